Context: an optimization exercise on an open-source flow, tuned for small area. The choices shown serve that exercise and are no tape-out recipe.
At most, simulation tests tie the RTL to the original design; equivalence was not proved.
Runs are listed by start time; runs that overlapped did not see each other's results, and the first one shown may already differ from the original design.
Some runs may be left out. An edit can pass the tests and still lose a function that they never use.
Only the layout flow was run in runs 14 to 17; the RTL was not checked for function there. The clock port is modelled as an ideal driver; clocking choices that lean on that would not hold on a real chip.

==> flow/design.v <==
package img_params_pkg;
  localparam int IMG_WIDTH_DEF  = 220;
  localparam int IMG_HEIGHT_DEF = 220;
  localparam int DATA_WIDTH_DEF = 8;
  localparam int WIN_ELEMS  = 9;
  localparam int WIN_CENTRE = 4;
  typedef enum logic [2:0] {
    ST_IDLE   = 3'd0,
    ST_ACTIVE = 3'd1,
    ST_EOL    = 3'd2,
    ST_FLUSH  = 3'd3,
    ST_DONE   = 3'd4
  } gw_state_e;
  function automatic logic [1:0] clamp_sel(input int idx, input logic lo_pad,
                                           input logic hi_pad);
    if ((idx == 0 && lo_pad) || (idx == 2 && hi_pad)) clamp_sel = 2'd1;
    else clamp_sel = idx[1:0];
  endfunction
endpackage
module gray_line_ram #(
  parameter int DEPTH = 220,
  parameter int DW    = 8,
  parameter int AW    = $clog2(DEPTH)
) (
  input  logic          clk,
  input  logic          we,
  input  logic [AW-1:0] waddr,
  input  logic [DW-1:0] wdata,
  input  logic [AW-1:0] raddr,
  output logic [DW-1:0] rdata
);
  logic [DW-1:0] mem [DEPTH];
  logic [DW-1:0] rdata_q;
  always_ff @(posedge clk) begin
    if (we) mem[waddr] <= wdata;
    rdata_q <= mem[raddr];
  end
  assign rdata = rdata_q;
endmodule
import img_params_pkg::*;
module gray_window_3x3 #(
  parameter int IMG_WIDTH  = img_params_pkg::IMG_WIDTH_DEF,
  parameter int IMG_HEIGHT = img_params_pkg::IMG_HEIGHT_DEF,
  parameter int DATA_WIDTH = img_params_pkg::DATA_WIDTH_DEF
) (
  input  logic                              clk,
  input  logic                              rstn,
  input  logic                              start,
  input  logic                              in_valid,
  input  logic [DATA_WIDTH-1:0]             in_data,
  output logic                              in_ready,
  output logic                              win_valid,
  output logic [9*DATA_WIDTH-1:0]           win_data,
  output logic [$clog2(IMG_HEIGHT)-1:0]     out_row,
  output logic [$clog2(IMG_WIDTH)-1:0]      out_col,
  output logic                              busy,
  output logic                              done
);
  localparam int DW = DATA_WIDTH;
  localparam int AW = $clog2(IMG_WIDTH);
  localparam int RW = $clog2(IMG_HEIGHT);
  localparam int CW = $clog2(IMG_WIDTH + 1);
  img_params_pkg::gw_state_e                  state_q, state_d;
  logic [CW-1:0]                col_q, col_d;
  logic [RW-1:0]                row_q, row_d;
  logic [WIN_ELEMS-1:0][DW-1:0] win_q, win_d;
  logic                         win_valid_q, win_valid_d;
  logic [WIN_ELEMS-1:0][DW-1:0] win_data_q, win_data_d;
  logic [RW-1:0]                out_row_q, out_row_d;
  logic [AW-1:0]                out_col_q, out_col_d;
  logic                         busy_q, busy_d;
  logic                         done_q, done_d;
  logic                         in_ready_q, in_ready_d;
  logic                         accept;
  logic [DW-1:0]                line0_rd, line1_rd;
  logic [AW-1:0]                raddr;
  logic                         shift_en;
  logic [WIN_ELEMS-1:0][DW-1:0] win_sh, win_pad;
  logic                         emit;
  logic [RW-1:0]                ctr_row;
  logic [AW-1:0]                ctr_col;
  logic                         pt, pb, pl, pr;
  assign accept = in_valid && in_ready_q;
  assign raddr = (col_d < CW'(IMG_WIDTH)) ? AW'(col_d) : '0;
  gray_line_ram #(.DEPTH(IMG_WIDTH), .DW(DW), .AW(AW)) u_line0 (
    .clk   (clk),
    .we    (accept),
    .waddr (AW'(col_q)),
    .wdata (in_data),
    .raddr (raddr),
    .rdata (line0_rd)
  );
  gray_line_ram #(.DEPTH(IMG_WIDTH), .DW(DW), .AW(AW)) u_line1 (
    .clk   (clk),
    .we    (accept),
    .waddr (AW'(col_q)),
    .wdata (line0_rd),
    .raddr (raddr),
    .rdata (line1_rd)
  );
  assign shift_en = accept || (state_q == ST_EOL) || (state_q == ST_FLUSH);
  always_comb begin
    for (int i = 0; i < 3; i++) begin
      win_sh[3*i]   = win_q[3*i+1];
      win_sh[3*i+1] = win_q[3*i+2];
    end
    win_sh[2] = line1_rd;
    win_sh[5] = line0_rd;
    win_sh[8] = in_data;
  end
  always_comb begin
    emit    = 1'b0;
    ctr_row = '0;
    ctr_col = '0;
    case (state_q)
      ST_ACTIVE: begin
        emit    = accept && (row_q != '0) && (col_q != '0);
        ctr_row = row_q - RW'(1);
        ctr_col = AW'(col_q - CW'(1));
      end
      ST_EOL: begin
        emit    = (row_q != '0);
        ctr_row = row_q - RW'(1);
        ctr_col = AW'(IMG_WIDTH - 1);
      end
      ST_FLUSH: begin
        emit    = 1'b1;
        ctr_row = RW'(IMG_HEIGHT - 1);
        ctr_col = AW'(col_q - CW'(1));
      end
      default: ;
    endcase
  end
  assign pt = (ctr_row == '0);
  assign pb = (ctr_row == RW'(IMG_HEIGHT - 1));
  assign pl = (ctr_col == '0);
  assign pr = (ctr_col == AW'(IMG_WIDTH - 1));
  for (genvar gi = 0; gi < 3; gi++) begin : g_r
    for (genvar gj = 0; gj < 3; gj++) begin : g_c
      localparam int K = 3*gi + gj;
      logic kill;
      assign kill = (gi == 0 && pt) || (gi == 2 && pb) ||
                    (gj == 0 && pl) || (gj == 2 && pr);
      assign win_pad[K] = kill ? '0 : win_sh[K];
    end
  end
  always_comb begin
    state_d = state_q;
    col_d   = col_q;
    row_d   = row_q;
    busy_d  = busy_q;
    done_d  = 1'b0;
    case (state_q)
      ST_IDLE: begin
        if (start) begin
          state_d = ST_ACTIVE;
          busy_d  = 1'b1;
          col_d   = '0;
          row_d   = '0;
        end
      end
      ST_ACTIVE: begin
        if (accept) begin
          if (col_q == CW'(IMG_WIDTH - 1)) begin
            col_d   = '0;
            state_d = ST_EOL;
          end else begin
            col_d = col_q + CW'(1);
          end
        end
      end
      ST_EOL: begin
        if (row_q == RW'(IMG_HEIGHT - 1)) begin
          state_d = ST_FLUSH;
          col_d   = CW'(1);
        end else begin
          state_d = ST_ACTIVE;
          row_d   = row_q + RW'(1);
        end
      end
      ST_FLUSH: begin
        if (col_q == CW'(IMG_WIDTH)) begin
          state_d = ST_DONE;
          col_d   = '0;
        end else begin
          col_d = col_q + CW'(1);
        end
      end
      ST_DONE: begin
        state_d = ST_IDLE;
        busy_d  = 1'b0;
        done_d  = 1'b1;
        col_d   = '0;
        row_d   = '0;
      end
      default: state_d = ST_IDLE;
    endcase
    in_ready_d  = (state_d == ST_ACTIVE);
    win_d       = shift_en ? win_sh : win_q;
    win_valid_d = emit;
    win_data_d  = emit ? win_pad : win_data_q;
    out_row_d   = emit ? ctr_row : out_row_q;
    out_col_d   = emit ? ctr_col : out_col_q;
  end
  always_ff @(posedge clk or negedge rstn) begin
    if (!rstn) begin
      state_q     <= ST_IDLE;
      col_q       <= '0;
      row_q       <= '0;
      win_q       <= '0;
      win_valid_q <= 1'b0;
      win_data_q  <= '0;
      out_row_q   <= '0;
      out_col_q   <= '0;
      busy_q      <= 1'b0;
      done_q      <= 1'b0;
      in_ready_q  <= 1'b0;
    end else begin
      state_q     <= state_d;
      col_q       <= col_d;
      row_q       <= row_d;
      win_q       <= win_d;
      win_valid_q <= win_valid_d;
      win_data_q  <= win_data_d;
      out_row_q   <= out_row_d;
      out_col_q   <= out_col_d;
      busy_q      <= busy_d;
      done_q      <= done_d;
      in_ready_q  <= in_ready_d;
    end
  end
  assign in_ready  = in_ready_q;
  assign win_valid = win_valid_q;
  assign win_data  = win_data_q;
  assign out_row   = out_row_q;
  assign out_col   = out_col_q;
  assign busy      = busy_q;
  assign done      = done_q;
endmodule
==> flow/run.sh <==
#!/bin/bash
# synth_recipe.tcl (not shown) runs the flow's synth.tcl, then flattens the netlist and writes it again
# the make line also repeats each setting of config.mk as NAME=value (left out here)
make -C /OpenROAD-flow-scripts/flow DESIGN_CONFIG=/design/flow/config.mk WORK_HOME=/design/flow/orfs CLKGATE_MAP_FILE= SYNTH_SCRIPT=/design/flow/synth_recipe.tcl finish
==> flow/config.mk <==
export PLATFORM = sky130hd
export DESIGN_NAME = gray_window_3x3
export DESIGN_NICKNAME = gray_window_3x3
export VERILOG_FILES = /design/flow/design.v
export SDC_FILE = /design/flow/constraint.sdc
export NUM_CORES = 4
export LEC_CHECK = 0
export CAP_MARGIN = 20
export CORE_MARGIN = 2
export CORE_UTILIZATION = 22
export PLACE_DENSITY = 0.35
export SLEW_MARGIN = 20
==> flow/constraint.sdc <==
create_clock -name core_clock -period 10.0 [get_ports {clk}]
set_input_delay 2.0000 -clock core_clock [delete_from_list [all_inputs] [get_ports {clk}]]
set_output_delay 2.0000 -clock core_clock [all_outputs]
set_load 0.01 [all_outputs]
==> results.toml, run 1 <==
[routing]
wl_met1_mm = 296
num_vias = 99123
ant_nets = 0
drc = 0
topRoutingLayerUsed = "met5"
route.met3.wl_mm = 47.8
first_pass_iters = 8
drt-vias-per-instance = 4.98
first_iter_violations = 12542
wl_per_cell_um = 33.9
wl_mm = 675
wl_met2_mm = 307

[timing]
period_needed_ns = 7.91
post-route-period-util_pct = 79.1
setup_viol = 0
worst_pin_slew_ns = 1.37
finalHoldViolations = 0
tns_ns = 0
slew_violations = 0
rsz0062_at_grt = "false"
timing.fmax_ghz = 0.126
finClkSkew_ns = 0.0829
slew_headroom_pct = 8.24

[critical_path]
crit_path_frequent_cell = "buf_4"
criticalPathCategory = "in2reg"
cp.arrival_ns = 8.88
critPathBufInv = 4
required_ns = 10.97
start_kind = "input port"
max_stage_delay_ns = 0.69
critPathMaxFanout = 27
cpMaxStageDelayCell = "o221ai_1"
critPathTopFamily = "compound AO/OA/AOI/OAI gates"
path_cells = "clkdlybuf4s50_1, and2_1, o2111ai_2, a21oi_1, a221oi_4, buf_4, a21oi_4, buf_4, o21ai_4, buf_12, o311ai_0, o211ai_1, and4_1, o221ai_1, o311a_1"
end_kind = "flop"

[finish]
area_growth_syn_to_layout_pct = 20.6
fill_cells = 67957
drive_gt1_share_pct = 15.3
fin_nets = 10663

[synthesis]
ys_seq_area_share_pct = 75.2
synth_area_um2 = 146000
synth_top_cell_by_area = "edfxtp_1"
synth_edf_count = 3520
ys_ff_latch = 3695
yosysWarningCount = 2
synth_area_leaders = "edfxtp_1 (72%), nor2_1 (2.9%), dfrtp_1 (2.7%), nand2_1 (2.5%), o221ai_1 (2.0%)"
netlist_top_cells_count = "edfxtp_1 (3,520), nor2_1 (1,148), nand2_1 (976)"
async_reset_ff_share_pct = 4.30
syn-mean-instance-area_um2 = 14.3
post-synth-top-count-cell = "edfxtp_1"
synth_fp_nets = 10263
yosysUniqueCellTypes = 106
ys.flop_type = "edfxtp_1"
synth_top_area_share_pct = 72.2
syn_inst = 10242

[floorplan]
core_area_um2 = 663000
rows = 299
start_util_pct = 22.1
die_h_um = 820
die_w_um = 820
ios = 104
dieArea_um2 = 672000

[outcome]
outcome = "finished clean"

[clock_tree]
numCtsBuffers = 433
cts_setup_buffers = 0
cts_sinks = 3695
root_buffer = "clkbuf_16"
cts_tree = "done"
clk_latency_ns = 1.07
clock_path_buffers = 4
cts_resized = 0
hold_buffers = 0
clk_pin_slew_ns = 0.06
cts_max_level = 5

[worst_hold_path]
hold_path_class = "reg2reg"

[grt]
grt_max_degree = 127
grtUsageTotal_pct = 19.3
overflow = 0
grt_pass1_wl_mm = 899
grt_antenna_before_repair = 79
grt_pass1_vias = 95135

[flow_run]
cap_violations = 0

[placement]
gp_congestion = 0.849
portBuffers = 103
hpwl_mm = 410
[state kept, by name, indices dropped and copies added, names as in the netlist]
name	count
win_valid_q	1
out_row_q	8
row_q	8
u_line0.mem	1760
done_q	1
out_col_q	8
state_q	3
u_line1.rdata_q	8
busy_q	1
u_line1.mem	1760
col_q	8
in_ready_q	1
u_line0.rdata_q	8
win_q	48
win_data_q	72
[cell type report]
| type | instances | area [µm²] | share of cell area [%] |
|---|---|---|---|
| sequential | 3695 | 110000 | 62.4 |
| multi-input combinational | 5743 | 34200 | 19.4 |
| antenna | 20 | 50.0 | 0.0284 |
| tap | 8879 | 11100 | 6.30 |
| clock buffer | 539 | 11400 | 6.48 |
| timing repair buffer | 750 | 6940 | 3.93 |
| clock inverter | 275 | 2600 | 1.47 |
| inverter | 19 | 85.1 | 0.0482 |
[per-stage QoR]
stage                     worst slack, ns  util [%]  instances  cell area, µm²  hold WS [ns]
after global routing                 1.98      26.6      19902          176000         0.489
final                                2.09      26.6      19920          176000         0.465
after CTS                            2.16      26.6      19895          176000         0.468
after floorplan                      4.92         -      10242          146000         0.444
after global placement              0.888      24.4      19062          162000         0.458
after detailed placement             1.07      24.5      19081          162000         0.455
[worst paths after layout]
check,from,end,slack [ns],cells after the start
setup reg to reg,col_q[1],u_line0.rdata_q[2],2.51,15
max in group asynchronous,rstn,win_q[57],7.45,2
min in group asynchronous,rstn,win_data_q[17],1.02,1
hold reg to reg,win_data_q[56],win_data_q[56],0.46,2
setup / recovery,in_valid,u_line0.rdata_q[0],2.09,15
hold / removal,win_data_q[56],win_data_q[56],0.46,2
[worst min-delay path, stage by stage (launching register included)]
cell and delay (ns):
dfrtp_1 0.34, nand2_1 0.05, nand2_1 0.05
[logic make-up (layout without fill, tap and decap cells)]
group           after synthesis  in the layout  share of synthesized area [%]
flops                      3695           3695                           75.2
other cells                   0             20                              0
xor+xnor                     19             19                          0.114
compound gates             2357           2357                           11.4
simple gates               3132           3132                           9.26
fa+ha+maj                     9              9                         0.0770
mux                         226            226                           1.60
buf+inv                     804           1583                           2.37
[layout by cell type, fill, tap and decap left out, types with 147 or more instances in the layout]
| cell | count |
|---|---|
| edfxtp_1 | 3520 |
| o21ai_0 | 452 |
| nor3_1 | 419 |
| o221ai_1 | 335 |
| nor2_2 | 147 |
| dfrtp_1 | 159 |
| clkbuf_16 | 438 |
| nand2_1 | 957 |
| mux2i_1 | 161 |
| nand3_1 | 221 |
| a21oi_1 | 297 |
| o22ai_1 | 185 |
| a31oi_1 | 155 |
| nor2_1 | 970 |
| buf_4 | 562 |
[metal layers]
metal / GRT usage, % / vias to the layer above
met5: 0 / -
met4: 5.96 / 16
met3: 2.87 / 883
met2: 30.8 / 4469
met1: 27.1 / 52890
li1: - / 40865
Power of run 1 is not shown: the default activity estimate is doubtful for this run.
==> run 2: changes to the inputs <==
==> flow/design.v (replaced) <==
package img_params_pkg;
  localparam int IMG_WIDTH_DEF  = 220;
  localparam int IMG_HEIGHT_DEF = 220;
  localparam int DATA_WIDTH_DEF = 8;
  localparam int WIN_ELEMS  = 9;
  localparam int WIN_CENTRE = 4;
  typedef enum logic [2:0] {
    ST_IDLE   = 3'd0,
    ST_ACTIVE = 3'd1,
    ST_EOL    = 3'd2,
    ST_FLUSH  = 3'd3,
    ST_DONE   = 3'd4
  } gw_state_e;
endpackage
module gray_line_ram #(
  parameter int DEPTH = 443,
  parameter int DW    = 8
) (
  input  logic                clk,
  input  logic                en,
  input  logic [DW-1:0]       din,
  output logic [DEPTH*DW-1:0] q
);
  logic [DEPTH*DW-1:0] sr_q;
  always_ff @(posedge clk) begin
    if (en) sr_q <= {sr_q[(DEPTH-1)*DW-1:0], din};
  end
  assign q = sr_q;
endmodule
import img_params_pkg::*;
module gray_window_3x3 #(
  parameter int IMG_WIDTH  = img_params_pkg::IMG_WIDTH_DEF,
  parameter int IMG_HEIGHT = img_params_pkg::IMG_HEIGHT_DEF,
  parameter int DATA_WIDTH = img_params_pkg::DATA_WIDTH_DEF
) (
  input  logic                              clk,
  input  logic                              rstn,
  input  logic                              start,
  input  logic                              in_valid,
  input  logic [DATA_WIDTH-1:0]             in_data,
  output logic                              in_ready,
  output logic                              win_valid,
  output logic [9*DATA_WIDTH-1:0]           win_data,
  output logic [$clog2(IMG_HEIGHT)-1:0]     out_row,
  output logic [$clog2(IMG_WIDTH)-1:0]      out_col,
  output logic                              busy,
  output logic                              done
);
  localparam int DW    = DATA_WIDTH;
  localparam int W     = IMG_WIDTH;
  localparam int AW    = $clog2(IMG_WIDTH);
  localparam int RW    = $clog2(IMG_HEIGHT);
  localparam int DEPTH = 2 * W + 3;
  img_params_pkg::gw_state_e    state_q, state_d;
  logic [AW-1:0]                ccol_q, ccol_d;
  logic [RW-1:0]                crow_q, crow_d;
  logic                         win_valid_q, win_valid_d;
  logic                         vshift_q, vshift_d;
  logic                         done_q, done_d;
  logic                         in_ready_q, in_ready_d;
  logic                         accept;
  logic                         shift_en;
  logic [DEPTH*DW-1:0]          line_q;
  logic                         pt, pb, pl, pr;
  assign accept   = in_valid && in_ready_q;
  assign shift_en = accept || (state_q == ST_FLUSH);
  gray_line_ram #(.DEPTH(DEPTH), .DW(DW)) u_line (
    .clk  (clk),
    .en   (shift_en),
    .din  (in_data),
    .q    (line_q)
  );
  always_comb begin
    state_d     = state_q;
    ccol_d      = ccol_q;
    crow_d      = crow_q;
    win_valid_d = 1'b0;
    vshift_d    = 1'b0;
    done_d      = 1'b0;
    case (state_q)
      ST_IDLE: begin
        if (start) begin
          state_d = ST_ACTIVE;
          ccol_d  = AW'(W - 1);
          crow_d  = RW'(-2);
        end
      end
      ST_ACTIVE: begin
        if (accept) begin
          ccol_d = (ccol_q == AW'(W)) ? '0 : ccol_q + AW'(1);
          if (ccol_q == AW'(W - 1)) begin
            crow_d = crow_q + RW'(1);
          end else begin
            win_valid_d = (crow_q != '1);
          end
          if (ccol_q == AW'(W - 3)) state_d = ST_EOL;
        end
      end
      ST_EOL: begin
        ccol_d      = AW'(W - 1);
        win_valid_d = (crow_q != '1);
        vshift_d    = 1'b1;
        state_d     = (crow_q == RW'(IMG_HEIGHT - 2)) ? ST_FLUSH : ST_ACTIVE;
      end
      ST_FLUSH: begin
        win_valid_d = 1'b1;
        vshift_d    = 1'b1;
        crow_d      = RW'(IMG_HEIGHT - 1);
        if (crow_q != RW'(IMG_HEIGHT - 1)) ccol_d = '0;
        else                               ccol_d = ccol_q + AW'(1);
        if (crow_q == RW'(IMG_HEIGHT - 1) && ccol_q == AW'(W - 2))
          state_d = ST_DONE;
      end
      ST_DONE: begin
        state_d = ST_IDLE;
        done_d  = 1'b1;
      end
      default: state_d = ST_IDLE;
    endcase
    in_ready_d = (state_d == ST_ACTIVE);
  end
  always_ff @(posedge clk or negedge rstn) begin
    if (!rstn) begin
      state_q     <= ST_IDLE;
      win_valid_q <= 1'b0;
      done_q      <= 1'b0;
      in_ready_q  <= 1'b0;
    end else begin
      state_q     <= state_d;
      win_valid_q <= win_valid_d;
      done_q      <= done_d;
      in_ready_q  <= in_ready_d;
    end
  end
  always_ff @(posedge clk) begin
    ccol_q   <= ccol_d;
    crow_q   <= crow_d;
    vshift_q <= vshift_d;
  end
  assign pt = (crow_q == '0);
  assign pb = (crow_q == RW'(IMG_HEIGHT - 1));
  assign pl = (ccol_q == '0);
  assign pr = (ccol_q == AW'(W - 1));
  for (genvar gi = 0; gi < 3; gi++) begin : g_r
    for (genvar gj = 0; gj < 3; gj++) begin : g_c
      localparam int K  = 3*gi + gj;
      localparam int PN = (2 - gi) * W + (2 - gj);
      localparam int PS = (PN > 0) ? PN - 1 : 0;
      logic kill;
      assign kill = (gi == 0 && pt) || (gi == 2 && pb) ||
                    (gj == 0 && pl) || (gj == 2 && pr);
      assign win_data[DW*K +: DW] =
        kill ? '0 : (vshift_q ? line_q[DW*PS +: DW] : line_q[DW*PN +: DW]);
    end
  end
  assign in_ready  = in_ready_q;
  assign win_valid = win_valid_q;
  assign out_row   = crow_q;
  assign out_col   = ccol_q;
  assign busy      = (state_q != ST_IDLE);
  assign done      = done_q;
endmodule
==> results.toml, run 2 <==
[timing]
worst_pin_slew_ns = 1.20
tns_ns = 0
hold_ws_ns = 0.364
finalHoldViolations = 0
rsz0062_at_grt = "false"
timing.fmax_ghz = 0.176
finClkSkew_ns = 0.0939
period_needed_ns = 5.69
setup_viol = 0
slew_violations = 0
fin_ws_ns = 4.31
post-route-period-util_pct = 56.9
slew_headroom_pct = 20.0

[worst_hold_path]
hp-start = "u_line.sr_q[2463]"
hold_path_class = "reg2reg"

[floorplan]
start_util_pct = 22.1
rows = 258
ios = 104
die_w_um = 707
core_area_um2 = 493000
dieArea_um2 = 500000
die_h_um = 707

[clock_tree]
clock_path_buffers = 4
cts_max_level = 5
cts_setup_buffers = 0
cts_resized = 0
numCtsBuffers = 391
cts_tree = "done"
clk_latency_ns = 0.95
clk_pin_slew_ns = 0.06
root_buffer = "clkbuf_16"
cts_sinks = 3567
hold_buffers = 0

[grt]
grt_pass1_vias = 38204
grtUsageTotal_pct = 5.55
overflow = 0
grt_pass1_wl_mm = 228
grt_antenna_before_repair = 5
grt_max_degree = 199

[synthesis]
syn_inst = 3821
ys.flop_type = "edfxtp_1"
syn-mean-instance-area_um2 = 28.5
netlist_top_cells_count = "edfxtp_1 (3,560), nor2_1 (61), mux2i_1 (56)"
ys_seq_area_share_pct = 98.4
synth_area_leaders = "edfxtp_1 (98%), mux2i_1 (0.52%), nor2_1 (0.21%), dfrtp_1 (0.14%), mux2_2 (0.083%)"
synth_top_cell_by_area = "edfxtp_1"
async_reset_ff_share_pct = 0.168
ys_ff_latch = 3567
yosysUniqueCellTypes = 42
yosysWarningCount = 2
post-synth-top-count-cell = "edfxtp_1"
synth_top_area_share_pct = 98.3
synth_area_um2 = 109000
synth_edf_count = 3560
synth_fp_nets = 3840

[finish]
fin_nets = 4365
stdcell_area_um2 = 131000
layout_commonest_cell = "edfxtp_1"
largest_registers = "u_line.sr_q: 3544 flops, ccol_q: 8 flops, crow_q: 8 flops"
area_growth_syn_to_layout_pct = 20.1
largest_reg_flops = 3544
fill_cells = 48659
regMostFlops = "u_line.sr_q"
final_cell_mix = "edfxtp_1 (3,560), clkbuf_16 (396), clkinv_1 (122)"
drive_gt1_share_pct = 12.8

[critical_path]
timing.rr.start = "state_q[0]"
crit_start = "ccol_q[2]"
critPathMaxFanout = 11
required_ns = 8.00
cp.arrival_ns = 3.69
end_kind = "output pin"
start_kind = "flop"
criticalPathCategory = "reg2out"

[routing]
wl_mm = 145
wl_per_cell_um = 13.0
first_pass_iters = 5
wl_met2_mm = 53.6
ant_nets = 0
drc = 0
wl_met1_mm = 75.6
route.met3.wl_mm = 8.93
num_vias = 37094
first_iter_violations = 3343
topRoutingLayerUsed = "met4"
drt-vias-per-instance = 3.32

[placement]
place_area_um2 = 118000
preCtsSetupSlack_ns = 4.47
gp_congestion = 0.681
hpwl_mm = 57.3
portBuffers = 103

[flow_run]
cap_violations = 0

[outcome]
outcome = "finished clean"
run 2: changes by cell type in the layout (fill, tap and decap cells not counted), sizes merged, moves of 185 or more:
cell / before / now
buf: 656 / 44
nor2: 1154 / 63
o221ai: 335 / 1
nand3: 231 / 9
nor3: 427 / 5
nand2: 977 / 12
o22ai: 185 / 0
o21ai: 472 / 11
a21oi: 309 / 6
run 2: per-layer routing:
| metal | global-route usage (%) | up-vias |
|---|---|---|
| met5 | 0 | - |
| li1 | - | 16689 |
| met4 | 2.77 | 0 |
| met1 | 8.55 | 19303 |
| met3 | 1.78 | 456 |
| met2 | 6.75 | 646 |
run 2: final timing paths:
| kind | end | slack, ns | cells past startpoint |
|---|---|---|---|
| setup / recovery | win_data[64] | 4.31 | 5 |
| hold / removal | u_line.sr_q[2471] | 0.36 | 0 |
| setup reg to reg | u_line.sr_q[3421] | 5.66 | 6 |
| hold reg to reg | u_line.sr_q[2471] | 0.36 | 0 |
| max in group asynchronous | win_valid_q | 8.46 | 1 |
| min in group asynchronous | done_q | 1.30 | 1 |
run 2: layout make-up:
type	instances	area (µm²)	area share, %
flip-flops and latches	3567	107000	81.9
clock buffers	465	10200	7.78
well taps	6500	8130	6.22
clock inverters	258	2060	1.57
multi-input cells	230	1650	1.26
repair buffers	147	1590	1.21
inverters	9	33.8	0.0258
diodes	1	2.50	0.00191
run 2: kinds of logic (layout without fill, tap and decap cells):
family | Yosys count | after routing | share of synthesized area (%)
other | 0 | 1 | 0
DFF | 3567 | 3567 | 98.4
and+or+nand+nor | 125 | 125 | 0.574
xor gates and xnor gates | 11 | 11 | 0.0885
buffers and inverters | 24 | 879 | 0.113
adders and majority gates | 7 | 7 | 0.0805
muxes | 64 | 64 | 0.598
AOI/OAI and AO/OA | 23 | 23 | 0.135
run 2: per-stage QoR:
stage          util [%]  instances
2_1_floorplan         -       3821
3_3_place_gp       24.0      10453
3_5_place_dp       24.0      10453
4_1_cts            26.5      11176
5_1_grt            26.5      11177
6_report           26.5      11177
run 2: critical path, stage by stage, from the launching register on:
cell and delay (ns):
edfxtp_1 0.49, and4bb_2 0.39, and4_2 0.82, nor2_1 0.29, and2_1 0.25, clkdlybuf4s50_1 0.48
Power of run 2 is not shown: the default activity estimate is doubtful for this run.
==> run 3: changes to the inputs <==
==> flow/config.mk (replaced) <==
export PLATFORM = sky130hd
export DESIGN_NAME = gray_window_3x3
export DESIGN_NICKNAME = gray_window_3x3
export VERILOG_FILES = /design/flow/design.v
export SDC_FILE = /design/flow/constraint.sdc
export NUM_CORES = 4
export LEC_CHECK = 0
export CAP_MARGIN = 5
export CORE_MARGIN = 2
export CORE_UTILIZATION = 60
export CTS_BUF_LIST = sky130_fd_sc_hd__clkbuf_8
export CTS_CLUSTER_SIZE = 30
export PLACE_DENSITY = 0.7
export SLEW_MARGIN = 5
==> results.toml, run 3 <==
[synthesis]
ys_seq_area_share_pct = 98.4
ys.flop_type = "edfxtp_1"
post-synth-top-count-cell = "edfxtp_1"
synth_top_cell_by_area = "edfxtp_1"
syn_inst = 3821
netlist_top_cells_count = "edfxtp_1 (3,560), nor2_1 (61), mux2i_1 (56)"
yosysWarningCount = 2
yosysUniqueCellTypes = 42
async_reset_ff_share_pct = 0.168
ys_ff_latch = 3567
synth_area_leaders = "edfxtp_1 (98%), mux2i_1 (0.52%), nor2_1 (0.21%), dfrtp_1 (0.14%), mux2_2 (0.083%)"
synth_area_um2 = 109000
synth_edf_count = 3560
synth_top_area_share_pct = 98.3
syn-mean-instance-area_um2 = 28.5
synth_fp_nets = 3840

[worst_hold_path]
hold_path_class = "reg2reg"

[timing]
period_needed_ns = 6.16
slew_violations = 0
worst_pin_slew_ns = 1.19
tns_ns = 0
rsz0062_at_grt = "false"
finalHoldViolations = 0
hold_ws_ns = 0.380
fin_ws_ns = 3.84
timing.fmax_ghz = 0.162
post-route-period-util_pct = 61.6
finClkSkew_ns = 0.0440
setup_viol = 0
slew_headroom_pct = 19.3

[clock_tree]
clk_pin_slew_ns = 0.06
cts_tree = "done"
numCtsBuffers = 547
clock_path_buffers = 4
root_buffer = "clkbuf_8"
cts_max_level = 6
hold_buffers = 0
clk_latency_ns = 1.00
cts_resized = 0
cts_sinks = 3567
cts_setup_buffers = 0

[placement]
portBuffers = 103
place_area_um2 = 113000
preCtsSetupSlack_ns = 4.57
gp_congestion = 0.753
hpwl_mm = 56.7

[finish]
stdcell_area_um2 = 122000
largest_reg_flops = 3544
largest_registers = "u_line.sr_q: 3544 flops, ccol_q: 8 flops, crow_q: 8 flops"
drive_gt1_share_pct = 13.9
layout_commonest_cell = "edfxtp_1"
final_cell_mix = "edfxtp_1 (3,560), clkbuf_8 (568), inv_1 (179)"
regMostFlops = "u_line.sr_q"
area_growth_syn_to_layout_pct = 12.6
fin_nets = 4510

[floorplan]
start_util_pct = 60.3
dieArea_um2 = 185000
rows = 156
ios = 104
die_w_um = 430
core_area_um2 = 181000
die_h_um = 430

[critical_path]
ff2ff_setup_slack_ns = 5.74
cpMaxStageDelayCell = "nor2_1"
cp.arrival_ns = 4.16
critPathMaxFanout = 12
max_stage_delay_ns = 0.80
criticalPathCategory = "reg2out"
crit_path_frequent_cell = "and2_1"
end_kind = "output pin"
start_kind = "flop"
required_ns = 8.00
path_cells = "ha_1, and3_1, and2_1, buf_4, nor2_1, and2_1, clkdlybuf4s50_1"

[grt]
use_met2_pct = 17.3
grtUsageTotal_pct = 14.0
grt_pass1_vias = 35655
gr-max-usage-layer = "met1"
gr-usage-met1_pct = 23.0
grt_antenna_before_repair = 5
met3_usage_pct = 3.94
grt_pass1_wl_mm = 200
overflow = 0
grt_max_degree = 219

[routing]
num_vias = 36771
ant_nets = 0
drc = 0
first_iter_violations = 3723
drt-vias-per-instance = 5.09
wl_mm = 130
first_pass_iters = 6
wl_per_cell_um = 18.0

[outcome]
outcome = "finished clean"

[flow_run]
cap_violations = 0
## run 3: logic make-up (layout without fill, tap and decap cells)
logic type | count (synthesis) | count (layout) | synth area share (%)
flip-flops | 3567 | 3567 | 98.4
AND/OR/NAND/NOR | 125 | 125 | 0.574
multiplexers | 64 | 64 | 0.598
buffers and inverters | 24 | 1051 | 0.113
AO/OA/AOI/OAI | 23 | 23 | 0.135
XOR/XNOR | 11 | 11 | 0.0885
adder cells (fa/ha/maj) | 7 | 7 | 0.0805
other | 0 | 2 | 0
## run 3: layer usage
metal	share of wire [%]	routed length, µm
met2	41	53900
met4	2.9	3780
met1	50	65400
met3	5.4	7010
met5	0	0
## run 3: cell type report
type | instances | area [µm²]
Antenna cell | 2 | 5.00
Sequential cell | 3567 | 107000
Multi-Input combinational cell | 230 | 1640
Clock buffer | 568 | 7820
Inverter | 9 | 33.8
Tap cell | 2370 | 2970
Timing Repair Buffer | 136 | 1490
Fill cell | 10544 | 58000
Clock inverter | 338 | 1470
## run 3: worst max-delay path: cells and delay by family, from the launching register on
| kind | cells | cell delay, ns |
|---|---|---|
| AND/OR/NAND/NOR | 4 | 1.53 |
| buffers and inverters | 2 | 0.78 |
| adder cells (fa/ha/maj) | 1 | 0.33 |
| flip-flops | 1 | 0.49 |
## run 3: per-stage QoR
step | std cells | utilization, %
finish | 7220 | 67.8
detailed placement | 6312 | 62.7
floorplan | 3821 | -
global placement | 6312 | 62.7
CTS | 7218 | 67.8
global route | 7219 | 67.8
## run 3: path summary, 6_finish.rpt
check                      depth (start not counted)                end              from
max reg2reg                                        6  u_line.sr_q[3216]        state_q[0]
min reg2reg                                        0   u_line.sr_q[535]  u_line.sr_q[527]
max in group asynchronous                          1         state_q[1]              rstn
min in group asynchronous                          1             done_q              rstn
max                                                7       win_data[71]         crow_q[0]
min                                                0   u_line.sr_q[535]  u_line.sr_q[527]
Power of run 3 is not shown: the default activity estimate is doubtful for this run.
==> run 4: changes to the inputs <==
==> flow/flow/run.sh (new file) <==
#!/bin/bash
cp standard.sh standard.sh.txt
cp synth_recipe.tcl synth_recipe.tcl.txt
export CTS_ARGS="-sink_clustering_enable -repair_clock_nets -dont_use_dummy_load -buf_list {sky130_fd_sc_hd__clkbuf_4 sky130_fd_sc_hd__clkbuf_8 sky130_fd_sc_hd__clkbuf_16} -sink_clustering_size 30 -sink_clustering_max_diameter 60"
bash standard.sh > standard_sh.log 2>&1
==> flow/standard.sh (new file) <==
#!/bin/bash
# synth_recipe.tcl (not shown) runs the flow's synth.tcl, then flattens the netlist and writes it again
# the make line also repeats each setting of config.mk as NAME=value (left out here)
make -C /OpenROAD-flow-scripts/flow DESIGN_CONFIG=/design/flow/config.mk WORK_HOME=/design/flow/orfs CLKGATE_MAP_FILE= SYNTH_SCRIPT=/design/flow/synth_recipe.tcl "${@:-finish}"
==> flow/config.mk (replaced) <==
export PLATFORM = sky130hd
export DESIGN_NAME = gray_window_3x3
export DESIGN_NICKNAME = gray_window_3x3
export VERILOG_FILES = /design/flow/design.v
export SDC_FILE = /design/flow/constraint.sdc
export NUM_CORES = 4
export LEC_CHECK = 0
export CAP_MARGIN = 20
export CORE_MARGIN = 2
export CORE_UTILIZATION = 60
export PLACE_DENSITY = 0.7
export SLEW_MARGIN = 20
removed: flow/run.sh
==> results.toml, run 4 <==
[floorplan]
ios = 104
rows = 156
core_area_um2 = 181000
die_w_um = 430
start_util_pct = 60.3
dieArea_um2 = 185000
die_h_um = 430

[clock_tree]
root_buffer = "clkbuf_16"
hold_buffers = 0
cts_max_level = 4
clk_pin_slew_ns = 0.10
cts_sinks = 3567
cts_resized = 0
numCtsBuffers = 169
clk_latency_ns = 0.78
cts_tree = "done"
cts_setup_buffers = 0
clock_path_buffers = 3

[grt]
grt_pass1_vias = 31568
grt_antenna_before_repair = 5
grtUsageTotal_pct = 12.8
grt_pass1_wl_mm = 184
grt_max_degree = 219
overflow = 0

[synthesis]
synth_edf_count = 3560
synth_top_cell_by_area = "edfxtp_1"
ys_seq_area_share_pct = 98.4
ys.flop_type = "edfxtp_1"
syn-mean-instance-area_um2 = 28.5
async_reset_ff_share_pct = 0.168
synth_area_leaders = "edfxtp_1 (98%), mux2i_1 (0.52%), nor2_1 (0.21%), dfrtp_1 (0.14%), mux2_2 (0.083%)"
synth_top_area_share_pct = 98.3
syn_inst = 3821
yosysWarningCount = 2
synth_fp_nets = 3840
yosysUniqueCellTypes = 42
synth_area_um2 = 109000
post-synth-top-count-cell = "edfxtp_1"
ys_ff_latch = 3567
netlist_top_cells_count = "edfxtp_1 (3,560), nor2_1 (61), mux2i_1 (56)"

[finish]
area_growth_syn_to_layout_pct = 7.97
layout_commonest_cell = "edfxtp_1"
regMostFlops = "u_line.sr_q"
stdcell_area_um2 = 117000
largest_reg_flops = 3544
largest_registers = "u_line.sr_q: 3544 flops, ccol_q: 8 flops, crow_q: 8 flops"
fin_nets = 4133
drive_gt1_share_pct = 5.50
final_cell_mix = "edfxtp_1 (3,560), clkbuf_16 (169), clkdlybuf4s50_1 (103)"

[placement]
hpwl_mm = 56.7
gp_congestion = 0.753
portBuffers = 103
place_area_um2 = 113000

[flow_run]
cap_violations = 0

[routing]
drc = 0
first_iter_violations = 3633
wl_mm = 120
wl_per_cell_um = 18.6
drt-vias-per-instance = 5.27
num_vias = 34158
ant_nets = 0
first_pass_iters = 7

[timing]
worst_pin_slew_ns = 1.17
hold_ws_ns = 0.351
slew_headroom_pct = 22.3
rsz0062_at_grt = "false"
timing.fmax_ghz = 0.169
finClkSkew_ns = 0.0666
slew_violations = 0
post-route-period-util_pct = 59.0
setup_viol = 0
tns_ns = 0
period_needed_ns = 5.90
finalHoldViolations = 0

[outcome]
outcome = "finished clean"

[critical_path]
required_ns = 8.00
cp.arrival_ns = 3.90
critPathMaxFanout = 12
criticalPathCategory = "reg2out"
end_kind = "output pin"
start_kind = "flop"

[worst_hold_path]
hold_path_class = "reg2reg"
## run 4: through the flow
step | utilization [%] | instances | setup slack (ns)
floorplan | - | 3821 | -6.47
global placement | 62.7 | 6312 | 4.68
detailed placement | 62.7 | 6312 | 4.57
CTS | 65.0 | 6481 | 3.96
global route | 65.1 | 6483 | 3.89
finish | 65.1 | 6483 | 4.10
## run 4: path summary, 6_finish.rpt
path / slack, ns / cells after the start / to / start
max reg2reg: 5.76 / 6 / u_line.sr_q[380] / state_q[0]
max: 4.10 / 7 / win_data[71] / crow_q[0]
min in group asynchronous: 1.46 / 1 / done_q / rstn
min: 0.35 / 0 / u_line.sr_q[2014] / u_line.sr_q[2006]
max in group asynchronous: 8.26 / 1 / state_q[2] / rstn
min reg2reg: 0.35 / 0 / u_line.sr_q[2014] / u_line.sr_q[2006]
## run 4: final cells by class
class | count | area, µm²
multi-input cells | 230 | 1650
clock buffers | 169 | 4230
fillers | 11014 | 63100
repair buffers | 137 | 1520
well taps | 2370 | 2970
inverters | 9 | 33.8
diodes | 1 | 2.50
flip-flops and latches | 3567 | 107000
## run 4: per-layer routing
metal	routed length, µm	vias to the layer above	GRT usage, %
li1	-	15832	-
met1	62500	17613	22.1
met2	50400	514	16.8
met3	4640	199	2.39
met4	2910	0	3.85
met5	0	-	0
## run 4: critical path, stage by stage, from the launching register on
cell             delay, ns
edfxtp_1              0.49
ha_1                  0.32
and3_1                0.19
and2_1                0.17
buf_4                 0.21
nor2_1                0.80
and2_1                0.35
clkdlybuf4s50_1       0.57
## run 4: cell families (layout without fill, tap and decap cells)
logic type	after synthesis	after routing	share of synthesized area, %
flip-flops	3567	3567	98.4
AND/OR/NAND/NOR	125	125	0.574
XOR/XNOR	11	11	0.0885
adder cells (fa/ha/maj)	7	7	0.0805
other	0	1	0
buffers and inverters	24	315	0.113
multiplexers	64	64	0.598
AO/OA/AOI/OAI	23	23	0.135
Power of run 4 is not shown: the default activity estimate is doubtful for this run.
==> run 5: changes to the inputs <==
==> flow/flow/run.sh (replaced) <==
#!/bin/bash
cp standard.sh standard.sh.txt
cp synth_recipe.tcl synth_recipe.tcl.txt
export CTS_ARGS="-sink_clustering_enable -repair_clock_nets -dont_use_dummy_load -buf_list sky130_fd_sc_hd__clkbuf_8"
bash standard.sh > standard_sh.log 2>&1
==> results.toml, run 5 <==
[outcome]
outcome = "finished clean"

[finish]
layout_commonest_cell = "edfxtp_1"
final_cell_mix = "edfxtp_1 (3,560), clkbuf_8 (547), clkdlybuf4s50_1 (103)"
regMostFlops = "u_line.sr_q"
fill_cells = 10610
largest_registers = "u_line.sr_q: 3544 flops, ccol_q: 8 flops, crow_q: 8 flops"
drive_gt1_share_pct = 13.5
area_growth_syn_to_layout_pct = 11.0
layoutNonFillerInstCount = 6864
fin_nets = 4511
largest_reg_flops = 3544

[routing]
first_iter_violations = 3746
num_vias = 36092
wl_met2_mm = 52.7
wl_met1_mm = 64.7
drc = 0
topRoutingLayerUsed = "met4"
wl_mm = 128
wl_per_cell_um = 18.7
first_pass_iters = 5
route.met3.wl_mm = 6.96
drt-vias-per-instance = 5.26
ant_nets = 0

[critical_path]
critPathMaxFanout = 11
criticalPathCategory = "reg2out"
cp.arrival_ns = 4.12
path_cells = "ha_1, and4_1, nor2_1, and2_1, clkdlybuf4s50_1"
max_stage_delay_ns = 0.89
required_ns = 8.00
end_kind = "output pin"
ff2ff_setup_slack_ns = 5.72
cpMaxStageDelayCell = "nor2_1"
start_kind = "flop"

[synthesis]
post-synth-top-count-cell = "edfxtp_1"
ys.flop_type = "edfxtp_1"
syn_inst = 3821
synth_area_um2 = 109000
synth_fp_nets = 3840
syn-mean-instance-area_um2 = 28.5
synth_edf_count = 3560
yosysUniqueCellTypes = 42
ys_seq_area_share_pct = 98.4
ys_ff_latch = 3567
async_reset_ff_share_pct = 0.168
yosysWarningCount = 2
netlist_top_cells_count = "edfxtp_1 (3,560), nor2_1 (61), mux2i_1 (56)"
synth_top_area_share_pct = 98.3
synth_top_cell_by_area = "edfxtp_1"
synth_area_leaders = "edfxtp_1 (98%), mux2i_1 (0.52%), nor2_1 (0.21%), dfrtp_1 (0.14%), mux2_2 (0.083%)"

[clock_tree]
clock_path_buffers = 4
cts_resized = 0
numCtsBuffers = 547
hold_buffers = 0
cts_sinks = 3567
cts_setup_buffers = 0
clk_latency_ns = 1.00
cts_tree = "done"
cts_max_level = 6
clk_pin_slew_ns = 0.06
root_buffer = "clkbuf_8"

[timing]
finalHoldViolations = 0
period_needed_ns = 6.12
rsz0062_at_grt = "false"
slew_violations = 0
timing.fmax_ghz = 0.164
post-route-period-util_pct = 61.2
tns_ns = 0
setup_viol = 0
worst_pin_slew_ns = 1.13
slew_headroom_pct = 24.8
finClkSkew_ns = 0.0693

[grt]
overflow = 0
grt_pass1_wl_mm = 197
grt_max_degree = 219
grt_pass1_vias = 35171
grtUsageTotal_pct = 13.8
grt_antenna_before_repair = 6

[floorplan]
rows = 156
die_w_um = 430
die_h_um = 430
ios = 104
core_area_um2 = 181000
start_util_pct = 60.3
dieArea_um2 = 185000

[placement]
dp.cells = 6312
gp_congestion = 0.753
hpwl_mm = 56.7
portBuffers = 103

[worst_hold_path]
hold_path_class = "reg2reg"

[flow_run]
cap_violations = 0
-- run 5: worst max-delay path, delay by kind of cell (launching register included) --
kind,cells,cell delay (ns)
AND/OR/NAND/NOR,3,1.74
flip-flops,1,0.49
buffers and inverters,1,0.58
adder cells (fa/ha/maj),1,0.32
-- run 5: worst paths after layout --
| kind | startpoint | end | cells after the start |
|---|---|---|---|
| min in group asynchronous | rstn | in_ready_q | 1 |
| max in group asynchronous | rstn | state_q[2] | 1 |
| worst max register to register | state_q[0] | u_line.sr_q[3224] | 6 |
| worst max-delay path | ccol_q[0] | win_data[71] | 5 |
| worst min-delay path | u_line.sr_q[65] | u_line.sr_q[73] | 0 |
| worst min register to register | u_line.sr_q[65] | u_line.sr_q[73] | 0 |
-- run 5: cell families after synthesis --
kind of cell / Yosys count / synth area share [%]
simple gates: 125 / 0.574
compound gates: 23 / 0.135
xor+xnor: 11 / 0.0885
fa+ha+maj: 7 / 0.0805
buf+inv: 24 / 0.113
flops: 3567 / 98.4
mux: 64 / 0.598
-- run 5: cell type report --
type                            count  area, µm²  area share, %
Antenna cell                        4       10.0        0.00829
Clock buffer                      547       7530           6.23
Inverter                            9       33.8         0.0280
Multi-Input combinational cell    230       1650           1.36
Sequential cell                  3567     107000           88.7
Tap cell                         2370       2970           2.46
Timing Repair Buffer              137       1520           1.26
-- run 5: metal layers --
| layer | vias to the layer above | global-route usage (%) |
|---|---|---|
| met3 | 343 | 3.81 |
| met1 | 18327 | 22.8 |
| met5 | - | 0 |
| li1 | 16562 | - |
| met2 | 860 | 17.0 |
| met4 | 0 | 6.58 |
-- run 5: per-stage QoR --
| stage | area [µm²] | hold slack, ns | utilization [%] | worst slack, ns |
|---|---|---|---|---|
| CTS | 121000 | 0.362 | 66.9 | 3.70 |
| global placement | 113000 | 0.400 | 62.7 | 4.68 |
| floorplan | 109000 | 0.400 | - | -6.47 |
| detailed placement | 113000 | 0.405 | 62.7 | 4.57 |
| finish | 121000 | 0.365 | 66.9 | 3.88 |
| global route | 121000 | 0.376 | 66.9 | 3.69 |
Power of run 5 is not shown: the default activity estimate is doubtful for this run.
==> run 6: changes to the inputs <==
==> flow/flow/run.sh (replaced) <==
#!/bin/bash
export CTS_ARGS="-sink_clustering_enable -repair_clock_nets -dont_use_dummy_load -buf_list sky130_fd_sc_hd__clkbuf_8 -sink_clustering_size 18 -sink_clustering_max_diameter 50"
export BUFFER_PORTS_ARGS="-buffer_cell sky130_fd_sc_hd__buf_1"
bash standard.sh > standard_sh.log 2>&1
--- a/flow/config.mk
+++ b/flow/config.mk
@@ -5,6 +5,7 @@
 export SDC_FILE = /design/flow/constraint.sdc
 export NUM_CORES = 4
 export LEC_CHECK = 0
+export ABC_AREA = 1
 export CAP_MARGIN = 20
 export CORE_MARGIN = 2
 export CORE_UTILIZATION = 60
==> results.toml, run 6 <==
[routing]
ant_nets = 0
num_vias = 35335
drt-vias-per-instance = 5.29
first_iter_violations = 3620
first_pass_iters = 6
drc = 0
wl_mm = 124
wl_per_cell_um = 18.5

[grt]
grt_max_degree = 231
overflow = 0
grt_pass1_wl_mm = 190
gr-max-usage-layer = "met1"
met3_usage_pct = 2.87
grt_antenna_before_repair = 5
use_met2_pct = 16.9
grtUsageTotal_pct = 13.2
gr-usage-met1_pct = 22.7
grt_pass1_vias = 33226

[critical_path]
critPathMaxFanout = 8
criticalPathCategory = "reg2out"
start_kind = "flop"
timing.rr.start = "state_q[2]"
r2r_end = "u_line.sr_q[1555]"
ff2ff_setup_slack_ns = 6.24
required_ns = 8.00
reg2reg_depth = 8
max_stage_delay_ns = 0.64
cp.arrival_ns = 3.63
cpMaxStageDelayCell = "a21oi_1"
end_kind = "output pin"
path_cells = "inv_1, ha_1, nor3b_1, nand3_1, nand2_1, a21oi_1, buf_1"

[finish]
largest_reg_flops = 3544
fin_nets = 4325
area_growth_syn_to_layout_pct = 6.41
fill_cells = 11093
regMostFlops = "u_line.sr_q"
largest_registers = "u_line.sr_q: 3544 flops, ccol_q: 8 flops, crow_q: 8 flops"
final_cell_mix = "edfxtp_1 (3,560), clkbuf_8 (232), nand2_1 (176)"
layout_commonest_cell = "edfxtp_1"
drive_gt1_share_pct = 6.92

[synthesis]
ys.flop_type = "edfxtp_1"
netlist_top_cells_count = "edfxtp_1 (3,560), nand2_1 (178), a21oi_1 (59)"
synth_edf_count = 3560
syn_inst = 3953
synth_fp_nets = 3972
synth_top_cell_by_area = "edfxtp_1"
async_reset_ff_share_pct = 0.168
ys_ff_latch = 3567
synth_area_um2 = 109000
ys_seq_area_share_pct = 98.3
synth_top_area_share_pct = 98.2
post-synth-top-count-cell = "edfxtp_1"
yosysUniqueCellTypes = 34
yosysWarningCount = 2
synth_area_leaders = "edfxtp_1 (98%), nand2_1 (0.61%), a21oi_1 (0.27%), dfrtp_1 (0.14%), inv_1 (0.12%)"
syn-mean-instance-area_um2 = 27.5

[floorplan]
die_h_um = 430
rows = 156
core_area_um2 = 181000
ios = 104
start_util_pct = 60.3
dieArea_um2 = 185000
die_w_um = 430

[clock_tree]
clk_pin_slew_ns = 0.10
cts_sinks = 3567
numCtsBuffers = 232
root_buffer = "clkbuf_8"
hold_buffers = 0
cts_setup_buffers = 0
cts_tree = "done"
clock_path_buffers = 3
cts_resized = 0
clk_latency_ns = 0.95
cts_max_level = 4

[worst_hold_path]
holdPathEnd = "u_line.sr_q[333]"
whs_path_depth = 0
hold_path_class = "reg2reg"
hp-start = "u_line.sr_q[325]"

[timing]
worst_pin_slew_ns = 1.13
post-route-period-util_pct = 56.3
slew_violations = 0
setup_viol = 0
slew_headroom_pct = 24.8
finalHoldViolations = 0
finClkSkew_ns = 0.0913
tns_ns = 0
timing.fmax_ghz = 0.178
rsz0062_at_grt = "false"
period_needed_ns = 5.63
hold_ws_ns = 0.366

[outcome]
outcome = "finished clean"

[placement]
gp_congestion = 0.755
portBuffers = 103
hpwl_mm = 57.5

[flow_run]
cap_violations = 0
## run 6: worst max-delay path by stage
stage / endpoint / slack, ns / from / cells after the start
2_1_floorplan: u_line.sr_q[0] / -6.51 / in_valid / 2
3_3_place_gp: u_line.sr_q[3501] / 5.09 / in_valid / 5
3_5_place_dp: u_line.sr_q[3501] / 4.95 / in_valid / 5
4_1_cts: win_data[52] / 3.97 / ccol_q[0] / 7
5_1_grt: win_data[52] / 4.05 / ccol_q[0] / 7
6_report: win_data[52] / 4.37 / ccol_q[0] / 7
## run 6: worst max-delay path, delay by kind of cell, from the launching register on
family,cells,cell delay [ns]
flops,1,0.43
fa+ha+maj,1,0.22
compound gates,1,0.64
simple gates,3,1.09
buf+inv,2,0.31
## run 6: cell families after synthesis
kind of cell | count (synthesis) | share of synthesized area, %
DFF | 3567 | 98.3
and+or+nand+nor | 250 | 1.01
AOI/OAI and AO/OA | 67 | 0.319
buffers and inverters | 58 | 0.221
adders and majority gates | 7 | 0.0804
xor gates and xnor gates | 4 | 0.0322
## run 6: stage by stage
stage | util [%] | instances | instance area, µm² | setup slack, ns
finish | 64.2 | 6679 | 116000 | 4.37
global route | 64.2 | 6678 | 116000 | 4.05
CTS | 64.2 | 6673 | 116000 | 3.97
detailed placement | 62.4 | 6441 | 113000 | 4.95
global placement | 62.4 | 6441 | 113000 | 5.09
floorplan | - | 3953 | 109000 | -6.51
## run 6: per-layer routing
layer / up-vias / part of all wire, %
met2: 666 / 41
met5: - / 0.011
met3: 278 / 4.6
met1: 18159 / 52
met4: 2 / 2.6
li1: 16230 / -
## run 6: layout make-up
cell class | count | area [µm²] | area share [%]
diodes | 5 | 12.5 | 0.0108
clock buffers | 232 | 3190 | 2.76
inverters | 43 | 171 | 0.148
multi-input cells | 328 | 1590 | 1.38
flip-flops and latches | 3567 | 107000 | 92.4
well taps | 2370 | 2970 | 2.56
repair buffers | 134 | 856 | 0.739
Power of run 6 is not shown: the default activity estimate is doubtful for this run.
==> run 7: changes to the inputs <==
==> flow/flow/run.sh (replaced) <==
#!/bin/bash
export CTS_ARGS="-sink_clustering_enable -repair_clock_nets -dont_use_dummy_load -buf_list sky130_fd_sc_hd__clkbuf_16 -sink_clustering_size 40 -sink_clustering_max_diameter 60"
export BUFFER_PORTS_ARGS="-buffer_cell sky130_fd_sc_hd__buf_1"
bash standard.sh > standard_sh.log 2>&1
==> results.toml, run 7 <==
[routing]
route.met3.wl_mm = 5.03
wl_met1_mm = 63.2
first_pass_iters = 5
first_iter_violations = 3436
wl_per_cell_um = 18.4
wl_mm = 122
ant_nets = 0
topRoutingLayerUsed = "met4"
num_vias = 34924
drc = 0
drt-vias-per-instance = 5.29
wl_met2_mm = 50.4

[grt]
grt_pass1_wl_mm = 187
grt_pass1_vias = 32478
grtUsageTotal_pct = 13.0
overflow = 0
grt_antenna_before_repair = 2
grt_max_degree = 231

[finish]
area_growth_syn_to_layout_pct = 7.19
largest_registers = "u_line.sr_q: 3544 flops, ccol_q: 8 flops, crow_q: 8 flops"
largest_reg_flops = 3544
layout_commonest_cell = "edfxtp_1"
fin_nets = 4255
regMostFlops = "u_line.sr_q"
final_cell_mix = "edfxtp_1 (3,560), nand2_1 (176), clkbuf_16 (162)"
n_antenna_cell = 0
fin_util_pct = 64.6
drive_gt1_share_pct = 5.38

[floorplan]
start_util_pct = 60.3
rows = 156
ios = 104
dieArea_um2 = 185000
die_h_um = 430
die_w_um = 430
core_area_um2 = 181000

[timing]
slew_headroom_pct = 26.5
setup_viol = 0
tns_ns = 0
timing.fmax_ghz = 0.183
period_needed_ns = 5.45
slew_violations = 0
rsz0062_at_grt = "false"
post-route-period-util_pct = 54.5
finClkSkew_ns = 0.0842
finalHoldViolations = 0
worst_pin_slew_ns = 1.10

[critical_path]
required_ns = 8.00
end_kind = "output pin"
path_cells = "inv_1, ha_1, nor3b_1, nand3_1, nand2_1, a21oi_1, buf_1"
critPathBufInv = 2
cp.arrival_ns = 3.45
critPathMaxFanout = 8
cpMaxStageDelayCell = "a21oi_1"
critPathTopFamily = "simple AND/OR/NAND/NOR gates"
max_stage_delay_ns = 0.65
criticalPathCategory = "reg2out"
start_kind = "flop"

[synthesis]
ys_seq_area_share_pct = 98.3
yosysWarningCount = 2
synth_area_leaders = "edfxtp_1 (98%), nand2_1 (0.61%), a21oi_1 (0.27%), dfrtp_1 (0.14%), inv_1 (0.12%)"
synth_top_area_share_pct = 98.2
netlist_top_cells_count = "edfxtp_1 (3,560), nand2_1 (178), a21oi_1 (59)"
ys.flop_type = "edfxtp_1"
synth_area_um2 = 109000
synth_edf_count = 3560
syn_inst = 3953
yosysUniqueCellTypes = 34
synth_fp_nets = 3972
syn-mean-instance-area_um2 = 27.5
post-synth-top-count-cell = "edfxtp_1"
async_reset_ff_share_pct = 0.168
synth_top_cell_by_area = "edfxtp_1"
ys_ff_latch = 3567

[clock_tree]
numCtsBuffers = 162
cts_max_level = 4
hold_buffers = 0
clk_pin_slew_ns = 0.10
clk_latency_ns = 0.82
root_buffer = "clkbuf_16"
cts_resized = 0
clock_path_buffers = 3
cts_setup_buffers = 0
cts_sinks = 3567
cts_tree = "done"

[placement]
portBuffers = 103
gp_congestion = 0.755
hpwl_mm = 57.5

[outcome]
outcome = "finished clean"

[worst_hold_path]
hold_path_class = "reg2reg"

[flow_run]
cap_violations = 0
run 7: cell families (layout without fill, tap and decap cells):
logic type | after synthesis | after routing | synth area share [%]
AO/OA/AOI/OAI | 67 | 67 | 0.319
buffers and inverters | 58 | 339 | 0.221
flip-flops | 3567 | 3567 | 98.3
XOR/XNOR | 4 | 4 | 0.0322
AND/OR/NAND/NOR | 250 | 250 | 1.01
adder cells (fa/ha/maj) | 7 | 7 | 0.0804
run 7: cell type report:
cell class,count,area [µm²]
Sequential cell,3567,107000
Fill cell,11074,63800
Clock buffer,162,4050
Tap cell,2370,2970
Multi-Input combinational cell,328,1590
Timing Repair Buffer,134,856
Inverter,43,171
run 7: through the flow:
step / cell area, µm² / hold slack (ns) / worst slack [ns] / std cells
detailed placement: 113000 / 0.405 / 4.95 / 6441
CTS: 117000 / 0.363 / 4.19 / 6603
floorplan: 109000 / 0.400 / -6.51 / 3953
finish: 117000 / 0.363 / 4.55 / 6604
global placement: 113000 / 0.400 / 5.09 / 6441
global route: 117000 / 0.362 / 4.28 / 6604
run 7: path summary, 6_finish.rpt:
| path | startpoint | end | slack, ns | cells after the start |
|---|---|---|---|---|
| max | ccol_q[0] | win_data[52] | 4.55 | 7 |
| min | u_line.sr_q[1391] | u_line.sr_q[1399] | 0.36 | 0 |
| max reg2reg | state_q[2] | u_line.sr_q[1288] | 6.25 | 8 |
| min reg2reg | u_line.sr_q[1391] | u_line.sr_q[1399] | 0.36 | 0 |
| max in group asynchronous | rstn | state_q[1] | 8.65 | 1 |
| min in group asynchronous | rstn | win_valid_q | 1.12 | 1 |
run 7: routing by layer:
layer	track usage, %	vias to the layer above
li1	-	16135
met1	22.4	18041
met2	16.9	533
met3	2.57	215
met4	3.68	0
met5	0	-
Power of run 7 is not shown: the default activity estimate is doubtful for this run.
==> run 8: changes to the inputs <==
==> flow/flow/run.sh (replaced) <==
#!/bin/bash
export CTS_ARGS="-sink_clustering_enable -repair_clock_nets -dont_use_dummy_load -buf_list sky130_fd_sc_hd__clkbuf_4 -sink_clustering_size 10 -sink_clustering_max_diameter 40"
export BUFFER_PORTS_ARGS="-buffer_cell sky130_fd_sc_hd__buf_1"
bash standard.sh > standard_sh.log 2>&1
--- a/flow/config.mk
+++ b/flow/config.mk
@@ -5,7 +5,6 @@
 export SDC_FILE = /design/flow/constraint.sdc
 export NUM_CORES = 4
 export LEC_CHECK = 0
-export ABC_AREA = 1
 export CAP_MARGIN = 20
 export CORE_MARGIN = 2
 export CORE_UTILIZATION = 60
==> results.toml, run 8 <==
[placement]
preCtsSetupSlack_ns = 4.87
gp_congestion = 0.720
portBuffers = 103
hpwl_mm = 56.2

[grt]
grt_antenna_before_repair = 5
grt_pass1_vias = 34557
grt_pass1_wl_mm = 195
grt_max_degree = 225
overflow = 0
grtUsageTotal_pct = 13.6

[finish]
fin_nets = 4398
fin_util_pct = 64.2
ff_latch_area_um2 = 107000
drive_gt1_share_pct = 11.2
area_growth_syn_to_layout_pct = 6.53
layout_commonest_cell = "edfxtp_1"
regMostFlops = "u_line.sr_q"
multiInputGateArea_um2 = 1650
largest_reg_flops = 3544
final_cell_mix = "edfxtp_1 (3,560), clkbuf_4 (434), buf_1 (103)"
largest_registers = "u_line.sr_q: 3544 flops, ccol_q: 8 flops, crow_q: 8 flops"
fill_cells = 11310

[synthesis]
yosysUniqueCellTypes = 42
synth-simple-area-share_pct = 0.574
synthXorXnorAreaFrac_pct = 0.0885
ys_ff_latch = 3567
synth_area_um2 = 109000
synth_comb_area_leader = "multiplexers"
synth_top_cell_by_area = "edfxtp_1"
post-synth-top-count-cell = "edfxtp_1"
synthAdderAreaFrac_pct = 0.0805
netlist_top_cells_count = "edfxtp_1 (3,560), nor2_1 (61), mux2i_1 (56)"
syn_inst = 3821
synth-compound-area-share_pct = 0.135
synth_fp_nets = 3840
synth_area_leaders = "edfxtp_1 (98%), mux2i_1 (0.52%), nor2_1 (0.21%), dfrtp_1 (0.14%), mux2_2 (0.083%)"
synth.area.mux_share_pct = 0.598
async_reset_ff_share_pct = 0.168
synth_edf_count = 3560
ys_seq_area_share_pct = 98.4
syn-mean-instance-area_um2 = 28.5
yosysWarningCount = 2
synth_top_area_share_pct = 98.3
ys.flop_type = "edfxtp_1"

[critical_path]
required_ns = 8.00
reg2reg_depth = 7
crit_start = "crow_q[0]"
endpoint = "win_data[71]"
critPathMaxFanout = 13
cp.arrival_ns = 4.17
ff2ff_setup_slack_ns = 5.57
r2r_end = "u_line.sr_q[841]"
timing.rr.start = "state_q[0]"
criticalPathCategory = "reg2out"
end_kind = "output pin"
start_kind = "flop"

[timing]
finalHoldViolations = 0
setup_viol = 0
slew_violations = 0
post-route-period-util_pct = 61.7
tns_ns = 0
slew_headroom_pct = 26.1
finClkSkew_ns = 0.125
fin_ws_ns = 3.83
period_needed_ns = 6.17
rsz0062_at_grt = "false"
timing.fmax_ghz = 0.162
hold_ws_ns = 0.324
worst_pin_slew_ns = 1.11

[floorplan]
die_h_um = 430
ios = 104
die_w_um = 430
dieArea_um2 = 185000
core_area_um2 = 181000
rows = 156
start_util_pct = 60.3

[clock_tree]
clock_path_buffers = 4
cts_resized = 0
clk_latency_ns = 1.36
root_buffer = "clkbuf_4"
clk_pin_slew_ns = 0.10
cts_setup_buffers = 0
hold_buffers = 0
cts_tree = "done"
cts_sinks = 3567
numCtsBuffers = 434
cts_max_level = 5

[routing]
wl_mm = 126
first_iter_violations = 3844
ant_nets = 0
num_vias = 35765
first_pass_iters = 5
wl_per_cell_um = 18.6
drt-vias-per-instance = 5.29
drc = 0

[outcome]
outcome = "finished clean"

[flow_run]
cap_violations = 0

[worst_hold_path]
hold_path_class = "reg2reg"
[run 8: cell families (layout without fill, tap and decap cells)]
family,Yosys count,count (layout)
AO/OA/AOI/OAI,23,23
XOR/XNOR,11,11
adder cells (fa/ha/maj),7,7
buffers and inverters,24,580
flip-flops,3567,3567
multiplexers,64,64
other,0,13
AND/OR/NAND/NOR,125,125
[run 8: area by class of cell]
cell class,instances,share of cell area (%)
repair buffers,137,0.768
clock buffers,434,2.81
multi-input cells,230,1.42
inverters,9,0.0291
diodes,13,0.0281
well taps,2370,2.56
flip-flops and latches,3567,92.4
[run 8: worst min path at each step]
| stage | from | endpoint | slack, ns | cells after the start |
|---|---|---|---|---|
| floorplan | u_line.sr_q[992] | u_line.sr_q[1000] | 0.40 | 0 |
| global placement | u_line.sr_q[587] | u_line.sr_q[595] | 0.40 | 0 |
| detailed placement | u_line.sr_q[1015] | u_line.sr_q[1023] | 0.40 | 0 |
| CTS | u_line.sr_q[964] | u_line.sr_q[972] | 0.33 | 0 |
| global route | u_line.sr_q[594] | u_line.sr_q[602] | 0.35 | 0 |
| finish | u_line.sr_q[450] | u_line.sr_q[458] | 0.32 | 0 |
[run 8: stage by stage]
| step | instance area (µm²) | std cells |
|---|---|---|
| after floorplan | 109000 | 3821 |
| after global placement | 113000 | 6310 |
| after detailed placement | 113000 | 6310 |
| after CTS | 116000 | 6744 |
| after global routing | 116000 | 6754 |
| final | 116000 | 6760 |
[run 8: metal layers]
metal / track usage (%) / routed length, µm / up-vias
met5: 0 / 0 / -
met4: 6.02 / 3930 / 0
met3: 3.16 / 5860 / 337
met2: 17.3 / 52000 / 755
met1: 22.6 / 64100 / 18177
li1: - / - / 16496
[run 8: critical path: stages, from the launching register on]
cell      delay, ns
edfxtp_1       0.52
ha_1           0.33
and3_1         0.19
and2_1         0.44
nor2_1         0.83
and2_1         0.35
buf_1          0.18
Power of run 8 is not shown: the default activity estimate is doubtful for this run.
==> run 9: changes to the inputs <==
--- a/flow/design.v
+++ b/flow/design.v
@@ -146,11 +146,13 @@
       localparam int K  = 3*gi + gj;
       localparam int PN = (2 - gi) * W + (2 - gj);
       localparam int PS = (PN > 0) ? PN - 1 : 0;
-      logic kill;
-      assign kill = (gi == 0 && pt) || (gi == 2 && pb) ||
-                    (gj == 0 && pl) || (gj == 2 && pr);
-      assign win_data[DW*K +: DW] =
-        kill ? '0 : (vshift_q ? line_q[DW*PS +: DW] : line_q[DW*PN +: DW]);
+      logic kill, sel_n, sel_s;
+      assign kill  = (gi == 0 && pt) || (gi == 2 && pb) ||
+                     (gj == 0 && pl) || (gj == 2 && pr);
+      assign sel_n = !kill && !vshift_q;
+      assign sel_s = !kill && vshift_q && (PN > 0);
+      assign win_data[DW*K +: DW] = (line_q[DW*PN +: DW] & {DW{sel_n}}) |
+                                    (line_q[DW*PS +: DW] & {DW{sel_s}});
     end
   end
   assign in_ready  = in_ready_q;
==> flow/flow/run.sh (replaced) <==
#!/bin/bash
export CTS_ARGS="-sink_clustering_enable -repair_clock_nets -dont_use_dummy_load -buf_list sky130_fd_sc_hd__clkbuf_16 -sink_clustering_size 30 -sink_clustering_max_diameter 45"
export BUFFER_PORTS_ARGS="-buffer_cell sky130_fd_sc_hd__buf_1"
bash standard.sh > standard_sh.log 2>&1
==> results.toml, run 9 <==
[critical_path]
start_kind = "flop"
crit_start = "ccol_q[0]"
required_ns = 8.00
critPathMaxFanout = 16
ff2ff_setup_slack_ns = 5.92
timing.rr.start = "state_q[0]"
criticalPathCategory = "reg2out"
end_kind = "output pin"
cp.arrival_ns = 3.71

[clock_tree]
clock_path_buffers = 4
cts_max_level = 5
root_buffer = "clkbuf_16"
numCtsBuffers = 293
hold_buffers = 0
cts_tree = "done"
clk_pin_slew_ns = 0.07
cts_resized = 0
cts_setup_buffers = 0
clk_latency_ns = 0.91
cts_sinks = 3567

[floorplan]
start_util_pct = 60.3
core_area_um2 = 180000
die_h_um = 430
die_w_um = 430
dieArea_um2 = 185000
ios = 104
rows = 156

[placement]
gp_congestion = 0.720
place_area_um2 = 113000
hpwl_mm = 57.7
portBuffers = 103

[synthesis]
ys.flop_type = "edfxtp_1"
synth_top_area_share_pct = 98.3
ys_seq_area_share_pct = 98.5
yosysWarningCount = 2
synth_fp_nets = 3835
synth_area_um2 = 109000
synth_area_leaders = "edfxtp_1 (98%), mux2i_1 (0.29%), nor2_1 (0.21%), dfrtp_1 (0.14%), a22oi_1 (0.11%)"
post-synth-top-count-cell = "edfxtp_1"
synth_top_cell_by_area = "edfxtp_1"
async_reset_ff_share_pct = 0.168
yosysUniqueCellTypes = 46
syn-mean-instance-area_um2 = 28.5
syn_inst = 3816
ys_ff_latch = 3567
synth_edf_count = 3560
netlist_top_cells_count = "edfxtp_1 (3,560), nor2_1 (61), mux2i_1 (32)"

[timing]
period_needed_ns = 5.71
rsz0062_at_grt = "false"
finClkSkew_ns = 0.0807
setup_viol = 0
tns_ns = 0
timing.fmax_ghz = 0.175
post-route-period-util_pct = 57.1
worst_pin_slew_ns = 1.09
finalHoldViolations = 0
slew_headroom_pct = 27.0
slew_violations = 0
hold_ws_ns = 0.350

[routing]
topRoutingLayerUsed = "met4"
first_iter_violations = 3549
wl_per_cell_um = 19.1
drc = 0
wl_met1_mm = 64.6
wl_met2_mm = 52.3
route.met3.wl_mm = 5.46
num_vias = 35149
first_pass_iters = 5
wl_mm = 126
drt-vias-per-instance = 5.31
ant_nets = 0

[finish]
layout_commonest_cell = "edfxtp_1"
fin_nets = 4261
largest_reg_flops = 3544
final_cell_mix = "edfxtp_1 (3,560), clkbuf_16 (293), buf_1 (103)"
area_growth_syn_to_layout_pct = 10.4
stdcell_area_um2 = 120000
drive_gt1_share_pct = 8.61
regMostFlops = "u_line.sr_q"
largest_registers = "u_line.sr_q: 3544 flops, ccol_q: 8 flops, crow_q: 8 flops"

[grt]
grt_pass1_vias = 33462
overflow = 0
grtUsageTotal_pct = 13.6
grt_pass1_wl_mm = 194
grt_antenna_before_repair = 4
grt_max_degree = 228

[worst_hold_path]
hp-start = "u_line.sr_q[521]"
hold_path_class = "reg2reg"

[flow_run]
cap_violations = 0

[outcome]
outcome = "finished clean"
[run 9: cell count changes in the layout (fill, tap and decap cells not counted), moves of 4 or more]
cell       delta
a22o_1        +8
o21ai_0       -4
and3_1        -4
diode_2       -7
mux2i_1      -24
clkbuf_16   +293
buf_4        +15
a22oi_1      +16
a21oi_1       -4
clkbuf_4    -434
[run 9: cell families after synthesis]
logic type,after synthesis,synth area share (%)
simple gates,117,0.529
flops,3567,98.5
mux,40,0.378
xor+xnor,11,0.0886
fa+ha+maj,7,0.0806
buf+inv,27,0.113
compound gates,47,0.313
[run 9: worst paths after layout]
check                                          to  depth (start not counted)
worst max-delay path                 win_data[49]                          8
worst min-delay path             u_line.sr_q[529]                          0
worst max register to register  u_line.sr_q[2137]                          6
worst min register to register   u_line.sr_q[529]                          0
max in group asynchronous             win_valid_q                          1
min in group asynchronous              state_q[0]                          1
[run 9: metrics by stage]
| stage | cells | util (%) | worst slack (ns) |
|---|---|---|---|
| global placement | 6315 | 62.4 | 5.07 |
| floorplan | 3816 | - | -6.47 |
| detailed placement | 6316 | 62.4 | 4.99 |
| finish | 6616 | 66.5 | 4.29 |
| global route | 6613 | 66.5 | 4.08 |
| CTS | 6609 | 66.5 | 4.11 |
[run 9: area by class of cell]
class | count | area (µm²)
sequential | 3567 | 107000
fill | 10830 | 60400
clock buffer | 293 | 7330
tap | 2370 | 2970
multi-input combinational | 222 | 1590
timing repair buffer | 151 | 962
inverter | 7 | 26.3
antenna | 6 | 15.0
[run 9: layer usage]
metal	vias up	track usage, %
li1	16132	-
met1	18086	23.2
met2	618	17.3
met3	313	2.85
met4	0	5.37
met5	-	0
[run 9: critical path: stages, from the launching register on]
cell,delay (ns)
edfxtp_1,0.51
inv_1,0.13
ha_1,0.19
nor4b_2,0.84
a21boi_4,0.29
buf_4,0.36
a22oi_1,0.26
nor2_1,0.06
buf_1,0.15
Power of run 9 is not shown: the default activity estimate is doubtful for this run.
==> run 10: changes to the inputs <==
==> flow/flow/run.sh (replaced) <==
#!/bin/bash
export CTS_ARGS="-sink_clustering_enable -repair_clock_nets -dont_use_dummy_load -buf_list sky130_fd_sc_hd__clkbuf_8 -sink_clustering_size 16 -sink_clustering_max_diameter 35"
export BUFFER_PORTS_ARGS="-buffer_cell sky130_fd_sc_hd__buf_1"
bash standard.sh > standard_sh.log 2>&1
--- a/flow/config.mk
+++ b/flow/config.mk
@@ -5,8 +5,8 @@
 export SDC_FILE = /design/flow/constraint.sdc
 export NUM_CORES = 4
 export LEC_CHECK = 0
-export CAP_MARGIN = 20
+export CAP_MARGIN = 10
 export CORE_MARGIN = 2
 export CORE_UTILIZATION = 60
 export PLACE_DENSITY = 0.7
-export SLEW_MARGIN = 20
+export SLEW_MARGIN = 10
==> results.toml, run 10 <==
[finish]
area_growth_syn_to_layout_pct = 9.39
fill_cells = 10833
largest_registers = "u_line.sr_q: 3544 flops, ccol_q: 8 flops, crow_q: 8 flops"
layout_commonest_cell = "edfxtp_1"
ff_latch_area_um2 = 107000
regMostFlops = "u_line.sr_q"
multiInputGateArea_um2 = 1580
largest_reg_flops = 3544
final_cell_mix = "edfxtp_1 (3,560), clkbuf_8 (459), buf_1 (103)"
fin_nets = 4426
drive_gt1_share_pct = 12.0
fin_util_pct = 65.9

[timing]
period_needed_ns = 5.82
setup_viol = 0
hold_ws_ns = 0.340
finClkSkew_ns = 0.0938
rsz0062_at_grt = "false"
finalHoldViolations = 0
slew_headroom_pct = 22.5
worst_pin_slew_ns = 1.16
timing.fmax_ghz = 0.172
slew_violations = 0
tns_ns = 0
post-route-period-util_pct = 58.2

[clock_tree]
root_buffer = "clkbuf_8"
cts_sinks = 3567
numCtsBuffers = 459
cts_setup_buffers = 0
clock_path_buffers = 4
cts_tree = "done"
hold_buffers = 0
clk_pin_slew_ns = 0.09
cts_max_level = 5
cts_resized = 0
clk_latency_ns = 1.01

[routing]
ant_nets = 0
num_vias = 35762
first_iter_violations = 3816
wl_per_cell_um = 18.8
wl_mm = 128
drt-vias-per-instance = 5.27
first_pass_iters = 5
drc = 0

[grt]
grt_pass1_vias = 34741
overflow = 0
grt_pass1_wl_mm = 196
grt_max_degree = 228
grtUsageTotal_pct = 13.7
grt_antenna_before_repair = 3

[synthesis]
synth_area_leaders = "edfxtp_1 (98%), mux2i_1 (0.29%), nor2_1 (0.21%), dfrtp_1 (0.14%), a22oi_1 (0.11%)"
yosysUniqueCellTypes = 46
synth_fp_nets = 3835
synth_top_area_share_pct = 98.3
netlist_top_cells_count = "edfxtp_1 (3,560), nor2_1 (61), mux2i_1 (32)"
synth_top_cell_by_area = "edfxtp_1"
post-synth-top-count-cell = "edfxtp_1"
ys_seq_area_share_pct = 98.5
synth_area_um2 = 109000
ys_ff_latch = 3567
yosysWarningCount = 2
synth_edf_count = 3560
async_reset_ff_share_pct = 0.168
ys.flop_type = "edfxtp_1"
syn-mean-instance-area_um2 = 28.5
syn_inst = 3816

[critical_path]
critPathMaxFanout = 16
criticalPathCategory = "reg2out"
crit_start = "ccol_q[0]"
start_kind = "flop"
end_kind = "output pin"
cp.arrival_ns = 3.82
required_ns = 8.00
timing.rr.start = "state_q[0]"

[floorplan]
rows = 156
die_w_um = 430
dieArea_um2 = 185000
die_h_um = 430
ios = 104
start_util_pct = 60.3
core_area_um2 = 180000

[flow_run]
cap_violations = 0

[placement]
portBuffers = 103
hpwl_mm = 57.7
gp_congestion = 0.720

[worst_hold_path]
hold_path_class = "reg2reg"
hp-start = "u_line.sr_q[2475]"

[outcome]
outcome = "finished clean"
[run 10: cell count changes in the layout (fill, tap and decap cells not counted), sizes merged]
cell,before,now
buf,151,150
clkbuf,293,459
[run 10: cell type report]
| cell class | instances | share of cell area [%] |
|---|---|---|
| sequential | 3567 | 90.0 |
| clock buffer | 459 | 5.31 |
| tap | 2370 | 2.49 |
| multi-input combinational | 222 | 1.33 |
| timing repair buffer | 150 | 0.786 |
| inverter | 7 | 0.0221 |
| antenna | 6 | 0.0126 |
[run 10: kinds of logic (layout without fill, tap and decap cells)]
group | count (synthesis) | after routing | synth area share [%]
buf+inv | 27 | 616 | 0.113
compound gates | 47 | 47 | 0.313
other cells | 0 | 6 | 0
fa+ha+maj | 7 | 7 | 0.0806
mux | 40 | 40 | 0.378
simple gates | 117 | 117 | 0.529
flops | 3567 | 3567 | 98.5
xor+xnor | 11 | 11 | 0.0886
[run 10: critical path, stage by stage, from the launching register on]
cell and delay, ns:
edfxtp_1 0.50, inv_1 0.13, ha_1 0.19, nor4b_2 0.81, a21boi_4 0.29, buf_4 0.38, a22oi_1 0.28, nor2_1 0.06
buf_1 0.15
[run 10: layer usage]
layer | global-route usage, % | share of wire [%] | wire length (µm)
met1 | 23.1 | 52 | 65800
met2 | 17.1 | 41 | 52500
met3 | 3.33 | 4.7 | 5950
met4 | 5.76 | 2.8 | 3520
met5 | 0 | 0 | 0
[run 10: final timing paths]
check,to,slack [ns],cells past startpoint
max,win_data[49],4.18,8
min reg2reg,u_line.sr_q[2483],0.34,0
min,u_line.sr_q[2483],0.34,0
max in group asynchronous,state_q[1],8.88,1
max reg2reg,u_line.sr_q[2225],5.88,5
min in group asynchronous,state_q[0],0.86,1
[run 10: per-stage QoR]
step | setup WS [ns] | area (µm²) | instances
final | 4.18 | 119000 | 6781
after global routing | 3.90 | 119000 | 6778
after floorplan | -6.47 | 109000 | 3816
after global placement | 5.07 | 113000 | 6315
after detailed placement | 5.02 | 113000 | 6316
after CTS | 3.87 | 119000 | 6775
Power of run 10 is not shown: the default activity estimate is doubtful for this run.
==> run 11: changes to the inputs <==
==> flow/flow/run.sh (replaced) <==
#!/bin/bash
# The standard layout (standard.sh), with two changes passed through the
# environment: clock tree synthesis without dummy loads and with clustering
# of our own choice, and the smallest buffer for the port buffers.
export CTS_ARGS="-sink_clustering_enable -repair_clock_nets -dont_use_dummy_load -buf_list sky130_fd_sc_hd__clkbuf_8 -sink_clustering_size 18 -sink_clustering_max_diameter 50"
export BUFFER_PORTS_ARGS="-buffer_cell sky130_fd_sc_hd__buf_1"
bash standard.sh > standard_sh.log 2>&1
--- a/flow/config.mk
+++ b/flow/config.mk
@@ -5,8 +5,8 @@
 export SDC_FILE = /design/flow/constraint.sdc
 export NUM_CORES = 4
 export LEC_CHECK = 0
-export CAP_MARGIN = 10
+export CAP_MARGIN = 20
 export CORE_MARGIN = 2
 export CORE_UTILIZATION = 60
 export PLACE_DENSITY = 0.7
-export SLEW_MARGIN = 10
+export SLEW_MARGIN = 20
==> results.toml, run 11 <==
[outcome]
outcome = "finished clean"

[synthesis]
ys_ff_latch = 3567
syn_inst = 3816
syn-mean-instance-area_um2 = 28.5
ys.flop_type = "edfxtp_1"
yosysUniqueCellTypes = 46
synth_fp_nets = 3835
synth_top_cell_by_area = "edfxtp_1"
yosysWarningCount = 2
synth_area_leaders = "edfxtp_1 (98%), mux2i_1 (0.29%), nor2_1 (0.21%), dfrtp_1 (0.14%), a22oi_1 (0.11%)"
ys_seq_area_share_pct = 98.5
post-synth-top-count-cell = "edfxtp_1"
synth_edf_count = 3560
synth_area_um2 = 109000
netlist_top_cells_count = "edfxtp_1 (3,560), nor2_1 (61), mux2i_1 (32)"
async_reset_ff_share_pct = 0.168
synth_top_area_share_pct = 98.3

[floorplan]
start_util_pct = 60.3
core_area_um2 = 180000
dieArea_um2 = 185000
rows = 156
ios = 104
die_h_um = 430
die_w_um = 430

[routing]
ant_nets = 0
first_pass_iters = 5
drc = 0
num_vias = 34681
drt-vias-per-instance = 5.29
wl_mm = 123
first_iter_violations = 3609
wl_per_cell_um = 18.8

[clock_tree]
clock_path_buffers = 3
clk_latency_ns = 1.00
cts_resized = 0
cts_setup_buffers = 0
cts_tree = "done"
hold_buffers = 0
numCtsBuffers = 234
cts_max_level = 4
root_buffer = "clkbuf_8"
cts_sinks = 3567
clk_pin_slew_ns = 0.10

[critical_path]
start_kind = "flop"
ff2ff_setup_slack_ns = 5.89
critPathMaxFanout = 16
max_stage_delay_ns = 0.84
required_ns = 8.00
cp.arrival_ns = 3.78
critPathTopFamily = "simple AND/OR/NAND/NOR gates"
critPathBufInv = 3
r2r_end = "u_line.sr_q[2105]"
reg2reg_depth = 6
timing.rr.start = "state_q[0]"
criticalPathCategory = "reg2out"
path_cells = "inv_1, ha_1, nor4b_2, a21boi_4, buf_4, a22oi_1, nor2_1, buf_1"
end_kind = "output pin"
cpMaxStageDelayCell = "nor4b_2"

[finish]
drive_gt1_share_pct = 7.32
largest_reg_flops = 3544
fin_nets = 4202
largest_registers = "u_line.sr_q: 3544 flops, ccol_q: 8 flops, crow_q: 8 flops"
final_cell_mix = "edfxtp_1 (3,560), clkbuf_8 (234), buf_1 (103)"
fill_cells = 11233
multiInputGateArea_um2 = 1590
area_growth_syn_to_layout_pct = 6.57
layout_commonest_cell = "edfxtp_1"
regMostFlops = "u_line.sr_q"
ff_latch_area_um2 = 107000

[timing]
finalHoldViolations = 0
timing.fmax_ghz = 0.173
rsz0062_at_grt = "false"
slew_headroom_pct = 26.0
slew_violations = 0
post-route-period-util_pct = 57.8
worst_pin_slew_ns = 1.11
setup_viol = 0
finClkSkew_ns = 0.144
tns_ns = 0
period_needed_ns = 5.78

[grt]
grt_pass1_wl_mm = 189
grt_max_degree = 228
grtUsageTotal_pct = 13.2
grt_pass1_vias = 32679
overflow = 0
grt_antenna_before_repair = 4

[worst_hold_path]
holdPathEnd = "u_line.sr_q[2233]"
hp-start = "u_line.sr_q[2225]"
hold_path_class = "reg2reg"
whs_path_depth = 0

[placement]
portBuffers = 103
gp_congestion = 0.720
hpwl_mm = 57.7

[flow_run]
cap_violations = 0
==> run 11: worst reg2reg max path, cell delays in order (launching register included) <==
cell and delay [ns]:
dfrtp_1 0.49, nor2b_1 0.51, nand2_1 0.30, nand2_8 0.64, buf_4 0.68, buf_12 0.40
buf_16 0.62
==> run 11: area by class of cell <==
class	instances	area share (%)
multi-input combinational	222	1.37
inverter	7	0.0227
timing repair buffer	151	0.831
tap	2370	2.56
clock buffer	234	2.78
sequential	3567	92.4
antenna	4	0.00864
==> run 11: how the worst max path moves through the flow <==
stage	from	cells after the start	to
finish	ccol_q[0]	8	win_data[49]
floorplan	in_valid	2	u_line.sr_q[0]
global placement	in_valid	5	u_line.sr_q[2257]
detailed placement	in_valid	5	u_line.sr_q[2241]
CTS	ccol_q[0]	8	win_data[49]
global route	ccol_q[0]	8	win_data[50]
==> run 11: stage by stage <==
stage                     setup slack (ns)  cell area, µm²  util (%)  cells  hold WS [ns]
after global placement                5.07          113000      62.4   6315         0.400
final                                 4.22          116000      64.2   6555         0.281
after CTS                             3.95          116000      64.2   6550         0.269
after floorplan                      -6.47          109000         -   3816         0.400
after detailed placement              4.99          113000      62.4   6316         0.405
after global routing                  3.97          116000      64.2   6554         0.293
==> run 11: routing by layer <==
layer	up-vias	wire (µm)	track usage (%)
li1	15932	-	-
met1	17955	64100	22.9
met2	573	51000	16.9
met3	221	5190	2.62
met4	0	3120	4.43
met5	-	0	0
==> run 11: cell families (layout without fill, tap and decap cells) <==
kind of cell	count (synthesis)	after routing	synth area share (%)
AO/OA/AOI/OAI	47	47	0.313
XOR/XNOR	11	11	0.0886
adder cells (fa/ha/maj)	7	7	0.0806
buffers and inverters	27	392	0.113
flip-flops	3567	3567	98.5
multiplexers	40	40	0.378
other	0	4	0
AND/OR/NAND/NOR	117	117	0.529
Power of run 11 is not shown: the default activity estimate is doubtful for this run.
==> run 12: changes to the inputs <==
==> flow/flow/run.sh (replaced) <==
#!/bin/bash
# The standard layout (standard.sh), with two changes passed through the
# environment: clock tree synthesis without dummy loads and with clustering
# of our own choice, and the smallest buffer for the port buffers.
export CTS_ARGS="-sink_clustering_enable -repair_clock_nets -dont_use_dummy_load -buf_list sky130_fd_sc_hd__clkbuf_8 -sink_clustering_size 20 -sink_clustering_max_diameter 60"
export BUFFER_PORTS_ARGS="-buffer_cell sky130_fd_sc_hd__buf_1"
bash standard.sh > standard_sh.log 2>&1
--- a/flow/config.mk
+++ b/flow/config.mk
@@ -7,6 +7,6 @@
 export LEC_CHECK = 0
 export CAP_MARGIN = 20
 export CORE_MARGIN = 2
-export CORE_UTILIZATION = 60
-export PLACE_DENSITY = 0.7
+export CORE_UTILIZATION = 50
+export PLACE_DENSITY = 0.6
 export SLEW_MARGIN = 20
==> results.toml, run 12 <==
[outcome]
outcome = "finished clean"

[synthesis]
synth_top_cell_by_area = "edfxtp_1"
syn_inst = 3816
yosysUniqueCellTypes = 46
synth_area_um2 = 109000
syn-mean-instance-area_um2 = 28.5
synth_area_leaders = "edfxtp_1 (98%), mux2i_1 (0.29%), nor2_1 (0.21%), dfrtp_1 (0.14%), a22oi_1 (0.11%)"
post-synth-top-count-cell = "edfxtp_1"
yosysWarningCount = 2
synth_fp_nets = 3835
synth_edf_count = 3560
ys_ff_latch = 3567
ys_seq_area_share_pct = 98.5
synth_top_area_share_pct = 98.3
async_reset_ff_share_pct = 0.168
ys.flop_type = "edfxtp_1"
netlist_top_cells_count = "edfxtp_1 (3,560), nor2_1 (61), mux2i_1 (32)"

[timing]
tns_ns = 0
finalHoldViolations = 0
slew_violations = 0
worst_pin_slew_ns = 1.07
timing.fmax_ghz = 0.176
slew_headroom_pct = 28.5
setup_viol = 0
post-route-period-util_pct = 56.9
period_needed_ns = 5.69
finClkSkew_ns = 0.0885
rsz0062_at_grt = "false"

[floorplan]
rows = 171
ios = 104
dieArea_um2 = 221000
core_area_um2 = 217000
start_util_pct = 50.2
die_h_um = 470
die_w_um = 470

[grt]
grtUsageTotal_pct = 11.5
grt_antenna_before_repair = 12
grt_max_degree = 223
overflow = 0
grt_pass1_wl_mm = 199
grt_pass1_vias = 33127

[clock_tree]
root_buffer = "clkbuf_8"
cts_setup_buffers = 0
cts_resized = 0
numCtsBuffers = 209
clk_latency_ns = 0.96
clock_path_buffers = 3
cts_tree = "done"
cts_max_level = 4
hold_buffers = 0
cts_sinks = 3567
clk_pin_slew_ns = 0.11

[routing]
drt-vias-per-instance = 4.97
wl_mm = 131
ant_nets = 0
drc = 0
wl_per_cell_um = 18.6
first_iter_violations = 4075
num_vias = 34850
first_pass_iters = 5

[finish]
largest_reg_flops = 3544
fin_nets = 4172
area_growth_syn_to_layout_pct = 6.79
regMostFlops = "u_line.sr_q"
drive_gt1_share_pct = 6.58
layout_commonest_cell = "edfxtp_1"
final_cell_mix = "edfxtp_1 (3,560), clkbuf_8 (209), buf_1 (103)"
largest_registers = "u_line.sr_q: 3544 flops, ccol_q: 8 flops, crow_q: 8 flops"
fin_util_pct = 53.6

[critical_path]
start_kind = "flop"
max_stage_delay_ns = 0.76
critPathMaxFanout = 16
end_kind = "output pin"
required_ns = 8.00
criticalPathCategory = "reg2out"
path_cells = "inv_1, ha_1, nor4b_1, a21boi_4, buf_4, a22oi_1, nor2_1, buf_1"
cpMaxStageDelayCell = "nor4b_1"
cp.arrival_ns = 3.69

[worst_hold_path]
hold_path_class = "reg2reg"

[placement]
hpwl_mm = 61.9
portBuffers = 103
gp_congestion = 0.716

[flow_run]
cap_violations = 0
-- run 12: cell counts after synthesis --
No cell type changed its count.
-- run 12: cells by family (layout without fill, tap and decap cells) --
| kind of cell | Yosys count | count (layout) | share of synthesized area, % |
|---|---|---|---|
| AO/OA/AOI/OAI | 47 | 47 | 0.313 |
| flip-flops | 3567 | 3567 | 98.5 |
| buffers and inverters | 27 | 362 | 0.113 |
| XOR/XNOR | 11 | 11 | 0.0886 |
| multiplexers | 40 | 40 | 0.378 |
| AND/OR/NAND/NOR | 117 | 117 | 0.529 |
| adder cells (fa/ha/maj) | 7 | 7 | 0.0806 |
| other | 0 | 8 | 0 |
-- run 12: worst max-delay path: cells and delay by family (launching register included) --
family          cells  cell delay [ns]
fa+ha+maj           1             0.18
compound gates      2             0.52
flops               1             0.50
buf+inv             3             0.65
simple gates        2             0.89
-- run 12: layout make-up --
cell class,count,area [µm²]
sequential,3567,107000
antenna,8,20.0
timing repair buffer,146,941
clock buffer,209,2880
inverter,7,26.3
fill,15919,100000
tap,2854,3570
multi-input combinational,222,1570
-- run 12: worst paths after layout --
check / startpoint / end / slack (ns) / cells past startpoint
max in group asynchronous: rstn / done_q / 8.52 / 1
hold / removal: u_line.sr_q[788] / u_line.sr_q[796] / 0.33 / 0
hold reg to reg: u_line.sr_q[788] / u_line.sr_q[796] / 0.33 / 0
min in group asynchronous: rstn / win_valid_q / 1.07 / 1
setup reg to reg: state_q[0] / u_line.sr_q[3127] / 5.64 / 6
setup / recovery: ccol_q[0] / win_data[55] / 4.31 / 8
-- run 12: metal layers --
layer / track usage, % / wire, µm
met3: 2.57 / 5900
met5: 0 / 13
met1: 19.1 / 66900
met4: 3.81 / 3530
met2: 15.2 / 54200
-- run 12: through the flow --
step	worst slack, ns	hold slack [ns]	area, µm²	instances
finish	4.31	0.332	116000	7013
detailed placement	4.77	0.405	113000	6794
floorplan	-6.47	0.400	109000	3816
CTS	4.09	0.319	116000	7003
global placement	4.90	0.400	113000	6794
global route	3.96	0.326	116000	7008
Power of run 12 is not shown: the default activity estimate is doubtful for this run.
==> run 13: changes to the inputs <==
==> flow/flow/run.sh (replaced) <==
#!/bin/bash
# The standard layout (standard.sh), with two changes passed through the
# environment: clock tree synthesis without dummy loads and with clustering
# of our own choice, and the smallest buffer for the port buffers.
export CTS_ARGS="-sink_clustering_enable -repair_clock_nets -dont_use_dummy_load -buf_list sky130_fd_sc_hd__clkbuf_4 -sink_clustering_size 11 -sink_clustering_max_diameter 45"
export BUFFER_PORTS_ARGS="-buffer_cell sky130_fd_sc_hd__buf_1"
bash standard.sh > standard_sh.log 2>&1
--- a/flow/config.mk
+++ b/flow/config.mk
@@ -7,6 +7,6 @@
 export LEC_CHECK = 0
 export CAP_MARGIN = 20
 export CORE_MARGIN = 2
-export CORE_UTILIZATION = 50
-export PLACE_DENSITY = 0.6
+export CORE_UTILIZATION = 60
+export PLACE_DENSITY = 0.7
 export SLEW_MARGIN = 20
==> results.toml, run 13 <==
[synthesis]
ys_seq_area_share_pct = 98.5
post-synth-top-count-cell = "edfxtp_1"
synth_area_um2 = 109000
netlist_top_cells_count = "edfxtp_1 (3,560), nor2_1 (61), mux2i_1 (32)"
synth_top_cell_by_area = "edfxtp_1"
syn_inst = 3816
synth_top_area_share_pct = 98.3
yosysUniqueCellTypes = 46
ys.flop_type = "edfxtp_1"
synth_area_leaders = "edfxtp_1 (98%), mux2i_1 (0.29%), nor2_1 (0.21%), dfrtp_1 (0.14%), a22oi_1 (0.11%)"
async_reset_ff_share_pct = 0.168
synth_fp_nets = 3835
syn-mean-instance-area_um2 = 28.5
ys_ff_latch = 3567
synth_edf_count = 3560
yosysWarningCount = 2

[timing]
rsz0062_at_grt = "false"
worst_pin_slew_ns = 1.16
hold_ws_ns = 0.310
tns_ns = 0
slew_headroom_pct = 22.5
slew_violations = 0
timing.fmax_ghz = 0.164
finClkSkew_ns = 0.117
finalHoldViolations = 0
setup_viol = 0
fin_ws_ns = 3.88
post-route-period-util_pct = 61.2
period_needed_ns = 6.12

[finish]
ff_latch_area_um2 = 107000
largest_reg_flops = 3544
stdcell_area_um2 = 116000
fill_cells = 11462
multiInputGateArea_um2 = 1590
fin_nets = 4358
regMostFlops = "u_line.sr_q"
largest_registers = "u_line.sr_q: 3544 flops, ccol_q: 8 flops, crow_q: 8 flops"
layout_commonest_cell = "edfxtp_1"
area_growth_syn_to_layout_pct = 6.32
final_cell_mix = "edfxtp_1 (3,560), clkbuf_4 (390), buf_1 (103)"
drive_gt1_share_pct = 10.7

[placement]
preCtsSetupSlack_ns = 4.99
hpwl_mm = 57.7
portBuffers = 103
place_area_um2 = 113000
gp_congestion = 0.720

[clock_tree]
hold_buffers = 0
clock_path_buffers = 4
clk_pin_slew_ns = 0.11
clk_latency_ns = 1.32
cts_tree = "done"
cts_setup_buffers = 0
cts_max_level = 5
numCtsBuffers = 390
root_buffer = "clkbuf_4"
cts_resized = 0
cts_sinks = 3567

[routing]
wl_per_cell_um = 18.9
ant_nets = 0
wl_mm = 127
first_pass_iters = 6
num_vias = 35845
drc = 0
drt-vias-per-instance = 5.33
first_iter_violations = 3426

[critical_path]
start_kind = "flop"
crit_start = "ccol_q[0]"
critPathMaxFanout = 16
end_kind = "output pin"
timing.rr.start = "state_q[0]"
criticalPathCategory = "reg2out"
required_ns = 8.00
reg2reg_depth = 6
cp.arrival_ns = 4.12

[grt]
grt_pass1_vias = 34237
overflow = 0
grt_pass1_wl_mm = 195
gr-usage-met1_pct = 23.4
grt_max_degree = 228
grt_antenna_before_repair = 6
grtUsageTotal_pct = 13.7
use_met2_pct = 16.9
met3_usage_pct = 3.05
gr-max-usage-layer = "met1"

[floorplan]
die_h_um = 430
ios = 104
dieArea_um2 = 185000
rows = 156
core_area_um2 = 180000
start_util_pct = 60.3
die_w_um = 430

[worst_hold_path]
hold_path_class = "reg2reg"
hp-start = "u_line.sr_q[2487]"
whs_path_depth = 0

[flow_run]
cap_violations = 0

[outcome]
outcome = "finished clean"
## run 13: through the flow
step	instances	utilization, %
after global routing	6716	64.1
after floorplan	3816	-
final	6719	64.1
after detailed placement	6316	62.4
after CTS	6706	64.1
after global placement	6315	62.4
## run 13: final cells by class
cell class,instances,share of cell area [%]
Sequential cell,3567,92.6
Tap cell,2370,2.57
Clock buffer,390,2.53
Multi-Input combinational cell,222,1.37
Timing Repair Buffer,151,0.833
Antenna cell,12,0.0260
Inverter,7,0.0227
## run 13: kinds of logic (layout without fill, tap and decap cells)
family	Yosys count	in the layout	synth area share, %
multiplexers	40	40	0.378
buffers and inverters	27	548	0.113
AO/OA/AOI/OAI	47	47	0.313
other	0	12	0
AND/OR/NAND/NOR	117	117	0.529
XOR/XNOR	11	11	0.0886
flip-flops	3567	3567	98.5
adder cells (fa/ha/maj)	7	7	0.0806
## run 13: critical path, stage by stage, from the launching register on
cell	delay, ns
edfxtp_1	0.52
inv_1	0.13
ha_1	0.19
nor4b_2	0.85
a21boi_4	0.29
buf_4	0.36
a22oi_1	0.27
nor2_1	0.06
buf_1	0.15
## run 13: final timing paths
check                               endpoint  slack, ns
max                             win_data[49]       3.88
min                        u_line.sr_q[2495]       0.31
max reg2reg                u_line.sr_q[1929]       5.75
min reg2reg                u_line.sr_q[2495]       0.31
max in group asynchronous         in_ready_q       9.15
min in group asynchronous         state_q[2]       0.54
## run 13: routing by layer
metal / routed length, µm / vias to the layer above
li1: - / 16419
met1: 64600 / 18373
met2: 52000 / 740
met3: 6330 / 313
met4: 3770 / 0
met5: 0 / -
Power of run 13 is not shown: the default activity estimate is doubtful for this run.
==> run 14: changes to the inputs <==
--- a/flow/design.v
+++ b/flow/design.v
@@ -18,14 +18,17 @@
 ) (
   input  logic                clk,
   input  logic                en,
+  input  logic                en0,
   input  logic [DW-1:0]       din,
   output logic [DEPTH*DW-1:0] q
 );
-  logic [DEPTH*DW-1:0] sr_q;
+  logic [DW-1:0]           head_q;
+  logic [(DEPTH-1)*DW-1:0] tail_q;
   always_ff @(posedge clk) begin
-    if (en) sr_q <= {sr_q[(DEPTH-1)*DW-1:0], din};
+    if (en || en0) head_q <= din;
+    if (en)        tail_q <= {tail_q[(DEPTH-2)*DW-1:0], head_q};
   end
-  assign q = sr_q;
+  assign q = {tail_q, head_q};
 endmodule
 import img_params_pkg::*;
 module gray_window_3x3 #(
@@ -55,19 +58,22 @@
   logic [AW-1:0]                ccol_q, ccol_d;
   logic [RW-1:0]                crow_q, crow_d;
   logic                         win_valid_q, win_valid_d;
-  logic                         vshift_q, vshift_d;
   logic                         done_q, done_d;
   logic                         in_ready_q, in_ready_d;
   logic                         accept;
+  logic                         first;
   logic                         shift_en;
   logic [DEPTH*DW-1:0]          line_q;
   logic                         pt, pb, pl, pr;
   assign accept   = in_valid && in_ready_q;
-  assign shift_en = accept || (state_q == ST_FLUSH);
+  assign first    = (ccol_q == AW'(W - 1));
+  assign shift_en = (accept && !first) || (state_q == ST_EOL) ||
+                    (state_q == ST_FLUSH);
   gray_line_ram #(.DEPTH(DEPTH), .DW(DW)) u_line (
     .clk  (clk),
     .en   (shift_en),
-    .din  (in_data),
+    .en0  (accept),
+    .din  (~in_data),
     .q    (line_q)
   );
   always_comb begin
@@ -75,7 +81,6 @@
     ccol_d      = ccol_q;
     crow_d      = crow_q;
     win_valid_d = 1'b0;
-    vshift_d    = 1'b0;
     done_d      = 1'b0;
     case (state_q)
       ST_IDLE: begin
@@ -88,23 +93,18 @@
       ST_ACTIVE: begin
         if (accept) begin
           ccol_d = (ccol_q == AW'(W)) ? '0 : ccol_q + AW'(1);
-          if (ccol_q == AW'(W - 1)) begin
-            crow_d = crow_q + RW'(1);
-          end else begin
-            win_valid_d = (crow_q != '1);
-          end
+          if (first) crow_d = crow_q + RW'(1);
+          else       win_valid_d = (crow_q != '1);
           if (ccol_q == AW'(W - 3)) state_d = ST_EOL;
         end
       end
       ST_EOL: begin
         ccol_d      = AW'(W - 1);
         win_valid_d = (crow_q != '1);
-        vshift_d    = 1'b1;
         state_d     = (crow_q == RW'(IMG_HEIGHT - 2)) ? ST_FLUSH : ST_ACTIVE;
       end
       ST_FLUSH: begin
         win_valid_d = 1'b1;
-        vshift_d    = 1'b1;
         crow_d      = RW'(IMG_HEIGHT - 1);
         if (crow_q != RW'(IMG_HEIGHT - 1)) ccol_d = '0;
         else                               ccol_d = ccol_q + AW'(1);
@@ -133,9 +133,8 @@
     end
   end
   always_ff @(posedge clk) begin
-    ccol_q   <= ccol_d;
-    crow_q   <= crow_d;
-    vshift_q <= vshift_d;
+    ccol_q <= ccol_d;
+    crow_q <= crow_d;
   end
   assign pt = (crow_q == '0);
   assign pb = (crow_q == RW'(IMG_HEIGHT - 1));
@@ -143,16 +142,12 @@
   assign pr = (ccol_q == AW'(W - 1));
   for (genvar gi = 0; gi < 3; gi++) begin : g_r
     for (genvar gj = 0; gj < 3; gj++) begin : g_c
-      localparam int K  = 3*gi + gj;
-      localparam int PN = (2 - gi) * W + (2 - gj);
-      localparam int PS = (PN > 0) ? PN - 1 : 0;
-      logic kill, sel_n, sel_s;
-      assign kill  = (gi == 0 && pt) || (gi == 2 && pb) ||
-                     (gj == 0 && pl) || (gj == 2 && pr);
-      assign sel_n = !kill && !vshift_q;
-      assign sel_s = !kill && vshift_q && (PN > 0);
-      assign win_data[DW*K +: DW] = (line_q[DW*PN +: DW] & {DW{sel_n}}) |
-                                    (line_q[DW*PS +: DW] & {DW{sel_s}});
+      localparam int K = 3*gi + gj;
+      localparam int P = (2 - gi) * W + (2 - gj);
+      logic kill;
+      assign kill = (gi == 0 && pt) || (gi == 2 && pb) ||
+                    (gj == 0 && pl) || (gj == 2 && pr);
+      assign win_data[DW*K +: DW] = ~(line_q[DW*P +: DW] | {DW{kill}});
     end
   end
   assign in_ready  = in_ready_q;
==> flow/flow/run.sh (replaced) <==
#!/bin/bash
# The standard layout (standard.sh), with two changes passed through the
# environment: clock tree synthesis without dummy loads and with clustering
# of our own choice, and the smallest buffer for the port buffers.
export CTS_ARGS="-sink_clustering_enable -repair_clock_nets -dont_use_dummy_load -buf_list sky130_fd_sc_hd__clkbuf_8 -sink_clustering_size 18 -sink_clustering_max_diameter 50"
export BUFFER_PORTS_ARGS="-buffer_cell sky130_fd_sc_hd__buf_1"
bash standard.sh > standard_sh.log 2>&1
==> results.toml, run 14 <==
[outcome]
outcome = "finished clean"

[routing]
num_vias = 34177
first_pass_iters = 5
wl_per_cell_um = 18.2
drt-vias-per-instance = 5.27
drc = 0
first_iter_violations = 3614
wl_mm = 118
ant_nets = 0

[timing]
finalHoldViolations = 0
period_needed_ns = 5.97
rsz0062_at_grt = "false"
timing.fmax_ghz = 0.168
setup_viol = 0
slew_headroom_pct = 14.4
tns_ns = 0
finClkSkew_ns = 0.113
slew_violations = 0
post-route-period-util_pct = 59.7
worst_pin_slew_ns = 1.28

[critical_path]
cp.arrival_ns = 3.97
start_kind = "flop"
criticalPathCategory = "reg2out"
critPathMaxFanout = 8
timing.rr.start = "ccol_q[3]"
crit_start = "ccol_q[1]"
required_ns = 8.00
end_kind = "output pin"
ff2ff_setup_slack_ns = 5.56
reg2reg_depth = 5
r2r_end = "u_line.tail_q[1498]"

[grt]
grtUsageTotal_pct = 12.7
grt_max_degree = 216
grt_pass1_wl_mm = 184
overflow = 0
grt_pass1_vias = 32257
grt_antenna_before_repair = 7

[finish]
regMostFlops = "u_line.tail_q"
multiInputGateArea_um2 = 952
drive_gt1_share_pct = 6.81
fill_cells = 11095
largest_reg_flops = 3536
stdcell_area_um2 = 115000
fin_nets = 4148
layout_commonest_cell = "edfxtp_1"
ff_latch_area_um2 = 107000
area_growth_syn_to_layout_pct = 6.52
final_cell_mix = "edfxtp_1 (3,560), clkbuf_8 (236), buf_1 (103)"

[placement]
place_area_um2 = 112000
portBuffers = 103
hpwl_mm = 53.6
gp_congestion = 0.734

[synthesis]
synth_edf_count = 3560
ys.flop_type = "edfxtp_1"
netlist_top_cells_count = "edfxtp_1 (3,560), nor2_1 (68), inv_1 (23)"
synth_fp_nets = 3782
syn_inst = 3763
syn-mean-instance-area_um2 = 28.7
yosysWarningCount = 2
ys_seq_area_share_pct = 99.0
synth_top_cell_by_area = "edfxtp_1"
post-synth-top-count-cell = "edfxtp_1"
yosysUniqueCellTypes = 39
async_reset_ff_share_pct = 0.168
synth_area_um2 = 108000
synth_top_area_share_pct = 98.9
ys_ff_latch = 3566
synth_area_leaders = "edfxtp_1 (99%), nor2_1 (0.24%), dfrtp_1 (0.14%), ha_1 (0.081%), inv_1 (0.080%)"

[clock_tree]
clock_path_buffers = 3
numCtsBuffers = 236
hold_buffers = 0
clk_pin_slew_ns = 0.10
root_buffer = "clkbuf_8"
cts_max_level = 4
cts_tree = "done"
cts_sinks = 3566
cts_resized = 0
cts_setup_buffers = 0
clk_latency_ns = 0.95

[floorplan]
die_w_um = 429
ios = 104
core_area_um2 = 179000
dieArea_um2 = 184000
die_h_um = 429
rows = 155
start_util_pct = 60.5

[flow_run]
cap_violations = 0

[worst_hold_path]
hp-start = "u_line.tail_q[1449]"
holdPathEnd = "u_line.tail_q[1457]"
hold_path_class = "reg2reg"
whs_path_depth = 0
[run 14: changes by cell type in the layout (fill, tap and decap cells not counted), sizes merged, moves of 3 or more]
cell	before	now
diode	12	2
a22oi	16	0
mux2	8	0
mux2i	32	1
and2	8	3
and3	4	11
nor2	61	70
inv	6	23
or2	1	4
nor3	7	2
buf	151	138
a22o	8	0
clkbuf	390	236
[run 14: how the worst max path moves through the flow]
| stage | endpoint | slack (ns) | cells after the start |
|---|---|---|---|
| floorplan | u_line.tail_q[0] | -49.59 | 2 |
| global placement | u_line.tail_q[1310] | 4.93 | 5 |
| detailed placement | u_line.tail_q[1318] | 4.84 | 5 |
| CTS | win_data[7] | 3.76 | 8 |
| global route | win_data[7] | 3.73 | 8 |
| finish | win_data[7] | 4.03 | 8 |
[run 14: layout make-up]
cell class | count | area share [%]
inverter | 23 | 0.0750
clock buffer | 236 | 2.82
sequential | 3566 | 92.9
tap | 2355 | 2.56
timing repair buffer | 138 | 0.770
antenna | 2 | 0.00435
multi-input combinational | 164 | 0.827
[run 14: kinds of logic after synthesis]
group           after synthesis  share of synthesized area, %
simple gates                123                         0.555
flops                      3566                          99.0
compound gates               21                         0.119
xor+xnor                     12                        0.0972
fa+ha+maj                     7                        0.0810
mux                           1                       0.00926
buf+inv                      33                         0.131
[run 14: layer usage]
metal | share of wire [%] | track usage (%)
met4 | 2.3 | 4.12
met1 | 53 | 22.5
met2 | 40 | 15.7
met3 | 4.6 | 2.82
met5 | 0 | 0
[run 14: through the flow]
stage | worst slack [ns] | hold WS, ns | cells | utilization, %
after floorplan | -49.59 | 0.400 | 3763 | -
after global placement | 4.93 | 0.400 | 6246 | 62.6
after detailed placement | 4.84 | 0.405 | 6246 | 62.6
after CTS | 3.76 | 0.309 | 6482 | 64.4
after global routing | 3.73 | 0.314 | 6484 | 64.4
final | 4.03 | 0.318 | 6484 | 64.4
[run 14: worst max-delay path, cell delays in order, from the launching register on]
cell and delay, ns:
edfxtp_1 0.47, inv_1 0.13, ha_1 0.17, or4b_4 0.49
nor4_4 0.73, buf_4 0.44, or2_1 0.33, nor2_1 0.09
buf_1 0.14
Power of run 14 is not shown: the default activity estimate is doubtful for this run.
==> run 15: changes to the inputs <==
==> flow/flow/run.sh (replaced) <==
#!/bin/bash
# The standard layout (standard.sh), with two changes passed through the
# environment: clock tree synthesis without dummy loads and with clustering
# of our own choice, and the smallest buffer for the port buffers.
export CTS_ARGS="-sink_clustering_enable -repair_clock_nets -dont_use_dummy_load -buf_list sky130_fd_sc_hd__clkbuf_8 -sink_clustering_size 18 -sink_clustering_max_diameter 60"
export BUFFER_PORTS_ARGS="-buffer_cell sky130_fd_sc_hd__buf_1"
bash standard.sh > standard_sh.log 2>&1
--- a/flow/config.mk
+++ b/flow/config.mk
@@ -7,6 +7,6 @@
 export LEC_CHECK = 0
 export CAP_MARGIN = 20
 export CORE_MARGIN = 2
-export CORE_UTILIZATION = 60
-export PLACE_DENSITY = 0.7
+export CORE_UTILIZATION = 50
+export PLACE_DENSITY = 0.6
 export SLEW_MARGIN = 20
==> results.toml, run 15 <==
[outcome]
outcome = "finished clean"

[finish]
final_cell_mix = "edfxtp_1 (3,560), clkbuf_8 (226), buf_1 (103)"
fin_nets = 4134
fill_cells = 15761
layoutNonFillerInstCount = 6959
drive_gt1_share_pct = 6.47
largest_reg_flops = 3536
multiInputGateArea_um2 = 951
layout_commonest_cell = "edfxtp_1"
area_growth_syn_to_layout_pct = 6.91
regMostFlops = "u_line.tail_q"
ff_latch_area_um2 = 107000

[synthesis]
ys.flop_type = "edfxtp_1"
synth_top_area_share_pct = 98.9
synth_fp_nets = 3782
synth-simple-area-share_pct = 0.555
synth_comb_area_leader = "simple AND/OR/NAND/NOR gates"
netlist_top_cells_count = "edfxtp_1 (3,560), nor2_1 (68), inv_1 (23)"
synth-compound-area-share_pct = 0.119
synth_edf_count = 3560
synth_area_leaders = "edfxtp_1 (99%), nor2_1 (0.24%), dfrtp_1 (0.14%), ha_1 (0.081%), inv_1 (0.080%)"
synth.area.mux_share_pct = 0.00926
syn-mean-instance-area_um2 = 28.7
synth_top_cell_by_area = "edfxtp_1"
synth_area_um2 = 108000
syn_inst = 3763
post-synth-top-count-cell = "edfxtp_1"
ys_ff_latch = 3566
synthXorXnorAreaFrac_pct = 0.0972
yosysWarningCount = 2
ys_seq_area_share_pct = 99.0
synthAdderAreaFrac_pct = 0.0810
yosysUniqueCellTypes = 39
async_reset_ff_share_pct = 0.168

[timing]
timing.fmax_ghz = 0.183
slew_headroom_pct = 27.2
slew_violations = 0
setup_viol = 0
post-route-period-util_pct = 54.7
rsz0062_at_grt = "false"
period_needed_ns = 5.47
tns_ns = 0
finClkSkew_ns = 0.0741
worst_pin_slew_ns = 1.09
finalHoldViolations = 0

[clock_tree]
root_buffer = "clkbuf_8"
clock_path_buffers = 3
hold_buffers = 0
cts_max_level = 4
cts_resized = 0
clk_pin_slew_ns = 0.10
clk_latency_ns = 0.96
cts_sinks = 3566
cts_tree = "done"
cts_setup_buffers = 0
numCtsBuffers = 226

[routing]
drc = 0
drt-vias-per-instance = 4.93
first_iter_violations = 3836
ant_nets = 0
first_pass_iters = 5
wl_per_cell_um = 17.3
num_vias = 34293
wl_mm = 120

[grt]
grt_pass1_wl_mm = 189
gr-usage-met1_pct = 18.9
met3_usage_pct = 2.56
overflow = 0
grt_max_degree = 207
grtUsageTotal_pct = 10.8
use_met2_pct = 13.1
grt_pass1_vias = 32905
gr-max-usage-layer = "met1"
grt_antenna_before_repair = 8

[worst_hold_path]
whs_path_depth = 0
hold_path_class = "reg2reg"

[critical_path]
required_ns = 8.00
end_kind = "output pin"
criticalPathCategory = "reg2out"
reg2reg_depth = 5
critPathMaxFanout = 8
start_kind = "flop"
cp.arrival_ns = 3.47

[floorplan]
core_area_um2 = 215000
die_h_um = 469
rows = 170
die_w_um = 469
dieArea_um2 = 220000
ios = 104
start_util_pct = 50.3

[flow_run]
cap_violations = 0

[placement]
dp.cells = 6725
hpwl_mm = 51.4
gp_congestion = 0.724
portBuffers = 103
==> run 15: per-layer routing <==
metal,share of wire [%],vias up
met5,0,-
li1,-,15649
met4,2.5,0
met2,39,535
met3,5.1,229
met1,54,17880
==> run 15: critical path, stage by stage (launching register included) <==
cell,delay (ns)
edfxtp_1,0.48
inv_1,0.12
ha_1,0.17
or4b_4,0.48
nor4_4,0.32
buf_4,0.37
or2_1,0.32
nor2_1,0.08
buf_1,0.13
==> run 15: layout make-up <==
| class | count | area share, % |
|---|---|---|
| well taps | 2838 | 3.07 |
| diodes | 8 | 0.0173 |
| clock buffers | 226 | 2.69 |
| repair buffers | 134 | 0.712 |
| inverters | 23 | 0.0747 |
| flip-flops and latches | 3566 | 92.6 |
| multi-input cells | 164 | 0.823 |
==> run 15: cell families after synthesis <==
logic type	after synthesis
buffers and inverters	33
AND/OR/NAND/NOR	123
XOR/XNOR	12
AO/OA/AOI/OAI	21
flip-flops	3566
adder cells (fa/ha/maj)	7
multiplexers	1
==> run 15: path summary, 6_finish.rpt <==
path,start,end,slack (ns)
worst max-delay path,ccol_q[0],win_data[0],4.53
worst min-delay path,u_line.tail_q[1657],u_line.tail_q[1665],0.34
worst max register to register,ccol_q[3],u_line.tail_q[1783],6.13
worst min register to register,u_line.tail_q[1657],u_line.tail_q[1665],0.34
max in group asynchronous,rstn,state_q[1],8.82
min in group asynchronous,rstn,in_ready_q,0.89
==> run 15: through the flow <==
stage | hold WS (ns) | util (%) | instance area, µm² | setup slack (ns)
global route | 0.330 | 53.8 | 116000 | 4.16
global placement | 0.400 | 52.3 | 112000 | 4.96
floorplan | 0.400 | - | 108000 | -49.59
finish | 0.344 | 53.8 | 116000 | 4.53
CTS | 0.339 | 53.8 | 116000 | 4.28
detailed placement | 0.405 | 52.3 | 112000 | 4.92
Power of run 15 is not shown: the default activity estimate is doubtful for this run.
==> run 16: changes to the inputs <==
--- a/flow/config.mk
+++ b/flow/config.mk
@@ -5,8 +5,8 @@
 export SDC_FILE = /design/flow/constraint.sdc
 export NUM_CORES = 4
 export LEC_CHECK = 0
-export CAP_MARGIN = 20
+export CAP_MARGIN = 5
 export CORE_MARGIN = 2
 export CORE_UTILIZATION = 50
 export PLACE_DENSITY = 0.6
-export SLEW_MARGIN = 20
+export SLEW_MARGIN = 5
==> results.toml, run 16 <==
[clock_tree]
clk_latency_ns = 0.96
cts_tree = "done"
cts_resized = 0
cts_setup_buffers = 0
cts_max_level = 4
clock_path_buffers = 3
numCtsBuffers = 226
hold_buffers = 0
clk_pin_slew_ns = 0.10
root_buffer = "clkbuf_8"
cts_sinks = 3566

[finish]
stdcell_area_um2 = 116000
drive_gt1_share_pct = 6.47
layoutNonFillerInstCount = 6959
multiInputGateArea_um2 = 951
regMostFlops = "u_line.tail_q"
largest_reg_flops = 3536
final_cell_mix = "edfxtp_1 (3,560), clkbuf_8 (226), buf_1 (103)"
area_growth_syn_to_layout_pct = 6.90
fill_cells = 15760
layout_commonest_cell = "edfxtp_1"
ff_latch_area_um2 = 107000
fin_nets = 4134

[routing]
drt-vias-per-instance = 4.93
wl_per_cell_um = 17.3
ant_nets = 0
num_vias = 34289
wl_mm = 120
first_pass_iters = 5
drc = 0
first_iter_violations = 3836

[floorplan]
ios = 104
die_w_um = 469
die_h_um = 469
core_area_um2 = 215000
rows = 170
dieArea_um2 = 220000
start_util_pct = 50.3

[synthesis]
synth_area_leaders = "edfxtp_1 (99%), nor2_1 (0.24%), dfrtp_1 (0.14%), ha_1 (0.081%), inv_1 (0.080%)"
ys.flop_type = "edfxtp_1"
syn-mean-instance-area_um2 = 28.7
synth_comb_area_leader = "simple AND/OR/NAND/NOR gates"
synth_edf_count = 3560
yosysUniqueCellTypes = 39
synth.area.mux_share_pct = 0.00926
post-synth-top-count-cell = "edfxtp_1"
syn_inst = 3763
synth_top_area_share_pct = 98.9
async_reset_ff_share_pct = 0.168
synthXorXnorAreaFrac_pct = 0.0972
synth_top_cell_by_area = "edfxtp_1"
yosysWarningCount = 2
synthAdderAreaFrac_pct = 0.0810
synth_area_um2 = 108000
synth-simple-area-share_pct = 0.555
synth_fp_nets = 3782
netlist_top_cells_count = "edfxtp_1 (3,560), nor2_1 (68), inv_1 (23)"
ys_ff_latch = 3566
ys_seq_area_share_pct = 99.0
synth-compound-area-share_pct = 0.119

[timing]
timing.fmax_ghz = 0.183
worst_pin_slew_ns = 1.13
rsz0062_at_grt = "false"
period_needed_ns = 5.47
setup_viol = 0
slew_headroom_pct = 24.5
tns_ns = 0
post-route-period-util_pct = 54.7
finalHoldViolations = 0
finClkSkew_ns = 0.0741
slew_violations = 0
fin_ws_ns = 4.53

[critical_path]
critPathMaxFanout = 8
cp.arrival_ns = 3.47
r2r_end = "u_line.tail_q[1783]"
timing.rr.start = "ccol_q[3]"
end_kind = "output pin"
required_ns = 8.00
criticalPathCategory = "reg2out"
reg2reg_depth = 5
start_kind = "flop"
ff2ff_setup_slack_ns = 6.13

[grt]
grt_pass1_wl_mm = 189
grt_max_degree = 207
overflow = 0
grtUsageTotal_pct = 10.8
grt_pass1_vias = 32905
grt_antenna_before_repair = 8

[placement]
gp_congestion = 0.724
dp.cells = 6725
portBuffers = 103
preCtsSetupSlack_ns = 4.92
hpwl_mm = 51.4
place_area_um2 = 112000

[worst_hold_path]
whs_path_depth = 0
hp-start = "u_line.tail_q[1657]"
hold_path_class = "reg2reg"
holdPathEnd = "u_line.tail_q[1665]"

[flow_run]
cap_violations = 0

[outcome]
outcome = "finished clean"
## run 16: cell types whose count changed in the layout (fill, tap and decap cells not counted)
cell,change
buf_4,+1
buf_6,-1
## run 16: cell families after synthesis
kind of cell / Yosys count
AO/OA/AOI/OAI: 21
XOR/XNOR: 12
adder cells (fa/ha/maj): 7
buffers and inverters: 33
flip-flops: 3566
multiplexers: 1
AND/OR/NAND/NOR: 123
## run 16: per-stage QoR
stage / util, % / hold WS (ns)
global placement: 52.3 / 0.400
detailed placement: 52.3 / 0.405
finish: 53.8 / 0.344
floorplan: - / 0.400
global route: 53.8 / 0.330
CTS: 53.8 / 0.339
## run 16: critical path, cell delays in order, from the launching register on
cell	delay (ns)
edfxtp_1	0.48
inv_1	0.12
ha_1	0.17
or4b_4	0.48
nor4_4	0.32
buf_4	0.37
or2_1	0.32
nor2_1	0.08
buf_1	0.13
## run 16: metal layers
metal / vias up / global-route usage [%] / routed length, µm
met5: - / 0 / 0
met4: 0 / 3.51 / 3000
met3: 229 / 2.56 / 6130
met2: 530 / 13.1 / 46700
met1: 17881 / 18.9 / 64500
li1: 15649 / - / -
## run 16: layout make-up
type	instances	area share, %
timing repair buffer	134	0.709
tap	2838	3.07
clock buffer	226	2.69
sequential	3566	92.6
multi-input combinational	164	0.823
inverter	23	0.0747
antenna	8	0.0173
## run 16: worst max path at each step
stage	start	endpoint
4_1_cts	ccol_q[0]	win_data[6]
3_5_place_dp	in_valid	u_line.tail_q[543]
2_1_floorplan	in_valid	u_line.tail_q[0]
3_3_place_gp	in_valid	u_line.tail_q[1458]
5_1_grt	ccol_q[0]	win_data[6]
6_report	ccol_q[0]	win_data[0]
Power of run 16 is not shown: the default activity estimate is doubtful for this run.
==> run 17: changes to the inputs <==
==> flow/flow/run.sh (replaced) <==
#!/bin/bash
# The standard layout (standard.sh), with two changes passed through the
# environment: clock tree synthesis without dummy loads and with clustering
# of our own choice, and the smallest buffer for the port buffers.
export CTS_ARGS="-sink_clustering_enable -repair_clock_nets -dont_use_dummy_load -buf_list sky130_fd_sc_hd__clkbuf_8 -sink_clustering_size 16 -sink_clustering_max_diameter 80"
export BUFFER_PORTS_ARGS="-buffer_cell sky130_fd_sc_hd__buf_1"
bash standard.sh > standard_sh.log 2>&1
--- a/flow/config.mk
+++ b/flow/config.mk
@@ -5,8 +5,8 @@
 export SDC_FILE = /design/flow/constraint.sdc
 export NUM_CORES = 4
 export LEC_CHECK = 0
-export CAP_MARGIN = 5
+export CAP_MARGIN = 20
 export CORE_MARGIN = 2
 export CORE_UTILIZATION = 50
 export PLACE_DENSITY = 0.6
-export SLEW_MARGIN = 5
+export SLEW_MARGIN = 20
==> results.toml, run 17 <==
[outcome]
outcome = "finished clean"

[floorplan]
die_h_um = 469
rows = 170
core_area_um2 = 215000
dieArea_um2 = 220000
start_util_pct = 50.3
die_w_um = 469
ios = 104

[routing]
wl_mm = 121
first_iter_violations = 3910
drc = 0
first_pass_iters = 5
ant_nets = 0
drt-vias-per-instance = 4.93
num_vias = 34343
wl_per_cell_um = 17.3

[synthesis]
synth_area_um2 = 108000
synth_top_area_share_pct = 98.9
yosysUniqueCellTypes = 39
syn_inst = 3763
synth.area.mux_share_pct = 0.00926
syn-mean-instance-area_um2 = 28.7
synth_area_leaders = "edfxtp_1 (99%), nor2_1 (0.24%), dfrtp_1 (0.14%), ha_1 (0.081%), inv_1 (0.080%)"
ys.flop_type = "edfxtp_1"
async_reset_ff_share_pct = 0.168
netlist_top_cells_count = "edfxtp_1 (3,560), nor2_1 (68), inv_1 (23)"
yosysWarningCount = 2
ys_ff_latch = 3566
synth-simple-area-share_pct = 0.555
synth_comb_area_leader = "simple AND/OR/NAND/NOR gates"
synth_fp_nets = 3782
synthXorXnorAreaFrac_pct = 0.0972
synth_top_cell_by_area = "edfxtp_1"
synth_edf_count = 3560
post-synth-top-count-cell = "edfxtp_1"
ys_seq_area_share_pct = 99.0
synthAdderAreaFrac_pct = 0.0810
synth-compound-area-share_pct = 0.119

[clock_tree]
cts_max_level = 4
hold_buffers = 0
cts_sinks = 3566
cts_setup_buffers = 0
cts_resized = 0
clk_latency_ns = 0.98
clk_pin_slew_ns = 0.10
root_buffer = "clkbuf_8"
cts_tree = "done"
clock_path_buffers = 3
numCtsBuffers = 241

[finish]
drive_gt1_share_pct = 6.81
fin_nets = 4149
multiInputGateArea_um2 = 951
regMostFlops = "u_line.tail_q"
area_growth_syn_to_layout_pct = 7.09
final_cell_mix = "edfxtp_1 (3,560), clkbuf_8 (241), buf_1 (103)"
ff_latch_area_um2 = 107000
layout_commonest_cell = "edfxtp_1"
largest_reg_flops = 3536
fill_cells = 15721
stdcell_area_um2 = 116000

[grt]
grtUsageTotal_pct = 10.8
grt_antenna_before_repair = 8
grt_max_degree = 207
grt_pass1_wl_mm = 189
grt_pass1_vias = 33069
overflow = 0

[timing]
tns_ns = 0
finalHoldViolations = 0
period_needed_ns = 5.47
setup_viol = 0
rsz0062_at_grt = "false"
post-route-period-util_pct = 54.7
slew_violations = 0
worst_pin_slew_ns = 1.12
slew_headroom_pct = 25.5
timing.fmax_ghz = 0.183
finClkSkew_ns = 0.0982

[flow_run]
cap_violations = 0

[placement]
hpwl_mm = 51.4
portBuffers = 103
gp_congestion = 0.724
place_area_um2 = 112000

[critical_path]
criticalPathCategory = "reg2out"
end_kind = "output pin"
critPathMaxFanout = 8
cp.arrival_ns = 3.47
start_kind = "flop"
required_ns = 8.00

[worst_hold_path]
hold_path_class = "reg2reg"
## run 17: cell types whose count changed in the layout (fill, tap and decap cells not counted)
cell,previous run,this run
clkbuf_8,226,241
buf_4,15,14
diode_2,8,5
buf_6,0,1
## run 17: critical path, cell delays in order, from the launching register on
cell and delay [ns]:
edfxtp_1 0.48, inv_1 0.13, ha_1 0.17, or4b_4 0.48, nor4_4 0.32, buf_4 0.37
or2_1 0.32, nor2_1 0.08, buf_1 0.13
## run 17: cell families (layout without fill, tap and decap cells)
kind of cell,Yosys count,count (layout)
buffers and inverters,33,398
AND/OR/NAND/NOR,123,123
XOR/XNOR,12,12
adder cells (fa/ha/maj),7,7
other,0,5
flip-flops,3566,3566
multiplexers,1,1
AO/OA/AOI/OAI,21,21
## run 17: final cells by class
type | count | area share (%)
multi-input combinational | 164 | 0.821
sequential | 3566 | 92.5
antenna | 5 | 0.0108
tap | 2838 | 3.07
clock buffer | 241 | 2.86
inverter | 23 | 0.0746
timing repair buffer | 134 | 0.711
## run 17: path summary, 6_finish.rpt
path | from | depth (start not counted) | end | slack, ns
worst max register to register | ccol_q[3] | 5 | u_line.tail_q[1623] | 6.09
worst min register to register | u_line.tail_q[1545] | 0 | u_line.tail_q[1553] | 0.37
worst min-delay path | u_line.tail_q[1545] | 0 | u_line.tail_q[1553] | 0.37
worst max-delay path | ccol_q[0] | 8 | win_data[0] | 4.53
min in group asynchronous | rstn | 1 | win_valid_q | 0.87
max in group asynchronous | rstn | 1 | state_q[0] | 8.87
## run 17: stage by stage
| step | cells | hold slack, ns | worst slack [ns] | utilization [%] |
|---|---|---|---|---|
| 2_1_floorplan | 3763 | 0.400 | -49.59 | - |
| 3_3_place_gp | 6725 | 0.400 | 4.96 | 52.3 |
| 3_5_place_dp | 6725 | 0.405 | 4.92 | 52.3 |
| 4_1_cts | 6966 | 0.353 | 4.24 | 53.9 |
| 5_1_grt | 6971 | 0.360 | 4.16 | 53.9 |
| 6_report | 6971 | 0.369 | 4.53 | 53.9 |
## run 17: per-layer routing
metal	share of wire, %	routed length [µm]	GRT usage [%]	up-vias
li1	-	-	-	15675
met3	4.5	5460	2.51	270
met4	2.7	3270	3.72	0
met5	0	0	0	-
met1	54	65100	18.9	17857
met2	39	47100	13.1	541
Power of run 17 is not shown: the default activity estimate is doubtful for this run.
==> run 18: changes to the inputs <==
--- a/flow/design.v
+++ b/flow/design.v
@@ -23,12 +23,14 @@
   output logic [DEPTH*DW-1:0] q
 );
   logic [DW-1:0]           head_q;
-  logic [(DEPTH-1)*DW-1:0] tail_q;
+  logic [(DEPTH-2)*DW-1:0] mid_q;
+  logic [DW-1:0]           last_q;
   always_ff @(posedge clk) begin
     if (en || en0) head_q <= din;
-    if (en)        tail_q <= {tail_q[(DEPTH-2)*DW-1:0], head_q};
+    if (en)        mid_q  <= {mid_q[(DEPTH-3)*DW-1:0], head_q};
+    last_q <= mid_q[(DEPTH-2)*DW-1 -: DW];
   end
-  assign q = {tail_q, head_q};
+  assign q = {last_q, mid_q, head_q};
 endmodule
 import img_params_pkg::*;
 module gray_window_3x3 #(
==> flow/flow/run.sh (replaced) <==
#!/bin/bash
# The standard layout (standard.sh), with two changes passed through the
# environment: clock tree synthesis without dummy loads and with clustering
# of our own choice, and the smallest buffer for the port buffers.
export CTS_ARGS="-sink_clustering_enable -repair_clock_nets -dont_use_dummy_load -buf_list sky130_fd_sc_hd__clkbuf_8 -sink_clustering_size 18 -sink_clustering_max_diameter 70"
export BUFFER_PORTS_ARGS="-buffer_cell sky130_fd_sc_hd__buf_1"
bash standard.sh > standard_sh.log 2>&1
--- a/flow/config.mk
+++ b/flow/config.mk
@@ -7,6 +7,6 @@
 export LEC_CHECK = 0
 export CAP_MARGIN = 20
 export CORE_MARGIN = 2
-export CORE_UTILIZATION = 50
-export PLACE_DENSITY = 0.6
+export CORE_UTILIZATION = 40
+export PLACE_DENSITY = 0.5
 export SLEW_MARGIN = 20
==> results.toml, run 18 <==
[placement]
hpwl_mm = 52.8
place_area_um2 = 113000
portBuffers = 103
preCtsSetupSlack_ns = 4.63
dp.cells = 7450
gp_congestion = 0.724

[floorplan]
die_w_um = 524
rows = 190
dieArea_um2 = 274000
die_h_um = 524
ios = 104
start_util_pct = 40.2
core_area_um2 = 268000

[grt]
grt_pass1_wl_mm = 197
grt_antenna_before_repair = 5
grt_pass1_vias = 33612
grtUsageTotal_pct = 8.93
grt_max_degree = 202
met3_usage_pct = 2.20
gr-max-usage-layer = "met1"
gr-usage-met1_pct = 15.4
use_met2_pct = 10.6
overflow = 0

[synthesis]
yosysWarningCount = 2
syn-mean-instance-area_um2 = 28.7
synth_edf_count = 3552
ys.flop_type = "edfxtp_1"
netlist_top_cells_count = "edfxtp_1 (3,552), nor2_1 (74), inv_1 (24)"
synth_area_leaders = "edfxtp_1 (99%), nor2_1 (0.26%), dfxtp_1 (0.15%), dfrtp_1 (0.14%), inv_1 (0.083%)"
post-synth-top-count-cell = "edfxtp_1"
async_reset_ff_share_pct = 0.168
synth_area_um2 = 108000
yosysUniqueCellTypes = 35
synth_top_cell_by_area = "edfxtp_1"
syn_inst = 3767
ys_ff_latch = 3566
ys_seq_area_share_pct = 99.0
synth_fp_nets = 3786
synth_top_area_share_pct = 98.7

[timing]
worst_pin_slew_ns = 1.09
timing.fmax_ghz = 0.174
slew_violations = 0
finalHoldViolations = 0
finClkSkew_ns = 0.157
fin_ws_ns = 4.24
period_needed_ns = 5.76
slew_headroom_pct = 27.4
tns_ns = 0
setup_viol = 0
post-route-period-util_pct = 57.6
rsz0062_at_grt = "false"

[clock_tree]
clock_path_buffers = 4
cts_sinks = 3566
clk_pin_slew_ns = 0.11
cts_setup_buffers = 0
clk_latency_ns = 0.99
cts_resized = 0
cts_tree = "done"
root_buffer = "clkbuf_8"
cts_max_level = 4
numCtsBuffers = 228
hold_buffers = 0

[worst_hold_path]
whs_path_depth = 0
hp-start = "u_line.mid_q[3024]"
hold_path_class = "reg2reg"
holdPathEnd = "u_line.mid_q[3032]"

[finish]
largest_reg_flops = 3528
layoutNonFillerInstCount = 7683
fill_cells = 22276
multiInputGateArea_um2 = 947
layout_commonest_cell = "edfxtp_1"
stdcell_area_um2 = 116000
final_cell_mix = "edfxtp_1 (3,552), clkbuf_8 (228), buf_1 (103)"
area_growth_syn_to_layout_pct = 7.84
ff_latch_area_um2 = 107000
drive_gt1_share_pct = 6.64
regMostFlops = "u_line.mid_q"
fin_nets = 4147

[critical_path]
end_kind = "output pin"
start_kind = "flop"
reg2reg_depth = 7
ff2ff_setup_slack_ns = 5.56
criticalPathCategory = "reg2out"
r2r_end = "u_line.mid_q[3219]"
timing.rr.start = "ccol_q[0]"
required_ns = 8.00
critPathMaxFanout = 10
cp.arrival_ns = 3.76
crit_start = "crow_q[3]"

[routing]
drc = 0
drt-vias-per-instance = 4.51
first_pass_iters = 5
wl_mm = 126
first_iter_violations = 3978
num_vias = 34613
ant_nets = 0
wl_per_cell_um = 16.4

[flow_run]
cap_violations = 0

[outcome]
outcome = "finished clean"
==> run 18: changes by cell type after synthesis, moves of 2 or more <==
cell	before	now
nor2_2	2	0
nor2_1	68	74
xor2_1	9	7
and2_1	3	0
xnor2_1	3	5
a31oi_1	2	0
edfxtp_1	3560	3552
and3_1	11	6
nor4_1	1	4
nand2_1	10	12
nand3_1	8	10
dfxtp_1	0	8
nor3_1	2	7
==> run 18: worst max-delay path by stage <==
stage | endpoint | slack [ns] | cells past startpoint
5_1_grt | win_data[3] | 3.94 | 5
2_1_floorplan | u_line.mid_q[0] | -49.47 | 2
6_report | win_data[6] | 4.24 | 5
3_5_place_dp | u_line.mid_q[3187] | 4.63 | 5
4_1_cts | win_data[7] | 4.06 | 5
3_3_place_gp | u_line.mid_q[3163] | 4.71 | 5
==> run 18: cell type report <==
cell class	count	share of cell area (%)
Antenna cell	5	0.0107
Inverter	24	0.0773
Timing Repair Buffer	140	0.753
Sequential cell	3566	91.8
Multi-Input combinational cell	168	0.813
Tap cell	3552	3.82
Clock buffer	228	2.69
==> run 18: metal layers <==
layer / wire length, µm / vias to the layer above
li1: - / 15653
met1: 68700 / 18157
met2: 47500 / 535
met3: 6050 / 268
met4: 3780 / 0
met5: 0 / -
==> run 18: metrics by stage <==
stage	hold slack, ns	utilization (%)
final	0.312	43.4
after global routing	0.304	43.4
after floorplan	0.349	-
after detailed placement	0.356	42.2
after CTS	0.288	43.4
after global placement	0.356	42.2
==> run 18: worst max-delay path, cell delays in order, from the launching register on <==
cell and delay, ns:
edfxtp_1 0.50, nor4_1 0.38, and3_1 0.90, or2_1 0.70, nor2_1 0.09, buf_1 0.16
==> run 18: kinds of logic (layout without fill, tap and decap cells) <==
family / Yosys count / in the layout / synth area share (%)
simple gates: 128 / 128 / 0.547
xor+xnor: 12 / 12 / 0.0973
compound gates: 21 / 21 / 0.116
other cells: 0 / 5 / 0
buf+inv: 33 / 392 / 0.127
fa+ha+maj: 7 / 7 / 0.0811
flops: 3566 / 3566 / 99.0
Power of run 18 is not shown: the default activity estimate is doubtful for this run.
==> run 19: changes to the inputs <==
==> flow/flow/run.sh (replaced) <==
#!/bin/bash
# The standard layout (standard.sh), with two changes passed through the
# environment: clock tree synthesis without dummy loads and with clustering
# of our own choice, and the smallest buffer for the port buffers.
export CTS_ARGS="-sink_clustering_enable -repair_clock_nets -dont_use_dummy_load -buf_list sky130_fd_sc_hd__clkbuf_8 -sink_clustering_size 18 -sink_clustering_max_diameter 60"
export BUFFER_PORTS_ARGS="-buffer_cell sky130_fd_sc_hd__buf_1"
bash standard.sh > standard_sh.log 2>&1
--- a/flow/config.mk
+++ b/flow/config.mk
@@ -7,6 +7,6 @@
 export LEC_CHECK = 0
 export CAP_MARGIN = 20
 export CORE_MARGIN = 2
-export CORE_UTILIZATION = 40
-export PLACE_DENSITY = 0.5
+export CORE_UTILIZATION = 50
+export PLACE_DENSITY = 0.6
 export SLEW_MARGIN = 20
==> results.toml, run 19 <==
[timing]
timing.fmax_ghz = 0.177
slew_headroom_pct = 23.4
fin_ws_ns = 4.34
finalHoldViolations = 0
setup_viol = 0
post-route-period-util_pct = 56.6
period_needed_ns = 5.66
finClkSkew_ns = 0.143
tns_ns = 0
worst_pin_slew_ns = 1.15
slew_violations = 0
rsz0062_at_grt = "false"

[routing]
wl_mm = 120
drc = 0
first_iter_violations = 4171
num_vias = 34098
wl_per_cell_um = 17.3
ant_nets = 0
drt-vias-per-instance = 4.90
first_pass_iters = 5

[critical_path]
timing.rr.start = "ccol_q[0]"
reg2reg_depth = 7
cp.depth = 5
cp.arrival_ns = 3.66
ff2ff_setup_slack_ns = 5.78
critPathMaxFanout = 10
max_stage_delay_ns = 0.76
required_ns = 8.00
critPathBufInv = 1
critPathTopFamily = "simple AND/OR/NAND/NOR gates"
end_kind = "output pin"
path_cells = "or4_4, nor3b_4, or2_1, nor2_1, buf_1"
cpMaxStageDelayCell = "or2_1"
start_kind = "flop"
criticalPathCategory = "reg2out"
r2r_end = "u_line.mid_q[3196]"

[finish]
drive_gt1_share_pct = 6.44
final_cell_mix = "edfxtp_1 (3,552), clkbuf_8 (225), buf_1 (103)"
multiInputGateArea_um2 = 953
layout_commonest_cell = "edfxtp_1"
largest_reg_flops = 3528
fill_cells = 15683
fin_nets = 4138
regMostFlops = "u_line.mid_q"
area_growth_syn_to_layout_pct = 6.92
ff_latch_area_um2 = 107000

[synthesis]
async_reset_ff_share_pct = 0.168
synth_top_area_share_pct = 98.7
ys.flop_type = "edfxtp_1"
ys_ff_latch = 3566
synth_comb_area_leader = "simple AND/OR/NAND/NOR gates"
synthXorXnorAreaFrac_pct = 0.0973
synth_edf_count = 3552
syn-mean-instance-area_um2 = 28.7
yosysWarningCount = 2
synthAdderAreaFrac_pct = 0.0811
synth_area_leaders = "edfxtp_1 (99%), nor2_1 (0.26%), dfxtp_1 (0.15%), dfrtp_1 (0.14%), inv_1 (0.083%)"
yosysUniqueCellTypes = 35
synth_top_cell_by_area = "edfxtp_1"
synth-simple-area-share_pct = 0.547
synth.area.mux_share_pct = 0
syn_inst = 3767
synth-compound-area-share_pct = 0.116
ys_seq_area_share_pct = 99.0
synth_fp_nets = 3786
post-synth-top-count-cell = "edfxtp_1"
netlist_top_cells_count = "edfxtp_1 (3,552), nor2_1 (74), inv_1 (24)"
synth_area_um2 = 108000

[clock_tree]
cts_resized = 0
hold_buffers = 0
numCtsBuffers = 225
cts_tree = "done"
clock_path_buffers = 3
clk_pin_slew_ns = 0.10
cts_setup_buffers = 0
cts_max_level = 4
root_buffer = "clkbuf_8"
clk_latency_ns = 0.97
cts_sinks = 3566

[floorplan]
rows = 170
core_area_um2 = 215000
dieArea_um2 = 220000
start_util_pct = 50.3
ios = 104
die_h_um = 469
die_w_um = 469

[grt]
grt_max_degree = 206
overflow = 0
grt_pass1_vias = 32605
grt_pass1_wl_mm = 188
grtUsageTotal_pct = 10.8
grt_antenna_before_repair = 5

[worst_hold_path]
holdPathEnd = "u_line.mid_q[2989]"
hold_path_class = "reg2reg"
hp-start = "u_line.mid_q[2981]"
whs_path_depth = 0

[outcome]
outcome = "finished clean"

[placement]
gp_congestion = 0.752
preCtsSetupSlack_ns = 4.68
hpwl_mm = 50.9
portBuffers = 103

[flow_run]
cap_violations = 0
==> run 19: cell counts after synthesis <==
Identical to the previous run, type by type.
==> run 19: kinds of logic after synthesis <==
| group | after synthesis |
|---|---|
| XOR/XNOR | 12 |
| AND/OR/NAND/NOR | 128 |
| adder cells (fa/ha/maj) | 7 |
| buffers and inverters | 33 |
| AO/OA/AOI/OAI | 21 |
| flip-flops | 3566 |
==> run 19: final cells by class <==
type / instances / share of cell area [%]
flip-flops and latches: 3566 / 92.6
repair buffers: 134 / 0.710
well taps: 2838 / 3.07
inverters: 24 / 0.0780
diodes: 6 / 0.0130
clock buffers: 225 / 2.68
multi-input cells: 168 / 0.825
==> run 19: through the flow <==
step	instances	utilization (%)	hold WS, ns	instance area (µm²)
after detailed placement	6730	52.4	0.356	112000
after global routing	6959	53.8	0.317	115000
after floorplan	3767	-	0.349	108000
final	6961	53.8	0.327	115000
after global placement	6730	52.4	0.354	112000
after CTS	6955	53.8	0.307	115000
==> run 19: routing by layer <==
layer	global-route usage (%)	routed length (µm)	share of wire, %	vias to the layer above
met5	0	0	0	-
met4	3.62	3140	2.6	0
met3	2.56	5520	4.6	237
met2	12.9	45600	38	530
met1	18.9	65800	55	17682
li1	-	-	-	15649
==> run 19: how the worst max path moves through the flow <==
stage	startpoint	endpoint	slack [ns]
final	ccol_q[6]	win_data[2]	4.34
after global routing	ccol_q[0]	win_data[2]	3.99
after CTS	ccol_q[6]	win_data[2]	4.15
after detailed placement	in_valid	u_line.mid_q[1507]	4.68
after global placement	in_valid	u_line.mid_q[1491]	4.81
after floorplan	in_valid	u_line.mid_q[0]	-49.47
Power of run 19 is not shown: the default activity estimate is doubtful for this run.
==> run 20: changes to the inputs <==
==> flow/flow/run.sh (replaced) <==
#!/bin/bash
# The standard layout (standard.sh), with two changes passed through the
# environment: clock tree synthesis without dummy loads and with clustering
# of our own choice, and the smallest buffer for the port buffers.
export CTS_ARGS="-sink_clustering_enable -repair_clock_nets -dont_use_dummy_load -buf_list sky130_fd_sc_hd__clkbuf_8 -sink_clustering_size 18 -sink_clustering_max_diameter 50"
export BUFFER_PORTS_ARGS="-buffer_cell sky130_fd_sc_hd__buf_1"
bash standard.sh > standard_sh.log 2>&1
--- a/flow/config.mk
+++ b/flow/config.mk
@@ -7,6 +7,6 @@
 export LEC_CHECK = 0
 export CAP_MARGIN = 20
 export CORE_MARGIN = 2
-export CORE_UTILIZATION = 50
-export PLACE_DENSITY = 0.6
+export CORE_UTILIZATION = 60
+export PLACE_DENSITY = 0.7
 export SLEW_MARGIN = 20
==> results.toml, run 20 <==
[routing]
wl_mm = 119
num_vias = 33937
drc = 0
wl_per_cell_um = 18.4
first_iter_violations = 3546
ant_nets = 0
drt-vias-per-instance = 5.23
first_pass_iters = 5

[synthesis]
synth_top_area_share_pct = 98.7
synth-simple-area-share_pct = 0.547
syn-mean-instance-area_um2 = 28.7
yosysUniqueCellTypes = 35
syn_inst = 3767
synth_area_um2 = 108000
synthXorXnorAreaFrac_pct = 0.0973
synth_comb_area_leader = "simple AND/OR/NAND/NOR gates"
synth_area_leaders = "edfxtp_1 (99%), nor2_1 (0.26%), dfxtp_1 (0.15%), dfrtp_1 (0.14%), inv_1 (0.083%)"
synth-compound-area-share_pct = 0.116
ys_ff_latch = 3566
synthAdderAreaFrac_pct = 0.0811
synth_edf_count = 3552
yosysWarningCount = 2
ys_seq_area_share_pct = 99.0
post-synth-top-count-cell = "edfxtp_1"
ys.flop_type = "edfxtp_1"
synth.area.mux_share_pct = 0
synth_fp_nets = 3786
async_reset_ff_share_pct = 0.168
netlist_top_cells_count = "edfxtp_1 (3,552), nor2_1 (74), inv_1 (24)"
synth_top_cell_by_area = "edfxtp_1"

[timing]
worst_pin_slew_ns = 1.07
timing.fmax_ghz = 0.178
finClkSkew_ns = 0.0949
hold_ws_ns = 0.350
slew_violations = 0
rsz0062_at_grt = "false"
slew_headroom_pct = 28.0
finalHoldViolations = 0
setup_viol = 0
period_needed_ns = 5.62
post-route-period-util_pct = 56.2
tns_ns = 0

[clock_tree]
cts_tree = "done"
clock_path_buffers = 3
clk_latency_ns = 0.95
cts_sinks = 3566
cts_setup_buffers = 0
clk_pin_slew_ns = 0.10
cts_resized = 0
cts_max_level = 4
hold_buffers = 0
numCtsBuffers = 232
root_buffer = "clkbuf_8"

[finish]
largest_reg_flops = 3528
stdcell_area_um2 = 115000
final_cell_mix = "edfxtp_1 (3,552), clkbuf_8 (232), buf_1 (103)"
layoutNonFillerInstCount = 6484
area_growth_syn_to_layout_pct = 6.47
layout_commonest_cell = "edfxtp_1"
ff_latch_area_um2 = 107000
fin_nets = 4145
drive_gt1_share_pct = 6.62
fill_cells = 10935
multiInputGateArea_um2 = 953
regMostFlops = "u_line.mid_q"

[grt]
grt_pass1_vias = 32312
overflow = 0
grt_pass1_wl_mm = 183
grt_antenna_before_repair = 3
grtUsageTotal_pct = 12.7
grt_max_degree = 211

[placement]
hpwl_mm = 54.1
gp_congestion = 0.756
place_area_um2 = 112000
portBuffers = 103
dp.cells = 6246

[critical_path]
critPathMaxFanout = 10
max_stage_delay_ns = 0.70
start_kind = "flop"
cp.arrival_ns = 3.62
cpMaxStageDelayCell = "nor3b_4"
required_ns = 8.00
path_cells = "or4_4, nor3b_4, or2_1, nor2_1, buf_1"
criticalPathCategory = "reg2out"
end_kind = "output pin"

[floorplan]
core_area_um2 = 179000
die_w_um = 428
dieArea_um2 = 183000
die_h_um = 428
ios = 104
start_util_pct = 60.5
rows = 155

[outcome]
outcome = "finished clean"

[flow_run]
cap_violations = 0

[worst_hold_path]
hold_path_class = "reg2reg"
## run 20: cell counts after synthesis
Identical to the previous run, type by type.
## run 20: cell families (layout without fill, tap and decap cells)
logic type,count (synthesis),count (layout)
xor+xnor,12,12
compound gates,21,21
buf+inv,33,390
simple gates,128,128
fa+ha+maj,7,7
flops,3566,3566
other cells,0,5
## run 20: worst max-delay path: cells and delay by family, from the launching register on
kind | cells | cell delay, ns
flip-flops | 1 | 0.49
buffers and inverters | 1 | 0.16
AND/OR/NAND/NOR | 4 | 2.00
## run 20: final cells by class
cell class | instances | area share, %
Sequential cell | 3566 | 93.0
Clock buffer | 232 | 2.78
Tap cell | 2355 | 2.56
Multi-Input combinational cell | 168 | 0.829
Timing Repair Buffer | 134 | 0.730
Inverter | 24 | 0.0783
Antenna cell | 5 | 0.0109
## run 20: path summary, 6_finish.rpt
kind                                       to               start  depth (start not counted)  slack [ns]
setup / recovery                  win_data[1]           ccol_q[6]                          5        4.38
hold / removal             u_line.mid_q[2556]  u_line.mid_q[2548]                          0        0.35
setup reg to reg            u_line.mid_q[376]           ccol_q[0]                          7        5.78
hold reg to reg            u_line.mid_q[2556]  u_line.mid_q[2548]                          0        0.35
max in group asynchronous              done_q                rstn                          1        8.61
min in group asynchronous          state_q[2]                rstn                          1        1.00
## run 20: routing by layer
metal | track usage (%) | routed length, µm | up-vias
li1 | - | - | 15659
met1 | 21.7 | 62100 | 17509
met2 | 16.4 | 48800 | 544
met3 | 2.71 | 5110 | 225
met4 | 4.38 | 3050 | 0
met5 | 0 | 0 | -
## run 20: stage by stage
step	worst slack (ns)	utilization [%]
4_1_cts	4.26	64.4
2_1_floorplan	-49.47	-
3_5_place_dp	4.74	62.6
6_report	4.38	64.4
5_1_grt	4.21	64.4
3_3_place_gp	4.79	62.6
Power of run 20 is not shown: the default activity estimate is doubtful for this run.
==> run 21: changes to the inputs <==
==> flow/flow/run.sh (replaced) <==
#!/bin/bash
# The standard layout (standard.sh), with two changes passed through the
# environment: clock tree synthesis without dummy loads and with clustering
# of our own choice, and the smallest buffer for the port buffers.
export CTS_ARGS="-sink_clustering_enable -repair_clock_nets -dont_use_dummy_load -buf_list sky130_fd_sc_hd__clkbuf_8 -sink_clustering_size 17 -sink_clustering_max_diameter 50"
export BUFFER_PORTS_ARGS="-buffer_cell sky130_fd_sc_hd__buf_1"
bash standard.sh > standard_sh.log 2>&1
--- a/flow/config.mk
+++ b/flow/config.mk
@@ -7,6 +7,6 @@
 export LEC_CHECK = 0
 export CAP_MARGIN = 20
 export CORE_MARGIN = 2
-export CORE_UTILIZATION = 60
-export PLACE_DENSITY = 0.7
+export CORE_UTILIZATION = 50
+export PLACE_DENSITY = 0.6
 export SLEW_MARGIN = 20
==> results.toml, run 21 <==
[critical_path]
ff2ff_setup_slack_ns = 5.86
timing.rr.start = "ccol_q[0]"
r2r_end = "u_line.mid_q[1592]"
reg2reg_depth = 7
critPathMaxFanout = 10
end_kind = "output pin"
required_ns = 8.00
criticalPathCategory = "reg2out"
crit_start = "ccol_q[6]"
start_kind = "flop"
cp.arrival_ns = 3.71

[worst_hold_path]
holdPathEnd = "u_line.mid_q[2853]"
whs_path_depth = 0
hold_path_class = "reg2reg"
hp-start = "u_line.mid_q[2845]"

[grt]
grt_antenna_before_repair = 6
grtUsageTotal_pct = 10.9
overflow = 0
grt_max_degree = 206
grt_pass1_wl_mm = 190
grt_pass1_vias = 33294

[floorplan]
die_h_um = 469
dieArea_um2 = 220000
ios = 104
start_util_pct = 50.3
core_area_um2 = 215000
rows = 170
die_w_um = 469

[timing]
finClkSkew_ns = 0.0791
slew_violations = 0
tns_ns = 0
rsz0062_at_grt = "false"
setup_viol = 0
period_needed_ns = 5.71
timing.fmax_ghz = 0.175
slew_headroom_pct = 25.8
post-route-period-util_pct = 57.1
worst_pin_slew_ns = 1.11
finalHoldViolations = 0
fin_ws_ns = 4.29

[placement]
gp_congestion = 0.752
portBuffers = 103
hpwl_mm = 50.9
preCtsSetupSlack_ns = 4.68

[finish]
final_cell_mix = "edfxtp_1 (3,552), clkbuf_8 (301), buf_1 (103)"
largest_reg_flops = 3528
layout_commonest_cell = "edfxtp_1"
regMostFlops = "u_line.mid_q"
fin_nets = 4214
fill_cells = 15545
area_growth_syn_to_layout_pct = 7.90
drive_gt1_share_pct = 8.13
ff_latch_area_um2 = 107000
multiInputGateArea_um2 = 953

[clock_tree]
cts_setup_buffers = 0
root_buffer = "clkbuf_8"
numCtsBuffers = 301
cts_tree = "done"
clk_pin_slew_ns = 0.10
cts_resized = 0
cts_max_level = 5
cts_sinks = 3566
clk_latency_ns = 0.99
hold_buffers = 0
clock_path_buffers = 4

[synthesis]
ys_ff_latch = 3566
synth_area_leaders = "edfxtp_1 (99%), nor2_1 (0.26%), dfxtp_1 (0.15%), dfrtp_1 (0.14%), inv_1 (0.083%)"
async_reset_ff_share_pct = 0.168
ys.flop_type = "edfxtp_1"
synth_area_um2 = 108000
post-synth-top-count-cell = "edfxtp_1"
synth_top_area_share_pct = 98.7
synth_edf_count = 3552
yosysUniqueCellTypes = 35
synth_fp_nets = 3786
yosysWarningCount = 2
netlist_top_cells_count = "edfxtp_1 (3,552), nor2_1 (74), inv_1 (24)"
syn-mean-instance-area_um2 = 28.7
ys_seq_area_share_pct = 99.0
synth_top_cell_by_area = "edfxtp_1"
syn_inst = 3767

[routing]
ant_nets = 0
first_pass_iters = 5
num_vias = 34725
wl_mm = 121
drt-vias-per-instance = 4.93
first_iter_violations = 3849
drc = 0
wl_per_cell_um = 17.2

[outcome]
outcome = "finished clean"

[flow_run]
cap_violations = 0
-- run 21: worst max-delay path by stage --
stage | end | slack, ns | cells after the start
final | win_data[2] | 4.29 | 5
after global routing | win_data[2] | 3.97 | 7
after CTS | win_data[2] | 4.11 | 5
after detailed placement | u_line.mid_q[1507] | 4.68 | 5
after global placement | u_line.mid_q[1491] | 4.81 | 5
after floorplan | u_line.mid_q[0] | -49.47 | 2
-- run 21: layer usage --
layer	vias to the layer above	global-route usage [%]	part of all wire (%)
li1	15814	-	-
met1	17975	18.8	54
met2	610	12.9	38
met3	326	2.67	4.6
met4	0	4.57	3.4
met5	-	0	0
-- run 21: worst max-delay path, cell delays in order, from the launching register on --
cell and delay [ns]:
edfxtp_1 0.50, or4_4 0.58, nor3b_4 0.59, or2_1 0.76, nor2_1 0.10, buf_1 0.17
-- run 21: kinds of logic after synthesis --
| logic type | Yosys count | synth area share, % |
|---|---|---|
| AO/OA/AOI/OAI | 21 | 0.116 |
| XOR/XNOR | 12 | 0.0973 |
| adder cells (fa/ha/maj) | 7 | 0.0811 |
| buffers and inverters | 33 | 0.127 |
| flip-flops | 3566 | 99.0 |
| AND/OR/NAND/NOR | 128 | 0.547 |
-- run 21: cell type report --
cell class / count / area share [%]
flip-flops and latches: 3566 / 91.8
clock buffers: 301 / 3.55
well taps: 2838 / 3.05
multi-input cells: 168 / 0.818
repair buffers: 134 / 0.703
inverters: 24 / 0.0773
diodes: 9 / 0.0193
-- run 21: metrics by stage --
stage,cells,cell area (µm²),utilization [%],hold slack (ns)
final,7040,117000,54.3,0.360
after global routing,7039,117000,54.3,0.359
after CTS,7031,117000,54.3,0.358
after detailed placement,6730,112000,52.4,0.356
after global placement,6730,112000,52.4,0.354
after floorplan,3767,108000,-,0.349
Power of run 21 is not shown: the default activity estimate is doubtful for this run.
==> run 22: changes to the inputs <==
--- a/flow/design.v
+++ b/flow/design.v
@@ -18,17 +18,22 @@
 ) (
   input  logic                clk,
   input  logic                en,
+  input  logic                hold,
   input  logic                en0,
+  input  logic                ph,
   input  logic [DW-1:0]       din,
   output logic [DEPTH*DW-1:0] q
 );
-  logic [DW-1:0]           head_q;
-  logic [(DEPTH-2)*DW-1:0] mid_q;
-  logic [DW-1:0]           last_q;
+  localparam int MW = (DEPTH - 2) * DW;
+  logic [DW-1:0] head_q;
+  logic [MW-1:0] mid_q;
+  logic [DW-1:0] last_q;
+  logic [MW-1:0] mid_in;
+  assign mid_in = {mid_q[MW-DW-1:0], head_q ^ {DW{ph}}};
   always_ff @(posedge clk) begin
     if (en || en0) head_q <= din;
-    if (en)        mid_q  <= {mid_q[(DEPTH-3)*DW-1:0], head_q};
-    last_q <= mid_q[(DEPTH-2)*DW-1 -: DW];
+    mid_q  <= ~(({MW{hold}} | mid_in) & ({MW{en}} | mid_q));
+    last_q <= mid_q[MW-1 -: DW];
   end
   assign q = {last_q, mid_q, head_q};
 endmodule
@@ -62,20 +67,25 @@
   logic                         win_valid_q, win_valid_d;
   logic                         done_q, done_d;
   logic                         in_ready_q, in_ready_d;
+  logic                         ph_q;
   logic                         accept;
   logic                         first;
-  logic                         shift_en;
+  logic                         shift_en, shift_hold;
   logic [DEPTH*DW-1:0]          line_q;
   logic                         pt, pb, pl, pr;
   assign accept   = in_valid && in_ready_q;
   assign first    = (ccol_q == AW'(W - 1));
   assign shift_en = (accept && !first) || (state_q == ST_EOL) ||
                     (state_q == ST_FLUSH);
+  assign shift_hold = (!in_valid || !in_ready_q || first) &&
+                      (state_q != ST_EOL) && (state_q != ST_FLUSH);
   gray_line_ram #(.DEPTH(DEPTH), .DW(DW)) u_line (
     .clk  (clk),
     .en   (shift_en),
+    .hold (shift_hold),
     .en0  (accept),
-    .din  (~in_data),
+    .ph   (ph_q),
+    .din  (in_data),
     .q    (line_q)
   );
   always_comb begin
@@ -127,11 +137,13 @@
       win_valid_q <= 1'b0;
       done_q      <= 1'b0;
       in_ready_q  <= 1'b0;
+      ph_q        <= 1'b0;
     end else begin
       state_q     <= state_d;
       win_valid_q <= win_valid_d;
       done_q      <= done_d;
       in_ready_q  <= in_ready_d;
+      ph_q        <= !ph_q;
     end
   end
   always_ff @(posedge clk) begin
@@ -149,7 +161,12 @@
       logic kill;
       assign kill = (gi == 0 && pt) || (gi == 2 && pb) ||
                     (gj == 0 && pl) || (gj == 2 && pr);
-      assign win_data[DW*K +: DW] = ~(line_q[DW*P +: DW] | {DW{kill}});
+      localparam bit HAS_PH = (P != 0);
+      localparam bit INV_PH = (P == DEPTH - 1);
+      logic ph_k;
+      assign ph_k = HAS_PH && (ph_q ^ INV_PH);
+      assign win_data[DW*K +: DW] = (line_q[DW*P +: DW] ^ {DW{ph_k}}) &
+                                    {DW{!kill}};
     end
   end
   assign in_ready  = in_ready_q;
==> flow/flow/run.sh (replaced) <==
#!/bin/bash
# The standard layout (standard.sh), with two changes passed through the
# environment: clock tree synthesis without dummy loads and with clustering
# of our own choice, and the smallest buffer for the port buffers.
export CTS_ARGS="-sink_clustering_enable -repair_clock_nets -dont_use_dummy_load -buf_list sky130_fd_sc_hd__clkbuf_8 -sink_clustering_size 18 -sink_clustering_max_diameter 50"
export BUFFER_PORTS_ARGS="-buffer_cell sky130_fd_sc_hd__buf_1"
bash standard.sh > standard_sh.log 2>&1
--- a/flow/config.mk
+++ b/flow/config.mk
@@ -7,6 +7,7 @@
 export LEC_CHECK = 0
 export CAP_MARGIN = 20
 export CORE_MARGIN = 2
-export CORE_UTILIZATION = 50
-export PLACE_DENSITY = 0.6
+export CORE_UTILIZATION = 60
+export PLACE_DENSITY = 0.7
 export SLEW_MARGIN = 20
+export SYNTH_HIERARCHICAL = 1
==> results.toml, run 22 <==
[outcome]
outcome = "finished clean"

[synthesis]
yosysUniqueCellTypes = 37
syn_inst = 8150
netlist_top_cells_count = "dfxtp_1 (3,536), o22ai_1 (3,529), buf_2 (453)"
synth_fp_nets = 8169
async_reset_ff_share_pct = 0.196
syn-mean-instance-area_um2 = 12.4
synth_area_um2 = 101000
synth_edf_count = 24
yosysWarningCount = 8
synth_area_leaders = "dfxtp_1 (70%), o22ai_1 (22%), buf_6 (3.6%), buf_2 (2.2%), edfxtp_1 (0.71%)"
post-synth-top-count-cell = "dfxtp_1"
synth_top_area_share_pct = 69.8
ys_ff_latch = 3567
ys.flop_type = "dfxtp_1"
ys_seq_area_share_pct = 70.7
synth_top_cell_by_area = "dfxtp_1"

[worst_hold_path]
hold_path_class = "reg2reg"

[placement]
gp_congestion = 0.778
portBuffers = 103
hpwl_mm = 78.6
preCtsSetupSlack_ns = 4.87

[clock_tree]
numCtsBuffers = 225
clk_pin_slew_ns = 0.10
clk_latency_ns = 0.94
cts_setup_buffers = 0
hold_buffers = 0
cts_max_level = 4
root_buffer = "clkbuf_8"
cts_tree = "done"
cts_resized = 0
clock_path_buffers = 3
cts_sinks = 3567

[floorplan]
rows = 150
core_area_um2 = 168000
dieArea_um2 = 172000
die_h_um = 415
die_w_um = 415
start_util_pct = 60.5
ios = 104

[critical_path]
critPathMaxFanout = 13
criticalPathCategory = "reg2out"
critPathTopFamily = "simple AND/OR/NAND/NOR gates"
max_stage_delay_ns = 0.57
required_ns = 8.00
end_kind = "output pin"
cpMaxStageDelayCell = "and3_1"
start_kind = "flop"
ff2ff_setup_slack_ns = 5.89
cp.arrival_ns = 2.93
path_cells = "nor4bb_1, and3_1, nor2_1, and2_1, buf_1"
critPathBufInv = 1

[grt]
grt_pass1_wl_mm = 254
grtUsageTotal_pct = 16.4
met3_usage_pct = 2.77
grt_pass1_vias = 56493
grt_antenna_before_repair = 1
gr-max-usage-layer = "met2"
gr-usage-met1_pct = 21.5
use_met2_pct = 27.8
overflow = 0
grt_max_degree = 283

[timing]
fin_ws_ns = 5.07
finClkSkew_ns = 0.0957
post-route-period-util_pct = 49.3
period_needed_ns = 4.93
setup_viol = 0
slew_headroom_pct = 20.2
timing.fmax_ghz = 0.203
worst_pin_slew_ns = 1.20
slew_violations = 0
rsz0062_at_grt = "false"
tns_ns = 0
finalHoldViolations = 0

[finish]
largest_reg_flops = 3528
fill_cells = 13215
fin_nets = 7742
final_cell_mix = "dfxtp_1 (3,536), o22ai_1 (3,529), clkbuf_8 (225)"
regMostFlops = "u_line.mid_q"
layout_commonest_cell = "dfxtp_1"
multiInputGateArea_um2 = 23700
ff_latch_area_um2 = 71700
drive_gt1_share_pct = 3.61
area_growth_syn_to_layout_pct = 0.918

[routing]
first_pass_iters = 5
wl_mm = 146
ant_nets = 0
wl_per_cell_um = 14.7
drc = 0
first_iter_violations = 3390
drt-vias-per-instance = 5.95
num_vias = 59072

[flow_run]
cap_violations = 0
[run 22: changes by cell type after synthesis, moves of 5 or more]
cell / delta
nand2_1: -5
xor2_1: +27
buf_2: +451
clkbuf_1: +5
buf_6: +322
nor2_1: -10
dfxtp_1: +3528
and3_1: +6
and2_1: +10
inv_1: -17
buf_4: +16
xnor2_1: +45
o22ai_1: +3529
edfxtp_1: -3528
[run 22: area by class of cell]
cell class              count  share of cell area (%)
inverters                   7                  0.0257
clock buffers             225                    3.02
repair buffers            150                    1.09
diodes                      3                 0.00733
multi-input cells        3772                    23.1
well taps                2204                    2.69
flip-flops and latches   3567                    70.0
[run 22: final timing paths]
kind                                     from            endpoint  depth (start not counted)
setup reg to reg                    ccol_q[5]   u_line.mid_q[215]                          7
min in group asynchronous                rstn                ph_q                          1
max in group asynchronous                rstn                ph_q                          1
hold reg to reg            u_line.mid_q[2579]  u_line.mid_q[2587]                          1
setup / recovery                    crow_q[2]        win_data[69]                          5
hold / removal             u_line.mid_q[2579]  u_line.mid_q[2587]                          1
[run 22: logic make-up after synthesis]
group,count (synthesis),synth area share (%)
flip-flops,3567,70.7
XOR/XNOR,84,0.725
adder cells (fa/ha/maj),7,0.0863
AO/OA/AOI/OAI,3551,21.9
AND/OR/NAND/NOR,130,0.631
buffers and inverters,811,6.01
[run 22: stage by stage]
step | hold WS, ns | instance area (µm²) | utilization [%] | instances
floorplan | 0.365 | 101000 | - | 8150
CTS | 0.377 | 102000 | 61.1 | 9923
global route | 0.380 | 102000 | 61.1 | 9926
finish | 0.381 | 102000 | 61.1 | 9928
detailed placement | 0.375 | 99200 | 59.2 | 9698
global placement | 0.370 | 99200 | 59.2 | 9698
[run 22: layer usage]
layer | vias to the layer above | wire length (µm)
met3 | 236 | 3960
met2 | 396 | 66000
li1 | 30513 | -
met5 | - | 0
met1 | 27927 | 72600
met4 | 0 | 3280
[run 22: worst register-to-register path: cells and delay by family, from the launching register on]
| family | cells | cell delay [ns] |
|---|---|---|
| and+or+nand+nor | 3 | 0.80 |
| DFF | 1 | 0.48 |
| AOI/OAI and AO/OA | 2 | 0.86 |
| buffers and inverters | 2 | 1.82 |
Power of run 22 is not shown: the default activity estimate is doubtful for this run.
==> run 23: changes to the inputs <==
==> flow/flow/run.sh (replaced) <==
#!/bin/bash
# The standard layout (standard.sh), with two changes passed through the
# environment: clock tree synthesis without dummy loads and with clustering
# of our own choice, and the smallest buffer for the port buffers.
export CTS_ARGS="-sink_clustering_enable -repair_clock_nets -dont_use_dummy_load -buf_list sky130_fd_sc_hd__clkbuf_8 -sink_clustering_size 18 -sink_clustering_max_diameter 60"
export BUFFER_PORTS_ARGS="-buffer_cell sky130_fd_sc_hd__buf_1"
bash standard.sh > standard_sh.log 2>&1
--- a/flow/config.mk
+++ b/flow/config.mk
@@ -7,7 +7,7 @@
 export LEC_CHECK = 0
 export CAP_MARGIN = 20
 export CORE_MARGIN = 2
-export CORE_UTILIZATION = 60
-export PLACE_DENSITY = 0.7
+export CORE_UTILIZATION = 50
+export PLACE_DENSITY = 0.6
 export SLEW_MARGIN = 20
 export SYNTH_HIERARCHICAL = 1
==> results.toml, run 23 <==
[placement]
hpwl_mm = 76.2
preCtsSetupSlack_ns = 5.07
portBuffers = 103
gp_congestion = 0.740

[finish]
fin_nets = 7737
fill_cells = 17684
area_growth_syn_to_layout_pct = 1.42
drive_gt1_share_pct = 3.55
multiInputGateArea_um2 = 23700
ff_latch_area_um2 = 71700
largest_reg_flops = 3528
layout_commonest_cell = "dfxtp_1"
regMostFlops = "u_line.mid_q"
fin_util_pct = 51.0
final_cell_mix = "dfxtp_1 (3,536), o22ai_1 (3,529), clkbuf_8 (219)"

[timing]
setup_viol = 0
tns_ns = 0
slew_headroom_pct = 20.8
post-route-period-util_pct = 49.7
worst_pin_slew_ns = 1.19
period_needed_ns = 4.97
slew_violations = 0
fin_ws_ns = 5.03
timing.fmax_ghz = 0.201
finClkSkew_ns = 0.0844
rsz0062_at_grt = "false"
finalHoldViolations = 0

[synthesis]
synth_top_area_share_pct = 69.8
synth_area_leaders = "dfxtp_1 (70%), o22ai_1 (22%), buf_6 (3.6%), buf_2 (2.2%), edfxtp_1 (0.71%)"
synth_top_cell_by_area = "dfxtp_1"
post-synth-top-count-cell = "dfxtp_1"
synth_edf_count = 24
ys_seq_area_share_pct = 70.7
ys_ff_latch = 3567
yosysUniqueCellTypes = 37
yosysWarningCount = 8
synth_fp_nets = 8169
async_reset_ff_share_pct = 0.196
syn-mean-instance-area_um2 = 12.4
ys.flop_type = "dfxtp_1"
synth_area_um2 = 101000
syn_inst = 8150
netlist_top_cells_count = "dfxtp_1 (3,536), o22ai_1 (3,529), buf_2 (453)"

[routing]
first_iter_violations = 3229
ant_nets = 0
first_pass_iters = 5
wl_per_cell_um = 14.1
drc = 0
wl_mm = 147
num_vias = 59077
drt-vias-per-instance = 5.68

[floorplan]
die_h_um = 454
ios = 104
dieArea_um2 = 207000
die_w_um = 454
rows = 165
start_util_pct = 50.3
core_area_um2 = 202000

[clock_tree]
clk_latency_ns = 0.98
cts_sinks = 3567
cts_tree = "done"
cts_max_level = 4
root_buffer = "clkbuf_8"
clock_path_buffers = 3
cts_resized = 0
clk_pin_slew_ns = 0.10
cts_setup_buffers = 0
numCtsBuffers = 219
hold_buffers = 0

[critical_path]
start_kind = "flop"
path_cells = "inv_1, ha_1, nor2b_1, and3_1, or2_1, nor2_1, buf_1"
max_stage_delay_ns = 0.52
required_ns = 8.00
cpMaxStageDelayCell = "edfxtp_1"
cp.arrival_ns = 2.97
critPathTopFamily = "simple AND/OR/NAND/NOR gates"
criticalPathCategory = "reg2out"
critPathMaxFanout = 10
end_kind = "output pin"
critPathBufInv = 2

[outcome]
outcome = "finished clean"

[grt]
grt_pass1_vias = 56262
grt_pass1_wl_mm = 256
overflow = 0
grtUsageTotal_pct = 13.8
grt_antenna_before_repair = 2
grt_max_degree = 258

[flow_run]
cap_violations = 0

[worst_hold_path]
hold_path_class = "reg2reg"
[run 23: path summary, 6_finish.rpt]
| check | from | endpoint | slack (ns) | depth (start not counted) |
|---|---|---|---|---|
| max | ccol_q[0] | win_data[3] | 5.03 | 7 |
| min | u_line.mid_q[3525] | u_line.last_q[5] | 0.39 | 0 |
| max reg2reg | ccol_q[5] | u_line.mid_q[2223] | 5.99 | 7 |
| min reg2reg | u_line.mid_q[3525] | u_line.last_q[5] | 0.39 | 0 |
| max in group asynchronous | rstn | ph_q | 8.66 | 1 |
| min in group asynchronous | rstn | state_q[1] | 0.94 | 1 |
[run 23: stage by stage]
step           hold WS, ns  cells  area [µm²]
6_report             0.389  10394      103000
5_1_grt              0.398  10391      103000
4_1_cts              0.380  10387      103000
3_5_place_dp         0.374  10168       99800
3_3_place_gp         0.375  10168       99800
2_1_floorplan        0.365   8150      101000
[run 23: area by class of cell]
class                      instances  area share, %
antenna                            6         0.0146
clock buffer                     219           2.93
inverter                           7         0.0255
multi-input combinational       3772           23.0
sequential                      3567           69.7
tap                             2672           3.25
timing repair buffer             151           1.08
[run 23: worst reg2reg max path: cells and delay by family (launching register included)]
| kind | cells | cell delay [ns] |
|---|---|---|
| AOI/OAI and AO/OA | 2 | 1.10 |
| DFF | 1 | 0.50 |
| buffers and inverters | 2 | 1.38 |
| and+or+nand+nor | 3 | 0.84 |
[run 23: routing by layer]
metal	share of wire, %	global-route usage [%]	wire [µm]
met1	51	18.4	74700
met2	44	22.8	64600
met3	2.9	2.54	4310
met4	2.2	4.03	3300
met5	0	0	0
[run 23: kinds of logic (layout without fill, tap and decap cells)]
logic type / Yosys count / in the layout / share of synthesized area (%)
flip-flops: 3567 / 3567 / 70.7
AO/OA/AOI/OAI: 3551 / 3551 / 21.9
buffers and inverters: 811 / 377 / 6.01
AND/OR/NAND/NOR: 130 / 130 / 0.631
XOR/XNOR: 84 / 84 / 0.725
adder cells (fa/ha/maj): 7 / 7 / 0.0863
other: 0 / 6 / 0
Power of run 23 is not shown: the default activity estimate is doubtful for this run.
==> run 24: changes to the inputs <==
==> flow/flow/run.sh (replaced) <==
#!/bin/bash
# The standard layout (standard.sh), with two changes passed through the
# environment: clock tree synthesis without dummy loads and with clustering
# of our own choice, and the smallest buffer for the port buffers.
export CTS_ARGS="-sink_clustering_enable -repair_clock_nets -dont_use_dummy_load -buf_list sky130_fd_sc_hd__clkbuf_16 -sink_clustering_size 30 -sink_clustering_max_diameter 70"
export BUFFER_PORTS_ARGS="-buffer_cell sky130_fd_sc_hd__buf_1"
bash standard.sh > standard_sh.log 2>&1
--- a/flow/config.mk
+++ b/flow/config.mk
@@ -7,7 +7,7 @@
 export LEC_CHECK = 0
 export CAP_MARGIN = 20
 export CORE_MARGIN = 2
-export CORE_UTILIZATION = 50
-export PLACE_DENSITY = 0.6
+export CORE_UTILIZATION = 60
+export PLACE_DENSITY = 0.7
 export SLEW_MARGIN = 20
 export SYNTH_HIERARCHICAL = 1
==> results.toml, run 24 <==
[synthesis]
synth_edf_count = 24
yosysUniqueCellTypes = 37
synth_top_area_share_pct = 69.8
synth-simple-area-share_pct = 0.631
ys_seq_area_share_pct = 70.7
synth_area_leaders = "dfxtp_1 (70%), o22ai_1 (22%), buf_6 (3.6%), buf_2 (2.2%), edfxtp_1 (0.71%)"
synth-compound-area-share_pct = 21.9
syn-mean-instance-area_um2 = 12.4
post-synth-top-count-cell = "dfxtp_1"
synth.area.mux_share_pct = 0
ys.flop_type = "dfxtp_1"
synthXorXnorAreaFrac_pct = 0.725
synth_top_cell_by_area = "dfxtp_1"
synth_comb_area_leader = "compound AO/OA/AOI/OAI gates"
synthAdderAreaFrac_pct = 0.0863
async_reset_ff_share_pct = 0.196
synth_fp_nets = 8169
yosysWarningCount = 8
netlist_top_cells_count = "dfxtp_1 (3,536), o22ai_1 (3,529), buf_2 (453)"
syn_inst = 8150
synth_area_um2 = 101000
ys_ff_latch = 3567

[critical_path]
critPathMaxFanout = 13
criticalPathCategory = "reg2out"
end_kind = "output pin"
required_ns = 8.00
cp.arrival_ns = 2.84
reg2reg_depth = 7
start_kind = "flop"
max_stage_delay_ns = 0.57
path_cells = "nor4bb_1, and3_1, nor2_1, and2_1, buf_1"
cpMaxStageDelayCell = "and3_1"

[timing]
worst_pin_slew_ns = 1.15
finalHoldViolations = 0
slew_violations = 0
post-route-period-util_pct = 48.4
slew_headroom_pct = 23.6
period_needed_ns = 4.84
timing.fmax_ghz = 0.207
finClkSkew_ns = 0.0715
rsz0062_at_grt = "false"
setup_viol = 0
tns_ns = 0

[routing]
wl_per_cell_um = 14.8
first_pass_iters = 5
num_vias = 58759
first_iter_violations = 3461
ant_nets = 0
drc = 0
wl_mm = 145
drt-vias-per-instance = 5.97

[clock_tree]
numCtsBuffers = 141
cts_setup_buffers = 0
cts_max_level = 4
root_buffer = "clkbuf_16"
hold_buffers = 0
clk_latency_ns = 0.79
cts_tree = "done"
clk_pin_slew_ns = 0.10
clock_path_buffers = 3
cts_sinks = 3567
cts_resized = 0

[grt]
grt_pass1_wl_mm = 252
grt_pass1_vias = 55959
grt_antenna_before_repair = 1
overflow = 0
grt_max_degree = 283
grtUsageTotal_pct = 16.3

[finish]
area_growth_syn_to_layout_pct = 1.34
fin_nets = 7658
fill_cells = 13094
regMostFlops = "u_line.mid_q"
drive_gt1_share_pct = 2.55
largest_reg_flops = 3528
fin_util_pct = 61.3
final_cell_mix = "dfxtp_1 (3,536), o22ai_1 (3,529), clkbuf_16 (141)"
layout_commonest_cell = "dfxtp_1"

[outcome]
outcome = "finished clean"

[floorplan]
ios = 104
core_area_um2 = 168000
die_w_um = 415
die_h_um = 415
dieArea_um2 = 172000
start_util_pct = 60.5
rows = 150

[placement]
portBuffers = 103
hpwl_mm = 78.6
gp_congestion = 0.778

[worst_hold_path]
hold_path_class = "reg2reg"
whs_path_depth = 0

[flow_run]
cap_violations = 0
## run 24: cell type report
class                           count  area, µm²  share of cell area (%)
Sequential cell                  3567      71700                    69.7
Multi-Input combinational cell   3772      23700                    23.0
Clock buffer                      141       3530                    3.43
Tap cell                         2204       2760                    2.68
Timing Repair Buffer              150       1120                    1.09
Inverter                            7       26.3                  0.0256
Antenna cell                        1       2.50                 0.00243
## run 24: final timing paths
path                                     end               start  slack, ns
setup reg to reg           u_line.mid_q[475]           ccol_q[5]       5.92
max in group asynchronous               ph_q                rstn       8.56
hold reg to reg             u_line.last_q[4]  u_line.mid_q[3524]       0.38
min in group asynchronous               ph_q                rstn       1.11
hold / removal              u_line.last_q[4]  u_line.mid_q[3524]       0.38
setup / recovery                win_data[69]           crow_q[2]       5.16
## run 24: critical path: cells and delay by family (launching register included)
| kind | cells | cell delay (ns) |
|---|---|---|
| DFF | 1 | 0.50 |
| and+or+nand+nor | 4 | 1.44 |
| buffers and inverters | 1 | 0.13 |
## run 24: kinds of logic after synthesis
kind of cell    Yosys count
fa+ha+maj                 7
xor+xnor                 84
simple gates            130
buf+inv                 811
flops                  3567
compound gates         3551
## run 24: per-layer routing
layer  GRT usage, %  wire [µm]
met1           21.4      72900
met2           28.0      66600
met3           2.42       3110
met5              0          0
met4           4.29       2890
## run 24: through the flow
stage               instances  setup WS, ns  area [µm²]  hold slack (ns)
floorplan                8150          6.26      101000            0.365
global placement         9698          4.95       99200            0.370
detailed placement       9698          4.87       99200            0.375
CTS                      9839          5.15      103000            0.380
global route             9842          4.97      103000            0.393
finish                   9842          5.16      103000            0.376
Power of run 24 is not shown: the default activity estimate is doubtful for this run.
==> run 25: changes to the inputs <==
==> flow/flow/run.sh (replaced) <==
#!/bin/bash
# The standard layout (standard.sh), with two changes passed through the
# environment: clock tree synthesis without dummy loads and with clustering
# of our own choice, and the smallest buffer for the port buffers.
export CTS_ARGS="-sink_clustering_enable -repair_clock_nets -dont_use_dummy_load -buf_list sky130_fd_sc_hd__clkbuf_8 -sink_clustering_size 18 -sink_clustering_max_diameter 50"
export BUFFER_PORTS_ARGS="-buffer_cell sky130_fd_sc_hd__buf_1"
bash standard.sh > standard_sh.log 2>&1
--- a/flow/config.mk
+++ b/flow/config.mk
@@ -7,7 +7,7 @@
 export LEC_CHECK = 0
 export CAP_MARGIN = 20
 export CORE_MARGIN = 2
-export CORE_UTILIZATION = 60
-export PLACE_DENSITY = 0.7
+export CORE_UTILIZATION = 65
+export PLACE_DENSITY = 0.75
 export SLEW_MARGIN = 20
 export SYNTH_HIERARCHICAL = 1
==> results.toml, run 25 <==
[routing]
first_pass_iters = 9
first_iter_violations = 3504
drc = 0
wl_per_cell_um = 14.9
drt-vias-per-instance = 6.05
wl_mm = 145
ant_nets = 0
num_vias = 59052

[synthesis]
ys_seq_area_share_pct = 70.7
post-synth-top-count-cell = "dfxtp_1"
ys.flop_type = "dfxtp_1"
synth_fp_nets = 8169
synth.area.mux_share_pct = 0
yosysWarningCount = 8
netlist_top_cells_count = "dfxtp_1 (3,536), o22ai_1 (3,529), buf_2 (453)"
async_reset_ff_share_pct = 0.196
synthAdderAreaFrac_pct = 0.0863
synth_area_leaders = "dfxtp_1 (70%), o22ai_1 (22%), buf_6 (3.6%), buf_2 (2.2%), edfxtp_1 (0.71%)"
ys_ff_latch = 3567
synth-compound-area-share_pct = 21.9
syn-mean-instance-area_um2 = 12.4
synth_comb_area_leader = "compound AO/OA/AOI/OAI gates"
synthXorXnorAreaFrac_pct = 0.725
synth-simple-area-share_pct = 0.631
synth_top_area_share_pct = 69.8
synth_edf_count = 24
synth_area_um2 = 101000
yosysUniqueCellTypes = 37
synth_top_cell_by_area = "dfxtp_1"
syn_inst = 8150

[floorplan]
dieArea_um2 = 159000
rows = 144
die_h_um = 399
die_w_um = 399
ios = 104
core_area_um2 = 155000
start_util_pct = 65.6

[finish]
drive_gt1_share_pct = 3.60
area_growth_syn_to_layout_pct = 0.717
fin_nets = 7741
regMostFlops = "u_line.mid_q"
largest_reg_flops = 3528
final_cell_mix = "dfxtp_1 (3,536), o22ai_1 (3,529), clkbuf_8 (224)"
layout_commonest_cell = "dfxtp_1"
layoutNonFillerInstCount = 9767

[placement]
portBuffers = 103
gp_congestion = 0.788
dp.cells = 9536
hpwl_mm = 78.8

[timing]
slew_violations = 0
period_needed_ns = 4.89
finalHoldViolations = 0
tns_ns = 0
finClkSkew_ns = 0.0984
worst_pin_slew_ns = 1.16
slew_headroom_pct = 22.7
rsz0062_at_grt = "false"
timing.fmax_ghz = 0.205
setup_viol = 0
post-route-period-util_pct = 48.9

[critical_path]
critPathTopFamily = "simple AND/OR/NAND/NOR gates"
timing.rr.start = "ccol_q[3]"
critPathBufInv = 1
ff2ff_setup_slack_ns = 5.92
r2r_end = "u_line.mid_q[552]"
reg2reg_depth = 7
cp.arrival_ns = 2.89
required_ns = 8.00
start_kind = "flop"
critPathMaxFanout = 13
criticalPathCategory = "reg2out"
max_stage_delay_ns = 0.53
path_cells = "nor4bb_1, and3_1, nor2_1, and2_1, buf_1"
end_kind = "output pin"
cp.depth = 5
cpMaxStageDelayCell = "and3_1"

[grt]
gr-usage-met1_pct = 23.2
met3_usage_pct = 2.90
overflow = 0
use_met2_pct = 30.0
grt_max_degree = 300
grtUsageTotal_pct = 17.6
grt_pass1_vias = 56352
grt_pass1_wl_mm = 251
gr-max-usage-layer = "met2"
grt_antenna_before_repair = 2

[clock_tree]
clk_latency_ns = 0.97
clock_path_buffers = 3
numCtsBuffers = 224
cts_setup_buffers = 0
hold_buffers = 0
cts_tree = "done"
root_buffer = "clkbuf_8"
cts_max_level = 4
cts_resized = 0
clk_pin_slew_ns = 0.10
cts_sinks = 3567

[worst_hold_path]
holdPathEnd = "u_line.mid_q[49]"
hold_path_class = "reg2reg"
hp-start = "u_line.mid_q[41]"
whs_path_depth = 1

[outcome]
outcome = "finished clean"

[flow_run]
cap_violations = 0
[run 25: worst max-delay path by stage]
stage	start	to	slack, ns
after floorplan	ccol_q[0]	win_data[0]	6.26
after global placement	in_valid	u_line.mid_q[560]	4.86
after detailed placement	in_valid	u_line.mid_q[256]	4.78
after CTS	crow_q[2]	win_data[67]	5.01
after global routing	crow_q[2]	win_data[50]	4.79
final	crow_q[2]	win_data[67]	5.11
[run 25: layout make-up]
type	count	area (µm²)
well taps	2044	2560
fillers	11397	52400
diodes	3	7.51
repair buffers	150	1120
flip-flops and latches	3567	71700
multi-input cells	3772	23700
inverters	7	26.3
clock buffers	224	3080
[run 25: cells by family after synthesis]
| logic type | count (synthesis) |
|---|---|
| AND/OR/NAND/NOR | 130 |
| flip-flops | 3567 |
| XOR/XNOR | 84 |
| buffers and inverters | 811 |
| AO/OA/AOI/OAI | 3551 |
| adder cells (fa/ha/maj) | 7 |
[run 25: worst register-to-register path: stages, from the launching register on]
cell	delay, ns
edfxtp_1	0.50
and4bb_4	0.27
and3_1	0.21
nand2_1	0.22
a21o_4	0.76
buf_4	0.88
buf_4	0.88
o22ai_1	0.25
[run 25: metal layers]
layer | part of all wire [%] | up-vias
li1 | - | 30478
met4 | 2.1 | 0
met3 | 2.6 | 247
met2 | 46 | 460
met5 | 0 | -
met1 | 49 | 27867
[run 25: per-stage QoR]
stage / setup WS (ns) / hold WS [ns] / util [%] / cell area, µm²
final: 5.11 / 0.360 / 66.1 / 102000
after global routing: 4.79 / 0.375 / 66.1 / 102000
after CTS: 5.01 / 0.349 / 66.0 / 102000
after detailed placement: 4.78 / 0.376 / 64.0 / 99000
after global placement: 4.86 / 0.370 / 64.0 / 99000
after floorplan: 6.26 / 0.365 / - / 101000
Power of run 25 is not shown: the default activity estimate is doubtful for this run.
==> run 26: changes to the inputs <==
--- a/flow/config.mk
+++ b/flow/config.mk
@@ -7,7 +7,8 @@
 export LEC_CHECK = 0
 export CAP_MARGIN = 20
 export CORE_MARGIN = 2
-export CORE_UTILIZATION = 65
-export PLACE_DENSITY = 0.75
+export CORE_UTILIZATION = 60
+export GPL_ROUTABILITY_DRIVEN = 0
+export PLACE_DENSITY = 0.7
 export SLEW_MARGIN = 20
 export SYNTH_HIERARCHICAL = 1
==> results.toml, run 26 <==
[outcome]
outcome = "finished clean"

[timing]
period_needed_ns = 4.93
setup_viol = 0
rsz0062_at_grt = "false"
finClkSkew_ns = 0.0957
worst_pin_slew_ns = 1.20
finalHoldViolations = 0
post-route-period-util_pct = 49.3
timing.fmax_ghz = 0.203
slew_headroom_pct = 20.2
slew_violations = 0
tns_ns = 0

[placement]
portBuffers = 103
hpwl_mm = 78.6
place_area_um2 = 99200
dp.cells = 9698

[synthesis]
async_reset_ff_share_pct = 0.196
syn-mean-instance-area_um2 = 12.4
yosysUniqueCellTypes = 37
synth_fp_nets = 8169
synth_top_cell_by_area = "dfxtp_1"
synth_area_leaders = "dfxtp_1 (70%), o22ai_1 (22%), buf_6 (3.6%), buf_2 (2.2%), edfxtp_1 (0.71%)"
netlist_top_cells_count = "dfxtp_1 (3,536), o22ai_1 (3,529), buf_2 (453)"
post-synth-top-count-cell = "dfxtp_1"
ys_ff_latch = 3567
syn_inst = 8150
synth_top_area_share_pct = 69.8
ys.flop_type = "dfxtp_1"
synth_edf_count = 24
synth_area_um2 = 101000
ys_seq_area_share_pct = 70.7
yosysWarningCount = 8

[grt]
grt_pass1_vias = 56493
grt_antenna_before_repair = 1
grtUsageTotal_pct = 16.4
grt_max_degree = 283
grt_pass1_wl_mm = 254
overflow = 0

[clock_tree]
cts_max_level = 4
hold_buffers = 0
root_buffer = "clkbuf_8"
cts_tree = "done"
clk_latency_ns = 0.94
clock_path_buffers = 3
cts_sinks = 3567
clk_pin_slew_ns = 0.10
numCtsBuffers = 225
cts_resized = 0
cts_setup_buffers = 0

[routing]
drt-vias-per-instance = 5.95
ant_nets = 0
wl_mm = 146
wl_per_cell_um = 14.7
num_vias = 59072
first_pass_iters = 5
drc = 0
first_iter_violations = 3390

[critical_path]
criticalPathCategory = "reg2out"
end_kind = "output pin"
max_stage_delay_ns = 0.57
required_ns = 8.00
critPathMaxFanout = 13
critPathTopFamily = "simple AND/OR/NAND/NOR gates"
cpMaxStageDelayCell = "and3_1"
critPathBufInv = 1
start_kind = "flop"
path_cells = "nor4bb_1, and3_1, nor2_1, and2_1, buf_1"
cp.arrival_ns = 2.93

[finish]
layout_commonest_cell = "dfxtp_1"
stdcell_area_um2 = 102000
area_growth_syn_to_layout_pct = 0.918
largest_reg_flops = 3528
drive_gt1_share_pct = 3.61
layoutNonFillerInstCount = 9928
regMostFlops = "u_line.mid_q"
final_cell_mix = "dfxtp_1 (3,536), o22ai_1 (3,529), clkbuf_8 (225)"
fin_nets = 7742
fill_cells = 13215

[floorplan]
core_area_um2 = 168000
die_h_um = 415
rows = 150
ios = 104
die_w_um = 415
dieArea_um2 = 172000
start_util_pct = 60.5

[flow_run]
cap_violations = 0

[worst_hold_path]
hold_path_class = "reg2reg"
## run 26: cell families after synthesis
logic type,synth area share (%)
XOR/XNOR,0.725
AO/OA/AOI/OAI,21.9
buffers and inverters,6.01
flip-flops,70.7
adder cells (fa/ha/maj),0.0863
AND/OR/NAND/NOR,0.631
## run 26: path summary, 6_finish.rpt
path                       slack (ns)                 end          startpoint  cells after the start
setup / recovery                 5.07        win_data[69]           crow_q[2]                      5
hold / removal                   0.38  u_line.mid_q[2587]  u_line.mid_q[2579]                      1
setup reg to reg                 5.89   u_line.mid_q[215]           ccol_q[5]                      7
hold reg to reg                  0.38  u_line.mid_q[2587]  u_line.mid_q[2579]                      1
max in group asynchronous        8.68                ph_q                rstn                      1
min in group asynchronous        0.99                ph_q                rstn                      1
## run 26: metal layers
| layer | vias up | wire length (µm) | global-route usage (%) |
|---|---|---|---|
| met5 | - | 0 | 0 |
| met1 | 27927 | 72600 | 21.5 |
| met3 | 236 | 3960 | 2.77 |
| met2 | 396 | 66000 | 27.8 |
| met4 | 0 | 3280 | 4.81 |
| li1 | 30513 | - | - |
## run 26: worst reg2reg max path, stage by stage, from the launching register on
cell and delay (ns):
edfxtp_1 0.48, and4bb_4 0.42, and3_1 0.21, nand2_1 0.17, a21oi_4 0.51, buf_12 0.75
buf_12 1.07, o22ai_1 0.35
## run 26: metrics by stage
step,setup slack (ns),hold WS (ns),utilization [%]
after global routing,4.83,0.380,61.1
after detailed placement,4.87,0.375,59.2
final,5.07,0.381,61.1
after floorplan,6.26,0.365,-
after CTS,4.98,0.377,61.1
after global placement,4.95,0.370,59.2
## run 26: final cells by class
class,count,area [µm²],area share (%)
Inverter,7,26.3,0.0257
Clock buffer,225,3100,3.02
Tap cell,2204,2760,2.69
Timing Repair Buffer,150,1120,1.09
Multi-Input combinational cell,3772,23700,23.1
Antenna cell,3,7.51,0.00733
Sequential cell,3567,71700,70.0
Power of run 26 is not shown: the default activity estimate is doubtful for this run.
==> run 27: changes to the inputs <==
--- a/flow/config.mk
+++ b/flow/config.mk
@@ -7,8 +7,7 @@
 export LEC_CHECK = 0
 export CAP_MARGIN = 20
 export CORE_MARGIN = 2
-export CORE_UTILIZATION = 60
-export GPL_ROUTABILITY_DRIVEN = 0
-export PLACE_DENSITY = 0.7
+export CORE_UTILIZATION = 55
+export PLACE_DENSITY = 0.9
 export SLEW_MARGIN = 20
 export SYNTH_HIERARCHICAL = 1
==> results.toml, run 27 <==
[grt]
grt_pass1_wl_mm = 268
grt_pass1_vias = 56842
overflow = 0
grt_antenna_before_repair = 1
grtUsageTotal_pct = 16.0
grt_max_degree = 283

[synthesis]
ys_ff_latch = 3567
synth_top_area_share_pct = 69.8
ys.flop_type = "dfxtp_1"
synth_fp_nets = 8169
synth_area_leaders = "dfxtp_1 (70%), o22ai_1 (22%), buf_6 (3.6%), buf_2 (2.2%), edfxtp_1 (0.71%)"
syn_inst = 8150
netlist_top_cells_count = "dfxtp_1 (3,536), o22ai_1 (3,529), buf_2 (453)"
ys_seq_area_share_pct = 70.7
syn-mean-instance-area_um2 = 12.4
synth_top_cell_by_area = "dfxtp_1"
yosysWarningCount = 8
post-synth-top-count-cell = "dfxtp_1"
synth_edf_count = 24
yosysUniqueCellTypes = 37
async_reset_ff_share_pct = 0.196
synth_area_um2 = 101000

[timing]
finClkSkew_ns = 0.122
timing.fmax_ghz = 0.197
period_needed_ns = 5.08
tns_ns = 0
slew_headroom_pct = 23.4
rsz0062_at_grt = "false"
post-route-period-util_pct = 50.8
setup_viol = 0
finalHoldViolations = 0
slew_violations = 0
hold_ws_ns = 0.369
worst_pin_slew_ns = 1.15

[finish]
layout_commonest_cell = "dfxtp_1"
ff_latch_area_um2 = 71700
area_growth_syn_to_layout_pct = 1.10
fill_cells = 14041
multiInputGateArea_um2 = 23700
fin_nets = 7731
final_cell_mix = "dfxtp_1 (3,536), o22ai_1 (3,529), clkbuf_8 (219)"
regMostFlops = "u_line.mid_q"
drive_gt1_share_pct = 3.48
largest_reg_flops = 3528

[critical_path]
start_kind = "flop"
required_ns = 8.00
cp.arrival_ns = 3.08
end_kind = "output pin"
ff2ff_setup_slack_ns = 5.96
criticalPathCategory = "reg2out"
critPathMaxFanout = 10
r2r_end = "u_line.mid_q[2837]"
reg2reg_depth = 7
timing.rr.start = "ccol_q[5]"

[placement]
hpwl_mm = 87.3
portBuffers = 103
gp_congestion = 0.797

[clock_tree]
clk_pin_slew_ns = 0.11
cts_tree = "done"
clk_latency_ns = 0.94
cts_max_level = 4
cts_resized = 0
hold_buffers = 0
cts_sinks = 3567
cts_setup_buffers = 0
root_buffer = "clkbuf_8"
numCtsBuffers = 219
clock_path_buffers = 3

[worst_hold_path]
whs_path_depth = 1
hold_path_class = "reg2reg"
holdPathEnd = "u_line.mid_q[2773]"
hp-start = "u_line.mid_q[2765]"

[routing]
wl_per_cell_um = 15.5
wl_mm = 158
ant_nets = 0
first_pass_iters = 6
num_vias = 59965
drt-vias-per-instance = 5.89
first_iter_violations = 4162
drc = 0

[floorplan]
die_h_um = 434
dieArea_um2 = 188000
start_util_pct = 55.4
core_area_um2 = 183000
ios = 104
rows = 157
die_w_um = 434

[outcome]
outcome = "finished clean"

[flow_run]
cap_violations = 0
==> run 27: cell counts after synthesis <==
No cell type changed its count.
==> run 27: critical path: stages, from the launching register on <==
cell and delay, ns:
edfxtp_1 0.53, inv_1 0.14, ha_1 0.17, nor2b_1 0.18, and3_1 0.50, or2_1 0.35
nor2_1 0.13, buf_1 0.15
==> run 27: logic make-up (layout without fill, tap and decap cells) <==
kind of cell,after synthesis,count (layout),share of synthesized area (%)
compound gates,3551,3551,21.9
xor+xnor,84,84,0.725
fa+ha+maj,7,7,0.0863
buf+inv,811,371,6.01
flops,3567,3567,70.7
other cells,0,1,0
simple gates,130,130,0.631
==> run 27: through the flow <==
stage | util (%) | area (µm²) | setup WS, ns | std cells
floorplan | - | 101000 | 6.26 | 8150
global placement | 54.3 | 99500 | 5.19 | 9953
detailed placement | 54.3 | 99500 | 5.04 | 9953
CTS | 55.9 | 103000 | 4.84 | 10172
global route | 56.0 | 103000 | 4.71 | 10175
finish | 56.0 | 103000 | 4.92 | 10175
==> run 27: cell type report <==
type                            instances  share of cell area, %
Inverter                                7                 0.0256
Timing Repair Buffer                  145                   1.04
Multi-Input combinational cell       3772                   23.1
Tap cell                             2464                   3.01
Sequential cell                      3567                   69.9
Clock buffer                          219                   2.94
Antenna cell                            1                0.00244
==> run 27: how the worst max path moves through the flow <==
stage,from,end,slack [ns],cells past startpoint
finish,ccol_q[0],win_data[50],4.92,7
global route,ccol_q[0],win_data[50],4.71,7
CTS,ccol_q[0],win_data[50],4.84,7
detailed placement,in_valid,u_line.mid_q[2428],5.04,6
global placement,in_valid,u_line.mid_q[2462],5.19,6
floorplan,ccol_q[0],win_data[0],6.26,8
==> run 27: metal layers <==
metal / up-vias / global-route usage [%] / wire, µm
met5: - / 0 / 0
met4: 0 / 4.44 / 3080
met3: 263 / 2.51 / 4320
met2: 687 / 26.1 / 75800
met1: 28599 / 22.2 / 74500
li1: 30416 / - / -
Power of run 27 is not shown: the default activity estimate is doubtful for this run.

-- afterwards: timing with drivers on the ports --
The flow's constraints put no driver on any port. The routed layouts listed below were extracted and timed again, unchanged, in two steps.
Step 1 sets driving cells, clkbuf_16 on the clock port and buf_2 on the other inputs (assumed; they add their load-dependent delay and slew).
Step 2 adds t to the input delays and takes it off the output delays; t is the mean of the earliest and latest rising clock arrival at the registers after step 1. Input paths then give back, and output paths get back, about the clock's delay inside the block.
Three values: ideal ports, drivers, drivers and shift; two values: the first two.
| run | t, ns | setup WS [ns] | hold slack, ns | worst slew at a driven data input, ns |
|---|---|---|---|---|
| run 1 | 1.165 | 2.091 / 2.190 / 1.025 | 0.465 / 0.465 / 0.465 | 0.08 |
| run 2 | 1.015 | 4.311 / 4.201 / 4.458 | 0.364 / 0.364 / 0.364 | 0.06 |
| run 3 | 1.066 | 3.840 / 3.758 / 4.412 | 0.380 / 0.380 / 0.380 | 0.14 |
| run 4 | 0.848 | 4.098 / 4.012 / 4.489 | 0.351 / 0.351 / 0.351 | 0.15 |
| run 5 | 1.053 | 3.884 / 3.803 / 4.426 | 0.365 / 0.365 / 0.365 | 0.14 |
| run 6 | 0.998 | 4.372 / 4.297 / 4.940 | 0.366 / 0.366 / 0.366 | 0.13 |
| run 7 | 0.849 | 4.549 / 4.471 / 4.936 | 0.363 / 0.363 / 0.363 | 0.13 |
| run 8 | 1.371 | 3.829 / 3.757 / 4.701 | 0.324 / 0.324 / 0.324 | 0.17 |
| run 9 | 0.955 | 4.292 / 4.212 / 4.896 | 0.350 / 0.350 / 0.350 | 0.03 |
| run 10 | 1.062 | 4.178 / 4.102 / 4.944 | 0.340 / 0.340 / 0.340 | 0.03 |
| run 11 | 1.002 | 4.216 / 4.142 / 4.874 | 0.281 / 0.281 / 0.281 | 0.03 |
| run 12 | 0.999 | 4.309 / 4.233 / 4.662 | 0.332 / 0.332 / 0.332 | 0.14 |
| run 13 | 1.334 | 3.885 / 3.811 / 4.860 | 0.310 / 0.310 / 0.310 | 0.03 |
| run 14 | 0.969 | 4.033 / 3.959 / 4.682 | 0.318 / 0.318 / 0.318 | 0.14 |
| run 15 | 1.005 | 4.532 / 4.457 / 4.936 | 0.344 / 0.344 / 0.344 | 0.05 |
| run 16 | 1.005 | 4.531 / 4.457 / 4.937 | 0.344 / 0.344 / 0.344 | 0.05 |
| run 17 | 1.008 | 4.531 / 4.456 / 4.949 | 0.369 / 0.369 / 0.369 | 0.05 |
| run 18 | 0.996 | 4.239 / 4.159 / 4.513 | 0.312 / 0.312 / 0.312 | 0.05 |
| run 19 | 0.970 | 4.336 / 4.260 / 4.710 | 0.327 / 0.327 / 0.327 | 0.04 |
| run 20 | 0.989 | 4.378 / 4.302 / 4.702 | 0.350 / 0.350 / 0.350 | 0.06 |
| run 21 | 1.049 | 4.294 / 4.218 / 4.753 | 0.360 / 0.360 / 0.360 | 0.04 |
| run 22 | 0.979 | 5.069 / 4.995 / 4.810 | 0.381 / 0.381 / 0.381 | 0.04 |
| run 23 | 1.013 | 5.028 / 4.953 / 4.970 | 0.389 / 0.389 / 0.389 | 0.04 |
| run 24 | 0.842 | 5.164 / 5.086 / 4.788 | 0.376 / 0.376 / 0.376 | 0.04 |
| run 25 | 0.968 | 5.112 / 5.039 / 4.712 | 0.360 / 0.360 / 0.360 | 0.07 |
| run 26 | 0.979 | 5.069 / 4.995 / 4.810 | 0.381 / 0.381 / 0.381 | 0.04 |
| run 27 | 0.962 | 4.924 / 4.843 / 4.870 | 0.369 / 0.369 / 0.369 | 0.04 |
After both steps setup and hold are still met in every run listed. The setup slack of run 1, which loses most, moves by +0.099 ns with the drivers and by -1.066 ns with both steps.
